Context: an optimization exercise on an open-source flow, tuned for small area. The choices shown serve that exercise and are no tape-out recipe.
At most, simulation tests tie the RTL to the original design; equivalence was not proved.
Order is by start time. A run may have started before the one above it ended, and the first run may already hold edits.
The series may have gaps, and a smaller design here may also do less where the tests do not look.
Only the layout flow was run in run 1; the RTL was not checked for function there.
The clock cells of runs 26 to 31 come from the design's own scripts or RTL, not from TritonCTS.
No driver is modelled on the clock port, so clock power and skew are understated where the tree is cut down; a real chip needs a root buffer or a tree.

==> design/flow/design.v <==
module sccb_target #(
  parameter logic [7:0] DEV_ADDR = 8'h60
) (
  input  logic       clk,
  input  logic       reset,
  input  logic       scl,
  input  logic       sda_in,
  output logic       sda,
  output logic       sda_oe,
  output logic       wr_stb,
  output logic [7:0] wr_addr,
  output logic [7:0] wr_data,
  output logic       busy
);
  typedef enum logic [3:0] {
    IDLE, DEV, DEV_ACK, SUB, SUB_ACK, WDAT, WDAT_ACK, RDAT, RD_ACK, IGNORE
  } state_t;
  logic       scl_s1, scl_s2, scl_h;
  logic       sda_s1, sda_s2, sda_h;
  logic       scl_rise, scl_fall, bus_start, bus_stop;
  state_t     state, state_n;
  logic [3:0] bit_cnt, bit_cnt_n;
  logic [7:0] shift, shift_n;
  logic [7:0] ptr, ptr_n;
  logic [7:0] wr_addr_n, wr_data_n;
  logic       rw, rw_n;
  logic       sda_oe_n, busy_n, wr_stb_n;
  logic       reg_we;
  logic [7:0] rx_byte, rd_byte;
  logic [7:0] regs [256];
  assign sda = 1'b0;
  assign rx_byte = {shift[6:0], sda_h};
  assign rd_byte = regs[ptr];
  always_ff @(posedge clk or posedge reset) begin
    if (reset) begin
      scl_s1    <= 1'b1;
      scl_s2    <= 1'b1;
      scl_h     <= 1'b1;
      sda_s1    <= 1'b1;
      sda_s2    <= 1'b1;
      sda_h     <= 1'b1;
      scl_rise  <= 1'b0;
      scl_fall  <= 1'b0;
      bus_start <= 1'b0;
      bus_stop  <= 1'b0;
    end else begin
      scl_s1    <= scl;
      scl_s2    <= scl_s1;
      scl_h     <= scl_s2;
      sda_s1    <= sda_in;
      sda_s2    <= sda_s1;
      sda_h     <= sda_s2;
      scl_rise  <= scl_s2 & ~scl_h;
      scl_fall  <= ~scl_s2 & scl_h;
      bus_start <= scl_s2 & scl_h & sda_h & ~sda_s2;
      bus_stop  <= scl_s2 & scl_h & ~sda_h & sda_s2;
    end
  end
  always_ff @(posedge clk or posedge reset) begin
    if (reset) begin
      state   <= IDLE;
      bit_cnt <= 4'd0;
      shift   <= 8'h00;
      ptr     <= 8'h00;
      rw      <= 1'b0;
      sda_oe  <= 1'b0;
      busy    <= 1'b0;
      wr_stb  <= 1'b0;
      wr_addr <= 8'h00;
      wr_data <= 8'h00;
    end else begin
      state   <= state_n;
      bit_cnt <= bit_cnt_n;
      shift   <= shift_n;
      ptr     <= ptr_n;
      rw      <= rw_n;
      sda_oe  <= sda_oe_n;
      busy    <= busy_n;
      wr_stb  <= wr_stb_n;
      wr_addr <= wr_addr_n;
      wr_data <= wr_data_n;
    end
  end
  always_ff @(posedge clk) begin
    if (reg_we) regs[ptr] <= wr_data_n;
  end
  always_comb begin
    state_n   = state;
    bit_cnt_n = bit_cnt;
    shift_n   = shift;
    ptr_n     = ptr;
    rw_n      = rw;
    sda_oe_n  = sda_oe;
    busy_n    = busy;
    wr_stb_n  = 1'b0;
    wr_addr_n = wr_addr;
    wr_data_n = wr_data;
    reg_we    = 1'b0;
    if (bus_start) begin
      state_n   = DEV;
      bit_cnt_n = 4'd0;
      sda_oe_n  = 1'b0;
    end else if (bus_stop) begin
      state_n  = IDLE;
      sda_oe_n = 1'b0;
      busy_n   = 1'b0;
    end else begin
      case (state)
        DEV: if (scl_rise) begin
          shift_n   = rx_byte;
          bit_cnt_n = bit_cnt + 4'd1;
          if (bit_cnt == 4'd7) begin
            bit_cnt_n = 4'd0;
            if (rx_byte[7:1] == DEV_ADDR[7:1]) begin
              state_n = DEV_ACK;
              busy_n  = 1'b1;
              rw_n    = rx_byte[0];
            end else begin
              state_n = IGNORE;
            end
          end
        end
        DEV_ACK: if (scl_fall) begin
          if (!sda_oe) begin
            sda_oe_n = 1'b1;
          end else if (rw) begin
            state_n   = RDAT;
            shift_n   = {rd_byte[6:0], 1'b0};
            sda_oe_n  = ~rd_byte[7];
            bit_cnt_n = 4'd1;
          end else begin
            state_n   = SUB;
            sda_oe_n  = 1'b0;
            bit_cnt_n = 4'd0;
          end
        end
        SUB: if (scl_rise) begin
          shift_n   = rx_byte;
          bit_cnt_n = bit_cnt + 4'd1;
          if (bit_cnt == 4'd7) begin
            bit_cnt_n = 4'd0;
            ptr_n     = rx_byte;
            state_n   = SUB_ACK;
          end
        end
        SUB_ACK, WDAT_ACK: if (scl_fall) begin
          if (!sda_oe) begin
            sda_oe_n = 1'b1;
          end else begin
            state_n   = WDAT;
            sda_oe_n  = 1'b0;
            bit_cnt_n = 4'd0;
          end
        end
        WDAT: if (scl_rise) begin
          shift_n   = rx_byte;
          bit_cnt_n = bit_cnt + 4'd1;
          if (bit_cnt == 4'd7) begin
            bit_cnt_n = 4'd0;
            reg_we    = 1'b1;
            wr_stb_n  = 1'b1;
            wr_addr_n = ptr;
            wr_data_n = rx_byte;
            state_n   = WDAT_ACK;
            ptr_n     = ptr + 8'd1;
          end
        end
        RDAT: if (scl_fall) begin
          if (bit_cnt == 4'd8) begin
            sda_oe_n = 1'b0;
            state_n  = RD_ACK;
          end else begin
            sda_oe_n  = ~shift[7];
            shift_n   = {shift[6:0], 1'b0};
            bit_cnt_n = bit_cnt + 4'd1;
          end
        end
        RD_ACK: if (scl_rise) begin
          if (!sda_h) begin
            state_n   = RDAT;
            bit_cnt_n = 4'd0;
            ptr_n     = ptr + 8'd1;
            shift_n   = regs[ptr_n];
          end else begin
            state_n = IGNORE;
          end
        end
        IDLE, IGNORE: sda_oe_n = 1'b0;
        default: begin
          state_n  = IDLE;
          sda_oe_n = 1'b0;
        end
      endcase
    end
  end
endmodule
==> design/flow/run.sh <==
#!/bin/bash
# synth_recipe.tcl (not shown) runs the flow's synth.tcl, then flattens the netlist and writes it again
# the make line also repeats each setting of config.mk as NAME=value (left out here)
make -C /OpenROAD-flow-scripts/flow DESIGN_CONFIG=/design/flow/config.mk WORK_HOME=/design/flow/orfs CLKGATE_MAP_FILE= SYNTH_SCRIPT=/design/flow/synth_recipe.tcl finish
==> design/flow/config.mk <==
export PLATFORM = sky130hd
export DESIGN_NAME = sccb_target
export DESIGN_NICKNAME = sccb_target
export VERILOG_FILES = /design/flow/design.v
export SDC_FILE = /design/flow/constraint.sdc
export NUM_CORES = 4
export LEC_CHECK = 0
export CAP_MARGIN = 20
export CORE_MARGIN = 2
export CORE_UTILIZATION = 45
export PLACE_DENSITY = 0.6
export SLEW_MARGIN = 20
==> design/flow/constraint.sdc <==
create_clock -name core_clock -period 10.0 [get_ports {clk}]
set_input_delay 2.0000 -clock core_clock [delete_from_list [all_inputs] [get_ports {clk}]]
set_output_delay 2.0000 -clock core_clock [all_outputs]
set_load 0.01 [all_outputs]
==> run notes, run 1 <==
----------------------------------------------------
[STA]
  Worst Max-Slew Pin Slew ... roughly 1.3 ns
  Setup TNS ... 0 ns
  Final number of setup-violating endpoints ... 0
  Final clock period utilization by the worst path ... 58.6%
  Setup skew after layout ... between 0.04 and 0.05 ns
  Final Hold Vio Count ... 0
  Post-route worst hold slack ... 0.359 ns
  Final min period ... roughly 5.9 ns
  Final-report max-slew violation count ... 0
  Relative max-transition margin ... between 10% and 20%
  F_max ... around 0.17 GHz
  Unrepaired setup endpoints after global routing ... false

[Status]
  Status ... no timing/DRC/antenna violations

[Clock network]
  Inserted Clock Buffers ... 220
  Clock slew at the register clock pins of the worst setup and hold paths ... 0.06 ns
  # clock sinks ... approximately 2100
  Number of hold buffers added after cts ... 0
  H-tree lvl count ... 4
  Clock latency on the worst-skew pair ... about 0.88 ns
  Clock tree from TritonCTS ... done
  Buffers inserted by post-CTS timing repair ... 0
  Cells resized by post-CTS repair ... 0
  Clock Tree Buf Depth ... 3
  Clock tree root driver cell ... clkbuf_16

[Placement]
  Final HPWL from detailed placement ... 235000 um
  RD Place Congestion ... 0.997
  Number of I/O port buffers ... 22
  Instance area after placement ... approximately 100000 um^2

[Route]
  First drt pass iteration count ... 6
  DRC ... 0
  Drt total wl ... 360000 um
  DR iter-0 viols ... around 10000
  Post-DR vias/cell ... between 7 and 8
  Antenna Violating Nets Remaining ... 0
  Number of vias in the routed layout ... a little over 60000
  Routed WL per cell ... between 40 and 50 um

[Synthesis]
  Post-synthesis share of cell area spent on and, or, nand and nor gates ... under 10%
  Cell types occupying the most area after synthesis ... edfxtp_1 62%, mux4_2 24%, nand2_1 2.0%
  Cell type with the highest aggregate area in the netlist ... edfxtp_1
  Synth Area per Inst ... about 18 um^2
  Combinational family with the most area after synthesis ... multiplexers
  Mapped Nets ... 5512
  Cells after Synth ... 5502
  Sequential fraction of the synthesis area ... ~63%
  Flops & latches, synth ... ~2100
  Warnings from Yosys ... 1
  XOR/XNOR share of the synthesized area ... less than 1%
  Post-synth top flop ... edfxtp_1
  Count of flip-flops with a built-in enable after synthesis ... 2048
  Multiplexer area fraction after synthesis ... between 20% and 30%
  Most frequently used cell type in the post-synthesis netlist ... edfxtp_1
  Post-synth cell types ... 84
  Synth top area share ... approximately three fifths
  Share of synthesized cell area in full adder, half adder and majority cells ... less than 1%
  Share of the synthesized area in compound gates (AO/OA/AOI/OAI) ... 3.21%
  FFs w/ async S/R, synth ... ~2.6%
  Netlist area before placement ... between 90000 and 100000 um^2
  Most frequent cells after synthesis ... 2048 x edfxtp_1, 1052 x mux4_2, 540 x nand2_1

[Worst setup path]
  Dominant delay contributor by cell family on the critical path ... buffers and inverters
  Startpoint-to-endpoint class of the critical path ... reg2reg
  Type of element launching the critical path ... flop
  Worst flop-to-flop path startpoint ... ptr[1]
  Startpoint of the worst setup timing path ... ptr[1]
  CP most frequent cell ... buf_4
  Reg-to-reg setup timing slack ... a little over 4 ns
  WP buf/inv ... 3
  Slowest cell on the critical path ... buf_4
  Crit-path max FO ... 46
  Critical Path Sink Type ... flop
  Worst-path cell chain ... buf_4 > buf_4 > buf_4 > mux4_2 > mux4_2 > mux2i_1 > nor3_1 > a2111oi_1 > nor2_1 > a31oi_1 > nand3_1
  Req. time, crit path ... 10.73 ns
  Arrival time reported for the critical path endpoint ... between 6 and 7 ns
  Slowest stage delay, CP ... 0.79 ns

[Die]
  Top-level port count ... 24
  Area of the die ... 225000 um^2
  Core area ... between 200000 and 250000 um^2
  X dimension of the die ... ~470 um
  Number of cell rows ... 172
  Vert. Die Dim ... ~470 um
  Initial standard-cell utilization of the core ... a little under half

[Global routing]
  Wire length of the first global-routing pass ... a little under 500000 um
  Pin count of the biggest net entering global routing ... approximately 150
  Vias in the first global route ... slightly below 60000
  Number of antenna violations at the first check in global routing ... 23
  Combined global-route utilization of all metal layers ... between 30% and 40%
  GRT Residual Overflow ... 0

[Finish]
  Filler cells ... ~18000
  Area added between synthesis and finish ... 10.8%
  Number of nets in the layout ... 5472
  Final standard cell area without fillers ... ~110000 um^2
  Ratio of cells with drive above 1 in the final layout ... between 20% and 30%

[Worst hold path]
  Hold crit path type ... reg2reg
  Startpoint of the most critical hold path ... scl_s1

[Flow run]
  Max Cap Violations ... 0

----------------------------------------------------
==> placed cells by master, fill, tap and decap left out, types with 9 or more instances in the layout <==
cell	netlist	routed
edfxtp_1	2048	2048
mux4_2	1052	1052
nand2_1	540	539
nor2_1	327	309
clkbuf_16	0	222
nand3_1	214	198
buf_4	129	153
mux2i_1	100	99
a22oi_1	93	93
a21oi_1	78	78
clkbuf_1	139	57
o21ai_0	50	49
nand4_1	48	48
clkinv_2	0	46
dfrtp_1	48	40
clkinv_1	0	36
a311oi_1	38	35
and3_1	34	34
nor3_1	28	27
a31oi_1	26	26
bufinv_16	0	26
clkdlybuf4s50_1	0	22
a221oi_1	21	21
o2111ai_1	18	18
mux2_2	23	15
buf_12	2	15
o22ai_1	14	14
nor2b_1	15	13
inv_1	14	13
nor2_2	0	13
nand3_2	0	12
o211ai_1	11	11
nor4_1	12	11
diode_2	0	10
nand2b_1	9	9
o32ai_1	9	9
a22o_1	9	9
a211oi_1	9	9
==> stage by stage <==
stage	worst slack, ns	cells	util, %
2_1_floorplan	5.72	5502	-
3_3_place_gp	3.89	8194	46.8
3_5_place_dp	4.19	8196	46.8
4_1_cts	4.19	8610	50.2
5_1_grt	3.84	8616	50.2
6_report	4.14	8622	50.2
==> layout make-up <==
cell class	instances	area, um^2	area share (%)
inverters	16	65.1	0.0589
clock buffers	287	5880	5.32
flip-flops and latches	2102	62900	56.9
clock inverters	127	1470	1.33
multi-input cells	2926	34600	31.4
repair buffers	196	1770	1.61
well taps	2958	3700	3.35
diodes	10	25.0	0.0227
==> registers in the layout (all words and copies together), names as in the netlist, 4 cells and up <==
name,flops
bit_cnt,4
ptr,8
regs,2048
shift,8
state,4
wr_addr,8
wr_data,8
==> per-layer routing <==
metal	wire length, um	track usage, %	vias to the layer above
met1	132000	43.0	32600
met3	44000	9.42	932
met2	160000	46.9	4348
met4	24300	17.6	16
li1	-	-	23000
met5	94	0	-
==> logic make-up (layout without fill, tap and decap cells) <==
| kind of cell | count (synthesis) | in the layout |
|---|---|---|
| other cells | 1 | 11 |
| simple gates | 1283 | 1283 |
| compound gates | 447 | 447 |
| buf+inv | 474 | 626 |
| flops | 2102 | 2102 |
| mux | 1177 | 1177 |
| xor+xnor | 12 | 12 |
| fa+ha+maj | 6 | 6 |
==> path summary, 6_finish.rpt <==
| kind | cells after the start | to |
|---|---|---|
| setup / recovery | 11 | shift[5] |
| hold / removal | 0 | scl_s2 |
| setup reg to reg | 11 | shift[5] |
| hold reg to reg | 0 | scl_s2 |
| max in group asynchronous | 3 | ptr[2] |
| min in group asynchronous | 3 | wr_addr[3] |
Power of run 1 is not shown: the default activity estimate is doubtful for this run.
==> run 2: changes to the inputs <==
--- a/design/flow/design.v
+++ b/design/flow/design.v
@@ -15,74 +15,92 @@
   typedef enum logic [3:0] {
     IDLE, DEV, DEV_ACK, SUB, SUB_ACK, WDAT, WDAT_ACK, RDAT, RD_ACK, IGNORE
   } state_t;
-  logic       scl_s1, scl_s2, scl_h;
-  logic       sda_s1, sda_s2, sda_h;
+  logic       scl_s1, scl_s2, scl_h, scl_h2;
+  logic       sda_s1, sda_s2, sda_h, sda_h2;
   logic       scl_rise, scl_fall, bus_start, bus_stop;
   state_t     state, state_n;
   logic [3:0] bit_cnt, bit_cnt_n;
   logic [7:0] shift, shift_n;
   logic [7:0] ptr, ptr_n;
-  logic [7:0] wr_addr_n, wr_data_n;
   logic       rw, rw_n;
   logic       sda_oe_n, busy_n, wr_stb_n;
-  logic       reg_we;
+  logic       reg_we, wr_vld;
   logic [7:0] rx_byte, rd_byte;
-  logic [7:0] regs [256];
+  logic [127:0][7:0] bank0, bank1;
+  logic [6:0] phase;
+  logic       pend;
+  logic [7:0] pend_addr, pend_data;
+  logic [7:0] rbuf, ra;
+  logic       commit;
+  logic [7:0] head0, head1;
   assign sda = 1'b0;
   assign rx_byte = {shift[6:0], sda_h};
-  assign rd_byte = regs[ptr];
+  assign rd_byte = rbuf;
+  assign scl_rise  = scl_h & ~scl_h2;
+  assign scl_fall  = ~scl_h & scl_h2;
+  assign bus_start = scl_h & scl_h2 & sda_h2 & ~sda_h;
+  assign bus_stop  = scl_h & scl_h2 & ~sda_h2 & sda_h;
   always_ff @(posedge clk or posedge reset) begin
     if (reset) begin
-      scl_s1    <= 1'b1;
-      scl_s2    <= 1'b1;
-      scl_h     <= 1'b1;
-      sda_s1    <= 1'b1;
-      sda_s2    <= 1'b1;
-      sda_h     <= 1'b1;
-      scl_rise  <= 1'b0;
-      scl_fall  <= 1'b0;
-      bus_start <= 1'b0;
-      bus_stop  <= 1'b0;
+      scl_s1 <= 1'b1;
+      scl_s2 <= 1'b1;
+      scl_h  <= 1'b1;
+      scl_h2 <= 1'b1;
+      sda_s1 <= 1'b1;
+      sda_s2 <= 1'b1;
+      sda_h  <= 1'b1;
+      sda_h2 <= 1'b1;
     end else begin
-      scl_s1    <= scl;
-      scl_s2    <= scl_s1;
-      scl_h     <= scl_s2;
-      sda_s1    <= sda_in;
-      sda_s2    <= sda_s1;
-      sda_h     <= sda_s2;
-      scl_rise  <= scl_s2 & ~scl_h;
-      scl_fall  <= ~scl_s2 & scl_h;
-      bus_start <= scl_s2 & scl_h & sda_h & ~sda_s2;
-      bus_stop  <= scl_s2 & scl_h & ~sda_h & sda_s2;
+      scl_s1 <= scl;
+      scl_s2 <= scl_s1;
+      scl_h  <= scl_s2;
+      scl_h2 <= scl_h;
+      sda_s1 <= sda_in;
+      sda_s2 <= sda_s1;
+      sda_h  <= sda_s2;
+      sda_h2 <= sda_h;
     end
   end
   always_ff @(posedge clk or posedge reset) begin
     if (reset) begin
-      state   <= IDLE;
-      bit_cnt <= 4'd0;
-      shift   <= 8'h00;
-      ptr     <= 8'h00;
-      rw      <= 1'b0;
-      sda_oe  <= 1'b0;
-      busy    <= 1'b0;
-      wr_stb  <= 1'b0;
-      wr_addr <= 8'h00;
-      wr_data <= 8'h00;
+      state  <= IDLE;
+      ptr    <= 8'h00;
+      sda_oe <= 1'b0;
+      busy   <= 1'b0;
+      wr_stb <= 1'b0;
+      wr_vld <= 1'b0;
     end else begin
-      state   <= state_n;
-      bit_cnt <= bit_cnt_n;
-      shift   <= shift_n;
-      ptr     <= ptr_n;
-      rw      <= rw_n;
-      sda_oe  <= sda_oe_n;
-      busy    <= busy_n;
-      wr_stb  <= wr_stb_n;
-      wr_addr <= wr_addr_n;
-      wr_data <= wr_data_n;
+      state  <= state_n;
+      ptr    <= ptr_n;
+      sda_oe <= sda_oe_n;
+      busy   <= busy_n;
+      wr_stb <= wr_stb_n;
+      if (reg_we) wr_vld <= 1'b1;
     end
   end
   always_ff @(posedge clk) begin
-    if (reg_we) regs[ptr] <= wr_data_n;
+    bit_cnt <= bit_cnt_n;
+    shift   <= shift_n;
+    rw      <= rw_n;
+  end
+  assign wr_addr = wr_vld ? pend_addr : 8'h00;
+  assign wr_data = wr_vld ? pend_data : 8'h00;
+  assign ra = (state == RDAT || state == RD_ACK) ? ptr + 8'd1 : ptr;
+  assign commit = pend && (pend_addr[6:0] == phase);
+  assign head0  = (commit && !pend_addr[7]) ? pend_data : bank0[127];
+  assign head1  = (commit &&  pend_addr[7]) ? pend_data : bank1[127];
+  always_ff @(posedge clk) begin
+    phase <= phase + 7'd1;
+    bank0 <= {bank0[126:0], head0};
+    bank1 <= {bank1[126:0], head1};
+    if (reg_we) begin
+      pend      <= 1'b1;
+      pend_addr <= ptr;
+      pend_data <= rx_byte;
+    end else if (commit) begin
+      pend <= 1'b0;
+    end
+    if (ra[6:0] == phase) rbuf <= ra[7] ? head1 : head0;
   end
   always_comb begin
     state_n   = state;
@@ -93,8 +111,6 @@
     sda_oe_n  = sda_oe;
     busy_n    = busy;
     wr_stb_n  = 1'b0;
-    wr_addr_n = wr_addr;
-    wr_data_n = wr_data;
     reg_we    = 1'b0;
     if (bus_start) begin
       state_n   = DEV;
@@ -159,8 +175,6 @@
             bit_cnt_n = 4'd0;
             reg_we    = 1'b1;
             wr_stb_n  = 1'b1;
-            wr_addr_n = ptr;
-            wr_data_n = rx_byte;
             state_n   = WDAT_ACK;
             ptr_n     = ptr + 8'd1;
           end
@@ -180,7 +194,7 @@
             state_n   = RDAT;
             bit_cnt_n = 4'd0;
             ptr_n     = ptr + 8'd1;
-            shift_n   = regs[ptr_n];
+            shift_n   = rbuf;
           end else begin
             state_n = IGNORE;
           end
==> run 2 against run 1 <==
  * Still clean
  * Register-to-register slack better by 2.6 ns
  * Final area down 52%
  * Flip-flop and latch count up 15
  * Worst hold slack worse by 0.045 ns
  * Critical path depth down 9
  * Global-route usage down 21 points
  * Worst setup slack better by 1.8 ns
  * Wire length down 86%
  * Die area down 54%
  * First-iteration DRC count down 91%
  * Sequential share of layout area up 24 points
  * Maximum frequency up 46%
  * Critical path type is now reg2out
  * Largest cell class unchanged
==> run notes, run 2 <==
----------------------------------------------------
[Global routing]
  Number of antenna violations at the first check in global routing ... 1
  Combined global-route utilization of all metal layers ... roughly a tenth
  Vias in the first global route ... 17200
  GRT Residual Overflow ... 0
  Pin count of the biggest net entering global routing ... 25
  Wire length of the first global-routing pass ... slightly below 90000 um

[Synthesis]
  Most frequent cells after synthesis ... 2060 x dfxtp_1, 33 x edfxtp_1, 31 x nand2_1
  Cell type with the highest aggregate area in the netlist ... dfxtp_1
  Synth top area share ... between 90% and 100%
  Sequential fraction of the synthesis area ... a little over nine tenths
  Most frequently used cell type in the post-synthesis netlist ... dfxtp_1
  Mapped Nets ... approximately 2500
  Warnings from Yosys ... 1
  Count of flip-flops with a built-in enable after synthesis ... 33
  Flops & latches, synth ... about 2100
  Post-synth cell types ... 64
  Post-synth top flop ... dfxtp_1
  Cell types occupying the most area after synthesis ... dfxtp_1 92%, edfxtp_1 2.2%, dfrtp_1 0.89%
  Cells after Synth ... between 2000 and 2500
  Synth Area per Inst ... 18.4 um^2
  Netlist area before placement ... 45100 um^2
  FFs w/ async S/R, synth ... roughly 1.1%

[Worst setup path]
  Startpoint of the worst setup timing path ... pend_addr[7]
  Startpoint-to-endpoint class of the critical path ... reg2out
  Worst flop-to-flop path startpoint ... state[0]
  Slowest cell on the critical path ... edfxtp_1
  Worst-path cell chain ... and2_1 > clkdlybuf4s50_1
  Instance count on the critical path ... 2
  Dominant delay contributor by cell family on the critical path ... flip-flops
  Reg-to-reg setup timing slack ... about 6.7 ns
  Req. time, crit path ... around 8 ns
  Crit-path max FO ... 11
  Depth of the most critical reg-to-reg path ... 6
  R2R Path End ... state[1]
  Slowest stage delay, CP ... roughly 0.57 ns
  WP buf/inv ... 1
  Type of element launching the critical path ... flop
  Arrival time reported for the critical path endpoint ... between 2 and 2.5 ns
  Critical Path Sink Type ... output port
  Worst setup path endpoint ... wr_addr[7]

[Clock network]
  Number of hold buffers added after cts ... 0
  Clock slew at the register clock pins of the worst setup and hold paths ... ~0.07 ns
  Clock tree from TritonCTS ... done
  Inserted Clock Buffers ... roughly 180
  Clock Tree Buf Depth ... 3
  Clock tree root driver cell ... clkbuf_16
  # clock sinks ... about 2100
  Buffers inserted by post-CTS timing repair ... 0
  Clock latency on the worst-skew pair ... around 0.74 ns
  Cells resized by post-CTS repair ... 0
  H-tree lvl count ... 4

[Worst hold path]
  Hold crit path type ... reg2reg

[Route]
  First drt pass iteration count ... 6
  Routed WL per cell ... around 13 um
  DRC ... 0
  Drt total wl ... roughly 52000 um
  Post-DR vias/cell ... approximately 4
  Number of vias in the routed layout ... about 17000
  Antenna Violating Nets Remaining ... 0
  DR iter-0 viols ... 956

[Placement]
  Setup WS pre-CTS ... approximately 6.7 ns
  Number of I/O port buffers ... 22
  RD Place Congestion ... between 0.7 and 0.8
  Instance area after placement ... about 47000 um^2
  Final HPWL from detailed placement ... between 20000 and 30000 um

[STA]
  F_max ... 0.249 GHz
  Smallest setup slack after layout ... 5.98 ns
  Final number of setup-violating endpoints ... 0
  Setup TNS ... 0 ns
  Final Hold Vio Count ... 0
  Final clock period utilization by the worst path ... roughly two fifths
  Final min period ... ~4 ns
  Unrepaired setup endpoints after global routing ... false
  Setup skew after layout ... between 0.015 and 0.02 ns
  Relative max-transition margin ... 25.8%
  Post-route worst hold slack ... approximately 0.31 ns
  Worst Max-Slew Pin Slew ... 1.11 ns
  Final-report max-slew violation count ... 0

[Die]
  Number of cell rows ... about 120
  Vert. Die Dim ... 320 um
  X dimension of the die ... approximately 320 um
  Core area ... around 100000 um^2
  Top-level port count ... 24
  Initial standard-cell utilization of the core ... a little under half
  Area of the die ... around 100000 um^2

[Finish]
  Leading registers by flop count ... bank0 (1024), bank1 (1024)
  Count of antenna diodes in the layout ... 0
  Most frequent cells in the layout ... 2060 x dfxtp_1, 180 x clkbuf_16, 37 x clkbuf_8, 36 x clkbuf_1, 33 x edfxtp_1
  Ratio of cells with drive above 1 in the final layout ... approximately an eighth
  Area added between synthesis and finish ... 17.4%
  Number of nets in the layout ... 2640
  Commonest non-fill, non-tap cell in the layout ... dfxtp_1
  Filler cells ... approximately 7700
  Final standard cell area without fillers ... between 50000 and 60000 um^2

[Flow run]
  Max Cap Violations ... 0

[Status]
  Status ... no timing/DRC/antenna violations

----------------------------------------------------
==> run 2: cell count changes in the layout (fill, tap and decap cells not counted), moves of 76 or more <==
cell / change
mux2i_1: -89
dfxtp_1: +2060
nor2_1: -286
a22oi_1: -76
nand2_1: -508
buf_4: -149
mux4_2: -1052
edfxtp_1: -2015
nand3_1: -189
==> run 2: worst min path at each step <==
stage | startpoint | endpoint | slack [ns] | depth (start not counted)
2_1_floorplan | bank0[992] | bank0[1000] | 0.31 | 0
3_3_place_gp | bank0[744] | bank0[752] | 0.31 | 0
3_5_place_dp | bank0[124] | bank0[132] | 0.31 | 0
4_1_cts | bank0[925] | bank0[933] | 0.31 | 0
5_1_grt | bank1[918] | bank1[926] | 0.32 | 0
6_report | bank0[925] | bank0[933] | 0.31 | 0
==> run 2: final cells by class <==
type | count | area (um^2) | area share (%)
Tap cell | 1298 | 1620 | 3.07
Clock inverter | 68 | 896 | 1.69
Timing Repair Buffer | 26 | 250 | 0.473
Sequential cell | 2117 | 42800 | 81.0
Multi-Input combinational cell | 299 | 2080 | 3.94
Inverter | 12 | 45.0 | 0.0852
Clock buffer | 253 | 5150 | 9.73
==> run 2: cell families (layout without fill, tap and decap cells) <==
kind of cell             after synthesis  after routing  synth area share [%]
other                                  1              1               0.00832
multiplexers                          26             26                 0.622
AO/OA/AOI/OAI                        113            113                  1.77
XOR/XNOR                              24             24                 0.508
AND/OR/NAND/NOR                      131            131                  1.59
flip-flops                          2117           2117                  95.1
buffers and inverters                 35            359                 0.333
adder cells (fa/ha/maj)                4              4                 0.111
==> run 2: metrics by stage <==
step                util, %  instances
floorplan                 -       2451
global placement       47.0       3752
detailed placement     47.0       3752
CTS                    53.0       4073
global route           53.0       4073
finish                 53.0       4073
==> run 2: metal layers <==
layer | wire length (um) | GRT usage (%)
met1 | 26700 | 15.0
met2 | 20700 | 14.4
met3 | 2970 | 3.18
met4 | 1720 | 5.26
met5 | 0 | 0
Power of run 2 is not shown: the default activity estimate is doubtful for this run.
==> run 3: changes to the inputs <==
--- a/design/flow/design.v
+++ b/design/flow/design.v
@@ -19,13 +19,13 @@
   logic       sda_s1, sda_s2, sda_h, sda_h2;
   logic       scl_rise, scl_fall, bus_start, bus_stop;
   state_t     state, state_n;
-  logic [3:0] bit_cnt, bit_cnt_n;
-  logic [7:0] shift, shift_n;
+  logic [8:0] shift, shift_n;
   logic [7:0] ptr, ptr_n;
   logic       rw, rw_n;
   logic       sda_oe_n, busy_n, wr_stb_n;
   logic       reg_we, wr_vld;
   logic [7:0] rx_byte, rd_byte;
+  logic       rx_last, tx_done;
   logic [127:0][7:0] bank0, bank1;
   logic [6:0] phase;
   logic       pend;
@@ -35,6 +35,8 @@
   logic [7:0] head0, head1;
   assign sda = 1'b0;
   assign rx_byte = {shift[6:0], sda_h};
+  assign rx_last = shift[7];
+  assign tx_done = (shift[7:0] == 8'h00);
   assign rd_byte = rbuf;
   assign scl_rise  = scl_h & ~scl_h2;
   assign scl_fall  = ~scl_h & scl_h2;
@@ -79,7 +81,6 @@
     end
   end
   always_ff @(posedge clk) begin
-    bit_cnt <= bit_cnt_n;
     shift   <= shift_n;
     rw      <= rw_n;
   end
@@ -104,7 +105,6 @@
   end
   always_comb begin
     state_n   = state;
-    bit_cnt_n = bit_cnt;
     shift_n   = shift;
     ptr_n     = ptr;
     rw_n      = rw;
@@ -114,7 +114,7 @@
     reg_we    = 1'b0;
     if (bus_start) begin
       state_n   = DEV;
-      bit_cnt_n = 4'd0;
+      shift_n   = 9'h001;
       sda_oe_n  = 1'b0;
     end else if (bus_stop) begin
       state_n  = IDLE;
@@ -123,10 +123,8 @@
     end else begin
       case (state)
         DEV: if (scl_rise) begin
-          shift_n   = rx_byte;
-          bit_cnt_n = bit_cnt + 4'd1;
-          if (bit_cnt == 4'd7) begin
-            bit_cnt_n = 4'd0;
+          shift_n   = {shift[7:0], sda_h};
+          if (rx_last) begin
             if (rx_byte[7:1] == DEV_ADDR[7:1]) begin
               state_n = DEV_ACK;
               busy_n  = 1'b1;
@@ -141,20 +139,17 @@
             sda_oe_n = 1'b1;
           end else if (rw) begin
             state_n   = RDAT;
-            shift_n   = {rd_byte[6:0], 1'b0};
+            shift_n   = {rd_byte[6:0], 2'b10};
             sda_oe_n  = ~rd_byte[7];
-            bit_cnt_n = 4'd1;
           end else begin
             state_n   = SUB;
             sda_oe_n  = 1'b0;
-            bit_cnt_n = 4'd0;
+            shift_n   = 9'h001;
           end
         end
         SUB: if (scl_rise) begin
-          shift_n   = rx_byte;
-          bit_cnt_n = bit_cnt + 4'd1;
-          if (bit_cnt == 4'd7) begin
-            bit_cnt_n = 4'd0;
+          shift_n   = {shift[7:0], sda_h};
+          if (rx_last) begin
             ptr_n     = rx_byte;
             state_n   = SUB_ACK;
           end
@@ -165,14 +160,12 @@
           end else begin
             state_n   = WDAT;
             sda_oe_n  = 1'b0;
-            bit_cnt_n = 4'd0;
+            shift_n   = 9'h001;
           end
         end
         WDAT: if (scl_rise) begin
-          shift_n   = rx_byte;
-          bit_cnt_n = bit_cnt + 4'd1;
-          if (bit_cnt == 4'd7) begin
-            bit_cnt_n = 4'd0;
+          shift_n   = {shift[7:0], sda_h};
+          if (rx_last) begin
             reg_we    = 1'b1;
             wr_stb_n  = 1'b1;
             state_n   = WDAT_ACK;
@@ -180,21 +173,19 @@
           end
         end
         RDAT: if (scl_fall) begin
-          if (bit_cnt == 4'd8) begin
+          if (tx_done) begin
             sda_oe_n = 1'b0;
             state_n  = RD_ACK;
           end else begin
-            sda_oe_n  = ~shift[7];
-            shift_n   = {shift[6:0], 1'b0};
-            bit_cnt_n = bit_cnt + 4'd1;
+            sda_oe_n = ~shift[8];
+            shift_n  = {shift[7:0], 1'b0};
           end
         end
         RD_ACK: if (scl_rise) begin
           if (!sda_h) begin
             state_n   = RDAT;
-            bit_cnt_n = 4'd0;
             ptr_n     = ptr + 8'd1;
-            shift_n   = rbuf;
+            shift_n   = {rbuf, 1'b1};
           end else begin
             state_n = IGNORE;
           end
--- a/design/flow/config.mk
+++ b/design/flow/config.mk
@@ -7,6 +7,6 @@
 export LEC_CHECK = 0
 export CAP_MARGIN = 20
 export CORE_MARGIN = 2
-export CORE_UTILIZATION = 45
-export PLACE_DENSITY = 0.6
+export CORE_UTILIZATION = 70
+export PLACE_DENSITY = 0.8
 export SLEW_MARGIN = 20
==> run 3 against run 2 <==
  * Critical endpoint unchanged
  * Global-route usage up 19 points
  * Flip-flop and latch count down 3
  * Via count up 8.0%
==> run notes, run 3 <==
----------------------------------------------------
[Status]
  Status ... no timing/DRC/antenna violations

[Synthesis]
  Most frequent cells after synthesis ... 2065 x dfxtp_1, 41 x nand2_1, 28 x nor2_1
  XOR/XNOR share of the synthesized area ... less than 1%
  Synth Area per Inst ... roughly 18 um^2
  Share of the synthesized area in compound gates (AO/OA/AOI/OAI) ... about 1.6%
  Most frequently used cell type in the post-synthesis netlist ... dfxtp_1
  Mapped Nets ... 2445
  Sequential fraction of the synthesis area ... between 90% and 100%
  Flops & latches, synth ... between 2000 and 2500
  Post-synth cell types ... 67
  Share of synthesized cell area in full adder, half adder and majority cells ... 0.0559%
  Post-synthesis share of cell area spent on and, or, nand and nor gates ... 1.80%
  Cells after Synth ... approximately 2400
  Warnings from Yosys ... 1
  Cell type with the highest aggregate area in the netlist ... dfxtp_1
  Post-synth top flop ... dfxtp_1
  Netlist area before placement ... 44800 um^2
  Multiplexer area fraction after synthesis ... less than 1%
  Combinational family with the most area after synthesis ... simple AND/OR/NAND/NOR gates
  Count of flip-flops with a built-in enable after synthesis ... 25
  Synth top area share ... between 90 and 100%
  FFs w/ async S/R, synth ... ~1.1%
  Cell types occupying the most area after synthesis ... dfxtp_1 92%, edfxtp_1 1.7%, dfrtp_1 0.89%

[Route]
  Number of vias in the routed layout ... between 15000 and 20000
  DR iter-0 viols ... roughly 1500
  Routed WL per cell ... 26.0 um
  DRC ... 0
  Drt total wl ... ~93000 um
  First drt pass iteration count ... 7
  Post-DR vias/cell ... 4.99
  Antenna Violating Nets Remaining ... 0

[Worst setup path]
  Crit-path max FO ... 12
  Depth of the most critical reg-to-reg path ... 6
  Worst flop-to-flop path startpoint ... state[3]
  Type of element launching the critical path ... flop
  Instance count on the critical path ... 2
  Worst-path cell chain ... and2_1 > clkdlybuf4s50_1
  Critical Path Sink Type ... output port
  Startpoint-to-endpoint class of the critical path ... reg2out
  Startpoint of the worst setup timing path ... pend_addr[7]
  Slowest cell on the critical path ... edfxtp_1
  Req. time, crit path ... ~8.0 ns
  WP buf/inv ... 1
  Slowest stage delay, CP ... around 0.73 ns
  Arrival time reported for the critical path endpoint ... between 2 and 2.5 ns
  Dominant delay contributor by cell family on the critical path ... flip-flops

[Clock network]
  Clock Tree Buf Depth ... 3
  Number of hold buffers added after cts ... 0
  # clock sinks ... 2114
  Inserted Clock Buffers ... 170
  Clock tree from TritonCTS ... done
  Buffers inserted by post-CTS timing repair ... 0
  Clock slew at the register clock pins of the worst setup and hold paths ... 0.08 ns
  Clock latency on the worst-skew pair ... 0.77 ns
  H-tree lvl count ... 4
  Cells resized by post-CTS repair ... 0
  Clock tree root driver cell ... clkbuf_16

[Finish]
  Area added between synthesis and finish ... 15.5%
  Most frequent cells in the layout ... 2065 x dfxtp_1, 172 x clkbuf_16, 42 x clkbuf_1, 41 x nand2_1, 35 x clkbuf_8
  Count of antenna diodes in the layout ... 0
  Leading registers by flop count ... bank0 (1024), bank1 (1024), shift (9)
  Commonest non-fill, non-tap cell in the layout ... dfxtp_1
  Ratio of cells with drive above 1 in the final layout ... between 10% and 20%
  Number of nets in the layout ... 2622
  Combined area of the multi-input logic cells ... around 1900 um^2
  Filler cells ... 2523
  Register area ... approximately 43000 um^2

[Die]
  Vert. Die Dim ... around 260 um
  Number of cell rows ... 92
  Initial standard-cell utilization of the core ... 70.9%
  Area of the die ... approximately 66000 um^2
  Top-level port count ... 24
  X dimension of the die ... between 200 and 300 um
  Core area ... between 60000 and 70000 um^2

[Global routing]
  Combined global-route utilization of all metal layers ... slightly below 30%
  Met1 demand-to-capacity share in global routing ... a little over a third
  Number of antenna violations at the first check in global routing ... 8
  Global-route track usage on met2 ... between 50% and 60%
  Vias in the first global route ... between 20000 and 25000
  Pin count of the biggest net entering global routing ... 20
  Wire length of the first global-routing pass ... approximately 140000 um
  GRT Residual Overflow ... 0
  Routing layer with the top usage in global route ... met2
  Met3 usage ... 8.22%

[STA]
  Setup skew after layout ... about 0.055 ns
  F_max ... between 0.2 and 0.25 GHz
  Unrepaired setup endpoints after global routing ... false
  Final-report max-slew violation count ... 0
  Final number of setup-violating endpoints ... 0
  Relative max-transition margin ... between 30% and 40%
  Worst Max-Slew Pin Slew ... 0.915 ns
  Final min period ... roughly 4.2 ns
  Setup TNS ... 0 ns
  Final clock period utilization by the worst path ... between 40 and 50%
  Final Hold Vio Count ... 0

[Worst hold path]
  Hold crit path type ... reg2reg
  Startpoint of the most critical hold path ... bank1[970]
  Worst Hold Path Cells ... 0

[Placement]
  RD Place Congestion ... 0.743
  Number of I/O port buffers ... 22
  Final HPWL from detailed placement ... between 30000 and 40000 um

[Flow run]
  Max Cap Violations ... 0

----------------------------------------------------
[run 3: cells by family after synthesis]
| logic type | count (synthesis) |
|---|---|
| buffers and inverters | 30 |
| XOR/XNOR | 29 |
| AO/OA/AOI/OAI | 101 |
| other | 1 |
| multiplexers | 9 |
| adder cells (fa/ha/maj) | 2 |
| AND/OR/NAND/NOR | 153 |
| flip-flops | 2114 |
[run 3: cell type report]
| cell class | instances | area share, % |
|---|---|---|
| Inverter | 7 | 0.0508 |
| Sequential cell | 2114 | 82.6 |
| Tap cell | 846 | 2.05 |
| Multi-Input combinational cell | 295 | 3.77 |
| Timing Repair Buffer | 28 | 0.542 |
| Clock inverter | 59 | 1.47 |
| Clock buffer | 249 | 9.56 |
[run 3: routing by layer]
layer  up-vias  wire length, um
met4         8             3360
met2       694            47200
li1       8142                -
met1      8881            36600
met5         -               45
met3       238             6250
[run 3: path summary, 6_finish.rpt]
kind                                    to  slack, ns
worst max-delay path            wr_addr[7]       5.78
worst min-delay path            bank1[978]       0.29
worst max register to register     rbuf[2]       6.28
worst min register to register  bank1[978]       0.29
max in group asynchronous           scl_h2       7.72
min in group asynchronous             busy       1.66
[run 3: metrics by stage]
stage	instance area, um^2	utilization, %	hold slack, ns	instances	worst slack (ns)
after global placement	46000	72.7	0.310	3287	6.55
after floorplan	44800	-	0.310	2439	7.18
after detailed placement	46000	72.8	0.312	3289	6.52
after CTS	51700	81.8	0.296	3597	5.74
after global routing	51700	81.8	0.303	3598	5.70
final	51700	81.8	0.293	3598	5.78
Power of run 3 is not shown: the default activity estimate is doubtful for this run.
==> run 4: changes to the inputs <==
--- a/design/flow/design.v
+++ b/design/flow/design.v
@@ -12,8 +12,8 @@
   output logic [7:0] wr_data,
   output logic       busy
 );
-  typedef enum logic [3:0] {
-    IDLE, DEV, DEV_ACK, SUB, SUB_ACK, WDAT, WDAT_ACK, RDAT, RD_ACK, IGNORE
+  typedef enum logic [2:0] {
+    IDLE, DEV, DEV_ACK, SUB, WACK, WDAT, RDAT, RD_ACK
   } state_t;
   logic       scl_s1, scl_s2, scl_h, scl_h2;
   logic       sda_s1, sda_s2, sda_h, sda_h2;
@@ -21,17 +21,15 @@
   state_t     state, state_n;
   logic [8:0] shift, shift_n;
   logic [7:0] ptr, ptr_n;
-  logic       rw, rw_n;
   logic       sda_oe_n, busy_n, wr_stb_n;
   logic       reg_we, wr_vld;
   logic [7:0] rx_byte, rd_byte;
   logic       rx_last, tx_done;
   logic [127:0][7:0] bank0, bank1;
   logic [6:0] phase;
-  logic       pend;
   logic [7:0] pend_addr, pend_data;
-  logic [7:0] rbuf, ra;
-  logic       commit;
+  logic [7:0] rbuf, ptr_inc;
+  logic       commit, reading, at_ptr, after_ptr, rd_bank;
   logic [7:0] head0, head1;
   assign sda = 1'b0;
   assign rx_byte = {shift[6:0], sda_h};
@@ -82,12 +80,14 @@
   end
   always_ff @(posedge clk) begin
     shift   <= shift_n;
-    rw      <= rw_n;
   end
   assign wr_addr = wr_vld ? pend_addr : 8'h00;
   assign wr_data = wr_vld ? pend_data : 8'h00;
-  assign ra = (state == RDAT || state == RD_ACK) ? ptr + 8'd1 : ptr;
-  assign commit = pend && (pend_addr[6:0] == phase);
+  assign ptr_inc   = ptr + 8'd1;
+  assign reading   = (state == RDAT || state == RD_ACK);
+  assign at_ptr    = (ptr[6:0] == phase);
+  assign rd_bank   = reading ? ptr_inc[7] : ptr[7];
+  assign commit = (pend_addr[6:0] == phase);
   assign head0  = (commit && !pend_addr[7]) ? pend_data : bank0[127];
   assign head1  = (commit &&  pend_addr[7]) ? pend_data : bank1[127];
   always_ff @(posedge clk) begin
@@ -95,19 +95,16 @@
     bank0 <= {bank0[126:0], head0};
     bank1 <= {bank1[126:0], head1};
     if (reg_we) begin
-      pend      <= 1'b1;
       pend_addr <= ptr;
       pend_data <= rx_byte;
-    end else if (commit) begin
-      pend <= 1'b0;
     end
-    if (ra[6:0] == phase) rbuf <= ra[7] ? head1 : head0;
+    after_ptr <= at_ptr;
+    if (reading ? after_ptr : at_ptr) rbuf <= rd_bank ? head1 : head0;
   end
   always_comb begin
     state_n   = state;
     shift_n   = shift;
     ptr_n     = ptr;
-    rw_n      = rw;
     sda_oe_n  = sda_oe;
     busy_n    = busy;
     wr_stb_n  = 1'b0;
@@ -128,16 +125,15 @@
             if (rx_byte[7:1] == DEV_ADDR[7:1]) begin
               state_n = DEV_ACK;
               busy_n  = 1'b1;
-              rw_n    = rx_byte[0];
             end else begin
-              state_n = IGNORE;
+              state_n = IDLE;
             end
           end
         end
         DEV_ACK: if (scl_fall) begin
           if (!sda_oe) begin
             sda_oe_n = 1'b1;
-          end else if (rw) begin
+          end else if (shift[0]) begin   
             state_n   = RDAT;
             shift_n   = {rd_byte[6:0], 2'b10};
             sda_oe_n  = ~rd_byte[7];
@@ -151,10 +147,10 @@
           shift_n   = {shift[7:0], sda_h};
           if (rx_last) begin
             ptr_n     = rx_byte;
-            state_n   = SUB_ACK;
+            state_n   = WACK;
           end
         end
-        SUB_ACK, WDAT_ACK: if (scl_fall) begin
+        WACK: if (scl_fall) begin
           if (!sda_oe) begin
             sda_oe_n = 1'b1;
           end else begin
@@ -168,8 +164,8 @@
           if (rx_last) begin
             reg_we    = 1'b1;
             wr_stb_n  = 1'b1;
-            state_n   = WDAT_ACK;
-            ptr_n     = ptr + 8'd1;
+            state_n   = WACK;
+            ptr_n     = ptr_inc;
           end
         end
         RDAT: if (scl_fall) begin
@@ -184,17 +180,13 @@
         RD_ACK: if (scl_rise) begin
           if (!sda_h) begin
             state_n   = RDAT;
-            ptr_n     = ptr + 8'd1;
+            ptr_n     = ptr_inc;
             shift_n   = {rbuf, 1'b1};
           end else begin
-            state_n = IGNORE;
+            state_n = IDLE;
           end
         end
-        IDLE, IGNORE: sda_oe_n = 1'b0;
-        default: begin
-          state_n  = IDLE;
-          sda_oe_n = 1'b0;
-        end
+        default: sda_oe_n = 1'b0;   
       endcase
     end
   end
==> design/flow/flow/run.sh (new file) <==
#!/bin/bash
# The standard layout (standard.sh, standard synthesis) with a leaner clock tree:
# CTS without dummy loads, small port buffers, and after global routing any leaf clock
# buffer whose flip-flop clock pins would see too much slew is upsized (fixclk.tcl).
# Each run's full output goes to a log file in the folder this runs in.
set -euo pipefail
here=$(pwd)
cts="-sink_clustering_enable -repair_clock_nets -dont_use_dummy_load"
cts="$cts -buf_list sky130_fd_sc_hd__clkbuf_8 -sink_clustering_size 22 -sink_clustering_max_diameter 50"
bash standard.sh finish \
  "CTS_ARGS=$cts" \
  "BUFFER_PORTS_ARGS=-buffer_cell sky130_fd_sc_hd__buf_1" \
  "POST_GLOBAL_ROUTE_TCL=$here/flow/fixclk.tcl" > "$here/standard.log" 2>&1
==> design/flow/flow/fixclk.tcl (new file) <==
# Sourced by ORFS's global_route.tcl after global routing (POST_GLOBAL_ROUTE_TCL).
# Upsizes clock buffers whose loads would see too much slew, estimated from the global
# routes: first the buffers that drive other clock buffers, then those that drive
# flip-flops. Then it legalises, reroutes the changed nets and rewrites the route guides.
set fix_target 0.110
set fix_ladder {sky130_fd_sc_hd__clkbuf_1 sky130_fd_sc_hd__clkbuf_2 sky130_fd_sc_hd__clkbuf_4
  sky130_fd_sc_hd__clkbuf_8 sky130_fd_sc_hd__clkbuf_16}

proc fix_pin_slew {pin} {
  set w 0
  foreach e {rise fall} {
    foreach a {min max} {
      set s [get_property $pin slew_${a}_$e]
      if {$s > $w} { set w $s }
    }
  }
  return $w
}

# Upsize the clock tree buffers of one kind (leaf 1: driving anything but clock buffers)
# whose loads are over the target.
proc fix_pass {leaf} {
  global fix_target fix_ladder
  set n 0
  foreach inst [get_cells -quiet clkbuf_*] {
    set m [get_property $inst ref_name]
    set i [lsearch -exact $fix_ladder $m]
    if {$i < 0} { continue }
    set out [get_pins -of_objects $inst -filter "direction==output"]
    set loads [get_pins -quiet -of_objects [get_nets -of_objects $out] -filter "direction==input"]
    set to_ff 0
    set w 0
    foreach p $loads {
      if {[lsearch -exact $fix_ladder [get_property [get_cells -of_objects $p] ref_name]] < 0} { set to_ff 1 }
      set s [fix_pin_slew $p]
      if {$s > $w} { set w $s }
    }
    if {$to_ff != $leaf || $w <= $fix_target} { continue }
    set name [get_full_name $inst]
    if {$i == [llength $fix_ladder] - 1} {
      puts "fixclk: $name ($m) slew $w left as is"
      continue
    }
    set nm [lindex $fix_ladder [expr {$i + 1}]]
    puts "fixclk: $name $m -> $nm (slew $w)"
    replace_cell $inst $nm
    incr n
  }
  return $n
}

set_propagated_clock [all_clocks]
global_route -start_incremental
foreach leaf {0 1} {
  for {set it 0} {$it < 4} {incr it} {
    estimate_parasitics -global_routing
    set n [fix_pass $leaf]
    puts "fixclk: leaf $leaf pass $it upsized $n"
    if {$n == 0} { break }
  }
}
detailed_placement
check_placement -verbose
global_route -end_incremental
estimate_parasitics -global_routing
write_guides $::env(RESULTS_DIR)/route.guide
==> design/flow/standard.sh (new file) <==
#!/bin/bash
# synth_recipe.tcl (not shown) runs the flow's synth.tcl, then flattens the netlist and writes it again
# the make line also repeats each setting of config.mk as NAME=value (left out here)
make -C /OpenROAD-flow-scripts/flow DESIGN_CONFIG=/design/flow/config.mk WORK_HOME=/design/flow/orfs CLKGATE_MAP_FILE= SYNTH_SCRIPT=/design/flow/synth_recipe.tcl "${@:-finish}"
removed: design/flow/run.sh
==> run 4 against run 3 <==
  * The flow now stops in 5_1_grt
  * Synthesized area down 0.38%
  * Synthesized cell count decreased by 1.0%
==> run notes, run 4 <==
----------------------------------------------------
[Clock network]
  Clock Tree Buf Depth ... 3
  Number of hold buffers added after cts ... 0
  # clock sinks ... ~2100
  H-tree lvl count ... 3
  Cells resized by post-CTS repair ... 0
  Buffers inserted by post-CTS timing repair ... 0
  Clock tree root driver cell ... clkbuf_8
  Inserted Clock Buffers ... approximately 120

[Synthesis]
  Mapped Nets ... roughly 2400
  Post-synthesis share of cell area spent on and, or, nand and nor gates ... 1.55%
  Most frequently used cell type in the post-synthesis netlist ... dfxtp_1
  Netlist area before placement ... between 40000 and 50000 um^2
  Share of synthesized cell area in full adder, half adder and majority cells ... less than 1%
  Cell types occupying the most area after synthesis ... dfxtp_1 93%, edfxtp_1 1.6%, dfrtp_1 0.84%
  Synth top area share ... ~93%
  Share of the synthesized area in compound gates (AO/OA/AOI/OAI) ... 1.76%
  Post-synth top flop ... dfxtp_1
  Flops & latches, synth ... between 2000 and 2500
  Multiplexer area fraction after synthesis ... less than 1%
  Sequential fraction of the synthesis area ... 95.6%
  Synth Area per Inst ... ~18 um^2
  Count of flip-flops with a built-in enable after synthesis ... 24
  Most frequent cells after synthesis ... 2065 x dfxtp_1, 37 x a21oi_1, 24 x edfxtp_1
  Post-synth cell types ... 58
  Cell type with the highest aggregate area in the netlist ... dfxtp_1
  Combinational family with the most area after synthesis ... compound AO/OA/AOI/OAI gates
  FFs w/ async S/R, synth ... between 1 and 1.5%
  XOR/XNOR share of the synthesized area ... 0.393%
  Warnings from Yosys ... 1
  Cells after Synth ... around 2400

[Die]
  Top-level port count ... 24
  X dimension of the die ... 256 um
  Vert. Die Dim ... about 260 um
  Initial standard-cell utilization of the core ... between 70% and 80%
  Number of cell rows ... 92

[Placement]
  Final HPWL from detailed placement ... between 30000 and 40000 um
  RD Place Congestion ... about 0.8
  Number of I/O port buffers ... 22

[Status]
  Run Error ... Error: global_route.tcl, 121 can't read "fix_ladder": no such variable
  Status ... stopped before the end
  Halt point of the flow ... 5_1_grt

[Global routing]
  Number of antenna violations at the first check in global routing ... 4
  Pin count of the biggest net entering global routing ... 24

----------------------------------------------------
[run 4: cell count changes after synthesis, sizes merged, moves of 9 or more]
cell | previous run | this run
a21oi | 15 | 37
nand2 | 42 | 22
nor2 | 29 | 12
a2111oi | 1 | 16
and3 | 6 | 20
a211oi | 10 | 1
[run 4: cell families after synthesis]
| kind of cell | after synthesis |
|---|---|
| buffers and inverters | 35 |
| adders and majority gates | 3 |
| muxes | 12 |
| and+or+nand+nor | 123 |
| xor gates and xnor gates | 20 |
| DFF | 2112 |
| other | 1 |
| AOI/OAI and AO/OA | 108 |
[run 4: how the worst min path moves through the flow]
stage,startpoint,endpoint,slack [ns],cells after the start
after floorplan,bank0[992],bank0[1000],0.31,0
after global placement,bank1[921],bank1[929],0.31,0
after detailed placement,bank0[231],bank0[239],0.31,0
after CTS,bank0[335],bank0[343],0.28,0
[run 4: per-stage QoR]
step | setup slack (ns) | std cells | hold WS (ns) | instance area [um^2]
2_1_floorplan | 6.99 | 2414 | 0.310 | 44600
3_3_place_gp | 6.76 | 3264 | 0.310 | 45700
3_5_place_dp | 6.67 | 3264 | 0.312 | 45700
4_1_cts | 6.03 | 3381 | 0.281 | 47300
==> run 5: changes to the inputs <==
--- a/design/flow/flow/run.sh
+++ b/design/flow/flow/run.sh
@@ -6,7 +6,7 @@
 set -euo pipefail
 here=$(pwd)
 cts="-sink_clustering_enable -repair_clock_nets -dont_use_dummy_load"
-cts="$cts -buf_list sky130_fd_sc_hd__clkbuf_8 -sink_clustering_size 22 -sink_clustering_max_diameter 50"
+cts="$cts -buf_list sky130_fd_sc_hd__clkbuf_8 -sink_clustering_size 22 -sink_clustering_max_diameter 50 -root_buf sky130_fd_sc_hd__clkbuf_16 -tree_buf sky130_fd_sc_hd__clkbuf_16"
 bash standard.sh finish \
   "CTS_ARGS=$cts" \
   "BUFFER_PORTS_ARGS=-buffer_cell sky130_fd_sc_hd__buf_1" \
==> run 5 against run 4 <==
  * Synthesized area unchanged
  * The run again fails in 5_1_grt
  * Synthesized cell count unchanged
==> run notes, run 5 <==
----------------------------------------------------
[Die]
  Initial standard-cell utilization of the core ... a little over two thirds
  Number of cell rows ... around 90
  Vert. Die Dim ... 256 um
  X dimension of the die ... ~260 um
  Top-level port count ... 24

[Clock network]
  Buffers inserted by post-CTS timing repair ... 0
  Clock tree root driver cell ... clkbuf_16
  Inserted Clock Buffers ... 117
  Clock Tree Buf Depth ... 3
  # clock sinks ... about 2100
  Cells resized by post-CTS repair ... 0
  Number of hold buffers added after cts ... 0
  H-tree lvl count ... 3

[Synthesis]
  Flops & latches, synth ... between 2000 and 2500
  Post-synth top flop ... dfxtp_1
  Most frequently used cell type in the post-synthesis netlist ... dfxtp_1
  Netlist area before placement ... around 45000 um^2
  Most frequent cells after synthesis ... 2065 x dfxtp_1, 37 x a21oi_1, 24 x edfxtp_1
  Sequential fraction of the synthesis area ... 95.6%
  Cell type with the highest aggregate area in the netlist ... dfxtp_1
  Synth top area share ... 92.7%
  Cells after Synth ... approximately 2400
  FFs w/ async S/R, synth ... under 10%
  Warnings from Yosys ... 1
  Cell types occupying the most area after synthesis ... dfxtp_1 93%, edfxtp_1 1.6%, dfrtp_1 0.84%
  Mapped Nets ... approximately 2400
  Synth Area per Inst ... 18.5 um^2
  Count of flip-flops with a built-in enable after synthesis ... 24
  Post-synth cell types ... between 50 and 60

[Global routing]
  Pin count of the biggest net entering global routing ... 24
  Number of antenna violations at the first check in global routing ... 3

[Placement]
  Final HPWL from detailed placement ... between 30000 and 40000 um
  Instance area after placement ... ~46000 um^2
  RD Place Congestion ... 0.792
  Number of I/O port buffers ... 22

[Status]
  Halt point of the flow ... 5_1_grt
  Status ... stopped before the end
  Run Error ... Error: global_route.tcl, 121 can't read "fix_ladder": no such variable

----------------------------------------------------
## run 5: cell counts after synthesis
Identical to the previous run, type by type.
## run 5: worst max path at each step
| stage | startpoint | endpoint | depth (start not counted) |
|---|---|---|---|
| after global placement | phase[3] | rbuf[4] | 5 |
| after detailed placement | state[2] | rbuf[4] | 5 |
| after floorplan | pend_addr[7] | wr_addr[7] | 3 |
| after CTS | pend_addr[7] | wr_addr[7] | 2 |
## run 5: cells by family after synthesis
logic type	share of synthesized area (%)
flip-flops	95.6
AND/OR/NAND/NOR	1.55
AO/OA/AOI/OAI	1.76
buffers and inverters	0.328
XOR/XNOR	0.393
multiplexers	0.297
adder cells (fa/ha/maj)	0.0785
other	0.00841
## run 5: through the flow
step           std cells  hold slack, ns  util, %  setup WS, ns
4_1_cts             3381           0.294     75.1          6.15
3_5_place_dp        3264           0.312     72.4          6.67
2_1_floorplan       2414           0.310        -          6.99
3_3_place_gp        3264           0.310     72.4          6.76
==> run 6: changes to the inputs <==
--- a/design/flow/flow/fixclk.tcl
+++ b/design/flow/flow/fixclk.tcl
@@ -2,8 +2,8 @@
 # Upsizes clock buffers whose loads would see too much slew, estimated from the global
 # routes: first the buffers that drive other clock buffers, then those that drive
 # flip-flops. Then it legalises, reroutes the changed nets and rewrites the route guides.
-set fix_target 0.110
-set fix_ladder {sky130_fd_sc_hd__clkbuf_1 sky130_fd_sc_hd__clkbuf_2 sky130_fd_sc_hd__clkbuf_4
+set ::fix_target 0.110
+set ::fix_ladder {sky130_fd_sc_hd__clkbuf_1 sky130_fd_sc_hd__clkbuf_2 sky130_fd_sc_hd__clkbuf_4
   sky130_fd_sc_hd__clkbuf_8 sky130_fd_sc_hd__clkbuf_16}
 
 proc fix_pin_slew {pin} {
==> run 6 against run 5 <==
  * The run now finishes clean
  * Synthesized area stayed put
  * Synthesized cell count unchanged
==> run notes, run 6 <==
----------------------------------------------------
[Die]
  Initial standard-cell utilization of the core ... approximately 70%
  Number of cell rows ... a little over 90
  Vert. Die Dim ... between 200 and 300 um
  X dimension of the die ... ~260 um
  Core area ... 63100 um^2
  Area of the die ... 65800 um^2
  Top-level port count ... 24

[Worst setup path]
  Crit-path max FO ... 20
  Arrival time reported for the critical path endpoint ... ~1.9 ns
  WP buf/inv ... 1
  Slowest cell on the critical path ... edfxtp_1
  Critical Path Sink Type ... output port
  Worst-path cell chain ... and2_1 > buf_1
  Reg-to-reg setup timing slack ... approximately 6.4 ns
  Type of element launching the critical path ... flop
  Req. time, crit path ... 8.00 ns
  Dominant delay contributor by cell family on the critical path ... flip-flops
  Slowest stage delay, CP ... about 0.79 ns
  Startpoint-to-endpoint class of the critical path ... reg2out

[Global routing]
  GRT Residual Overflow ... 0
  Wire length of the first global-routing pass ... around 110000 um
  Number of antenna violations at the first check in global routing ... 3
  Vias in the first global route ... between 15000 and 20000
  Pin count of the biggest net entering global routing ... 24
  Combined global-route utilization of all metal layers ... ~22%

[Synthesis]
  Most frequently used cell type in the post-synthesis netlist ... dfxtp_1
  Warnings from Yosys ... 1
  Sequential fraction of the synthesis area ... around 96%
  Count of flip-flops with a built-in enable after synthesis ... 24
  Post-synth cell types ... 58
  Flops & latches, synth ... approximately 2100
  Synth top area share ... between 90% and 100%
  Post-synth top flop ... dfxtp_1
  Netlist area before placement ... 44600 um^2
  Mapped Nets ... ~2400
  FFs w/ async S/R, synth ... about 1.1%
  Most frequent cells after synthesis ... 2065 x dfxtp_1, 37 x a21oi_1, 24 x edfxtp_1
  Cell type with the highest aggregate area in the netlist ... dfxtp_1
  Cells after Synth ... between 2000 and 2500
  Cell types occupying the most area after synthesis ... dfxtp_1 93%, edfxtp_1 1.6%, dfrtp_1 0.84%
  Synth Area per Inst ... between 15 and 20 um^2

[STA]
  Relative max-transition margin ... around 9%
  Final min period ... between 3 and 4 ns
  Final number of setup-violating endpoints ... 0
  Worst Max-Slew Pin Slew ... 1.36 ns
  Final-report max-slew violation count ... 0
  Final clock period utilization by the worst path ... slightly below 40%
  Post-route worst hold slack ... around 0.28 ns
  Setup TNS ... 0 ns
  Final Hold Vio Count ... 0
  Setup skew after layout ... 0.120 ns
  F_max ... around 0.26 GHz

[Clock network]
  Clock slew at the register clock pins of the worst setup and hold paths ... approximately 0.090 ns
  Number of hold buffers added after cts ... 0
  Clock tree from TritonCTS ... done
  Inserted Clock Buffers ... 117
  Clock latency on the worst-skew pair ... roughly 0.7 ns
  # clock sinks ... roughly 2100
  Cells resized by post-CTS repair ... 0
  Clock tree root driver cell ... clkbuf_16
  Buffers inserted by post-CTS timing repair ... 0
  Clock Tree Buf Depth ... 3
  H-tree lvl count ... 3

[Route]
  DRC ... 0
  Antenna Violating Nets Remaining ... 0
  First drt pass iteration count ... 9
  Drt total wl ... about 90000 um
  Number of vias in the routed layout ... between 15000 and 20000
  Post-DR vias/cell ... ~5
  DR iter-0 viols ... approximately 1400
  Routed WL per cell ... about 26 um

[Finish]
  Commonest non-fill, non-tap cell in the layout ... dfxtp_1
  Final standard cell area without fillers ... just under 50000 um^2
  Post-Layout Cell Count ... between 3000 and 4000
  Filler cells ... between 3000 and 4000
  Area added between synthesis and finish ... 8.49%
  Register area ... between 40000 and 50000 um^2
  Number of nets in the layout ... between 2000 and 3000
  Combined area of the multi-input logic cells ... between 1500 and 2000 um^2
  Most frequent cells in the layout ... 2065 x dfxtp_1, 96 x clkbuf_16, 36 x a21oi_1, 24 x edfxtp_1, 22 x buf_1
  Leading registers by flop count ... bank0 (1024), bank1 (1024), shift (9)
  Ratio of cells with drive above 1 in the final layout ... 5.80%

[Placement]
  Cell Count Post-Placement ... 3264
  RD Place Congestion ... around 0.8
  Instance area after placement ... about 46000 um^2
  Final HPWL from detailed placement ... between 30000 and 40000 um
  Number of I/O port buffers ... 22

[Status]
  Status ... no timing/DRC/antenna violations

[Worst hold path]
  Hold crit path type ... reg2reg

[Flow run]
  Max Cap Violations ... 0

----------------------------------------------------
==> run 6: cell counts after synthesis <==
Identical to the previous run, type by type.
==> run 6: area by class of cell <==
type                            count  share of cell area (%)
Multi-Input combinational cell    267                    3.78
Sequential cell                  2112                    88.1
Timing Repair Buffer               24                   0.202
Inverter                           15                   0.116
Tap cell                          846                    2.19
Antenna cell                        8                  0.0414
Clock buffer                      117                    5.56
==> run 6: through the flow <==
step	utilization, %	setup slack, ns
global placement	72.4	6.76
CTS	75.1	6.15
finish	76.7	6.15
detailed placement	72.4	6.67
floorplan	-	6.99
==> run 6: final timing paths <==
path / startpoint / to / depth (start not counted)
setup / recovery: pend_addr[7] / wr_addr[7] / 2
hold / removal: bank0[182] / bank0[190] / 0
min in group asynchronous: reset / busy / 2
hold reg to reg: bank0[182] / bank0[190] / 0
setup reg to reg: state[2] / rbuf[4] / 5
max in group asynchronous: reset / ptr[4] / 2
==> run 6: cells by family (layout without fill, tap and decap cells) <==
logic type / Yosys count / in the layout / share of synthesized area, %
other: 1 / 9 / 0.00841
AOI/OAI and AO/OA: 108 / 108 / 1.76
adders and majority gates: 3 / 3 / 0.0785
buffers and inverters: 35 / 156 / 0.328
xor gates and xnor gates: 20 / 20 / 0.393
and+or+nand+nor: 123 / 123 / 1.55
muxes: 12 / 12 / 0.297
DFF: 2112 / 2112 / 95.6
==> run 6: per-layer routing <==
layer  track usage (%)  wire length (um)  vias to the layer above
li1                  -                 -                     7806
met1              29.9             35200                     8402
met2              37.5             44200                      665
met3              3.83              5290                      273
met4              7.78              3800                        0
met5                 0                 0                        -
Power of run 6 is not shown: the default activity estimate is doubtful for this run.
==> run 7: changes to the inputs <==
--- a/design/flow/flow/run.sh
+++ b/design/flow/flow/run.sh
@@ -6,7 +6,7 @@
 set -euo pipefail
 here=$(pwd)
 cts="-sink_clustering_enable -repair_clock_nets -dont_use_dummy_load"
-cts="$cts -buf_list sky130_fd_sc_hd__clkbuf_8 -sink_clustering_size 22 -sink_clustering_max_diameter 50 -root_buf sky130_fd_sc_hd__clkbuf_16 -tree_buf sky130_fd_sc_hd__clkbuf_16"
+cts="$cts -buf_list sky130_fd_sc_hd__clkbuf_8 -sink_clustering_size 22 -sink_clustering_max_diameter 50"
 bash standard.sh finish \
   "CTS_ARGS=$cts" \
   "BUFFER_PORTS_ARGS=-buffer_cell sky130_fd_sc_hd__buf_1" \
==> run 7 against run 6 <==
  * Via count rose by 0.55%
  * First-iteration DRC count rose by 8.6%
  * Global-route usage fell by 0.59 points
  * Synthesized cell count did not move
  * Die area did not move
  * Highest routed layer unchanged
  * Largest cell class unchanged
  * Critical path depth did not move
  * Flip-flop and latch count did not move
  * Clock-buffer cell count did not move
==> run notes, run 7 <==
----------------------------------------------------
[Worst setup path]
  Req. time, crit path ... 8.00 ns
  WP buf/inv ... 1
  Critical Path Sink Type ... output port
  Crit-path max FO ... 20
  Slowest cell on the critical path ... edfxtp_1
  Arrival time reported for the critical path endpoint ... ~1.9 ns
  Worst-path cell chain ... and2_1 > buf_1
  Slowest stage delay, CP ... about 0.82 ns
  Startpoint-to-endpoint class of the critical path ... reg2out
  Type of element launching the critical path ... flop
  Dominant delay contributor by cell family on the critical path ... flip-flops

[Clock network]
  H-tree lvl count ... 3
  Clock slew at the register clock pins of the worst setup and hold paths ... 0.10 ns
  Buffers inserted by post-CTS timing repair ... 0
  Inserted Clock Buffers ... ~120
  Clock Tree Buf Depth ... 3
  Number of hold buffers added after cts ... 0
  Clock tree root driver cell ... clkbuf_8
  Cells resized by post-CTS repair ... 0
  Clock latency on the worst-skew pair ... around 0.69 ns
  # clock sinks ... 2112
  Clock tree from TritonCTS ... done

[Route]
  First drt pass iteration count ... 7
  Number of vias in the routed layout ... about 17000
  DRC ... 0
  Antenna Violating Nets Remaining ... 0
  Drt total wl ... around 88000 um
  Routed WL per cell ... 25.9 um
  DR iter-0 viols ... between 1500 and 2000
  Post-DR vias/cell ... 5.08

[Global routing]
  GRT Residual Overflow ... 0
  Combined global-route utilization of all metal layers ... 21.8%
  Number of antenna violations at the first check in global routing ... 4
  Pin count of the biggest net entering global routing ... 24
  Wire length of the first global-routing pass ... ~110000 um
  Vias in the first global route ... around 18000

[STA]
  Final clock period utilization by the worst path ... between 30% and 40%
  Final min period ... 3.88 ns
  F_max ... roughly 0.26 GHz
  Worst Max-Slew Pin Slew ... ~1.4 ns
  Final Hold Vio Count ... 0
  Setup TNS ... 0 ns
  Final number of setup-violating endpoints ... 0
  Post-route worst hold slack ... about 0.28 ns
  Setup skew after layout ... ~0.12 ns
  Relative max-transition margin ... 4.91%
  Final-report max-slew violation count ... 0

[Synthesis]
  Warnings from Yosys ... 1
  Synth top area share ... 92.7%
  Sequential fraction of the synthesis area ... a little over nine tenths
  Post-synth top flop ... dfxtp_1
  Netlist area before placement ... around 45000 um^2
  Mapped Nets ... roughly 2400
  FFs w/ async S/R, synth ... 1.09%
  Most frequent cells after synthesis ... 2065 x dfxtp_1, 37 x a21oi_1, 24 x edfxtp_1
  Cell type with the highest aggregate area in the netlist ... dfxtp_1
  Most frequently used cell type in the post-synthesis netlist ... dfxtp_1
  Post-synth cell types ... 58
  Cell types occupying the most area after synthesis ... dfxtp_1 93%, edfxtp_1 1.6%, dfrtp_1 0.84%
  Flops & latches, synth ... ~2100
  Count of flip-flops with a built-in enable after synthesis ... 24
  Synth Area per Inst ... roughly 18 um^2
  Cells after Synth ... ~2400

[Finish]
  Commonest non-fill, non-tap cell in the layout ... dfxtp_1
  Ratio of cells with drive above 1 in the final layout ... 5.80%
  Number of nets in the layout ... 2543
  Most frequent cells in the layout ... 2065 x dfxtp_1, 96 x clkbuf_16, 36 x a21oi_1, 24 x edfxtp_1, 22 x buf_1
  Register area ... roughly 43000 um^2
  Combined area of the multi-input logic cells ... roughly 1800 um^2
  Post-Layout Cell Count ... around 3400
  Area added between synthesis and finish ... 8.50%
  Leading registers by flop count ... bank0 (1024), bank1 (1024), shift (9)
  Filler cells ... approximately 3000

[Placement]
  RD Place Congestion ... just under 0.8
  Cell Count Post-Placement ... around 3300
  Final HPWL from detailed placement ... ~37000 um
  Number of I/O port buffers ... 22

[Die]
  X dimension of the die ... 256 um
  Number of cell rows ... 92
  Core area ... ~63000 um^2
  Area of the die ... approximately 66000 um^2
  Vert. Die Dim ... approximately 260 um
  Top-level port count ... 24
  Initial standard-cell utilization of the core ... between 70% and 80%

[Status]
  Status ... no timing/DRC/antenna violations

[Flow run]
  Max Cap Violations ... 0

[Worst hold path]
  Hold crit path type ... reg2reg

----------------------------------------------------
## run 7: cell counts after synthesis
Identical to the previous run, type by type.
## run 7: worst paths after layout
check | startpoint | end | slack [ns] | depth (start not counted)
max in group asynchronous | reset | ptr[4] | 7.74 | 2
worst min register to register | bank0[1004] | bank0[1012] | 0.28 | 0
worst max-delay path | pend_addr[7] | wr_addr[7] | 6.12 | 2
worst max register to register | state[2] | rbuf[4] | 6.32 | 5
min in group asynchronous | reset | state[2] | 1.53 | 2
worst min-delay path | bank0[1004] | bank0[1012] | 0.28 | 0
## run 7: through the flow
| step | setup WS, ns | instance area, um^2 | util (%) |
|---|---|---|---|
| 4_1_cts | 6.03 | 47300 | 75.0 |
| 3_5_place_dp | 6.67 | 45700 | 72.4 |
| 3_3_place_gp | 6.76 | 45700 | 72.4 |
| 2_1_floorplan | 6.99 | 44600 | - |
| 6_report | 6.12 | 48400 | 76.7 |
## run 7: worst reg2reg max path, cell delays in order, from the launching register on
cell and delay, ns:
dfrtp_1 0.75, nand2_2 0.35, nor4_2 0.90, nor2_1 0.42
nor2_1 0.70, a311o_1 0.32
## run 7: cell type report
| type | count | share of cell area (%) |
|---|---|---|
| multi-input combinational | 267 | 3.78 |
| inverter | 15 | 0.116 |
| tap | 846 | 2.19 |
| timing repair buffer | 24 | 0.202 |
| clock buffer | 117 | 5.56 |
| antenna | 10 | 0.0517 |
| sequential | 2112 | 88.1 |
## run 7: logic make-up (layout without fill, tap and decap cells)
group           Yosys count  in the layout  synth area share, %
compound gates          108            108                 1.76
mux                      12             12                0.297
fa+ha+maj                 3              3               0.0785
flops                  2112           2112                 95.6
simple gates            123            123                 1.55
other cells               1             11              0.00841
xor+xnor                 20             20                0.393
buf+inv                  35            156                0.328
## run 7: metal layers
metal / GRT usage (%) / vias to the layer above / wire (um)
li1: - / 7819 / -
met1: 30.0 / 8485 / 35300
met2: 36.0 / 691 / 44100
met3: 3.65 / 246 / 5120
met4: 6.62 / 0 / 3150
met5: 0 / - / 0
Power of run 7 is not shown: the default activity estimate is doubtful for this run.
==> run 8: changes to the inputs <==
--- a/design/flow/flow/run.sh
+++ b/design/flow/flow/run.sh
@@ -6,7 +6,7 @@
 set -euo pipefail
 here=$(pwd)
 cts="-sink_clustering_enable -repair_clock_nets -dont_use_dummy_load"
-cts="$cts -buf_list sky130_fd_sc_hd__clkbuf_8 -sink_clustering_size 22 -sink_clustering_max_diameter 50"
+cts="$cts -buf_list sky130_fd_sc_hd__clkbuf_8 -sink_clustering_size 18 -sink_clustering_max_diameter 45"
 bash standard.sh finish \
   "CTS_ARGS=$cts" \
   "BUFFER_PORTS_ARGS=-buffer_cell sky130_fd_sc_hd__buf_1" \
==> run 8 against run 7 <==
  * Cell count up 0.74%
  * Wire length is 6.1% higher
  * Via count increased by 2.7%
  * Sequential share of layout area shrank 0.73 points
  * Flip-flop and latch count unchanged
  * Final area up 0.83%
  * Still clean
  * Worst hold slack got worse by 0.0017 ns
  * Register-to-register slack about the same
==> run notes, run 8 <==
----------------------------------------------------
[Status]
  Status ... no timing/DRC/antenna violations

[Synthesis]
  FFs w/ async S/R, synth ... around 1.1%
  Mapped Nets ... 2420
  Post-synth top flop ... dfxtp_1
  Most frequently used cell type in the post-synthesis netlist ... dfxtp_1
  Most frequent cells after synthesis ... 2065 x dfxtp_1, 37 x a21oi_1, 24 x edfxtp_1
  Warnings from Yosys ... 1
  Sequential fraction of the synthesis area ... a little over nine tenths
  Cell types occupying the most area after synthesis ... dfxtp_1 93%, edfxtp_1 1.6%, dfrtp_1 0.84%
  Post-synth cell types ... 58
  Count of flip-flops with a built-in enable after synthesis ... 24
  Flops & latches, synth ... ~2100
  Netlist area before placement ... 44600 um^2
  Cell type with the highest aggregate area in the netlist ... dfxtp_1
  Cells after Synth ... 2414
  Synth Area per Inst ... between 15 and 20 um^2
  Synth top area share ... a little over 90%

[Clock network]
  Number of hold buffers added after cts ... 0
  Clock latency on the worst-skew pair ... ~0.74 ns
  # clock sinks ... roughly 2100
  H-tree lvl count ... 4
  Cells resized by post-CTS repair ... 0
  Buffers inserted by post-CTS timing repair ... 0
  Clock slew at the register clock pins of the worst setup and hold paths ... between 0.1 and 0.15 ns
  Clock tree root driver cell ... clkbuf_8
  Clock Tree Buf Depth ... 3
  Clock tree from TritonCTS ... done
  Inserted Clock Buffers ... 140

[Global routing]
  Wire length of the first global-routing pass ... between 100000 and 150000 um
  Pin count of the biggest net entering global routing ... 24
  Number of antenna violations at the first check in global routing ... 6
  Combined global-route utilization of all metal layers ... around 22%
  GRT Residual Overflow ... 0
  Vias in the first global route ... around 18000

[Worst setup path]
  Slowest cell on the critical path ... edfxtp_1
  Req. time, crit path ... about 8 ns
  Worst-path cell chain ... and2_1 > buf_1
  Crit-path max FO ... 20
  Type of element launching the critical path ... flop
  WP buf/inv ... 1
  Dominant delay contributor by cell family on the critical path ... flip-flops
  Reg-to-reg setup timing slack ... about 6.3 ns
  Arrival time reported for the critical path endpoint ... 1.87 ns
  Startpoint-to-endpoint class of the critical path ... reg2out
  Slowest stage delay, CP ... slightly below 0.8 ns
  Critical Path Sink Type ... output port

[Route]
  DR iter-0 viols ... 1615
  Antenna Violating Nets Remaining ... 0
  Drt total wl ... 93100 um
  Post-DR vias/cell ... just over 5
  First drt pass iteration count ... 6
  DRC ... 0
  Highest layer used for signal routing ... met4
  Number of vias in the routed layout ... approximately 18000
  Met3 Wirelength ... 5460 um
  Met2 wire length ... approximately 46000 um
  Routed WL per cell ... roughly 27 um
  Total routed wire length on the met1 layer ... ~37000 um

[Finish]
  Commonest non-fill, non-tap cell in the layout ... dfxtp_1
  Leading registers by flop count ... bank0 (1024), bank1 (1024), shift (9)
  Number of nets in the layout ... between 2000 and 3000
  Most frequent cells in the layout ... 2065 x dfxtp_1, 102 x clkbuf_16, 38 x clkbuf_8, 36 x a21oi_1, 24 x edfxtp_1
  Ratio of cells with drive above 1 in the final layout ... 6.68%
  Area added between synthesis and finish ... 9.40%

[STA]
  Worst Max-Slew Pin Slew ... about 1.4 ns
  Final Hold Vio Count ... 0
  Final clock period utilization by the worst path ... between 30% and 40%
  Final-report max-slew violation count ... 0
  Relative max-transition margin ... around 8.3%
  F_max ... 0.259 GHz
  Final min period ... about 3.9 ns
  Setup skew after layout ... 0.117 ns
  Setup TNS ... 0 ns
  Final number of setup-violating endpoints ... 0

[Die]
  Initial standard-cell utilization of the core ... 70.7%
  Number of cell rows ... 92
  Area of the die ... between 60000 and 70000 um^2
  X dimension of the die ... around 260 um
  Core area ... between 60000 and 70000 um^2
  Top-level port count ... 24
  Vert. Die Dim ... ~260 um

[Flow run]
  Max Cap Violations ... 0

[Placement]
  Final HPWL from detailed placement ... between 30000 and 40000 um
  RD Place Congestion ... slightly below 0.8
  Number of I/O port buffers ... 22

[Worst hold path]
  Hold crit path type ... reg2reg

----------------------------------------------------
[run 8: cell count changes in the layout (fill, tap and decap cells not counted)]
cell / delta
clkbuf_8: +17
clkbuf_16: +6
buf_8: +1
diode_2: +1
[run 8: final cells by class]
type / count / area, um^2
flip-flops and latches: 2112 / 42600
fillers: 2945 / 14300
clock buffers: 140 / 3080
multi-input cells: 267 / 1830
well taps: 846 / 1060
repair buffers: 25 / 113
inverters: 15 / 56.3
diodes: 11 / 27.5
[run 8: metal layers]
metal,vias to the layer above,track usage [%]
met5,-,0
met4,0,8.19
met3,307,4.19
met2,744,36.9
met1,8784,30.2
li1,7870,-
[run 8: kinds of logic (layout without fill, tap and decap cells)]
family          Yosys count  after routing  synth area share (%)
xor+xnor                 20             20                 0.393
fa+ha+maj                 3              3                0.0785
simple gates            123            123                  1.55
other cells               1             12               0.00841
compound gates          108            108                  1.76
buf+inv                  35            180                 0.328
flops                  2112           2112                  95.6
mux                      12             12                 0.297
[run 8: worst register-to-register path: stages (launching register included)]
cell and delay, ns:
dfrtp_1 0.77, nand2_2 0.36, nor4_2 0.89, nor2_1 0.41, nor2_1 0.72, a311o_1 0.32
[run 8: stage by stage]
| stage | setup WS, ns | area [um^2] | util, % | instances | hold WS [ns] |
|---|---|---|---|---|---|
| floorplan | 6.99 | 44600 | - | 2414 | 0.310 |
| global placement | 6.76 | 45700 | 72.4 | 3264 | 0.310 |
| detailed placement | 6.67 | 45700 | 72.4 | 3264 | 0.312 |
| CTS | 5.96 | 47600 | 75.5 | 3404 | 0.252 |
| finish | 6.13 | 48800 | 77.4 | 3416 | 0.274 |
[run 8: path summary, 6_finish.rpt]
check | from | to | depth (start not counted)
max reg2reg | state[2] | rbuf[4] | 5
min | bank0[704] | bank0[712] | 0
max | pend_addr[7] | wr_addr[7] | 2
min in group asynchronous | reset | state[2] | 2
min reg2reg | bank0[704] | bank0[712] | 0
max in group asynchronous | reset | scl_h | 3
Power of run 8 is not shown: the default activity estimate is doubtful for this run.
==> run 9: changes to the inputs <==
--- a/design/flow/flow/fixclk.tcl
+++ b/design/flow/flow/fixclk.tcl
@@ -2,7 +2,7 @@
 # Upsizes clock buffers whose loads would see too much slew, estimated from the global
 # routes: first the buffers that drive other clock buffers, then those that drive
 # flip-flops. Then it legalises, reroutes the changed nets and rewrites the route guides.
-set ::fix_target 0.110
+set ::fix_target 0.120
 set ::fix_ladder {sky130_fd_sc_hd__clkbuf_1 sky130_fd_sc_hd__clkbuf_2 sky130_fd_sc_hd__clkbuf_4
   sky130_fd_sc_hd__clkbuf_8 sky130_fd_sc_hd__clkbuf_16}
 
--- a/design/flow/config.mk
+++ b/design/flow/config.mk
@@ -5,6 +5,7 @@
 export SDC_FILE = /design/flow/constraint.sdc
 export NUM_CORES = 4
 export LEC_CHECK = 0
+export ABC_AREA = 1
 export CAP_MARGIN = 20
 export CORE_MARGIN = 2
 export CORE_UTILIZATION = 70
==> run 9 against run 8 <==
  * Die area up 0.43%
  * Global-route usage down 4.9 points
  * Clock skew down 0.046 ns
  * Synthesized area up 0.43%
  * Critical path depth up 1
  * Largest cell class unchanged
==> run notes, run 9 <==
----------------------------------------------------
[Worst setup path]
  Critical Path Sink Type ... output port
  Startpoint-to-endpoint class of the critical path ... reg2out
  Type of element launching the critical path ... flop
  Crit-path max FO ... 17
  Arrival time reported for the critical path endpoint ... 1.59 ns
  Req. time, crit path ... around 8 ns

[Die]
  Top-level port count ... 24
  Vert. Die Dim ... 257 um
  X dimension of the die ... approximately 260 um
  Initial standard-cell utilization of the core ... 70.9%
  Core area ... ~63000 um^2
  Number of cell rows ... 92
  Area of the die ... 66000 um^2

[Worst hold path]
  Hold crit path type ... reg2reg

[STA]
  Smallest setup slack after layout ... approximately 6.4 ns
  Final number of setup-violating endpoints ... 0
  Final min period ... 3.59 ns
  Final-report max-slew violation count ... 0
  Setup skew after layout ... ~0.071 ns
  Final clock period utilization by the worst path ... a little over a third
  Setup TNS ... 0 ns
  Final Hold Vio Count ... 0
  F_max ... 0.278 GHz
  Relative max-transition margin ... between 40% and 50%
  Worst Max-Slew Pin Slew ... about 0.85 ns

[Clock network]
  H-tree lvl count ... 4
  Clock tree root driver cell ... clkbuf_8
  Clock Tree Buf Depth ... 3
  Cells resized by post-CTS repair ... 0
  Number of hold buffers added after cts ... 0
  Inserted Clock Buffers ... around 140
  Buffers inserted by post-CTS timing repair ... 0
  # clock sinks ... approximately 2100
  Clock slew at the register clock pins of the worst setup and hold paths ... 0.10 ns
  Clock latency on the worst-skew pair ... around 0.68 ns
  Clock tree from TritonCTS ... done

[Synthesis]
  Synth top area share ... 92.3%
  Most frequent cells after synthesis ... 2065 x dfxtp_1, 153 x nand2_1, 86 x inv_1
  Post-synth top flop ... dfxtp_1
  Flops & latches, synth ... 2112
  Most frequently used cell type in the post-synthesis netlist ... dfxtp_1
  Netlist area before placement ... between 40000 and 50000 um^2
  Synth Area per Inst ... roughly 17 um^2
  Count of flip-flops with a built-in enable after synthesis ... 24
  Mapped Nets ... 2567
  Sequential fraction of the synthesis area ... 95.2%
  Post-synth cell types ... 36
  Cells after Synth ... around 2600
  Cell type with the highest aggregate area in the netlist ... dfxtp_1
  Warnings from Yosys ... 1
  Cell types occupying the most area after synthesis ... dfxtp_1 92%, edfxtp_1 1.6%, nand2_1 1.3%
  FFs w/ async S/R, synth ... about 1.1%

[Global routing]
  Number of antenna violations at the first check in global routing ... 2
  GRT Residual Overflow ... 0
  Pin count of the biggest net entering global routing ... 24
  Wire length of the first global-routing pass ... approximately 90000 um
  Vias in the first global route ... about 17000
  Combined global-route utilization of all metal layers ... 17.6%

[Route]
  Routed WL per cell ... around 17 um
  DR iter-0 viols ... 707
  First drt pass iteration count ... 5
  Post-DR vias/cell ... around 4.5
  Drt total wl ... between 60000 and 70000 um
  Antenna Violating Nets Remaining ... 0
  DRC ... 0
  Number of vias in the routed layout ... ~16000

[Placement]
  Final HPWL from detailed placement ... 31600 um
  Instance area after placement ... 45900 um^2
  Number of I/O port buffers ... 22
  RD Place Congestion ... between 0.8 and 0.9
  Setup WS pre-CTS ... between 7 and 8 ns
  Cell Count Post-Placement ... between 3000 and 4000

[Finish]
  Number of nets in the layout ... between 2000 and 3000
  Commonest non-fill, non-tap cell in the layout ... dfxtp_1
  Final standard cell area without fillers ... 47900 um^2
  Post-Layout Cell Count ... between 3000 and 4000
  Most frequent cells in the layout ... 2065 x dfxtp_1, 153 x nand2_1, 130 x clkbuf_8, 86 x inv_1, 44 x nor2_1
  Leading registers by flop count ... bank0 (1024), bank1 (1024), shift (9)
  Ratio of cells with drive above 1 in the final layout ... about 6.3%
  Area added between synthesis and finish ... 6.95%
  Filler cells ... roughly 3200

[Flow run]
  Max Cap Violations ... 0

[Status]
  Status ... no timing/DRC/antenna violations

----------------------------------------------------
-- run 9: cell count changes after synthesis, moves of 23 or more --
cell     delta
nand3_1    +23
a21oi_1    -34
nor2_1     +33
nand2_1   +132
inv_1      +72
-- run 9: routing by layer --
metal	vias to the layer above	global-route usage [%]	wire (um)
li1	8065	-	-
met3	136	3.67	2360
met2	289	27.1	29800
met4	0	7.69	1710
met1	7665	24.4	26600
met5	-	0	0
-- run 9: kinds of logic after synthesis --
family,count (synthesis),synth area share (%)
AOI/OAI and AO/OA,31,0.424
adders and majority gates,2,0.0558
other,1,0.00837
xor gates and xnor gates,19,0.371
buffers and inverters,104,0.963
and+or+nand+nor,292,3.00
DFF,2112,95.2
-- run 9: final cells by class --
type	count	area, um^2	share of cell area (%)
Antenna cell	1	2.50	0.00522
Clock buffer	141	2060	4.31
Inverter	90	338	0.705
Multi-Input combinational cell	345	1730	3.61
Sequential cell	2112	42600	89.0
Tap cell	846	1060	2.21
Timing Repair Buffer	22	82.6	0.172
-- run 9: final timing paths --
check	startpoint	to	cells after the start	slack (ns)
hold reg to reg	bank1[625]	bank1[633]	0	0.29
setup reg to reg	sda_h	ptr[5]	9	7.31
setup / recovery	wr_vld	wr_data[5]	3	6.41
max in group asynchronous	reset	ptr[7]	2	7.94
min in group asynchronous	reset	ptr[1]	2	1.49
hold / removal	bank1[625]	bank1[633]	0	0.29
-- run 9: worst max-delay path, cell delays in order, from the launching register on --
cell,delay [ns]
dfrtp_1,0.62
nand2_1,0.10
inv_1,0.07
buf_1,0.16
-- run 9: per-stage QoR --
stage | hold slack [ns] | utilization (%)
after floorplan | 0.310 | -
after global placement | 0.311 | 72.6
final | 0.294 | 75.8
after CTS | 0.280 | 75.6
after detailed placement | 0.312 | 72.6
Power of run 9 is not shown: the default activity estimate is doubtful for this run.
==> run 10: changes to the inputs <==
--- a/design/flow/flow/fixclk.tcl
+++ b/design/flow/flow/fixclk.tcl
@@ -1,7 +1,8 @@
 # Sourced by ORFS's global_route.tcl after global routing (POST_GLOBAL_ROUTE_TCL).
 # Upsizes clock buffers whose loads would see too much slew, estimated from the global
 # routes: first the buffers that drive other clock buffers, then those that drive
-# flip-flops. Then it legalises, reroutes the changed nets and rewrites the route guides.
+# flip-flops. Then it legalises, reroutes the changed nets, checks again, and rewrites the
+# route guides.
 set ::fix_target 0.120
 set ::fix_ladder {sky130_fd_sc_hd__clkbuf_1 sky130_fd_sc_hd__clkbuf_2 sky130_fd_sc_hd__clkbuf_4
   sky130_fd_sc_hd__clkbuf_8 sky130_fd_sc_hd__clkbuf_16}
@@ -50,17 +51,24 @@
 }
 
 set_propagated_clock [all_clocks]
-global_route -start_incremental
-foreach leaf {0 1} {
-  for {set it 0} {$it < 4} {incr it} {
-    estimate_parasitics -global_routing
-    set n [fix_pass $leaf]
-    puts "fixclk: leaf $leaf pass $it upsized $n"
-    if {$n == 0} { break }
+# The reroute after legalising can change other clock nets, so check again until a round
+# changes nothing.
+for {set round 0} {$round < 4} {incr round} {
+  set changed 0
+  global_route -start_incremental
+  foreach leaf {0 1} {
+    for {set it 0} {$it < 4} {incr it} {
+      estimate_parasitics -global_routing
+      set n [fix_pass $leaf]
+      puts "fixclk: round $round leaf $leaf pass $it upsized $n"
+      incr changed $n
+      if {$n == 0} { break }
+    }
   }
+  detailed_placement
+  global_route -end_incremental
+  if {$changed == 0} { break }
 }
-detailed_placement
 check_placement -verbose
-global_route -end_incremental
 estimate_parasitics -global_routing
 write_guides $::env(RESULTS_DIR)/route.guide
==> run 10 against run 9 <==
  * Still clean on timing, DRC and antenna
  * Critical path depth stayed put
  * Highest routed layer unchanged
  * Flip-flop and latch count stayed put
  * Global-route usage stayed put
  * Final area is 0.40% higher
  * Die area stayed put
  * Critical endpoint unchanged
  * Critical path type unchanged
  * First-iteration DRC count is 17% higher
  * Synthesized area stayed put
  * Sequential share of layout area is 0.36 points lower
  * Worst hold slack worse by 0.0066 ns
==> run notes, run 10 <==
----------------------------------------------------
[Worst hold path]
  Hold crit path type ... reg2reg

[Route]
  First drt pass iteration count ... 5
  DR iter-0 viols ... 824
  Met3 Wirelength ... about 2400 um
  Antenna Violating Nets Remaining ... 0
  Highest layer used for signal routing ... met4
  Total routed wire length on the met1 layer ... 27300 um
  Number of vias in the routed layout ... 16300
  Drt total wl ... 64300 um
  Met2 wire length ... 32900 um
  Post-DR vias/cell ... 4.59
  Routed WL per cell ... between 15 and 20 um
  DRC ... 0

[STA]
  Post-route worst hold slack ... 0.287 ns
  Final clock period utilization by the worst path ... a little over a third
  Setup skew after layout ... between 0.07 and 0.08 ns
  Final min period ... between 3 and 4 ns
  Final-report max-slew violation count ... 0
  Final Hold Vio Count ... 0
  F_max ... about 0.28 GHz
  Setup TNS ... 0 ns
  Worst Max-Slew Pin Slew ... around 0.85 ns
  Final number of setup-violating endpoints ... 0
  Relative max-transition margin ... a little over two fifths

[Worst setup path]
  Crit-path max FO ... 17
  Req. time, crit path ... 8.00 ns
  Arrival time reported for the critical path endpoint ... about 1.6 ns
  Startpoint-to-endpoint class of the critical path ... reg2out
  Type of element launching the critical path ... flop
  Critical Path Sink Type ... output port

[Clock network]
  # clock sinks ... 2112
  Clock Tree Buf Depth ... 3
  Cells resized by post-CTS repair ... 0
  Inserted Clock Buffers ... 141
  Clock slew at the register clock pins of the worst setup and hold paths ... 0.10 ns
  H-tree lvl count ... 4
  Number of hold buffers added after cts ... 0
  Buffers inserted by post-CTS timing repair ... 0
  Clock tree from TritonCTS ... done
  Clock tree root driver cell ... clkbuf_8
  Clock latency on the worst-skew pair ... between 0.6 and 0.7 ns

[Synthesis]
  Post-synth top flop ... dfxtp_1
  Mapped Nets ... approximately 2600
  Synth top area share ... a little over 90%
  Flops & latches, synth ... 2112
  Count of flip-flops with a built-in enable after synthesis ... 24
  Sequential fraction of the synthesis area ... 95.2%
  Most frequently used cell type in the post-synthesis netlist ... dfxtp_1
  Netlist area before placement ... ~45000 um^2
  Warnings from Yosys ... 1
  Cell types occupying the most area after synthesis ... dfxtp_1 92%, edfxtp_1 1.6%, nand2_1 1.3%
  Cells after Synth ... roughly 2600
  Most frequent cells after synthesis ... 2065 x dfxtp_1, 153 x nand2_1, 86 x inv_1
  Synth Area per Inst ... approximately 17 um^2
  Post-synth cell types ... 36
  FFs w/ async S/R, synth ... 1.09%
  Cell type with the highest aggregate area in the netlist ... dfxtp_1

[Global routing]
  Combined global-route utilization of all metal layers ... between 10% and 20%
  Vias in the first global route ... between 15000 and 20000
  Pin count of the biggest net entering global routing ... 24
  Number of antenna violations at the first check in global routing ... 2
  Wire length of the first global-routing pass ... between 90000 and 100000 um
  GRT Residual Overflow ... 0

[Die]
  X dimension of the die ... ~260 um
  Top-level port count ... 24
  Area of the die ... approximately 66000 um^2
  Vert. Die Dim ... about 260 um
  Core area ... between 60000 and 70000 um^2
  Number of cell rows ... 92
  Initial standard-cell utilization of the core ... 70.9%

[Finish]
  Combined area of the multi-input logic cells ... between 1500 and 2000 um^2
  Ratio of cells with drive above 1 in the final layout ... 6.27%
  Commonest non-fill, non-tap cell in the layout ... dfxtp_1
  Post-route core utilization ... 76.1%
  Most frequent cells in the layout ... 2065 x dfxtp_1, 153 x nand2_1, 113 x clkbuf_8, 86 x inv_1, 44 x nor2_1
  Leading registers by flop count ... bank0 (1024), bank1 (1024), shift (9)
  Filler cells ... 3173
  Area added between synthesis and finish ... 7.38%
  Register area ... approximately 43000 um^2
  Number of nets in the layout ... 2718
  Post-Layout Cell Count ... 3558

[Status]
  Status ... no timing/DRC/antenna violations

[Flow run]
  Max Cap Violations ... 0

[Placement]
  Final HPWL from detailed placement ... approximately 32000 um
  Number of I/O port buffers ... 22
  RD Place Congestion ... 0.821
  Cell Count Post-Placement ... about 3400

----------------------------------------------------
run 10: cells by family after synthesis:
| logic type | Yosys count | synth area share (%) |
|---|---|---|
| flops | 2112 | 95.2 |
| simple gates | 292 | 3.00 |
| buf+inv | 104 | 0.963 |
| compound gates | 31 | 0.424 |
| xor+xnor | 19 | 0.371 |
| fa+ha+maj | 2 | 0.0558 |
| other cells | 1 | 0.00837 |
run 10: final timing paths:
kind	endpoint	from	cells past startpoint	slack, ns
max	wr_data[5]	wr_vld	3	6.39
min	bank1[757]	bank1[749]	0	0.29
max reg2reg	ptr[5]	sda_h	9	7.27
min reg2reg	bank1[757]	bank1[749]	0	0.29
max in group asynchronous	ptr[7]	reset	2	7.95
min in group asynchronous	ptr[1]	reset	2	1.47
run 10: area by class of cell:
type                            count  area share, %
Sequential cell                  2112           88.6
Tap cell                          846           2.20
Clock buffer                      141           4.69
Inverter                           90          0.702
Antenna cell                        2         0.0104
Timing Repair Buffer               22          0.172
Multi-Input combinational cell    345           3.59
run 10: routing by layer:
layer	vias up	track usage, %
met3	124	3.67
met4	0	7.69
met1	7839	24.4
met5	-	0
met2	309	27.1
li1	8070	-
run 10: critical path, stage by stage, from the launching register on:
cell and delay [ns]:
dfrtp_1 0.62, nand2_1 0.10, inv_1 0.07, buf_1 0.16
run 10: stage by stage:
stage | area (um^2) | setup slack (ns)
finish | 48100 | 6.39
CTS | 47800 | 6.18
detailed placement | 45900 | 7.08
global placement | 45900 | 7.10
floorplan | 44800 | 7.04
Power of run 10 is not shown: the default activity estimate is doubtful for this run.
==> run 11: changes to the inputs <==
--- a/design/flow/flow/run.sh
+++ b/design/flow/flow/run.sh
@@ -6,7 +6,7 @@
 set -euo pipefail
 here=$(pwd)
 cts="-sink_clustering_enable -repair_clock_nets -dont_use_dummy_load"
-cts="$cts -buf_list sky130_fd_sc_hd__clkbuf_8 -sink_clustering_size 18 -sink_clustering_max_diameter 45"
+cts="$cts -buf_list sky130_fd_sc_hd__clkbuf_8 -sink_clustering_size 16 -sink_clustering_max_diameter 40"
 bash standard.sh finish \
   "CTS_ARGS=$cts" \
   "BUFFER_PORTS_ARGS=-buffer_cell sky130_fd_sc_hd__buf_1" \
==> run 11 against run 10 <==
  * Wire length decreased by 7.0%
  * Worst hold slack gained 0.0025 ns
  * Still clean on timing, DRC and antenna
  * Global-route usage rose by 0.94 points
  * Flip-flop and latch count unchanged
  * Synthesized area unchanged
  * Die area stayed put
  * Cell count increased by 0.53%
  * Critical endpoint is now wr_data[6]
==> run notes, run 11 <==
----------------------------------------------------
[Synthesis]
  Mapped Nets ... 2567
  FFs w/ async S/R, synth ... about 1.1%
  Cells after Synth ... between 2000 and 3000
  Synth top area share ... between 90% and 100%
  Most frequently used cell type in the post-synthesis netlist ... dfxtp_1
  Synth Area per Inst ... around 17 um^2
  Cell type with the highest aggregate area in the netlist ... dfxtp_1
  Warnings from Yosys ... 1
  Flops & latches, synth ... 2112
  Netlist area before placement ... around 45000 um^2
  Most frequent cells after synthesis ... 2065 x dfxtp_1, 153 x nand2_1, 86 x inv_1
  Cell types occupying the most area after synthesis ... dfxtp_1 92%, edfxtp_1 1.6%, nand2_1 1.3%
  Post-synth cell types ... 36
  Post-synth top flop ... dfxtp_1
  Count of flip-flops with a built-in enable after synthesis ... 24
  Sequential fraction of the synthesis area ... a little over nine tenths

[Die]
  Number of cell rows ... 92
  Core area ... approximately 63000 um^2
  X dimension of the die ... 257 um
  Initial standard-cell utilization of the core ... a little under three quarters
  Vert. Die Dim ... about 260 um
  Area of the die ... approximately 66000 um^2
  Top-level port count ... 24

[Clock network]
  Inserted Clock Buffers ... about 160
  Buffers inserted by post-CTS timing repair ... 0
  Clock latency on the worst-skew pair ... 0.69 ns
  # clock sinks ... approximately 2100
  Clock tree root driver cell ... clkbuf_8
  Clock tree from TritonCTS ... done
  H-tree lvl count ... 4
  Clock slew at the register clock pins of the worst setup and hold paths ... roughly 0.09 ns
  Number of hold buffers added after cts ... 0
  Cells resized by post-CTS repair ... 0
  Clock Tree Buf Depth ... 3

[Worst setup path]
  Startpoint-to-endpoint class of the critical path ... reg2out
  Arrival time reported for the critical path endpoint ... 1.62 ns
  Instance count on the critical path ... 3
  Slowest stage delay, CP ... roughly 0.61 ns
  Worst-path cell chain ... nand2_1 > inv_1 > buf_1
  Depth of the most critical reg-to-reg path ... 9
  Critical Path Sink Type ... output port
  Slowest cell on the critical path ... dfrtp_1
  WP buf/inv ... 2
  Req. time, crit path ... roughly 8.0 ns
  Crit-path max FO ... 17
  Dominant delay contributor by cell family on the critical path ... flip-flops
  Type of element launching the critical path ... flop

[Finish]
  Most frequent cells in the layout ... 2065 x dfxtp_1, 153 x nand2_1, 151 x clkbuf_8, 86 x inv_1, 44 x nor2_1
  Area added between synthesis and finish ... 7.59%
  Final standard cell area without fillers ... 48200 um^2
  Count of antenna diodes in the layout ... 0
  Commonest non-fill, non-tap cell in the layout ... dfxtp_1
  Leading registers by flop count ... bank0 (1024), bank1 (1024), shift (9)
  Number of nets in the layout ... 2739
  Ratio of cells with drive above 1 in the final layout ... approximately 7%

[STA]
  Final number of setup-violating endpoints ... 0
  Final-report max-slew violation count ... 0
  Setup TNS ... 0 ns
  F_max ... 0.277 GHz
  Final Hold Vio Count ... 0
  Relative max-transition margin ... a little over two fifths
  Final min period ... 3.62 ns
  Smallest setup slack after layout ... 6.38 ns
  Worst Max-Slew Pin Slew ... 0.868 ns
  Setup skew after layout ... about 0.08 ns
  Final clock period utilization by the worst path ... between 30% and 40%

[Global routing]
  Pin count of the biggest net entering global routing ... 24
  Wire length of the first global-routing pass ... between 90000 and 100000 um
  Combined global-route utilization of all metal layers ... 18.5%
  Number of antenna violations at the first check in global routing ... 1
  GRT Residual Overflow ... 0
  Vias in the first global route ... 17500

[Route]
  First drt pass iteration count ... 5
  Post-DR vias/cell ... around 4.5
  Antenna Violating Nets Remaining ... 0
  DRC ... 0
  Routed WL per cell ... roughly 17 um
  DR iter-0 viols ... between 600 and 700
  Drt total wl ... roughly 60000 um
  Number of vias in the routed layout ... ~16000

[Placement]
  RD Place Congestion ... just over 0.8
  Number of I/O port buffers ... 22
  Final HPWL from detailed placement ... 31600 um
  Instance area after placement ... around 46000 um^2
  Setup WS pre-CTS ... around 7.1 ns

[Worst hold path]
  Worst Hold Path Cells ... 0
  Hold crit path type ... reg2reg

[Status]
  Status ... no timing/DRC/antenna violations

[Flow run]
  Max Cap Violations ... 0

----------------------------------------------------
run 11: kinds of logic (layout without fill, tap and decap cells):
| logic type | after synthesis | after routing | synth area share [%] |
|---|---|---|---|
| adders and majority gates | 2 | 2 | 0.0558 |
| AOI/OAI and AO/OA | 31 | 31 | 0.424 |
| DFF | 2112 | 2112 | 95.2 |
| other | 1 | 1 | 0.00837 |
| and+or+nand+nor | 292 | 292 | 3.00 |
| buffers and inverters | 104 | 274 | 0.963 |
| xor gates and xnor gates | 19 | 19 | 0.371 |
run 11: layout make-up:
class | count | area [um^2]
fill | 3154 | 15000
inverter | 90 | 338
timing repair buffer | 22 | 82.6
clock buffer | 162 | 2350
sequential | 2112 | 42600
tap | 846 | 1060
multi-input combinational | 345 | 1730
run 11: through the flow:
stage,utilization [%],std cells,hold slack (ns)
floorplan,-,2561,0.310
global placement,72.6,3415,0.311
detailed placement,72.6,3415,0.312
CTS,76.1,3577,0.291
finish,76.3,3577,0.290
run 11: worst paths after layout:
kind                            start          to  slack, ns
hold reg to reg            bank0[103]  bank0[111]       0.29
hold / removal             bank0[103]  bank0[111]       0.29
setup / recovery               wr_vld  wr_data[6]       6.38
setup reg to reg                sda_h      ptr[5]       7.30
max in group asynchronous       reset      sda_oe       7.93
min in group asynchronous       reset      ptr[1]       1.47
run 11: per-layer routing:
layer / GRT usage [%] / up-vias / wire, um
met5: 0 / - / 0
met4: 7.57 / 0 / 1640
met3: 3.47 / 143 / 2100
met2: 29.4 / 282 / 29000
met1: 25.4 / 7741 / 27000
li1: - / 8107 / -
run 11: worst reg2reg max path, cell delays in order (launching register included):
cell,delay [ns]
dfstp_2,0.63
inv_1,0.09
nand3_1,0.40
nand2_1,0.18
inv_1,0.23
nand2_1,0.09
nor2_1,0.55
inv_1,0.24
nand2_1,0.11
nand2_1,0.06
Power of run 11 is not shown: the default activity estimate is doubtful for this run.
==> run 12: changes to the inputs <==
==> design/flow/flow/run.sh (replaced) <==
#!/bin/bash
# The standard layout (standard.sh) with an area-oriented logic mapping and a leaner
# clock tree:
# - synthesis is the standard flow's own script with ABC's default area mapping (synth_area.tcl);
# - CTS without dummy loads, clustered onto clkbuf_8 leaf buffers;
# - small port buffers;
# - after global routing, clock buffers whose loads would see too much slew are upsized
#   (fixclk.tcl).
# Each run's full output goes to a log file in the folder this runs in.
set -euo pipefail
here=$(pwd)
export FLOW_WORK=$here
cts="-sink_clustering_enable -repair_clock_nets -dont_use_dummy_load"
cts="$cts -buf_list sky130_fd_sc_hd__clkbuf_8 -sink_clustering_size 18 -sink_clustering_max_diameter 45"
bash standard.sh finish \
  "SYNTH_SCRIPT=$here/flow/synth_area.tcl" \
  "CTS_ARGS=$cts" \
  "BUFFER_PORTS_ARGS=-buffer_cell sky130_fd_sc_hd__buf_1" \
  "POST_GLOBAL_ROUTE_TCL=$here/flow/fixclk.tcl" > "$here/standard.log" 2>&1
==> design/flow/flow/synth_area.tcl (new file) <==
# The standard flow's synthesis script (synth_recipe.tcl, which runs ORFS's synth.tcl) with one change:
# ABC maps the logic with Yosys's default (area-oriented) script instead of ORFS's
# delay-oriented one, as the design has several ns of setup slack. Flip-flops are mapped
# before ABC runs, so the registers, their names and cells are those of the standard synthesis.
proc abc {args} {
  set keep {}
  for {set i 0} {$i < [llength $args]} {incr i} {
    set a [lindex $args $i]
    if {$a eq "-script" || $a eq "-constr"} { incr i; continue }
    lappend keep $a
  }
  yosys abc {*}$keep
}
source $::env(FLOW_WORK)/synth_recipe.tcl
--- a/design/flow/config.mk
+++ b/design/flow/config.mk
@@ -5,7 +5,6 @@
 export SDC_FILE = /design/flow/constraint.sdc
 export NUM_CORES = 4
 export LEC_CHECK = 0
-export ABC_AREA = 1
 export CAP_MARGIN = 20
 export CORE_MARGIN = 2
 export CORE_UTILIZATION = 70
==> run 12 against run 11 <==
  * Still clean on timing, DRC and antenna
  * Core utilization shrank 0.60 points
  * Synthesized area shrank 1.4%
  * Die area shrank 1.4%
  * Worst setup slack gained 0.082 ns
  * Wire length shrank 9.1%
  * Final area shrank 1.5%
  * Register-to-register slack gained 0.10 ns
  * Cell count shrank 6.2%
  * Worst hold slack lost 0.034 ns
  * Flip-flop and latch count is the same
  * Sequential share of layout area grew 1.4 points
  * Synthesized cell count shrank 8.5%
  * Critical path type unchanged
==> run notes, run 12 <==
----------------------------------------------------
[Global routing]
  Pin count of the biggest net entering global routing ... 24
  Number of antenna violations at the first check in global routing ... 3
  Met1 demand-to-capacity share in global routing ... approximately a quarter
  Global-route track usage on met2 ... approximately 27%
  Vias in the first global route ... ~16000
  Combined global-route utilization of all metal layers ... between 10% and 20%
  Routing layer with the top usage in global route ... met2
  GRT Residual Overflow ... 0
  Wire length of the first global-routing pass ... 85000 um
  Met3 usage ... 3.54%

[STA]
  Final min period ... 3.53 ns
  Final clock period utilization by the worst path ... 35.3%
  Worst Max-Slew Pin Slew ... 1.07 ns
  F_max ... around 0.28 GHz
  Final-report max-slew violation count ... 0
  Setup TNS ... 0 ns
  Smallest setup slack after layout ... ~6.5 ns
  Setup skew after layout ... between 0.07 and 0.08 ns
  Relative max-transition margin ... ~29%
  Final number of setup-violating endpoints ... 0
  Final Hold Vio Count ... 0

[Clock network]
  # clock sinks ... 2112
  Clock tree from TritonCTS ... done
  Inserted Clock Buffers ... ~140
  Number of hold buffers added after cts ... 0
  Cells resized by post-CTS repair ... 0
  H-tree lvl count ... 4
  Clock tree root driver cell ... clkbuf_8
  Clock latency on the worst-skew pair ... 0.68 ns
  Clock Tree Buf Depth ... 3
  Clock slew at the register clock pins of the worst setup and hold paths ... approximately 0.10 ns
  Buffers inserted by post-CTS timing repair ... 0

[Worst setup path]
  Depth of the most critical reg-to-reg path ... 5
  Dominant delay contributor by cell family on the critical path ... flip-flops
  Critical Path Sink Type ... output port
  WP buf/inv ... 1
  Req. time, crit path ... 8.00 ns
  Startpoint-to-endpoint class of the critical path ... reg2out
  Arrival time reported for the critical path endpoint ... 1.53 ns
  Crit-path max FO ... 17
  Slowest stage delay, CP ... 0.55 ns
  Type of element launching the critical path ... flop
  Reg-to-reg setup timing slack ... around 7.4 ns
  Slowest cell on the critical path ... dfrtp_1
  Worst-path cell chain ... and2_0 > buf_1
  Instance count on the critical path ... 2

[Route]
  Drt total wl ... ~54000 um
  Routed WL per cell ... 16.2 um
  DR iter-0 viols ... between 600 and 700
  Post-DR vias/cell ... around 4.5
  DRC ... 0
  Antenna Violating Nets Remaining ... 0
  First drt pass iteration count ... 6
  Number of vias in the routed layout ... between 15000 and 20000

[Synthesis]
  Netlist area before placement ... 44200 um^2
  Post-synth top flop ... dfxtp_1
  Synth Area per Inst ... 18.9 um^2
  Most frequently used cell type in the post-synthesis netlist ... dfxtp_1
  Most frequent cells after synthesis ... 2065 x dfxtp_1, 25 x mux2_1, 24 x edfxtp_1, 24 x nor2_1, 22 x nand2_1
  Synth top area share ... between 90% and 100%
  FFs w/ async S/R, synth ... 1.09%
  Post-synth cell types ... 46
  Flops & latches, synth ... 2112
  Count of flip-flops with a built-in enable after synthesis ... 24
  Sequential fraction of the synthesis area ... between 90% and 100%
  Mapped Nets ... 2349
  Cell type with the highest aggregate area in the netlist ... dfxtp_1
  Cells after Synth ... ~2300
  Cell types occupying the most area after synthesis ... dfxtp_1 94%, edfxtp_1 1.6%, dfrtp_1 0.85%
  Warnings from Yosys ... 1

[Finish]
  Most frequent cells in the layout ... 2065 x dfxtp_1, 124 x clkbuf_8, 25 x mux2_1, 24 x nor2_1, 24 x edfxtp_1
  Post-route core utilization ... 75.7%
  Area added between synthesis and finish ... 7.46%
  Number of nets in the layout ... 2515
  Leading registers by flop count ... bank0 (1024), bank1 (1024), shift (9)
  Commonest non-fill, non-tap cell in the layout ... dfxtp_1
  Ratio of cells with drive above 1 in the final layout ... under 10%

[Die]
  Area of the die ... around 65000 um^2
  Initial standard-cell utilization of the core ... between 70% and 80%
  X dimension of the die ... between 200 and 300 um
  Core area ... roughly 63000 um^2
  Vert. Die Dim ... between 200 and 300 um
  Number of cell rows ... 92
  Top-level port count ... 24

[Worst hold path]
  Worst Hold Path Cells ... 0
  Hold crit path type ... reg2reg

[Flow run]
  Max Cap Violations ... 0

[Placement]
  Setup WS pre-CTS ... roughly 7.1 ns
  Number of I/O port buffers ... 22
  RD Place Congestion ... slightly above 0.8
  Final HPWL from detailed placement ... approximately 30000 um

[Status]
  Status ... no timing/DRC/antenna violations

----------------------------------------------------
==> run 12: changes by cell type after synthesis, sizes merged, moves of 5 or more <==
cell    change
a21o        +5
a21oi       +9
a22o        +6
a31oi       +7
buf         -9
inv        -88
mux2       +25
nand2     -136
nand3      -27
nand4      -17
nor2       -25
o21ai       -7
o221ai      -6
xnor2       +5
==> run 12: per-layer routing <==
metal,routed length [um],vias to the layer above
li1,-,7595
met1,25300,7248
met2,25600,226
met3,2040,104
met4,1400,0
met5,0,-
==> run 12: final timing paths <==
kind	from	to
max	wr_vld	wr_addr[1]
min	bank1[19]	bank1[27]
max reg2reg	ptr[2]	rbuf[0]
min reg2reg	bank1[19]	bank1[27]
max in group asynchronous	reset	wr_vld
min in group asynchronous	reset	ptr[0]
==> run 12: through the flow <==
stage	hold slack (ns)	cell area [um^2]	cells
2_1_floorplan	0.310	44200	2343
3_3_place_gp	0.313	45300	3212
3_5_place_dp	0.312	45300	3212
4_1_cts	0.249	47300	3353
6_report	0.256	47500	3354
==> run 12: cells by family (layout without fill, tap and decap cells) <==
kind of cell    after synthesis  after routing  synth area share, %
flops                      2112           2112                 96.5
simple gates                110            110                 1.28
compound gates               61             61                0.929
mux                          28             28                0.705
xor+xnor                     22             22                0.436
buf+inv                       7            171               0.0680
fa+ha+maj                     2              2               0.0566
other cells                   1              2              0.00849
==> run 12: area by class of cell <==
| class | instances | area, um^2 |
|---|---|---|
| Clock buffer | 141 | 2130 |
| Tap cell | 846 | 1060 |
| Timing Repair Buffer | 24 | 97.6 |
| Multi-Input combinational cell | 224 | 1520 |
| Inverter | 6 | 22.5 |
| Sequential cell | 2112 | 42600 |
| Antenna cell | 1 | 2.50 |
| Fill cell | 3281 | 15300 |
Power of run 12 is not shown: the default activity estimate is doubtful for this run.
==> run 13: changes to the inputs <==
==> design/flow/flow/synth_area.tcl (replaced) <==
# The standard flow's synthesis script (synth_recipe.tcl, which runs ORFS's synth.tcl) with one change:
# ABC maps the logic with Yosys's default (area-oriented) script instead of ORFS's
# delay-oriented one and without its delay target, as the design has several ns of setup slack. Flip-flops are mapped
# before ABC runs, so the registers, their names and cells are those of the standard synthesis.
proc abc {args} {
  set keep {}
  for {set i 0} {$i < [llength $args]} {incr i} {
    set a [lindex $args $i]
    if {$a in {-script -constr -D}} { incr i; continue }
    lappend keep $a
  }
  yosys abc {*}$keep
}
source $::env(FLOW_WORK)/synth_recipe.tcl
==> run 13 against run 12 <==
  * Final area stayed put
  * Synthesized area stayed put
  * Flip-flop and latch count stayed put
  * Non-clock buffer count stayed put
  * Global-route usage stayed put
  * Die area stayed put
  * Maximum frequency stayed put
  * Critical endpoint unchanged
  * Synthesized cell count stayed put
  * First-iteration DRC count stayed put
==> run notes, run 13 <==
----------------------------------------------------
[Clock network]
  Clock slew at the register clock pins of the worst setup and hold paths ... about 0.10 ns
  Clock tree root driver cell ... clkbuf_8
  H-tree lvl count ... 4
  Clock latency on the worst-skew pair ... slightly below 0.7 ns
  Buffers inserted by post-CTS timing repair ... 0
  Inserted Clock Buffers ... ~140
  Cells resized by post-CTS repair ... 0
  # clock sinks ... around 2100
  Clock Tree Buf Depth ... 3
  Clock tree from TritonCTS ... done
  Number of hold buffers added after cts ... 0

[Global routing]
  Vias in the first global route ... around 16000
  Wire length of the first global-routing pass ... approximately 85000 um
  Pin count of the biggest net entering global routing ... 24
  Combined global-route utilization of all metal layers ... around 17%
  Number of antenna violations at the first check in global routing ... 3
  GRT Residual Overflow ... 0

[Finish]
  Register area ... approximately 43000 um^2
  Most frequent cells in the layout ... 2065 x dfxtp_1, 124 x clkbuf_8, 25 x mux2_1, 24 x nor2_1, 24 x edfxtp_1
  Filler cells ... approximately 3300
  Leading registers by flop count ... bank0 (1024), bank1 (1024), shift (9)
  Commonest non-fill, non-tap cell in the layout ... dfxtp_1
  Area added between synthesis and finish ... 7.46%
  Combined area of the multi-input logic cells ... approximately 1500 um^2
  Final standard cell area without fillers ... between 40000 and 50000 um^2
  Number of nets in the layout ... 2515
  Ratio of cells with drive above 1 in the final layout ... just over 6%

[Worst setup path]
  Dominant delay contributor by cell family on the critical path ... flip-flops
  Worst flop-to-flop path startpoint ... ptr[2]
  Arrival time reported for the critical path endpoint ... between 1.5 and 2 ns
  Req. time, crit path ... 8.00 ns
  Depth of the most critical reg-to-reg path ... 5
  Reg-to-reg setup timing slack ... roughly 7.4 ns
  Slowest stage delay, CP ... ~0.55 ns
  Type of element launching the critical path ... flop
  Slowest cell on the critical path ... dfrtp_1
  Startpoint of the worst setup timing path ... wr_vld
  Crit-path max FO ... 17
  Startpoint-to-endpoint class of the critical path ... reg2out
  WP buf/inv ... 1
  R2R Path End ... rbuf[0]
  Critical Path Sink Type ... output port
  Worst-path cell chain ... and2_0 > buf_1

[Synthesis]
  Count of flip-flops with a built-in enable after synthesis ... 24
  Most frequently used cell type in the post-synthesis netlist ... dfxtp_1
  Synth Area per Inst ... between 15 and 20 um^2
  Cell type with the highest aggregate area in the netlist ... dfxtp_1
  Cell types occupying the most area after synthesis ... dfxtp_1 94%, edfxtp_1 1.6%, dfrtp_1 0.85%
  Mapped Nets ... ~2300
  Synth top area share ... 93.6%
  Netlist area before placement ... 44200 um^2
  Post-synth cell types ... 46
  Sequential fraction of the synthesis area ... between 90% and 100%
  Post-synth top flop ... dfxtp_1
  Warnings from Yosys ... 1
  Flops & latches, synth ... 2112
  Most frequent cells after synthesis ... 2065 x dfxtp_1, 25 x mux2_1, 24 x edfxtp_1, 24 x nor2_1, 22 x nand2_1
  FFs w/ async S/R, synth ... 1.09%
  Cells after Synth ... around 2300

[Flow run]
  Max Cap Violations ... 0

[Route]
  Number of vias in the routed layout ... roughly 15000
  DRC ... 0
  Post-DR vias/cell ... about 4.5
  Antenna Violating Nets Remaining ... 0
  DR iter-0 viols ... 670
  Routed WL per cell ... 16.2 um
  First drt pass iteration count ... 6
  Drt total wl ... 54300 um

[Die]
  Number of cell rows ... between 90 and 100
  Initial standard-cell utilization of the core ... roughly 70%
  Vert. Die Dim ... between 200 and 300 um
  X dimension of the die ... 255 um
  Top-level port count ... 24
  Area of the die ... about 65000 um^2
  Core area ... between 60000 and 70000 um^2

[Placement]
  Instance area after placement ... approximately 45000 um^2
  Final HPWL from detailed placement ... about 29000 um
  Number of I/O port buffers ... 22
  RD Place Congestion ... 0.809

[Status]
  Status ... no timing/DRC/antenna violations

[STA]
  Final-report max-slew violation count ... 0
  F_max ... around 0.28 GHz
  Final min period ... between 3 and 4 ns
  Final number of setup-violating endpoints ... 0
  Setup TNS ... 0 ns
  Final Hold Vio Count ... 0
  Worst Max-Slew Pin Slew ... approximately 1.1 ns
  Setup skew after layout ... 0.0786 ns
  Final clock period utilization by the worst path ... around 35%
  Relative max-transition margin ... roughly 29%

[Worst hold path]
  End of the worst hold path ... bank1[27]
  Startpoint of the most critical hold path ... bank1[19]
  Hold crit path type ... reg2reg
  Worst Hold Path Cells ... 0

----------------------------------------------------
run 13: kinds of logic (layout without fill, tap and decap cells):
kind of cell / Yosys count / in the layout / share of synthesized area [%]
other cells: 1 / 2 / 0.00849
xor+xnor: 22 / 22 / 0.436
buf+inv: 7 / 171 / 0.0680
compound gates: 61 / 61 / 0.929
flops: 2112 / 2112 / 96.5
simple gates: 110 / 110 / 1.28
mux: 28 / 28 / 0.705
fa+ha+maj: 2 / 2 / 0.0566
run 13: worst max-delay path by stage:
stage                      end  slack (ns)  cells past startpoint
floorplan           wr_data[7]        7.30                      1
finish              wr_addr[1]        6.47                      2
global placement    wr_addr[6]        7.17                      2
CTS                 wr_addr[1]        6.27                      2
detailed placement  wr_addr[1]        7.12                      2
run 13: cell type report:
cell class,instances,share of cell area (%)
timing repair buffer,24,0.206
multi-input combinational,224,3.20
sequential,2112,89.8
tap,846,2.23
antenna,1,0.00527
inverter,6,0.0474
clock buffer,141,4.49
run 13: per-stage QoR:
stage                     hold slack, ns  cells  utilization (%)  setup WS [ns]
final                              0.256   3354             75.7           6.47
after CTS                          0.249   3353             75.4           6.27
after detailed placement           0.312   3212             72.3           7.12
after global placement             0.313   3212             72.3           7.17
after floorplan                    0.310   2343                -           7.30
run 13: per-layer routing:
metal	global-route usage, %	wire length [um]	up-vias
met2	27.0	25600	226
met4	7.42	1400	0
met5	0	0	-
met3	3.54	2040	104
li1	-	-	7595
met1	23.4	25300	7248
Power of run 13 is not shown: the default activity estimate is doubtful for this run.
==> run 14: changes to the inputs <==
--- a/design/flow/config.mk
+++ b/design/flow/config.mk
@@ -7,6 +7,6 @@
 export LEC_CHECK = 0
 export CAP_MARGIN = 20
 export CORE_MARGIN = 2
-export CORE_UTILIZATION = 70
-export PLACE_DENSITY = 0.8
+export CORE_UTILIZATION = 80
+export PLACE_DENSITY = 0.9
 export SLEW_MARGIN = 20
==> run 14 against run 13 <==
  * The flow now stops in 3_5_place_dp
  * Synthesized area is the same
  * Synthesized cell count stayed put
==> run notes, run 14 <==
----------------------------------------------------
[Synthesis]
  Cell type with the highest aggregate area in the netlist ... dfxtp_1
  FFs w/ async S/R, synth ... ~1.1%
  Most frequent cells after synthesis ... 2065 x dfxtp_1, 25 x mux2_1, 24 x edfxtp_1, 24 x nor2_1, 22 x nand2_1
  Flops & latches, synth ... between 2000 and 2500
  Sequential fraction of the synthesis area ... around 97%
  Count of flip-flops with a built-in enable after synthesis ... 24
  Most frequently used cell type in the post-synthesis netlist ... dfxtp_1
  Mapped Nets ... 2349
  Cell types occupying the most area after synthesis ... dfxtp_1 94%, edfxtp_1 1.6%, dfrtp_1 0.85%
  Synth top area share ... between 90 and 100%
  Post-synth top flop ... dfxtp_1
  Cells after Synth ... 2343
  Netlist area before placement ... 44200 um^2
  Synth Area per Inst ... about 19 um^2
  Post-synth cell types ... 46
  Warnings from Yosys ... 1

[Die]
  Number of cell rows ... 86
  X dimension of the die ... approximately 240 um
  Vert. Die Dim ... approximately 240 um
  Top-level port count ... 24
  Initial standard-cell utilization of the core ... about four fifths

[Placement]
  Final HPWL from detailed placement ... 50000 um
  RD Place Congestion ... 0.790
  Number of I/O port buffers ... 22

[Status]
  Run Error ... [ERROR DPL-0033] detailed placement checks failed during check placement.
  Halt point of the flow ... 3_5_place_dp
  Status ... stopped before the end

----------------------------------------------------
[run 14: kinds of logic after synthesis]
group | count (synthesis) | share of synthesized area (%)
multiplexers | 28 | 0.705
AO/OA/AOI/OAI | 61 | 0.929
flip-flops | 2112 | 96.5
other | 1 | 0.00849
adder cells (fa/ha/maj) | 2 | 0.0566
AND/OR/NAND/NOR | 110 | 1.28
XOR/XNOR | 22 | 0.436
buffers and inverters | 7 | 0.0680
[run 14: worst max path at each step]
stage | start | endpoint | slack (ns) | cells after the start
after floorplan | wr_vld | wr_data[7] | 7.30 | 1
after global placement | wr_vld | wr_addr[7] | 7.17 | 2
[run 14: through the flow]
step / setup slack (ns) / hold WS, ns
global placement: 7.17 / 0.312
floorplan: 7.30 / 0.310
==> run 15: changes to the inputs <==
--- a/design/flow/flow/run.sh
+++ b/design/flow/flow/run.sh
@@ -11,7 +11,7 @@
 here=$(pwd)
 export FLOW_WORK=$here
 cts="-sink_clustering_enable -repair_clock_nets -dont_use_dummy_load"
-cts="$cts -buf_list sky130_fd_sc_hd__clkbuf_8 -sink_clustering_size 18 -sink_clustering_max_diameter 45"
+cts="$cts -buf_list sky130_fd_sc_hd__clkbuf_8 -sink_clustering_size 20 -sink_clustering_max_diameter 50"
 bash standard.sh finish \
   "SYNTH_SCRIPT=$here/flow/synth_area.tcl" \
   "CTS_ARGS=$cts" \
--- a/design/flow/config.mk
+++ b/design/flow/config.mk
@@ -7,6 +7,6 @@
 export LEC_CHECK = 0
 export CAP_MARGIN = 20
 export CORE_MARGIN = 2
-export CORE_UTILIZATION = 80
-export PLACE_DENSITY = 0.9
+export CORE_UTILIZATION = 70
+export PLACE_DENSITY = 0.8
 export SLEW_MARGIN = 20
==> run 15 against run 14 <==
  * Now clean on timing, DRC and antenna
  * Synthesized area is the same
  * Synthesized cell count is the same
==> run notes, run 15 <==
----------------------------------------------------
[STA]
  Relative max-transition margin ... between 20% and 30%
  Worst Max-Slew Pin Slew ... about 1.0 ns
  Final-report max-slew violation count ... 0
  Final min period ... 3.61 ns
  Final number of setup-violating endpoints ... 0
  Setup skew after layout ... ~0.056 ns
  Final clock period utilization by the worst path ... approximately 36%
  F_max ... about 0.28 GHz
  Final Hold Vio Count ... 0
  Setup TNS ... 0 ns

[Synthesis]
  Post-synth top flop ... dfxtp_1
  Most frequent cells after synthesis ... 2065 x dfxtp_1, 25 x mux2_1, 24 x edfxtp_1, 24 x nor2_1, 22 x nand2_1
  FFs w/ async S/R, synth ... about 1.1%
  Warnings from Yosys ... 1
  Synth top area share ... approximately 94%
  Cell type with the highest aggregate area in the netlist ... dfxtp_1
  Synth Area per Inst ... 18.9 um^2
  Cell types occupying the most area after synthesis ... dfxtp_1 94%, edfxtp_1 1.6%, dfrtp_1 0.85%
  Flops & latches, synth ... 2112
  Most frequently used cell type in the post-synthesis netlist ... dfxtp_1
  Post-synth cell types ... 46
  Count of flip-flops with a built-in enable after synthesis ... 24
  Mapped Nets ... about 2300
  Cells after Synth ... approximately 2300
  Sequential fraction of the synthesis area ... a little over nine tenths
  Netlist area before placement ... about 44000 um^2

[Clock network]
  Buffers inserted by post-CTS timing repair ... 0
  # clock sinks ... between 2000 and 2500
  H-tree lvl count ... 4
  Clock latency on the worst-skew pair ... about 0.72 ns
  Inserted Clock Buffers ... 130
  Clock tree root driver cell ... clkbuf_8
  Clock tree from TritonCTS ... done
  Clock Tree Buf Depth ... 3
  Clock slew at the register clock pins of the worst setup and hold paths ... around 0.090 ns
  Number of hold buffers added after cts ... 0
  Cells resized by post-CTS repair ... 0

[Worst setup path]
  Slowest cell on the critical path ... dfrtp_1
  WP buf/inv ... 1
  Req. time, crit path ... approximately 8 ns
  Type of element launching the critical path ... flop
  Worst-path cell chain ... and2_0 > buf_1
  Crit-path max FO ... 17
  Startpoint-to-endpoint class of the critical path ... reg2out
  Dominant delay contributor by cell family on the critical path ... flip-flops
  Slowest stage delay, CP ... ~0.56 ns
  Critical Path Sink Type ... output port
  Arrival time reported for the critical path endpoint ... approximately 1.6 ns

[Global routing]
  Met3 usage ... between 3 and 4%
  Routing layer with the top usage in global route ... met2
  Number of antenna violations at the first check in global routing ... 3
  Pin count of the biggest net entering global routing ... 24
  Combined global-route utilization of all metal layers ... between 10% and 20%
  Global-route track usage on met2 ... around a quarter
  Vias in the first global route ... roughly 16000
  Wire length of the first global-routing pass ... around 84000 um
  GRT Residual Overflow ... 0
  Met1 demand-to-capacity share in global routing ... a little under a quarter

[Die]
  Area of the die ... 65100 um^2
  Top-level port count ... 24
  X dimension of the die ... about 260 um
  Number of cell rows ... 92
  Initial standard-cell utilization of the core ... just over 70%
  Vert. Die Dim ... about 260 um
  Core area ... between 60000 and 70000 um^2

[Placement]
  Number of I/O port buffers ... 22
  Final HPWL from detailed placement ... 29100 um
  RD Place Congestion ... between 0.8 and 0.9

[Finish]
  Leading registers by flop count ... bank0 (1024), bank1 (1024), shift (9)
  Ratio of cells with drive above 1 in the final layout ... around 5.7%
  Number of nets in the layout ... approximately 2500
  Most frequent cells in the layout ... 2065 x dfxtp_1, 99 x clkbuf_16, 31 x clkbuf_8, 25 x mux2_1
  Commonest non-fill, non-tap cell in the layout ... dfxtp_1
  Area added between synthesis and finish ... 9.21%

[Flow run]
  Max Cap Violations ... 0

[Route]
  Drt total wl ... approximately 67000 um
  DR iter-0 viols ... 820
  Post-DR vias/cell ... approximately 4.6
  Routed WL per cell ... roughly 20 um
  Antenna Violating Nets Remaining ... 0
  First drt pass iteration count ... 5
  DRC ... 0
  Number of vias in the routed layout ... 15500

[Worst hold path]
  Hold crit path type ... reg2reg

[Status]
  Status ... no timing/DRC/antenna violations

----------------------------------------------------
run 15: cell counts after synthesis:
Identical to the previous run, type by type.
run 15: final timing paths:
path	startpoint	to	slack (ns)	cells past startpoint
worst max-delay path	wr_vld	wr_addr[1]	6.39	2
worst min-delay path	bank1[19]	bank1[27]	0.27	0
worst max register to register	ptr[2]	rbuf[3]	7.37	5
worst min register to register	bank1[19]	bank1[27]	0.27	0
max in group asynchronous	reset	ptr[3]	8.25	2
min in group asynchronous	reset	ptr[0]	1.32	2
run 15: through the flow:
step	instances	instance area (um^2)	utilization, %	setup slack (ns)	hold WS (ns)
2_1_floorplan	2343	44200	-	7.30	0.310
3_3_place_gp	3212	45300	72.3	7.17	0.313
3_5_place_dp	3212	45300	72.3	7.12	0.312
4_1_cts	3342	47100	75.1	6.24	0.242
6_report	3344	48300	76.9	6.39	0.270
run 15: cell families after synthesis:
family / after synthesis / synth area share, %
compound gates: 61 / 0.929
xor+xnor: 22 / 0.436
fa+ha+maj: 2 / 0.0566
buf+inv: 7 / 0.0680
flops: 2112 / 96.5
mux: 28 / 0.705
other cells: 1 / 0.00849
simple gates: 110 / 1.28
run 15: area by class of cell:
type	count	area [um^2]
Multi-Input combinational cell	224	1520
Timing Repair Buffer	24	97.6
Fill cell	3168	14500
Tap cell	846	1060
Clock buffer	130	2900
Antenna cell	2	5.00
Sequential cell	2112	42600
Inverter	6	22.5
run 15: routing by layer:
metal,vias up,share of wire (%)
li1,7590,-
met1,7571,42
met2,238,52
met3,117,3.6
met4,0,2.1
met5,-,0
Power of run 15 is not shown: the default activity estimate is doubtful for this run.
==> run 16: changes to the inputs <==
--- a/design/flow/flow/run.sh
+++ b/design/flow/flow/run.sh
@@ -11,7 +11,7 @@
 here=$(pwd)
 export FLOW_WORK=$here
 cts="-sink_clustering_enable -repair_clock_nets -dont_use_dummy_load"
-cts="$cts -buf_list sky130_fd_sc_hd__clkbuf_8 -sink_clustering_size 20 -sink_clustering_max_diameter 50"
+cts="$cts -buf_list sky130_fd_sc_hd__clkbuf_8 -sink_clustering_size 18 -sink_clustering_max_diameter 45"
 bash standard.sh finish \
   "SYNTH_SCRIPT=$here/flow/synth_area.tcl" \
   "CTS_ARGS=$cts" \
--- a/design/flow/config.mk
+++ b/design/flow/config.mk
@@ -7,6 +7,6 @@
 export LEC_CHECK = 0
 export CAP_MARGIN = 20
 export CORE_MARGIN = 2
-export CORE_UTILIZATION = 70
-export PLACE_DENSITY = 0.8
+export CORE_UTILIZATION = 75
+export PLACE_DENSITY = 0.85
 export SLEW_MARGIN = 20
==> run 16 against run 15 <==
  * Non-clock buffer count is 2 higher
  * Cell count shrank 1.8%
  * Critical path depth stayed put
  * Wire length is 30% higher
  * Final area fell by 0.75%
  * Synthesized area unchanged
  * Clock skew is 0.013 ns higher
  * Register-to-register slack lost 0.54 ns
  * Still clean on timing, DRC and antenna
  * Die area decreased by 6.6%
==> run notes, run 16 <==
----------------------------------------------------
[Status]
  Status ... no timing/DRC/antenna violations

[Synthesis]
  Post-synth top flop ... dfxtp_1
  Synth Area per Inst ... between 15 and 20 um^2
  Cell types occupying the most area after synthesis ... dfxtp_1 94%, edfxtp_1 1.6%, dfrtp_1 0.85%
  Synth top area share ... between 90% and 100%
  Post-synth cell types ... 46
  Most frequent cells after synthesis ... 2065 x dfxtp_1, 25 x mux2_1, 24 x edfxtp_1, 24 x nor2_1, 22 x nand2_1
  Most frequently used cell type in the post-synthesis netlist ... dfxtp_1
  Netlist area before placement ... around 44000 um^2
  Mapped Nets ... ~2300
  Sequential fraction of the synthesis area ... a little over nine tenths
  Flops & latches, synth ... between 2000 and 2500
  FFs w/ async S/R, synth ... under 10%
  Count of flip-flops with a built-in enable after synthesis ... 24
  Cell type with the highest aggregate area in the netlist ... dfxtp_1
  Cells after Synth ... between 2000 and 2500
  Warnings from Yosys ... 1

[STA]
  Worst Max-Slew Pin Slew ... around 1.3 ns
  Smallest setup slack after layout ... around 6.4 ns
  Final min period ... about 3.6 ns
  Final Hold Vio Count ... 0
  Final clock period utilization by the worst path ... between 30% and 40%
  Setup skew after layout ... ~0.069 ns
  Setup TNS ... 0 ns
  Post-route worst hold slack ... roughly 0.29 ns
  Relative max-transition margin ... 11.1%
  Final number of setup-violating endpoints ... 0
  Final-report max-slew violation count ... 0
  F_max ... approximately 0.28 GHz

[Worst hold path]
  Worst Hold Path Cells ... 0
  Hold crit path type ... reg2reg
  End of the worst hold path ... bank0[854]
  Startpoint of the most critical hold path ... bank0[846]

[Worst setup path]
  Worst flop-to-flop path startpoint ... state[2]
  Startpoint-to-endpoint class of the critical path ... reg2out
  Req. time, crit path ... 8.00 ns
  Type of element launching the critical path ... flop
  Arrival time reported for the critical path endpoint ... between 1.5 and 2 ns
  Startpoint of the worst setup timing path ... wr_vld
  Crit-path max FO ... 17
  Critical Path Sink Type ... output port
  Slowest stage delay, CP ... 0.55 ns
  Slowest cell on the critical path ... dfrtp_1
  R2R Path End ... shift[6]
  Reg-to-reg setup timing slack ... approximately 6.8 ns
  Worst-path cell chain ... and2_0 > buf_1
  Depth of the most critical reg-to-reg path ... 5

[Global routing]
  Combined global-route utilization of all metal layers ... between 20% and 30%
  GRT Residual Overflow ... 0
  Vias in the first global route ... roughly 17000
  Number of antenna violations at the first check in global routing ... 5
  Pin count of the biggest net entering global routing ... 24
  Wire length of the first global-routing pass ... between 90000 and 100000 um

[Finish]
  Number of nets in the layout ... between 2000 and 3000
  Ratio of cells with drive above 1 in the final layout ... around 6.2%
  Leading registers by flop count ... bank0 (1024), bank1 (1024), shift (9)
  Register area ... between 40000 and 50000 um^2
  Area added between synthesis and finish ... 8.38%
  Filler cells ... ~2300
  Commonest non-fill, non-tap cell in the layout ... dfxtp_1
  Post-route core utilization ... 82.5%
  Most frequent cells in the layout ... 2065 x dfxtp_1, 80 x clkbuf_8, 60 x clkbuf_16, 25 x mux2_1
  Combined area of the multi-input logic cells ... 1530 um^2

[Clock network]
  Clock slew at the register clock pins of the worst setup and hold paths ... 0.11 ns
  Number of hold buffers added after cts ... 0
  Cells resized by post-CTS repair ... 0
  # clock sinks ... between 2000 and 2500
  Clock Tree Buf Depth ... 3
  H-tree lvl count ... 4
  Clock latency on the worst-skew pair ... 0.71 ns
  Buffers inserted by post-CTS timing repair ... 0
  Clock tree from TritonCTS ... done
  Inserted Clock Buffers ... 140
  Clock tree root driver cell ... clkbuf_8

[Die]
  Vert. Die Dim ... between 200 and 250 um
  Area of the die ... a little over 60000 um^2
  Core area ... about 58000 um^2
  X dimension of the die ... about 250 um
  Number of cell rows ... ~90
  Initial standard-cell utilization of the core ... between 70% and 80%
  Top-level port count ... 24

[Route]
  Routed WL per cell ... between 20 and 30 um
  Post-DR vias/cell ... around 5.1
  Drt total wl ... about 87000 um
  DR iter-0 viols ... about 1200
  DRC ... 0
  First drt pass iteration count ... 5
  Number of vias in the routed layout ... around 17000
  Antenna Violating Nets Remaining ... 0

[Placement]
  Final HPWL from detailed placement ... about 40000 um
  Setup WS pre-CTS ... around 7 ns
  RD Place Congestion ... just under 0.8
  Number of I/O port buffers ... 22

[Flow run]
  Max Cap Violations ... 0

----------------------------------------------------
==> run 16: worst max-delay path: cells and delay by family (launching register included) <==
| family | cells | cell delay, ns |
|---|---|---|
| DFF | 1 | 0.55 |
| and+or+nand+nor | 1 | 0.18 |
| buffers and inverters | 1 | 0.16 |
==> run 16: worst max path at each step <==
| stage | endpoint | slack (ns) | cells past startpoint |
|---|---|---|---|
| after floorplan | wr_data[7] | 7.30 | 1 |
| after global placement | wr_addr[1] | 7.16 | 2 |
| after detailed placement | wr_data[4] | 7.12 | 2 |
| after CTS | wr_addr[0] | 6.27 | 2 |
| final | wr_addr[0] | 6.41 | 2 |
==> run 16: layer usage <==
layer  routed length [um]  track usage (%)  up-vias
met5                   90                0        -
met4                 4040             8.47        2
met3                 4320             4.81      231
met2                47000             38.9      566
met1                31700             27.4     8309
li1                     -                -     7620
==> run 16: per-stage QoR <==
step,cell area [um^2],cells
final,47900,3283
after CTS,47200,3273
after detailed placement,45200,3133
after global placement,45200,3133
after floorplan,44200,2343
==> run 16: cell families (layout without fill, tap and decap cells) <==
family / Yosys count / in the layout / share of synthesized area [%]
flip-flops: 2112 / 2112 / 96.5
AND/OR/NAND/NOR: 110 / 110 / 1.28
AO/OA/AOI/OAI: 61 / 61 / 0.929
multiplexers: 28 / 28 / 0.705
XOR/XNOR: 22 / 22 / 0.436
buffers and inverters: 7 / 172 / 0.0680
adder cells (fa/ha/maj): 2 / 2 / 0.0566
other: 1 / 11 / 0.00849
==> run 16: layout make-up <==
cell class / instances / share of cell area [%]
Tap cell: 765 / 2.00
Sequential cell: 2112 / 89.0
Multi-Input combinational cell: 224 / 3.18
Antenna cell: 10 / 0.0523
Inverter: 6 / 0.0470
Clock buffer: 140 / 5.43
Timing Repair Buffer: 26 / 0.235
Power of run 16 is not shown: the default activity estimate is doubtful for this run.
==> run 17: changes to the inputs <==
--- a/design/flow/flow/run.sh
+++ b/design/flow/flow/run.sh
@@ -11,7 +11,7 @@
 here=$(pwd)
 export FLOW_WORK=$here
 cts="-sink_clustering_enable -repair_clock_nets -dont_use_dummy_load"
-cts="$cts -buf_list sky130_fd_sc_hd__clkbuf_8 -sink_clustering_size 18 -sink_clustering_max_diameter 45"
+cts="$cts -buf_list sky130_fd_sc_hd__clkbuf_16 -sink_clustering_size 26 -sink_clustering_max_diameter 50"
 bash standard.sh finish \
   "SYNTH_SCRIPT=$here/flow/synth_area.tcl" \
   "CTS_ARGS=$cts" \
--- a/design/flow/flow/fixclk.tcl
+++ b/design/flow/flow/fixclk.tcl
@@ -1,7 +1,7 @@
 # Sourced by ORFS's global_route.tcl after global routing (POST_GLOBAL_ROUTE_TCL).
 # Upsizes clock buffers whose loads would see too much slew, estimated from the global
 # routes: first the buffers that drive other clock buffers, then those that drive
-# flip-flops. Then it legalises, reroutes the changed nets, checks again, and rewrites the
+# flip-flops, and then tries smaller buffers where the slew allows. Then it legalises, reroutes the changed nets, checks again, and rewrites the
 # route guides.
 set ::fix_target 0.120
 set ::fix_ladder {sky130_fd_sc_hd__clkbuf_1 sky130_fd_sc_hd__clkbuf_2 sky130_fd_sc_hd__clkbuf_4
@@ -16,6 +16,38 @@
     }
   }
   return $w
+}
+
+proc fix_load_slew {inst} {
+  set out [get_pins -of_objects $inst -filter "direction==output"]
+  set w 0
+  foreach p [get_pins -quiet -of_objects [get_nets -of_objects $out] -filter "direction==input"] {
+    set s [fix_pin_slew $p]
+    if {$s > $w} { set w $s }
+  }
+  return $w
+}
+
+# Try one size smaller for each buffer that drives flip-flops; keep it if its loads stay
+# under the target.
+proc fix_down {} {
+  global fix_target fix_ladder
+  set n 0
+  foreach inst [get_cells -quiet clkbuf_leaf_*] {
+    set m [get_property $inst ref_name]
+    set i [lsearch -exact $fix_ladder $m]
+    if {$i <= 0} { continue }
+    set nm [lindex $fix_ladder [expr {$i - 1}]]
+    replace_cell $inst $nm
+    set w [fix_load_slew $inst]
+    if {$w > $fix_target - 0.003} {
+      replace_cell $inst $m
+    } else {
+      puts "fixclk: [get_full_name $inst] $m -> $nm (slew $w)"
+      incr n
+    }
+  }
+  return $n
 }
 
 # Upsize the clock tree buffers of one kind (leaf 1: driving anything but clock buffers)
@@ -65,6 +97,14 @@
       if {$n == 0} { break }
     }
   }
+  if {$round == 0} {
+    set n [fix_down]
+    puts "fixclk: round $round downsized $n"
+    incr changed $n
+    estimate_parasitics -global_routing
+    set n [fix_pass 1]
+    puts "fixclk: round $round after downsizing upsized $n"
+  }
   detailed_placement
   global_route -end_incremental
   if {$changed == 0} { break }
--- a/design/flow/config.mk
+++ b/design/flow/config.mk
@@ -7,6 +7,6 @@
 export LEC_CHECK = 0
 export CAP_MARGIN = 20
 export CORE_MARGIN = 2
-export CORE_UTILIZATION = 75
-export PLACE_DENSITY = 0.85
+export CORE_UTILIZATION = 70
+export PLACE_DENSITY = 0.8
 export SLEW_MARGIN = 20
==> run 17 against run 16 <==
  * Global-route usage decreased by 2.2 points
  * Die area increased by 7.0%
  * Clock skew increased by 0.0078 ns
  * Worst hold slack got worse by 0.039 ns
  * Synthesized cell count unchanged
  * Wire length decreased by 28%
  * Sequential share of layout area about the same
  * Via count decreased by 8.2%
  * Core utilization decreased by 6.2 points
==> run notes, run 17 <==
----------------------------------------------------
[Clock network]
  Clock slew at the register clock pins of the worst setup and hold paths ... roughly 0.090 ns
  Clock Tree Buf Depth ... 3
  Clock tree root driver cell ... clkbuf_16
  Clock tree from TritonCTS ... done
  Clock latency on the worst-skew pair ... between 0.6 and 0.7 ns
  Cells resized by post-CTS repair ... 0
  Buffers inserted by post-CTS timing repair ... 0
  H-tree lvl count ... 3
  # clock sinks ... roughly 2100
  Inserted Clock Buffers ... 114
  Number of hold buffers added after cts ... 0

[Worst hold path]
  Startpoint of the most critical hold path ... bank1[19]
  Hold crit path type ... reg2reg

[Finish]
  Final standard cell area without fillers ... around 48000 um^2
  Leading registers by flop count ... bank0 (1024), bank1 (1024), shift (9)
  Count of antenna diodes in the layout ... 0
  Ratio of cells with drive above 1 in the final layout ... 5.12%
  Post-Layout Cell Count ... approximately 3300
  Commonest non-fill, non-tap cell in the layout ... dfxtp_1
  Number of nets in the layout ... about 2500
  Most frequent cells in the layout ... 2065 x dfxtp_1, 86 x clkbuf_16, 28 x clkbuf_8, 25 x mux2_1
  Area added between synthesis and finish ... 8.38%

[Placement]
  Cell Count Post-Placement ... approximately 3200
  Instance area after placement ... approximately 45000 um^2
  Final HPWL from detailed placement ... ~29000 um
  Number of I/O port buffers ... 22
  RD Place Congestion ... ~0.81

[Route]
  DR iter-0 viols ... slightly above 700
  DRC ... 0
  Number of vias in the routed layout ... between 15000 and 20000
  Antenna Violating Nets Remaining ... 0
  Drt total wl ... 62500 um
  First drt pass iteration count ... 5
  Post-DR vias/cell ... between 4 and 5
  Routed WL per cell ... 18.8 um

[Synthesis]
  Netlist area before placement ... approximately 44000 um^2
  Sequential fraction of the synthesis area ... a little over nine tenths
  Cells after Synth ... about 2300
  Warnings from Yosys ... 1
  Synth Area per Inst ... between 15 and 20 um^2
  Post-synth top flop ... dfxtp_1
  Most frequent cells after synthesis ... 2065 x dfxtp_1, 25 x mux2_1, 24 x edfxtp_1, 24 x nor2_1, 22 x nand2_1
  Count of flip-flops with a built-in enable after synthesis ... 24
  Cell types occupying the most area after synthesis ... dfxtp_1 94%, edfxtp_1 1.6%, dfrtp_1 0.85%
  Post-synth cell types ... 46
  Cell type with the highest aggregate area in the netlist ... dfxtp_1
  Flops & latches, synth ... approximately 2100
  Mapped Nets ... ~2300
  Synth top area share ... between 90% and 100%
  Most frequently used cell type in the post-synthesis netlist ... dfxtp_1
  FFs w/ async S/R, synth ... ~1.1%

[STA]
  Worst Max-Slew Pin Slew ... roughly 1.1 ns
  Setup TNS ... 0 ns
  Setup skew after layout ... 0.0766 ns
  Relative max-transition margin ... a little over a quarter
  Final clock period utilization by the worst path ... roughly a third
  Final min period ... between 3 and 4 ns
  Final Hold Vio Count ... 0
  Post-route worst hold slack ... ~0.25 ns
  F_max ... around 0.29 GHz
  Final number of setup-violating endpoints ... 0
  Final-report max-slew violation count ... 0

[Worst setup path]
  Req. time, crit path ... approximately 8.0 ns
  Critical Path Sink Type ... output port
  Slowest stage delay, CP ... roughly 0.55 ns
  Crit-path max FO ... 17
  Startpoint-to-endpoint class of the critical path ... reg2out
  Startpoint of the worst setup timing path ... wr_vld
  Arrival time reported for the critical path endpoint ... 1.49 ns
  WP buf/inv ... 1
  Slowest cell on the critical path ... dfrtp_1
  Type of element launching the critical path ... flop
  Dominant delay contributor by cell family on the critical path ... flip-flops
  Worst flop-to-flop path startpoint ... ptr[0]
  Worst-path cell chain ... and2_0 > buf_1

[Global routing]
  Wire length of the first global-routing pass ... approximately 100000 um
  Number of antenna violations at the first check in global routing ... 1
  Pin count of the biggest net entering global routing ... 27
  Combined global-route utilization of all metal layers ... a little over 20%
  GRT Residual Overflow ... 0
  Vias in the first global route ... around 17000

[Die]
  Top-level port count ... 24
  X dimension of the die ... between 200 and 300 um
  Core area ... roughly 63000 um^2
  Vert. Die Dim ... between 200 and 300 um
  Number of cell rows ... 92
  Initial standard-cell utilization of the core ... 70.4%
  Area of the die ... 65100 um^2

[Flow run]
  Max Cap Violations ... 0

[Status]
  Status ... no timing/DRC/antenna violations

----------------------------------------------------
run 17: path summary, 6_finish.rpt:
check	endpoint	slack [ns]	cells after the start
max	wr_addr[1]	6.51	2
max reg2reg	rbuf[0]	7.34	5
min reg2reg	bank1[27]	0.25	0
max in group asynchronous	wr_vld	8.16	2
min	bank1[27]	0.25	0
min in group asynchronous	ptr[0]	1.38	2
run 17: cells by family (layout without fill, tap and decap cells):
| kind of cell | Yosys count | count (layout) | synth area share, % |
|---|---|---|---|
| compound gates | 61 | 61 | 0.929 |
| flops | 2112 | 2112 | 96.5 |
| mux | 28 | 28 | 0.705 |
| xor+xnor | 22 | 22 | 0.436 |
| other cells | 1 | 1 | 0.00849 |
| buf+inv | 7 | 145 | 0.0680 |
| simple gates | 110 | 110 | 1.28 |
| fa+ha+maj | 2 | 2 | 0.0566 |
run 17: layout make-up:
type | count | area (um^2)
fill | 3221 | 14800
inverter | 6 | 22.5
clock buffer | 114 | 2540
sequential | 2112 | 42600
timing repair buffer | 25 | 103
tap | 846 | 1060
multi-input combinational | 224 | 1520
run 17: through the flow:
stage	setup slack (ns)	utilization, %
3_5_place_dp	7.12	72.3
3_3_place_gp	7.17	72.3
2_1_floorplan	7.30	-
4_1_cts	6.48	76.8
6_report	6.51	76.3
run 17: per-layer routing:
metal	wire, um	share of wire [%]	global-route usage, %	up-vias
li1	-	-	-	7547
met1	27100	43	26.0	7457
met2	31900	51	35.4	240
met3	2170	3.5	3.44	116
met4	1410	2.2	5.58	0
met5	0	0	0	-
run 17: worst register-to-register path, cell delays in order (launching register included):
cell and delay (ns):
dfrtp_1 0.51, and4_1 0.30, nand4_1 0.14, xnor2_1 0.18, mux2i_1 0.84, mux2_1 0.40
Power of run 17 is not shown: the default activity estimate is doubtful for this run.
==> run 18: changes to the inputs <==
--- a/design/flow/flow/run.sh
+++ b/design/flow/flow/run.sh
@@ -11,7 +11,7 @@
 here=$(pwd)
 export FLOW_WORK=$here
 cts="-sink_clustering_enable -repair_clock_nets -dont_use_dummy_load"
-cts="$cts -buf_list sky130_fd_sc_hd__clkbuf_16 -sink_clustering_size 26 -sink_clustering_max_diameter 50"
+cts="$cts -buf_list sky130_fd_sc_hd__clkbuf_8 -sink_clustering_size 17 -sink_clustering_max_diameter 40"
 bash standard.sh finish \
   "SYNTH_SCRIPT=$here/flow/synth_area.tcl" \
   "CTS_ARGS=$cts" \
--- a/design/flow/flow/fixclk.tcl
+++ b/design/flow/flow/fixclk.tcl
@@ -1,7 +1,7 @@
 # Sourced by ORFS's global_route.tcl after global routing (POST_GLOBAL_ROUTE_TCL).
 # Upsizes clock buffers whose loads would see too much slew, estimated from the global
 # routes: first the buffers that drive other clock buffers, then those that drive
-# flip-flops, and then tries smaller buffers where the slew allows. Then it legalises, reroutes the changed nets, checks again, and rewrites the
+# flip-flops. Then it legalises, reroutes the changed nets, checks again, and rewrites the
 # route guides.
 set ::fix_target 0.120
 set ::fix_ladder {sky130_fd_sc_hd__clkbuf_1 sky130_fd_sc_hd__clkbuf_2 sky130_fd_sc_hd__clkbuf_4
@@ -16,38 +16,6 @@
     }
   }
   return $w
-}
-
-proc fix_load_slew {inst} {
-  set out [get_pins -of_objects $inst -filter "direction==output"]
-  set w 0
-  foreach p [get_pins -quiet -of_objects [get_nets -of_objects $out] -filter "direction==input"] {
-    set s [fix_pin_slew $p]
-    if {$s > $w} { set w $s }
-  }
-  return $w
-}
-
-# Try one size smaller for each buffer that drives flip-flops; keep it if its loads stay
-# under the target.
-proc fix_down {} {
-  global fix_target fix_ladder
-  set n 0
-  foreach inst [get_cells -quiet clkbuf_leaf_*] {
-    set m [get_property $inst ref_name]
-    set i [lsearch -exact $fix_ladder $m]
-    if {$i <= 0} { continue }
-    set nm [lindex $fix_ladder [expr {$i - 1}]]
-    replace_cell $inst $nm
-    set w [fix_load_slew $inst]
-    if {$w > $fix_target - 0.003} {
-      replace_cell $inst $m
-    } else {
-      puts "fixclk: [get_full_name $inst] $m -> $nm (slew $w)"
-      incr n
-    }
-  }
-  return $n
 }
 
 # Upsize the clock tree buffers of one kind (leaf 1: driving anything but clock buffers)
@@ -97,14 +65,6 @@
       if {$n == 0} { break }
     }
   }
-  if {$round == 0} {
-    set n [fix_down]
-    puts "fixclk: round $round downsized $n"
-    incr changed $n
-    estimate_parasitics -global_routing
-    set n [fix_pass 1]
-    puts "fixclk: round $round after downsizing upsized $n"
-  }
   detailed_placement
   global_route -end_incremental
   if {$changed == 0} { break }
==> run 18 against run 17 <==
  * Cell count increased by 1.2%
  * Worst hold slack improved by 0.024 ns
  * Wire length decreased by 10%
  * Clock skew decreased by 0.015 ns
  * Core utilization decreased by 0.46 points
  * Critical path depth unchanged
  * Worst setup slack got worse by 0.094 ns
  * Synthesized area unchanged
  * Still clean
  * Register-to-register slack improved by 0.05 ns
  * Die area unchanged
  * Flip-flop and latch count unchanged
==> run notes, run 18 <==
----------------------------------------------------
[Status]
  Status ... no timing/DRC/antenna violations

[STA]
  Final min period ... 3.58 ns
  Worst Max-Slew Pin Slew ... 1.06 ns
  Setup skew after layout ... ~0.062 ns
  Setup TNS ... 0 ns
  Final-report max-slew violation count ... 0
  Final Hold Vio Count ... 0
  Final clock period utilization by the worst path ... between 30 and 40%
  F_max ... roughly 0.28 GHz
  Final number of setup-violating endpoints ... 0
  Relative max-transition margin ... approximately 29%

[Route]
  First drt pass iteration count ... 5
  Antenna Violating Nets Remaining ... 0
  Drt total wl ... approximately 56000 um
  DRC ... 0
  Routed WL per cell ... between 15 and 20 um
  DR iter-0 viols ... 624
  Number of vias in the routed layout ... roughly 15000
  Post-DR vias/cell ... 4.54

[Synthesis]
  Mapped Nets ... between 2000 and 2500
  Cell type with the highest aggregate area in the netlist ... dfxtp_1
  Sequential fraction of the synthesis area ... 96.5%
  Flops & latches, synth ... ~2100
  Count of flip-flops with a built-in enable after synthesis ... 24
  Netlist area before placement ... roughly 44000 um^2
  Warnings from Yosys ... 1
  Synth top area share ... just over 90%
  FFs w/ async S/R, synth ... 1.09%
  Most frequently used cell type in the post-synthesis netlist ... dfxtp_1
  Most frequent cells after synthesis ... 2065 x dfxtp_1, 25 x mux2_1, 24 x edfxtp_1, 24 x nor2_1, 22 x nand2_1
  Synth Area per Inst ... around 19 um^2
  Post-synth top flop ... dfxtp_1
  Cell types occupying the most area after synthesis ... dfxtp_1 94%, edfxtp_1 1.6%, dfrtp_1 0.85%
  Cells after Synth ... approximately 2300
  Post-synth cell types ... between 40 and 50

[Die]
  Area of the die ... roughly 65000 um^2
  Top-level port count ... 24
  Initial standard-cell utilization of the core ... between 70% and 80%
  X dimension of the die ... approximately 260 um
  Vert. Die Dim ... about 260 um
  Core area ... between 60000 and 70000 um^2
  Number of cell rows ... 92

[Finish]
  Number of nets in the layout ... 2527
  Final standard cell area without fillers ... 47600 um^2
  Leading registers by flop count ... bank0 (1024), bank1 (1024), shift (9)
  Most frequent cells in the layout ... 2065 x dfxtp_1, 140 x clkbuf_8, 25 x mux2_1, 24 x nor2_1, 24 x edfxtp_1
  Area added between synthesis and finish ... 7.73%
  Ratio of cells with drive above 1 in the final layout ... 6.55%
  Commonest non-fill, non-tap cell in the layout ... dfxtp_1

[Clock network]
  Cells resized by post-CTS repair ... 0
  H-tree lvl count ... 4
  Inserted Clock Buffers ... roughly 150
  # clock sinks ... roughly 2100
  Clock latency on the worst-skew pair ... ~0.69 ns
  Clock tree root driver cell ... clkbuf_8
  Clock tree from TritonCTS ... done
  Clock slew at the register clock pins of the worst setup and hold paths ... roughly 0.090 ns
  Clock Tree Buf Depth ... 3
  Number of hold buffers added after cts ... 0
  Buffers inserted by post-CTS timing repair ... 0

[Placement]
  Number of I/O port buffers ... 22
  RD Place Congestion ... 0.809
  Instance area after placement ... roughly 45000 um^2
  Final HPWL from detailed placement ... slightly below 30000 um

[Global routing]
  Number of antenna violations at the first check in global routing ... 3
  Vias in the first global route ... ~16000
  Pin count of the biggest net entering global routing ... 24
  GRT Residual Overflow ... 0
  Combined global-route utilization of all metal layers ... between 10% and 20%
  Wire length of the first global-routing pass ... just under 90000 um

[Worst setup path]
  Startpoint-to-endpoint class of the critical path ... reg2out
  Arrival time reported for the critical path endpoint ... around 1.6 ns
  Type of element launching the critical path ... flop
  Req. time, crit path ... 8.00 ns
  Critical Path Sink Type ... output port
  Crit-path max FO ... 17

[Worst hold path]
  Hold crit path type ... reg2reg

[Flow run]
  Max Cap Violations ... 0

----------------------------------------------------
run 18: through the flow:
stage | worst slack [ns] | util, % | instances | hold WS [ns]
after CTS | 6.25 | 75.6 | 3365 | 0.223
after floorplan | 7.30 | - | 2343 | 0.310
after global placement | 7.17 | 72.3 | 3212 | 0.313
final | 6.42 | 75.9 | 3366 | 0.273
after detailed placement | 7.12 | 72.3 | 3212 | 0.312
run 18: worst paths after layout:
path / depth (start not counted) / slack, ns / to / from
max in group asynchronous: 2 / 8.19 / ptr[6] / reset
min in group asynchronous: 2 / 1.36 / state[0] / reset
worst max-delay path: 2 / 6.42 / wr_addr[1] / wr_vld
worst max register to register: 5 / 7.39 / rbuf[3] / ptr[2]
worst min-delay path: 0 / 0.27 / bank1[27] / bank1[19]
worst min register to register: 0 / 0.27 / bank1[27] / bank1[19]
run 18: layer usage:
layer | share of wire, % | up-vias | wire, um | global-route usage, %
li1 | - | 7619 | - | -
met1 | 45 | 7295 | 25400 | 23.7
met2 | 48 | 246 | 26900 | 28.8
met4 | 2.9 | 2 | 1640 | 8.59
met5 | 0.020 | - | 11 | 0
met3 | 4.0 | 133 | 2260 | 3.74
run 18: cell families (layout without fill, tap and decap cells):
logic type	Yosys count	after routing	share of synthesized area, %
multiplexers	28	28	0.705
adder cells (fa/ha/maj)	2	2	0.0566
XOR/XNOR	22	22	0.436
AO/OA/AOI/OAI	61	61	0.929
other	1	2	0.00849
flip-flops	2112	2112	96.5
AND/OR/NAND/NOR	110	110	1.28
buffers and inverters	7	183	0.0680
run 18: cell type report:
| cell class | count | area [um^2] |
|---|---|---|
| sequential | 2112 | 42600 |
| antenna | 1 | 2.50 |
| clock buffer | 153 | 2250 |
| inverter | 6 | 22.5 |
| multi-input combinational | 224 | 1520 |
| tap | 846 | 1060 |
| timing repair buffer | 24 | 97.6 |
| fill | 3256 | 15100 |
run 18: critical path, stage by stage, from the launching register on:
cell     delay, ns
dfrtp_1       0.55
and2_0        0.20
buf_1         0.16
Power of run 18 is not shown: the default activity estimate is doubtful for this run.
==> run 19: changes to the inputs <==
--- a/design/flow/flow/run.sh
+++ b/design/flow/flow/run.sh
@@ -11,7 +11,7 @@
 here=$(pwd)
 export FLOW_WORK=$here
 cts="-sink_clustering_enable -repair_clock_nets -dont_use_dummy_load"
-cts="$cts -buf_list sky130_fd_sc_hd__clkbuf_8 -sink_clustering_size 17 -sink_clustering_max_diameter 40"
+cts="$cts -buf_list sky130_fd_sc_hd__clkbuf_8 -sink_clustering_size 18 -sink_clustering_max_diameter 60"
 bash standard.sh finish \
   "SYNTH_SCRIPT=$here/flow/synth_area.tcl" \
   "CTS_ARGS=$cts" \
==> run 19 against run 18 <==
  * Still clean
  * Wire length is 4.6% lower
  * Critical path depth is the same
  * Cell count fell by 0.51%
  * Clock skew decreased by 0.012 ns
==> run notes, run 19 <==
----------------------------------------------------
[Status]
  Status ... no timing/DRC/antenna violations

[Route]
  Routed WL per cell ... about 16 um
  DRC ... 0
  DR iter-0 viols ... slightly below 700
  Antenna Violating Nets Remaining ... 0
  Number of vias in the routed layout ... roughly 15000
  First drt pass iteration count ... 5
  Drt total wl ... 53600 um
  Post-DR vias/cell ... 4.49

[STA]
  F_max ... about 0.28 GHz
  Setup TNS ... 0 ns
  Final clock period utilization by the worst path ... ~35%
  Final Hold Vio Count ... 0
  Setup skew after layout ... between 0.04 and 0.05 ns
  Worst Max-Slew Pin Slew ... between 1 and 1.5 ns
  Relative max-transition margin ... approximately a quarter
  Final-report max-slew violation count ... 0
  Final number of setup-violating endpoints ... 0
  Final min period ... roughly 3.5 ns

[Clock network]
  Cells resized by post-CTS repair ... 0
  Number of hold buffers added after cts ... 0
  Buffers inserted by post-CTS timing repair ... 0
  Clock tree from TritonCTS ... done
  Clock Tree Buf Depth ... 3
  H-tree lvl count ... 4
  Clock latency on the worst-skew pair ... 0.68 ns
  Clock slew at the register clock pins of the worst setup and hold paths ... roughly 0.1 ns
  Clock tree root driver cell ... clkbuf_8
  Inserted Clock Buffers ... roughly 140
  # clock sinks ... about 2100

[Synthesis]
  Share of synthesized cell area in full adder, half adder and majority cells ... less than 1%
  Cells after Synth ... between 2000 and 2500
  Post-synth top flop ... dfxtp_1
  Synth top area share ... between 90% and 100%
  FFs w/ async S/R, synth ... approximately 1.1%
  Combinational family with the most area after synthesis ... simple AND/OR/NAND/NOR gates
  Share of the synthesized area in compound gates (AO/OA/AOI/OAI) ... less than 1%
  Sequential fraction of the synthesis area ... ~97%
  Mapped Nets ... roughly 2300
  Cell types occupying the most area after synthesis ... dfxtp_1 94%, edfxtp_1 1.6%, dfrtp_1 0.85%
  XOR/XNOR share of the synthesized area ... 0.436%
  Most frequently used cell type in the post-synthesis netlist ... dfxtp_1
  Multiplexer area fraction after synthesis ... less than 1%
  Synth Area per Inst ... 18.9 um^2
  Count of flip-flops with a built-in enable after synthesis ... 24
  Netlist area before placement ... roughly 44000 um^2
  Warnings from Yosys ... 1
  Post-synth cell types ... 46
  Most frequent cells after synthesis ... 2065 x dfxtp_1, 25 x mux2_1, 24 x edfxtp_1, 24 x nor2_1, 22 x nand2_1
  Post-synthesis share of cell area spent on and, or, nand and nor gates ... around 1.3%
  Cell type with the highest aggregate area in the netlist ... dfxtp_1
  Flops & latches, synth ... ~2100

[Finish]
  Area added between synthesis and finish ... 7.22%
  Number of nets in the layout ... between 2000 and 3000
  Ratio of cells with drive above 1 in the final layout ... slightly below 6%
  Most frequent cells in the layout ... 2065 x dfxtp_1, 122 x clkbuf_8, 25 x mux2_1, 24 x nor2_1, 24 x edfxtp_1
  Commonest non-fill, non-tap cell in the layout ... dfxtp_1
  Leading registers by flop count ... bank0 (1024), bank1 (1024), shift (9)
  Filler cells ... between 3000 and 4000

[Worst setup path]
  Type of element launching the critical path ... flop
  Critical Path Sink Type ... output port
  Startpoint-to-endpoint class of the critical path ... reg2out
  Req. time, crit path ... roughly 8 ns
  Crit-path max FO ... 17
  Arrival time reported for the critical path endpoint ... ~1.5 ns

[Die]
  Initial standard-cell utilization of the core ... between 70% and 80%
  X dimension of the die ... between 200 and 300 um
  Vert. Die Dim ... 255 um
  Number of cell rows ... around 90
  Area of the die ... approximately 65000 um^2
  Core area ... roughly 63000 um^2
  Top-level port count ... 24

[Global routing]
  Routing layer with the top usage in global route ... met2
  Vias in the first global route ... approximately 16000
  Number of antenna violations at the first check in global routing ... 3
  Wire length of the first global-routing pass ... 83400 um
  Global-route track usage on met2 ... between 20% and 30%
  Met1 demand-to-capacity share in global routing ... around a quarter
  GRT Residual Overflow ... 0
  Combined global-route utilization of all metal layers ... between 10% and 20%
  Pin count of the biggest net entering global routing ... 24
  Met3 usage ... approximately 3.5%

[Placement]
  RD Place Congestion ... about 0.81
  Final HPWL from detailed placement ... roughly 30000 um
  Number of I/O port buffers ... 22

[Worst hold path]
  Hold crit path type ... reg2reg

[Flow run]
  Max Cap Violations ... 0

----------------------------------------------------
[run 19: changes by cell type in the layout (fill, tap and decap cells not counted)]
cell / before / now
clkbuf_16: 13 / 14
clkbuf_8: 140 / 122
[run 19: cells by family (layout without fill, tap and decap cells)]
| logic type | after synthesis | count (layout) |
|---|---|---|
| mux | 28 | 28 |
| fa+ha+maj | 2 | 2 |
| compound gates | 61 | 61 |
| other cells | 1 | 2 |
| simple gates | 110 | 110 |
| flops | 2112 | 2112 |
| xor+xnor | 22 | 22 |
| buf+inv | 7 | 166 |
[run 19: final timing paths]
kind,start,end,slack (ns),cells after the start
setup / recovery,wr_vld,wr_addr[1],6.46,2
hold / removal,bank0[536],bank0[544],0.27,0
setup reg to reg,ptr[2],rbuf[0],7.38,5
hold reg to reg,bank0[536],bank0[544],0.27,0
max in group asynchronous,reset,wr_vld,8.21,2
min in group asynchronous,reset,ptr[0],1.35,2
[run 19: routing by layer]
metal / vias to the layer above / share of wire, %
li1: 7587 / -
met1: 7110 / 48
met2: 230 / 45
met3: 113 / 3.8
met4: 0 / 2.5
met5: - / 0
[run 19: cell type report]
class	count	area (um^2)	share of cell area [%]
Antenna cell	1	2.50	0.00528
Clock buffer	136	2030	4.28
Inverter	6	22.5	0.0475
Multi-Input combinational cell	224	1520	3.21
Sequential cell	2112	42600	90.0
Tap cell	846	1060	2.23
Timing Repair Buffer	24	97.6	0.206
[run 19: worst max-delay path, cell delays in order (launching register included)]
cell and delay (ns):
dfrtp_1 0.55, and2_0 0.20, buf_1 0.16
[run 19: stage by stage]
step,utilization [%],instances,area (um^2),setup slack [ns],hold slack (ns)
3_3_place_gp,72.3,3212,45300,7.17,0.313
3_5_place_dp,72.3,3212,45300,7.12,0.312
4_1_cts,75.3,3348,47200,6.25,0.244
6_report,75.5,3349,47400,6.46,0.269
2_1_floorplan,-,2343,44200,7.30,0.310
Power of run 19 is not shown: the default activity estimate is doubtful for this run.
==> run 20: changes to the inputs <==
--- a/design/flow/flow/run.sh
+++ b/design/flow/flow/run.sh
@@ -11,7 +11,7 @@
 here=$(pwd)
 export FLOW_WORK=$here
 cts="-sink_clustering_enable -repair_clock_nets -dont_use_dummy_load"
-cts="$cts -buf_list sky130_fd_sc_hd__clkbuf_8 -sink_clustering_size 18 -sink_clustering_max_diameter 60"
+cts="$cts -buf_list sky130_fd_sc_hd__clkbuf_8 -sink_clustering_size 18 -sink_clustering_max_diameter 90"
 bash standard.sh finish \
   "SYNTH_SCRIPT=$here/flow/synth_area.tcl" \
   "CTS_ARGS=$cts" \
==> run 20 against run 19 <==
  * Synthesized cell count unchanged
  * Wire length decreased by 0.66%
  * Worst setup slack got worse by 0.0072 ns
  * Critical path depth unchanged
  * Maximum frequency decreased by 0.20%
  * Clock-buffer cell count decreased by 1
  * Register-to-register slack improved by 0.02 ns
  * Worst hold slack improved by 0.0040 ns
  * Die area unchanged
  * Still clean on timing, DRC and antenna
  * Global-route usage about the same
  * First-iteration DRC count increased by 1.7%
  * Critical path type unchanged
  * Sequential share of layout area about the same
==> run notes, run 20 <==
----------------------------------------------------
[Global routing]
  Vias in the first global route ... about 16000
  Pin count of the biggest net entering global routing ... 24
  Number of antenna violations at the first check in global routing ... 3
  GRT Residual Overflow ... 0
  Wire length of the first global-routing pass ... roughly 83000 um
  Combined global-route utilization of all metal layers ... 16.8%

[Route]
  Post-DR vias/cell ... approximately 4.5
  Number of vias in the routed layout ... roughly 15000
  Routed WL per cell ... ~16 um
  Antenna Violating Nets Remaining ... 0
  Drt total wl ... about 53000 um
  First drt pass iteration count ... 6
  DR iter-0 viols ... between 600 and 700
  DRC ... 0

[Finish]
  Number of nets in the layout ... around 2500
  Area added between synthesis and finish ... 7.24%
  Ratio of cells with drive above 1 in the final layout ... slightly below 6%
  Post-Layout Cell Count ... about 3300
  Final standard cell area without fillers ... 47400 um^2
  Most frequent cells in the layout ... 2065 x dfxtp_1, 119 x clkbuf_8, 25 x mux2_1, 24 x nor2_1, 24 x edfxtp_1
  Commonest non-fill, non-tap cell in the layout ... dfxtp_1
  Leading registers by flop count ... bank0 (1024), bank1 (1024), shift (9)

[Clock network]
  Clock Tree Buf Depth ... 3
  H-tree lvl count ... 4
  # clock sinks ... approximately 2100
  Buffers inserted by post-CTS timing repair ... 0
  Inserted Clock Buffers ... 135
  Clock tree root driver cell ... clkbuf_8
  Clock latency on the worst-skew pair ... 0.65 ns
  Clock tree from TritonCTS ... done
  Number of hold buffers added after cts ... 0
  Clock slew at the register clock pins of the worst setup and hold paths ... 0.10 ns
  Cells resized by post-CTS repair ... 0

[Worst setup path]
  Type of element launching the critical path ... flop
  Worst flop-to-flop path startpoint ... ptr[2]
  Critical Path Sink Type ... output port
  Slowest cell on the critical path ... dfrtp_1
  Reg-to-reg setup timing slack ... roughly 7.4 ns
  Req. time, crit path ... 8.00 ns
  Slowest stage delay, CP ... approximately 0.56 ns
  Arrival time reported for the critical path endpoint ... approximately 1.6 ns
  Depth of the most critical reg-to-reg path ... 5
  Crit-path max FO ... 17
  Startpoint-to-endpoint class of the critical path ... reg2out
  Worst-path cell chain ... and2_0 > buf_1
  R2R Path End ... rbuf[0]

[Synthesis]
  Post-synth top flop ... dfxtp_1
  Most frequent cells after synthesis ... 2065 x dfxtp_1, 25 x mux2_1, 24 x edfxtp_1, 24 x nor2_1, 22 x nand2_1
  Synth Area per Inst ... between 15 and 20 um^2
  Cell types occupying the most area after synthesis ... dfxtp_1 94%, edfxtp_1 1.6%, dfrtp_1 0.85%
  Mapped Nets ... 2349
  Netlist area before placement ... ~44000 um^2
  Cells after Synth ... 2343
  Most frequently used cell type in the post-synthesis netlist ... dfxtp_1
  Post-synth cell types ... 46
  Cell type with the highest aggregate area in the netlist ... dfxtp_1
  FFs w/ async S/R, synth ... 1.09%
  Synth top area share ... 93.6%
  Warnings from Yosys ... 1
  Flops & latches, synth ... approximately 2100
  Sequential fraction of the synthesis area ... between 90% and 100%
  Count of flip-flops with a built-in enable after synthesis ... 24

[Die]
  Area of the die ... roughly 65000 um^2
  Number of cell rows ... just over 90
  X dimension of the die ... 255 um
  Initial standard-cell utilization of the core ... between 70% and 80%
  Vert. Die Dim ... between 200 and 300 um
  Top-level port count ... 24
  Core area ... 62700 um^2

[Status]
  Status ... no timing/DRC/antenna violations

[STA]
  F_max ... 0.282 GHz
  Final Hold Vio Count ... 0
  Setup skew after layout ... 0.0425 ns
  Post-route worst hold slack ... approximately 0.27 ns
  Final-report max-slew violation count ... 0
  Relative max-transition margin ... 26.7%
  Final number of setup-violating endpoints ... 0
  Setup TNS ... 0 ns
  Final min period ... 3.55 ns
  Worst Max-Slew Pin Slew ... approximately 1.1 ns
  Final clock period utilization by the worst path ... roughly 36%

[Placement]
  Number of I/O port buffers ... 22
  RD Place Congestion ... approximately 0.8
  Instance area after placement ... ~45000 um^2
  Final HPWL from detailed placement ... just under 30000 um
  Cell Count Post-Placement ... about 3200

[Worst hold path]
  Hold crit path type ... reg2reg
  Worst Hold Path Cells ... 0
  Startpoint of the most critical hold path ... bank0[536]
  End of the worst hold path ... bank0[544]

[Flow run]
  Max Cap Violations ... 0

----------------------------------------------------
-- run 20: routing by layer --
metal	wire length [um]	GRT usage, %	up-vias	share of wire, %
met5	0	0	-	0
met4	1360	7.18	0	2.6
met3	1990	3.79	103	3.7
met2	24100	25.9	230	45
met1	25800	23.4	7155	48
li1	-	-	7587	-
-- run 20: worst max-delay path, delay by kind of cell, from the launching register on --
kind / cells / cell delay (ns)
flip-flops: 1 / 0.56
buffers and inverters: 1 / 0.16
AND/OR/NAND/NOR: 1 / 0.20
-- run 20: how the worst max path moves through the flow --
stage / startpoint / endpoint / depth (start not counted)
after floorplan: wr_vld / wr_data[7] / 1
after global placement: wr_vld / wr_addr[6] / 2
after detailed placement: wr_vld / wr_addr[1] / 2
after CTS: wr_vld / wr_addr[1] / 2
final: wr_vld / wr_addr[1] / 2
-- run 20: metrics by stage --
step | utilization, % | worst slack (ns)
detailed placement | 72.3 | 7.12
CTS | 75.2 | 6.22
global placement | 72.3 | 7.17
floorplan | - | 7.30
finish | 75.5 | 6.45
-- run 20: cells by family after synthesis --
group	count (synthesis)	synth area share (%)
xor+xnor	22	0.436
buf+inv	7	0.0680
other cells	1	0.00849
simple gates	110	1.28
compound gates	61	0.929
flops	2112	96.5
fa+ha+maj	2	0.0566
mux	28	0.705
-- run 20: area by class of cell --
class	count	area, um^2
diodes	1	2.50
flip-flops and latches	2112	42600
inverters	6	22.5
well taps	846	1060
clock buffers	135	2040
repair buffers	24	97.6
multi-input cells	224	1520
fillers	3281	15300
Power of run 20 is not shown: the default activity estimate is doubtful for this run.
==> run 21: changes to the inputs <==
--- a/design/flow/flow/run.sh
+++ b/design/flow/flow/run.sh
@@ -11,7 +11,7 @@
 here=$(pwd)
 export FLOW_WORK=$here
 cts="-sink_clustering_enable -repair_clock_nets -dont_use_dummy_load"
-cts="$cts -buf_list sky130_fd_sc_hd__clkbuf_8 -sink_clustering_size 18 -sink_clustering_max_diameter 90"
+cts="$cts -buf_list sky130_fd_sc_hd__clkbuf_8 -sink_clustering_size 20 -sink_clustering_max_diameter 60"
 bash standard.sh finish \
   "SYNTH_SCRIPT=$here/flow/synth_area.tcl" \
   "CTS_ARGS=$cts" \
==> run 21 against run 20 <==
  * Non-clock buffer count unchanged
  * Synthesized area did not move
  * Maximum frequency grew 0.85%
  * Critical endpoint unchanged
==> run notes, run 21 <==
----------------------------------------------------
[Status]
  Status ... no timing/DRC/antenna violations

[Clock network]
  Clock tree from TritonCTS ... done
  Clock slew at the register clock pins of the worst setup and hold paths ... roughly 0.08 ns
  Buffers inserted by post-CTS timing repair ... 0
  Inserted Clock Buffers ... between 100 and 150
  Clock tree root driver cell ... clkbuf_8
  Number of hold buffers added after cts ... 0
  Cells resized by post-CTS repair ... 0
  Clock latency on the worst-skew pair ... approximately 0.67 ns
  H-tree lvl count ... 3
  Clock Tree Buf Depth ... 3
  # clock sinks ... 2112

[Worst setup path]
  Worst setup path endpoint ... wr_addr[1]
  Arrival time reported for the critical path endpoint ... 1.52 ns
  WP buf/inv ... 1
  Worst-path cell chain ... and2_0 > buf_1
  Reg-to-reg setup timing slack ... around 7.3 ns
  Depth of the most critical reg-to-reg path ... 5
  Critical Path Sink Type ... output port
  Crit-path max FO ... 17
  Startpoint of the worst setup timing path ... wr_vld
  Slowest stage delay, CP ... ~0.55 ns
  Startpoint-to-endpoint class of the critical path ... reg2out
  R2R Path End ... rbuf[0]
  Dominant delay contributor by cell family on the critical path ... flip-flops
  Type of element launching the critical path ... flop
  Worst flop-to-flop path startpoint ... ptr[0]
  Instance count on the critical path ... 2
  Slowest cell on the critical path ... dfrtp_1
  Req. time, crit path ... 8.00 ns

[Synthesis]
  Most frequently used cell type in the post-synthesis netlist ... dfxtp_1
  Synth top area share ... between 90% and 100%
  FFs w/ async S/R, synth ... about 1.1%
  Cell type with the highest aggregate area in the netlist ... dfxtp_1
  Cell types occupying the most area after synthesis ... dfxtp_1 94%, edfxtp_1 1.6%, dfrtp_1 0.85%
  Most frequent cells after synthesis ... 2065 x dfxtp_1, 25 x mux2_1, 24 x edfxtp_1, 24 x nor2_1, 22 x nand2_1
  Mapped Nets ... around 2300
  Cells after Synth ... between 2000 and 2500
  Synth Area per Inst ... about 19 um^2
  Post-synth cell types ... 46
  Netlist area before placement ... around 44000 um^2
  Post-synth top flop ... dfxtp_1
  Flops & latches, synth ... about 2100
  Warnings from Yosys ... 1
  Count of flip-flops with a built-in enable after synthesis ... 24
  Sequential fraction of the synthesis area ... 96.5%

[Finish]
  Number of nets in the layout ... ~2500
  Register area ... around 43000 um^2
  Combined area of the multi-input logic cells ... between 1500 and 2000 um^2
  Ratio of cells with drive above 1 in the final layout ... 5.20%
  Filler cells ... 3202
  Commonest non-fill, non-tap cell in the layout ... dfxtp_1
  Area added between synthesis and finish ... 9.06%
  Most frequent cells in the layout ... 2065 x dfxtp_1, 109 x clkbuf_16, 25 x mux2_1, 24 x nor2_1, 24 x edfxtp_1
  Leading registers by flop count ... bank0 (1024), bank1 (1024), shift (9)

[Placement]
  RD Place Congestion ... a little over 0.8
  Number of I/O port buffers ... 22
  Final HPWL from detailed placement ... approximately 30000 um

[Global routing]
  Combined global-route utilization of all metal layers ... between 10% and 20%
  GRT Residual Overflow ... 0
  Wire length of the first global-routing pass ... roughly 84000 um
  Pin count of the biggest net entering global routing ... 24
  Vias in the first global route ... approximately 16000
  Number of antenna violations at the first check in global routing ... 4

[STA]
  Relative max-transition margin ... about a quarter
  Worst Max-Slew Pin Slew ... 1.13 ns
  Setup skew after layout ... just under 0.07 ns
  Final min period ... roughly 3.5 ns
  Final number of setup-violating endpoints ... 0
  Final Hold Vio Count ... 0
  Final-report max-slew violation count ... 0
  Setup TNS ... 0 ns
  F_max ... between 0.2 and 0.3 GHz
  Final clock period utilization by the worst path ... about a third

[Die]
  Top-level port count ... 24
  Number of cell rows ... approximately 90
  Vert. Die Dim ... between 200 and 300 um
  X dimension of the die ... about 260 um
  Initial standard-cell utilization of the core ... 70.4%
  Area of the die ... 65100 um^2
  Core area ... about 63000 um^2

[Route]
  DR iter-0 viols ... about 800
  First drt pass iteration count ... 5
  Post-DR vias/cell ... approximately 4.6
  Antenna Violating Nets Remaining ... 0
  Number of vias in the routed layout ... approximately 15000
  Routed WL per cell ... 19.5 um
  DRC ... 0
  Drt total wl ... about 65000 um

[Flow run]
  Max Cap Violations ... 0

[Worst hold path]
  Hold crit path type ... reg2reg

----------------------------------------------------
run 21: kinds of logic after synthesis:
group,count (synthesis),share of synthesized area (%)
DFF,2112,96.5
and+or+nand+nor,110,1.28
AOI/OAI and AO/OA,61,0.929
muxes,28,0.705
xor gates and xnor gates,22,0.436
buffers and inverters,7,0.0680
adders and majority gates,2,0.0566
other,1,0.00849
run 21: worst reg2reg max path, stage by stage (launching register included):
cell and delay [ns]:
dfrtp_1 0.51, and4_1 0.31, nand4_1 0.15, xnor2_1 0.18
mux2i_1 0.83, mux2_1 0.39
run 21: through the flow:
stage	hold WS, ns	cell area (um^2)	util, %	cells	worst slack, ns
floorplan	0.310	44200	-	2343	7.30
global placement	0.313	45300	72.3	3212	7.17
detailed placement	0.312	45300	72.3	3212	7.12
CTS	0.259	47000	74.8	3329	6.31
finish	0.273	48200	76.8	3331	6.48
run 21: layer usage:
layer / part of all wire, % / track usage, % / routed length, um / up-vias
met5: 0 / 0 / 0 / -
met4: 2.0 / 5.43 / 1290 / 0
met3: 3.2 / 3.27 / 2100 / 100
met2: 52 / 26.5 / 33800 / 231
met1: 43 / 23.4 / 27800 / 7533
li1: - / - / - / 7552
run 21: how the worst min path moves through the flow:
stage / cells past startpoint / slack [ns] / endpoint / start
floorplan: 0 / 0.31 / bank0[1000] / bank0[992]
global placement: 0 / 0.31 / bank0[443] / bank0[435]
detailed placement: 0 / 0.31 / bank0[223] / bank0[215]
CTS: 0 / 0.26 / bank1[27] / bank1[19]
finish: 0 / 0.27 / bank1[236] / bank1[228]
run 21: final cells by class:
type                    instances  share of cell area [%]
diodes                          2                  0.0104
clock buffers                 117                    5.89
inverters                       6                  0.0467
multi-input cells             224                    3.16
flip-flops and latches       2112                    88.5
well taps                     846                    2.20
repair buffers                 24                   0.203
Power of run 21 is not shown: the default activity estimate is doubtful for this run.
==> run 22: changes to the inputs <==
==> design/flow/flow/run.sh (replaced) <==
#!/bin/bash
# The standard layout (standard.sh) with an area-oriented logic mapping and a leaner
# clock tree:
# - synthesis is the standard flow's own script with ABC's default area mapping (synth_area.tcl);
# - CTS without dummy loads, clustered onto clkbuf_8 leaf buffers (18 flip-flops each);
# - small port buffers;
# - after global routing, clock buffers whose loads would see too much slew are upsized
#   (fixclk.tcl).
# Each run's full output goes to a log file in the folder this runs in.
set -euo pipefail
here=$(pwd)
export FLOW_WORK=$here
cts="-sink_clustering_enable -repair_clock_nets -dont_use_dummy_load"
cts="$cts -buf_list sky130_fd_sc_hd__clkbuf_8 -sink_clustering_size 18 -sink_clustering_max_diameter 60"
bash standard.sh finish \
  "SYNTH_SCRIPT=$here/flow/synth_area.tcl" \
  "CTS_ARGS=$cts" \
  "BUFFER_PORTS_ARGS=-buffer_cell sky130_fd_sc_hd__buf_1" \
  "POST_GLOBAL_ROUTE_TCL=$here/flow/fixclk.tcl" > "$here/standard.log" 2>&1
==> run 22 against run 21 <==
  * Still clean on timing, DRC and antenna
  * Clock-buffer cell count up 19
  * Cell count up 0.54%
  * Worst setup slack worse by 0.023 ns
  * Global-route usage up 0.15 points
  * Highest routed layer unchanged
==> run notes, run 22 <==
----------------------------------------------------
[Route]
  First drt pass iteration count ... 5
  Drt total wl ... around 54000 um
  DR iter-0 viols ... slightly below 700
  Number of vias in the routed layout ... ~15000
  DRC ... 0
  Routed WL per cell ... 16.0 um
  Post-DR vias/cell ... around 4.5
  Antenna Violating Nets Remaining ... 0

[Worst setup path]
  Type of element launching the critical path ... flop
  Dominant delay contributor by cell family on the critical path ... flip-flops
  Arrival time reported for the critical path endpoint ... 1.54 ns
  Critical Path Sink Type ... output port
  Startpoint-to-endpoint class of the critical path ... reg2out
  Req. time, crit path ... around 8.0 ns
  Worst-path cell chain ... and2_0 > buf_1
  Slowest cell on the critical path ... dfrtp_1
  Crit-path max FO ... 17
  Slowest stage delay, CP ... around 0.55 ns
  WP buf/inv ... 1

[STA]
  Final-report max-slew violation count ... 0
  Setup skew after layout ... 0.0499 ns
  Smallest setup slack after layout ... between 6 and 7 ns
  Final clock period utilization by the worst path ... 35.4%
  Relative max-transition margin ... between 20% and 30%
  Setup TNS ... 0 ns
  F_max ... approximately 0.28 GHz
  Final min period ... between 3 and 4 ns
  Final Hold Vio Count ... 0
  Worst Max-Slew Pin Slew ... between 1 and 1.5 ns
  Final number of setup-violating endpoints ... 0

[Flow run]
  Max Cap Violations ... 0

[Die]
  Number of cell rows ... 92
  Area of the die ... between 60000 and 70000 um^2
  Core area ... about 63000 um^2
  Vert. Die Dim ... roughly 260 um
  Initial standard-cell utilization of the core ... slightly above 70%
  X dimension of the die ... about 260 um
  Top-level port count ... 24

[Global routing]
  Number of antenna violations at the first check in global routing ... 3
  Combined global-route utilization of all metal layers ... 16.8%
  Wire length of the first global-routing pass ... approximately 83000 um
  Pin count of the biggest net entering global routing ... 24
  Vias in the first global route ... 15800
  GRT Residual Overflow ... 0

[Clock network]
  Number of hold buffers added after cts ... 0
  Clock tree root driver cell ... clkbuf_8
  Buffers inserted by post-CTS timing repair ... 0
  H-tree lvl count ... 4
  Inserted Clock Buffers ... between 100 and 150
  Clock latency on the worst-skew pair ... approximately 0.68 ns
  Clock slew at the register clock pins of the worst setup and hold paths ... 0.10 ns
  Clock Tree Buf Depth ... 3
  Cells resized by post-CTS repair ... 0
  Clock tree from TritonCTS ... done
  # clock sinks ... 2112

[Worst hold path]
  Hold crit path type ... reg2reg

[Synthesis]
  Synth top area share ... between 90 and 100%
  Count of flip-flops with a built-in enable after synthesis ... 24
  Cell type with the highest aggregate area in the netlist ... dfxtp_1
  Post-synth cell types ... 46
  Flops & latches, synth ... 2112
  Netlist area before placement ... roughly 44000 um^2
  Warnings from Yosys ... 1
  Most frequently used cell type in the post-synthesis netlist ... dfxtp_1
  Post-synth top flop ... dfxtp_1
  Cells after Synth ... between 2000 and 2500
  Synth Area per Inst ... 18.9 um^2
  Cell types occupying the most area after synthesis ... dfxtp_1 94%, edfxtp_1 1.6%, dfrtp_1 0.85%
  Most frequent cells after synthesis ... 2065 x dfxtp_1, 25 x mux2_1, 24 x edfxtp_1, 24 x nor2_1, 22 x nand2_1
  FFs w/ async S/R, synth ... 1.09%
  Mapped Nets ... 2349
  Sequential fraction of the synthesis area ... a little over nine tenths

[Status]
  Status ... no timing/DRC/antenna violations

[Finish]
  Number of nets in the layout ... about 2500
  Post-route core utilization ... roughly three quarters
  Most frequent cells in the layout ... 2065 x dfxtp_1, 122 x clkbuf_8, 25 x mux2_1, 24 x nor2_1, 24 x edfxtp_1
  Ratio of cells with drive above 1 in the final layout ... ~5.9%
  Filler cells ... about 3300
  Register area ... roughly 43000 um^2
  Area added between synthesis and finish ... 7.22%
  Leading registers by flop count ... bank0 (1024), bank1 (1024), shift (9)
  Commonest non-fill, non-tap cell in the layout ... dfxtp_1
  Combined area of the multi-input logic cells ... about 1500 um^2

[Placement]
  Setup WS pre-CTS ... 7.12 ns
  Final HPWL from detailed placement ... 29100 um
  Number of I/O port buffers ... 22
  RD Place Congestion ... roughly 0.81

----------------------------------------------------
==> run 22: cell counts after synthesis <==
No cell type changed its count.
==> run 22: metal layers <==
metal,global-route usage (%),up-vias,part of all wire (%),wire [um]
met5,0,-,0,0
met3,3.52,113,3.8,2030
met1,23.4,7110,48,25900
met2,25.9,230,45,24300
met4,7.40,0,2.5,1340
li1,-,7587,-,-
==> run 22: cell families (layout without fill, tap and decap cells) <==
logic type | Yosys count | in the layout | share of synthesized area, %
compound gates | 61 | 61 | 0.929
xor+xnor | 22 | 22 | 0.436
fa+ha+maj | 2 | 2 | 0.0566
buf+inv | 7 | 166 | 0.0680
flops | 2112 | 2112 | 96.5
mux | 28 | 28 | 0.705
other cells | 1 | 2 | 0.00849
simple gates | 110 | 110 | 1.28
==> run 22: area by class of cell <==
type	count	share of cell area, %
Inverter	6	0.0475
Timing Repair Buffer	24	0.206
Clock buffer	136	4.28
Multi-Input combinational cell	224	3.21
Antenna cell	1	0.00528
Sequential cell	2112	90.0
Tap cell	846	2.23
==> run 22: worst register-to-register path, stage by stage, from the launching register on <==
cell     delay (ns)
dfrtp_1        0.54
and4_1         0.31
nand4_1        0.14
xnor2_1        0.18
mux2i_1        0.80
mux2_1         0.39
==> run 22: worst paths after layout <==
check | cells past startpoint | to | slack [ns] | startpoint
setup / recovery | 2 | wr_addr[1] | 6.46 | wr_vld
hold / removal | 0 | bank0[544] | 0.27 | bank0[536]
setup reg to reg | 5 | rbuf[0] | 7.38 | ptr[2]
max in group asynchronous | 2 | wr_vld | 8.21 | reset
hold reg to reg | 0 | bank0[544] | 0.27 | bank0[536]
min in group asynchronous | 2 | ptr[0] | 1.35 | reset
==> run 22: stage by stage <==
| step | hold slack [ns] | std cells | cell area [um^2] |
|---|---|---|---|
| finish | 0.269 | 3349 | 47400 |
| global placement | 0.313 | 3212 | 45300 |
| floorplan | 0.310 | 2343 | 44200 |
| CTS | 0.244 | 3348 | 47200 |
| detailed placement | 0.312 | 3212 | 45300 |
Power of run 22 is not shown: the default activity estimate is doubtful for this run.
==> run 23: changes to the inputs <==
==> design/flow/flow/fixclk.tcl (replaced) <==
# Sourced by ORFS's global_route.tcl after global routing (POST_GLOBAL_ROUTE_TCL).
# Sizes the clock tree buffers from the global routes' parasitics: the buffers that drive
# flip-flops (leaf buffers) are upsized until the flip-flop clock pins are under
# fix_target, and the buffers that drive only other clock buffers (upper buffers) are
# made as small as their loads allow (input slew of the leaf buffers at most fix_upper,
# and the leaf buffers' own loads still under fix_target). Then it legalises, reroutes the
# changed nets, checks again, and rewrites the route guides.
set ::fix_target 0.120
set ::fix_upper 0.200
set ::fix_ladder {sky130_fd_sc_hd__clkbuf_1 sky130_fd_sc_hd__clkbuf_2 sky130_fd_sc_hd__clkbuf_4
  sky130_fd_sc_hd__clkbuf_8 sky130_fd_sc_hd__clkbuf_16}

proc fix_pin_slew {pin} {
  set w 0
  foreach e {rise fall} {
    foreach a {min max} {
      set s [get_property $pin slew_${a}_$e]
      if {$s > $w} { set w $s }
    }
  }
  return $w
}

proc fix_loads {inst} {
  set out [get_pins -of_objects $inst -filter "direction==output"]
  return [get_pins -quiet -of_objects [get_nets -of_objects $out] -filter "direction==input"]
}

proc fix_load_slew {inst} {
  set w 0
  foreach p [fix_loads $inst] {
    set s [fix_pin_slew $p]
    if {$s > $w} { set w $s }
  }
  return $w
}

# 1 if every load of inst is a clock tree buffer.
proc fix_is_upper {inst} {
  global fix_ladder
  foreach p [fix_loads $inst] {
    if {[lsearch -exact $fix_ladder [get_property [get_cells -of_objects $p] ref_name]] < 0} {
      return 0
    }
  }
  return 1
}

proc fix_resize {inst step} {
  global fix_ladder
  set m [get_property $inst ref_name]
  set i [expr {[lsearch -exact $fix_ladder $m] + $step}]
  if {$i < 0 || $i >= [llength $fix_ladder]} { return "" }
  set nm [lindex $fix_ladder $i]
  replace_cell $inst $nm
  return $nm
}

# Upsize each leaf buffer whose flip-flops are over the target.
proc fix_up_leaves {} {
  global fix_target
  set n 0
  foreach inst [get_cells -quiet clkbuf_*] {
    if {[fix_is_upper $inst]} { continue }
    set w [fix_load_slew $inst]
    if {$w <= $fix_target} { continue }
    set m [get_property $inst ref_name]
    set nm [fix_resize $inst 1]
    if {$nm eq ""} {
      puts "fixclk: [get_full_name $inst] ($m) slew $w left as is"
      continue
    }
    puts "fixclk: [get_full_name $inst] $m -> $nm (slew $w)"
    incr n
  }
  return $n
}

# Upsize each upper buffer whose loads are over fix_upper.
proc fix_up_upper {} {
  global fix_upper
  set n 0
  foreach inst [get_cells -quiet clkbuf_*] {
    if {![fix_is_upper $inst]} { continue }
    set w [fix_load_slew $inst]
    if {$w <= $fix_upper} { continue }
    set m [get_property $inst ref_name]
    set nm [fix_resize $inst 1]
    if {$nm eq ""} { continue }
    puts "fixclk: [get_full_name $inst] $m -> $nm (slew $w)"
    incr n
  }
  return $n
}

# Downsize each upper buffer while its loads and its leaf buffers' loads stay in bounds.
proc fix_down_upper {} {
  global fix_target fix_upper
  set n 0
  foreach inst [get_cells -quiet clkbuf_*] {
    if {![fix_is_upper $inst]} { continue }
    while {1} {
      set m [get_property $inst ref_name]
      set nm [fix_resize $inst -1]
      if {$nm eq ""} { break }
      set ok [expr {[fix_load_slew $inst] <= $fix_upper - 0.005}]
      if {$ok} {
        foreach p [fix_loads $inst] {
          set c [get_cells -of_objects $p]
          if {![fix_is_upper $c] && [fix_load_slew $c] > $fix_target - 0.003} { set ok 0; break }
        }
      }
      if {!$ok} {
        replace_cell $inst $m
        break
      }
      puts "fixclk: [get_full_name $inst] $m -> $nm (down)"
      incr n
    }
  }
  return $n
}

set_propagated_clock [all_clocks]
# The reroute after legalising can change other clock nets, so check again until a round
# changes nothing.
for {set round 0} {$round < 4} {incr round} {
  set changed 0
  global_route -start_incremental
  estimate_parasitics -global_routing
  if {$round == 0} {
    set n [fix_down_upper]
    puts "fixclk: round $round downsized $n upper buffers"
    incr changed $n
  }
  for {set it 0} {$it < 4} {incr it} {
    set n [expr {[fix_up_upper] + [fix_up_leaves]}]
    puts "fixclk: round $round pass $it upsized $n"
    incr changed $n
    if {$n == 0} { break }
  }
  detailed_placement
  global_route -end_incremental
  if {$changed == 0} { break }
}
check_placement -verbose
estimate_parasitics -global_routing
write_guides $::env(RESULTS_DIR)/route.guide
==> run 23 against run 22 <==
  * Wire length about the same
  * Non-clock buffer count is the same
  * Critical path depth unchanged
  * Via count grew 0.50%
  * Die area unchanged
  * Worst hold slack got worse by 0.024 ns
  * Flip-flop and latch count unchanged
  * Core utilization shrank 0.17 points
  * Sequential share of layout area rose by 0.20 points
  * Synthesized cell count unchanged
  * Highest routed layer unchanged
==> run notes, run 23 <==
----------------------------------------------------
[Route]
  Drt total wl ... approximately 54000 um
  Post-DR vias/cell ... approximately 4.5
  First drt pass iteration count ... 5
  DR iter-0 viols ... around 680
  DRC ... 0
  Number of vias in the routed layout ... ~15000
  Antenna Violating Nets Remaining ... 0
  Routed WL per cell ... around 16 um

[STA]
  Setup TNS ... 0 ns
  Relative max-transition margin ... 27.9%
  F_max ... 0.284 GHz
  Setup skew after layout ... roughly 0.11 ns
  Final min period ... 3.52 ns
  Final clock period utilization by the worst path ... 35.2%
  Worst Max-Slew Pin Slew ... 1.08 ns
  Final number of setup-violating endpoints ... 0
  Final-report max-slew violation count ... 0
  Final Hold Vio Count ... 0

[Die]
  Initial standard-cell utilization of the core ... 70.4%
  Core area ... around 63000 um^2
  Vert. Die Dim ... 255 um
  Number of cell rows ... 92
  Area of the die ... about 65000 um^2
  X dimension of the die ... approximately 260 um
  Top-level port count ... 24

[Synthesis]
  Warnings from Yosys ... 1
  Synth top area share ... slightly above 90%
  FFs w/ async S/R, synth ... under 10%
  Most frequently used cell type in the post-synthesis netlist ... dfxtp_1
  Count of flip-flops with a built-in enable after synthesis ... 24
  Post-synth top flop ... dfxtp_1
  Sequential fraction of the synthesis area ... 96.5%
  Most frequent cells after synthesis ... 2065 x dfxtp_1, 25 x mux2_1, 24 x edfxtp_1, 24 x nor2_1, 22 x nand2_1
  Post-synth cell types ... 46
  Cells after Synth ... 2343
  Mapped Nets ... 2349
  Flops & latches, synth ... approximately 2100
  Cell types occupying the most area after synthesis ... dfxtp_1 94%, edfxtp_1 1.6%, dfrtp_1 0.85%
  Netlist area before placement ... 44200 um^2
  Cell type with the highest aggregate area in the netlist ... dfxtp_1
  Synth Area per Inst ... between 15 and 20 um^2

[Global routing]
  Vias in the first global route ... between 15000 and 20000
  Number of antenna violations at the first check in global routing ... 3
  Wire length of the first global-routing pass ... ~83000 um
  Pin count of the biggest net entering global routing ... 24
  Combined global-route utilization of all metal layers ... between 15 and 20%
  GRT Residual Overflow ... 0

[Worst hold path]
  Startpoint of the most critical hold path ... bank1[95]
  Worst Hold Path Cells ... 0
  Hold crit path type ... reg2reg
  End of the worst hold path ... bank1[103]

[Finish]
  Area added between synthesis and finish ... 6.99%
  Final standard cell area without fillers ... between 40000 and 50000 um^2
  Most frequent cells in the layout ... 2065 x dfxtp_1, 124 x clkbuf_8, 25 x mux2_1, 24 x nor2_1, 24 x edfxtp_1
  Ratio of cells with drive above 1 in the final layout ... between 5 and 6%
  Commonest non-fill, non-tap cell in the layout ... dfxtp_1
  Filler cells ... 3294
  Leading registers by flop count ... bank0 (1024), bank1 (1024), shift (9)
  Number of nets in the layout ... between 2000 and 3000

[Clock network]
  Clock tree from TritonCTS ... done
  Buffers inserted by post-CTS timing repair ... 0
  Number of hold buffers added after cts ... 0
  # clock sinks ... roughly 2100
  Inserted Clock Buffers ... between 100 and 150
  Clock latency on the worst-skew pair ... 0.71 ns
  H-tree lvl count ... 4
  Clock slew at the register clock pins of the worst setup and hold paths ... about 0.10 ns
  Clock tree root driver cell ... clkbuf_8
  Cells resized by post-CTS repair ... 0
  Clock Tree Buf Depth ... 3

[Worst setup path]
  Worst flop-to-flop path startpoint ... ptr[0]
  Arrival time reported for the critical path endpoint ... 1.52 ns
  Depth of the most critical reg-to-reg path ... 5
  R2R Path End ... rbuf[0]
  Type of element launching the critical path ... flop
  Crit-path max FO ... 17
  Startpoint-to-endpoint class of the critical path ... reg2out
  Reg-to-reg setup timing slack ... ~7.3 ns
  Req. time, crit path ... approximately 8 ns
  Critical Path Sink Type ... output port

[Placement]
  Instance area after placement ... approximately 45000 um^2
  Final HPWL from detailed placement ... approximately 29000 um
  RD Place Congestion ... roughly 0.8
  Number of I/O port buffers ... 22

[Status]
  Status ... no timing/DRC/antenna violations

[Flow run]
  Max Cap Violations ... 0

----------------------------------------------------
==> run 23: cell counts after synthesis <==
Identical to the previous run, type by type.
==> run 23: final cells by class <==
| type | instances | area (um^2) | share of cell area [%] |
|---|---|---|---|
| timing repair buffer | 24 | 97.6 | 0.206 |
| inverter | 6 | 22.5 | 0.0476 |
| clock buffer | 136 | 1920 | 4.06 |
| tap | 846 | 1060 | 2.24 |
| sequential | 2112 | 42600 | 90.2 |
| multi-input combinational | 224 | 1520 | 3.22 |
| antenna | 3 | 7.51 | 0.0159 |
==> run 23: logic make-up (layout without fill, tap and decap cells) <==
logic type	Yosys count	count (layout)	synth area share, %
flip-flops	2112	2112	96.5
AND/OR/NAND/NOR	110	110	1.28
AO/OA/AOI/OAI	61	61	0.929
multiplexers	28	28	0.705
XOR/XNOR	22	22	0.436
buffers and inverters	7	166	0.0680
adder cells (fa/ha/maj)	2	2	0.0566
other	1	4	0.00849
==> run 23: through the flow <==
step / std cells / hold slack (ns) / util, % / setup slack (ns)
floorplan: 2343 / 0.310 / - / 7.30
CTS: 3348 / 0.244 / 75.3 / 6.25
global placement: 3212 / 0.313 / 72.3 / 7.17
finish: 3351 / 0.246 / 75.4 / 6.48
detailed placement: 3212 / 0.312 / 72.3 / 7.12
==> run 23: worst max-delay path by stage <==
stage / from / endpoint / slack, ns / cells after the start
2_1_floorplan: wr_vld / wr_data[7] / 7.30 / 1
3_3_place_gp: wr_vld / wr_addr[6] / 7.17 / 2
3_5_place_dp: wr_vld / wr_addr[1] / 7.12 / 2
4_1_cts: wr_vld / wr_addr[1] / 6.25 / 2
6_report: wr_vld / wr_addr[1] / 6.48 / 2
==> run 23: per-layer routing <==
metal | global-route usage (%) | vias up | routed length [um] | share of wire, %
met5 | 0 | - | 0 | 0
met4 | 7.40 | 0 | 1350 | 2.5
met3 | 3.52 | 118 | 1840 | 3.4
met2 | 25.9 | 222 | 24600 | 46
met1 | 23.4 | 7188 | 25800 | 48
li1 | - | 7587 | - | -
==> run 23: worst max-delay path, cell delays in order (launching register included) <==
cell,delay [ns]
dfrtp_1,0.56
and2_0,0.20
buf_1,0.16
Power of run 23 is not shown: the default activity estimate is doubtful for this run.
==> run 24: changes to the inputs <==
--- a/design/flow/flow/run.sh
+++ b/design/flow/flow/run.sh
@@ -4,7 +4,7 @@
 # - synthesis is the standard flow's own script with ABC's default area mapping (synth_area.tcl);
 # - CTS without dummy loads, clustered onto clkbuf_8 leaf buffers (18 flip-flops each);
 # - small port buffers;
-# - after global routing, clock buffers whose loads would see too much slew are upsized
+# - after global routing, the clock buffers are resized to the slew their loads allow
 #   (fixclk.tcl).
 # Each run's full output goes to a log file in the folder this runs in.
 set -euo pipefail
==> run 24 against run 23 <==
  * Critical path type unchanged
  * Sequential share of layout area unchanged
  * Maximum frequency unchanged
  * Core utilization unchanged
  * Final area unchanged
  * Die area unchanged
  * Global-route usage unchanged
  * Still clean on timing, DRC and antenna
  * First-iteration DRC count unchanged
  * Wire length unchanged
  * Worst setup slack unchanged
==> run notes, run 24 <==
----------------------------------------------------
[Status]
  Status ... no timing/DRC/antenna violations

[STA]
  Relative max-transition margin ... ~28%
  Worst Max-Slew Pin Slew ... approximately 1.1 ns
  F_max ... 0.284 GHz
  Setup skew after layout ... around 0.11 ns
  Final Hold Vio Count ... 0
  Final clock period utilization by the worst path ... a little over a third
  Final min period ... 3.52 ns
  Final number of setup-violating endpoints ... 0
  Setup TNS ... 0 ns
  Final-report max-slew violation count ... 0

[Die]
  Core area ... between 60000 and 70000 um^2
  Top-level port count ... 24
  Initial standard-cell utilization of the core ... 70.4%
  Area of the die ... around 65000 um^2
  Number of cell rows ... 92
  Vert. Die Dim ... around 260 um
  X dimension of the die ... approximately 260 um

[Finish]
  Ratio of cells with drive above 1 in the final layout ... approximately 5.9%
  Post-route core utilization ... about three quarters
  Most frequent cells in the layout ... 2065 x dfxtp_1, 124 x clkbuf_8, 25 x mux2_1, 24 x nor2_1, 24 x edfxtp_1
  Leading registers by flop count ... bank0 (1024), bank1 (1024), shift (9)
  Commonest non-fill, non-tap cell in the layout ... dfxtp_1
  Post-Layout Cell Count ... approximately 3400
  Number of nets in the layout ... approximately 2500
  Area added between synthesis and finish ... 6.99%

[Synthesis]
  Most frequently used cell type in the post-synthesis netlist ... dfxtp_1
  Share of the synthesized area in compound gates (AO/OA/AOI/OAI) ... less than 1%
  Synth Area per Inst ... between 15 and 20 um^2
  Warnings from Yosys ... 1
  Post-synth cell types ... between 40 and 50
  Count of flip-flops with a built-in enable after synthesis ... 24
  Cell types occupying the most area after synthesis ... dfxtp_1 94%, edfxtp_1 1.6%, dfrtp_1 0.85%
  Flops & latches, synth ... about 2100
  Post-synthesis share of cell area spent on and, or, nand and nor gates ... 1.28%
  Synth top area share ... between 90% and 100%
  FFs w/ async S/R, synth ... 1.09%
  Sequential fraction of the synthesis area ... between 90% and 100%
  Cells after Synth ... around 2300
  Mapped Nets ... ~2300
  Share of synthesized cell area in full adder, half adder and majority cells ... less than 1%
  Most frequent cells after synthesis ... 2065 x dfxtp_1, 25 x mux2_1, 24 x edfxtp_1, 24 x nor2_1, 22 x nand2_1
  XOR/XNOR share of the synthesized area ... less than 1%
  Netlist area before placement ... 44200 um^2
  Post-synth top flop ... dfxtp_1
  Combinational family with the most area after synthesis ... simple AND/OR/NAND/NOR gates
  Cell type with the highest aggregate area in the netlist ... dfxtp_1
  Multiplexer area fraction after synthesis ... less than 1%

[Worst setup path]
  Req. time, crit path ... 8.00 ns
  Arrival time reported for the critical path endpoint ... 1.52 ns
  Dominant delay contributor by cell family on the critical path ... flip-flops
  Crit-path max FO ... 17
  Type of element launching the critical path ... flop
  Worst-path cell chain ... and2_0 > buf_1
  Critical Path Sink Type ... output port
  Startpoint-to-endpoint class of the critical path ... reg2out
  WP buf/inv ... 1
  Slowest stage delay, CP ... 0.56 ns
  Slowest cell on the critical path ... dfrtp_1

[Route]
  Antenna Violating Nets Remaining ... 0
  First drt pass iteration count ... 5
  Routed WL per cell ... roughly 16 um
  DRC ... 0
  Number of vias in the routed layout ... between 15000 and 20000
  Drt total wl ... between 50000 and 60000 um
  Post-DR vias/cell ... about 4.5
  DR iter-0 viols ... just under 700

[Clock network]
  Clock tree root driver cell ... clkbuf_8
  Cells resized by post-CTS repair ... 0
  H-tree lvl count ... 4
  Buffers inserted by post-CTS timing repair ... 0
  Clock tree from TritonCTS ... done
  Inserted Clock Buffers ... ~140
  # clock sinks ... ~2100
  Clock latency on the worst-skew pair ... around 0.7 ns
  Number of hold buffers added after cts ... 0
  Clock Tree Buf Depth ... 3
  Clock slew at the register clock pins of the worst setup and hold paths ... about 0.1 ns

[Global routing]
  Pin count of the biggest net entering global routing ... 24
  Wire length of the first global-routing pass ... 83400 um
  Combined global-route utilization of all metal layers ... between 10% and 20%
  GRT Residual Overflow ... 0
  Vias in the first global route ... around 16000
  Number of antenna violations at the first check in global routing ... 3

[Worst hold path]
  Hold crit path type ... reg2reg

[Placement]
  Number of I/O port buffers ... 22
  Cell Count Post-Placement ... 3212
  Final HPWL from detailed placement ... ~29000 um
  RD Place Congestion ... approximately 0.8

[Flow run]
  Max Cap Violations ... 0

----------------------------------------------------
## run 24: logic make-up (layout without fill, tap and decap cells)
family | after synthesis | count (layout)
other cells | 1 | 4
xor+xnor | 22 | 22
mux | 28 | 28
compound gates | 61 | 61
simple gates | 110 | 110
buf+inv | 7 | 166
fa+ha+maj | 2 | 2
flops | 2112 | 2112
## run 24: layout make-up
class	instances	area [um^2]
fillers	3294	15500
clock buffers	136	1920
inverters	6	22.5
repair buffers	24	97.6
diodes	3	7.51
well taps	846	1060
multi-input cells	224	1520
flip-flops and latches	2112	42600
## run 24: final timing paths
check,to,cells past startpoint,startpoint,slack [ns]
setup / recovery,wr_addr[1],2,wr_vld,6.48
hold / removal,bank1[103],0,bank1[95],0.25
setup reg to reg,rbuf[0],5,ptr[0],7.34
hold reg to reg,bank1[103],0,bank1[95],0.25
max in group asynchronous,wr_vld,2,reset,8.19
min in group asynchronous,ptr[0],2,reset,1.34
## run 24: layer usage
metal | share of wire, % | track usage (%) | vias to the layer above | wire length, um
met4 | 2.5 | 7.40 | 0 | 1350
met1 | 48 | 23.4 | 7188 | 25800
met3 | 3.4 | 3.52 | 118 | 1840
met5 | 0 | 0 | - | 0
li1 | - | - | 7587 | -
met2 | 46 | 25.9 | 222 | 24600
## run 24: per-stage QoR
stage / area (um^2) / hold WS, ns / worst slack, ns
after floorplan: 44200 / 0.310 / 7.30
after global placement: 45300 / 0.313 / 7.17
after detailed placement: 45300 / 0.312 / 7.12
after CTS: 47200 / 0.244 / 6.25
final: 47300 / 0.246 / 6.48
## run 24: worst register-to-register path: stages, from the launching register on
cell	delay [ns]
dfrtp_1	0.52
and4_1	0.31
nand4_1	0.15
xnor2_1	0.18
mux2i_1	0.79
mux2_1	0.39
Power of run 24 is not shown: the default activity estimate is doubtful for this run.
==> run 25: changes to the inputs <==
--- a/design/flow/flow/run.sh
+++ b/design/flow/flow/run.sh
@@ -11,7 +11,7 @@
 here=$(pwd)
 export FLOW_WORK=$here
 cts="-sink_clustering_enable -repair_clock_nets -dont_use_dummy_load"
-cts="$cts -buf_list sky130_fd_sc_hd__clkbuf_8 -sink_clustering_size 18 -sink_clustering_max_diameter 60"
+cts="$cts -buf_list sky130_fd_sc_hd__clkbuf_8 -sink_clustering_size 20 -sink_clustering_max_diameter 60"
 bash standard.sh finish \
   "SYNTH_SCRIPT=$here/flow/synth_area.tcl" \
   "CTS_ARGS=$cts" \
==> run 25 against run 24 <==
  * Synthesized cell count is the same
  * Via count grew 2.3%
  * Still clean
  * Non-clock buffer count is the same
  * Register-to-register slack gained 0.02 ns
==> run notes, run 25 <==
----------------------------------------------------
[Status]
  Status ... no timing/DRC/antenna violations

[Worst setup path]
  Crit-path max FO ... 17
  Startpoint-to-endpoint class of the critical path ... reg2out
  Type of element launching the critical path ... flop
  Depth of the most critical reg-to-reg path ... 5
  Arrival time reported for the critical path endpoint ... approximately 1.5 ns
  Critical Path Sink Type ... output port
  R2R Path End ... rbuf[0]
  Reg-to-reg setup timing slack ... 7.36 ns
  Worst flop-to-flop path startpoint ... ptr[0]
  Req. time, crit path ... around 8.0 ns

[Synthesis]
  Mapped Nets ... about 2300
  Warnings from Yosys ... 1
  Post-synth cell types ... 46
  Most frequent cells after synthesis ... 2065 x dfxtp_1, 25 x mux2_1, 24 x edfxtp_1, 24 x nor2_1, 22 x nand2_1
  Flops & latches, synth ... approximately 2100
  Synth Area per Inst ... 18.9 um^2
  FFs w/ async S/R, synth ... 1.09%
  Synth top area share ... 93.6%
  Sequential fraction of the synthesis area ... between 90% and 100%
  Cells after Synth ... 2343
  Cell types occupying the most area after synthesis ... dfxtp_1 94%, edfxtp_1 1.6%, dfrtp_1 0.85%
  Most frequently used cell type in the post-synthesis netlist ... dfxtp_1
  Netlist area before placement ... 44200 um^2
  Count of flip-flops with a built-in enable after synthesis ... 24
  Cell type with the highest aggregate area in the netlist ... dfxtp_1
  Post-synth top flop ... dfxtp_1

[Placement]
  RD Place Congestion ... just over 0.8
  Setup WS pre-CTS ... 7.12 ns
  Number of I/O port buffers ... 22
  Final HPWL from detailed placement ... just under 30000 um

[Finish]
  Register area ... roughly 43000 um^2
  Combined area of the multi-input logic cells ... 1520 um^2
  Number of nets in the layout ... roughly 2500
  Area added between synthesis and finish ... 9.05%
  Ratio of cells with drive above 1 in the final layout ... under 10%
  Filler cells ... about 3200
  Commonest non-fill, non-tap cell in the layout ... dfxtp_1
  Leading registers by flop count ... bank0 (1024), bank1 (1024), shift (9)
  Most frequent cells in the layout ... 2065 x dfxtp_1, 109 x clkbuf_16, 25 x mux2_1, 24 x nor2_1, 24 x edfxtp_1

[Die]
  X dimension of the die ... around 260 um
  Top-level port count ... 24
  Vert. Die Dim ... approximately 260 um
  Initial standard-cell utilization of the core ... slightly above 70%
  Core area ... 62700 um^2
  Number of cell rows ... 92
  Area of the die ... approximately 65000 um^2

[Clock network]
  Clock Tree Buf Depth ... 3
  Clock tree root driver cell ... clkbuf_8
  Buffers inserted by post-CTS timing repair ... 0
  # clock sinks ... ~2100
  Cells resized by post-CTS repair ... 0
  Inserted Clock Buffers ... approximately 120
  H-tree lvl count ... 3
  Number of hold buffers added after cts ... 0
  Clock latency on the worst-skew pair ... around 0.68 ns
  Clock tree from TritonCTS ... done
  Clock slew at the register clock pins of the worst setup and hold paths ... about 0.09 ns

[Route]
  DR iter-0 viols ... 933
  Number of vias in the routed layout ... 15500
  Post-DR vias/cell ... 4.64
  Antenna Violating Nets Remaining ... 0
  DRC ... 0
  Drt total wl ... about 66000 um
  Routed WL per cell ... roughly 20 um
  First drt pass iteration count ... 7

[STA]
  Setup skew after layout ... between 0.06 and 0.07 ns
  Final-report max-slew violation count ... 0
  Final Hold Vio Count ... 0
  Final clock period utilization by the worst path ... a little over a third
  Smallest setup slack after layout ... about 6.5 ns
  Final min period ... around 3.5 ns
  Setup TNS ... 0 ns
  Worst Max-Slew Pin Slew ... a little over 1 ns
  Relative max-transition margin ... a little under 30%
  F_max ... roughly 0.28 GHz
  Final number of setup-violating endpoints ... 0

[Worst hold path]
  End of the worst hold path ... bank1[236]
  Worst Hold Path Cells ... 0
  Startpoint of the most critical hold path ... bank1[228]
  Hold crit path type ... reg2reg

[Global routing]
  GRT Residual Overflow ... 0
  Pin count of the biggest net entering global routing ... 24
  Met3 usage ... approximately 3.3%
  Wire length of the first global-routing pass ... 83600 um
  Global-route track usage on met2 ... roughly a quarter
  Vias in the first global route ... 15700
  Number of antenna violations at the first check in global routing ... 4
  Routing layer with the top usage in global route ... met2
  Met1 demand-to-capacity share in global routing ... 23.4%
  Combined global-route utilization of all metal layers ... around 17%

[Flow run]
  Max Cap Violations ... 0

----------------------------------------------------
[run 25: changes by cell type in the layout (fill, tap and decap cells not counted), sizes merged]
cell    previous run  this run
clkbuf           136       117
diode              3         1
[run 25: cells by family after synthesis]
logic type | share of synthesized area (%)
other | 0.00849
DFF | 96.5
muxes | 0.705
buffers and inverters | 0.0680
and+or+nand+nor | 1.28
AOI/OAI and AO/OA | 0.929
adders and majority gates | 0.0566
xor gates and xnor gates | 0.436
[run 25: metal layers]
| layer | up-vias | share of wire [%] |
|---|---|---|
| li1 | 7557 | - |
| met1 | 7560 | 42 |
| met2 | 242 | 52 |
| met3 | 107 | 3.1 |
| met4 | 0 | 2.4 |
| met5 | - | 0 |
[run 25: per-stage QoR]
stage	cell area [um^2]	util (%)	hold WS, ns	instances
floorplan	44200	-	0.310	2343
global placement	45300	72.3	0.313	3212
detailed placement	45300	72.3	0.312	3212
CTS	47000	74.8	0.259	3329
finish	48200	76.8	0.270	3330
[run 25: area by class of cell]
| type | instances | share of cell area, % |
|---|---|---|
| tap | 846 | 2.20 |
| sequential | 2112 | 88.5 |
| inverter | 6 | 0.0467 |
| timing repair buffer | 24 | 0.203 |
| multi-input combinational | 224 | 3.16 |
| clock buffer | 117 | 5.89 |
| antenna | 1 | 0.00519 |
[run 25: worst max path at each step]
stage,slack (ns),to,startpoint
floorplan,7.30,wr_data[7],wr_vld
global placement,7.17,wr_addr[6],wr_vld
detailed placement,7.12,wr_addr[1],wr_vld
CTS,6.31,wr_addr[1],wr_vld
finish,6.47,wr_addr[1],wr_vld
[run 25: worst max-delay path, stage by stage (launching register included)]
cell	delay, ns
dfrtp_1	0.56
and2_0	0.19
buf_1	0.16
Power of run 25 is not shown: the default activity estimate is doubtful for this run.
==> run 26: changes to the inputs <==
==> design/flow/flow/run.sh (replaced) <==
#!/bin/bash
# The standard layout (standard.sh) with an area-oriented logic mapping and a leaner
# clock tree:
# - synthesis is the standard flow's own script with ABC's default area mapping (synth_area.tcl);
# - CTS without dummy loads, clustered onto clkbuf_8 leaf buffers (18 flip-flops each);
# - small port buffers;
# - after global routing, the leaf clock buffers become inverters (and the root buffer
#   too, so each flip-flop still sees two inversions), and the clock tree cells are
#   resized to the slew their loads allow (fixclk.tcl).
# Each run's full output goes to a log file in the folder this runs in.
set -euo pipefail
here=$(pwd)
export FLOW_WORK=$here
cts="-sink_clustering_enable -repair_clock_nets -dont_use_dummy_load"
cts="$cts -buf_list sky130_fd_sc_hd__clkbuf_8 -sink_clustering_size 18 -sink_clustering_max_diameter 60"
bash standard.sh finish \
  "SYNTH_SCRIPT=$here/flow/synth_area.tcl" \
  "CTS_ARGS=$cts" \
  "BUFFER_PORTS_ARGS=-buffer_cell sky130_fd_sc_hd__buf_1" \
  "POST_GLOBAL_ROUTE_TCL=$here/flow/fixclk.tcl" > "$here/standard.log" 2>&1
--- a/design/flow/flow/fixclk.tcl
+++ b/design/flow/flow/fixclk.tcl
@@ -1,5 +1,6 @@
 # Sourced by ORFS's global_route.tcl after global routing (POST_GLOBAL_ROUTE_TCL).
-# Sizes the clock tree buffers from the global routes' parasitics: the buffers that drive
+# Turns the leaf clock buffers (and the root buffer, to keep the clock's polarity) into
+# inverters, which drive the same load in less area, then sizes the clock tree cells from the global routes' parasitics: the buffers that drive
 # flip-flops (leaf buffers) are upsized until the flip-flop clock pins are under
 # fix_target, and the buffers that drive only other clock buffers (upper buffers) are
 # made as small as their loads allow (input slew of the leaf buffers at most fix_upper,
@@ -9,6 +10,16 @@
 set ::fix_upper 0.200
 set ::fix_ladder {sky130_fd_sc_hd__clkbuf_1 sky130_fd_sc_hd__clkbuf_2 sky130_fd_sc_hd__clkbuf_4
   sky130_fd_sc_hd__clkbuf_8 sky130_fd_sc_hd__clkbuf_16}
+set ::fix_inv_ladder {sky130_fd_sc_hd__inv_2 sky130_fd_sc_hd__inv_4 sky130_fd_sc_hd__inv_6
+  sky130_fd_sc_hd__inv_8 sky130_fd_sc_hd__inv_12 sky130_fd_sc_hd__inv_16}
+
+# The sizes a clock tree cell of master m may take, or {} for any other cell.
+proc fix_sizes {m} {
+  global fix_ladder fix_inv_ladder
+  if {[lsearch -exact $fix_ladder $m] >= 0} { return $fix_ladder }
+  if {[lsearch -exact $fix_inv_ladder $m] >= 0} { return $fix_inv_ladder }
+  return {}
+}
 
 proc fix_pin_slew {pin} {
   set w 0
@@ -37,9 +48,8 @@
 
 # 1 if every load of inst is a clock tree buffer.
 proc fix_is_upper {inst} {
-  global fix_ladder
   foreach p [fix_loads $inst] {
-    if {[lsearch -exact $fix_ladder [get_property [get_cells -of_objects $p] ref_name]] < 0} {
+    if {[fix_sizes [get_property [get_cells -of_objects $p] ref_name]] eq {}} {
       return 0
     }
   }
@@ -47,11 +57,11 @@
 }
 
 proc fix_resize {inst step} {
-  global fix_ladder
   set m [get_property $inst ref_name]
-  set i [expr {[lsearch -exact $fix_ladder $m] + $step}]
-  if {$i < 0 || $i >= [llength $fix_ladder]} { return "" }
-  set nm [lindex $fix_ladder $i]
+  set sizes [fix_sizes $m]
+  set i [expr {[lsearch -exact $sizes $m] + $step}]
+  if {$i < 0 || $i >= [llength $sizes]} { return "" }
+  set nm [lindex $sizes $i]
   replace_cell $inst $nm
   return $nm
 }
@@ -121,6 +131,85 @@
   return $n
 }
 
+# Replace clock buffer inst by an inverter of master m in the same place, on the same nets.
+proc fix_to_inverter {inst m} {
+  set blk [ord::get_db_block]
+  set old [$blk findInst $inst]
+  set in_net [[$old findITerm A] getNet]
+  set out_net [[$old findITerm X] getNet]
+  set loc [$old getLocation]
+  odb::dbInst_destroy $old
+  set new [odb::dbInst_create $blk [[ord::get_db] findMaster $m] "${inst}_inv"]
+  $new setLocation [lindex $loc 0] [lindex $loc 1]
+  $new setPlacementStatus PLACED
+  [$new findITerm A] connect $in_net
+  [$new findITerm Y] connect $out_net
+}
+
+# Inverting leaf buffers need the same number of inverters above them: the root buffer
+# (the one the clock port drives) becomes an inverter too, so every flip-flop still sees
+# two inversions. Done only if every clock tree cell is either a leaf driving only
+# flip-flops or a buffer driving only clock tree cells.
+proc fix_invert_tree {} {
+  set leaves {}
+  set root ""
+  foreach inst [get_cells -quiet clkbuf_*] {
+    set n_buf 0
+    set n_ff 0
+    foreach p [fix_loads $inst] {
+      set c [get_cells -of_objects $p]
+      if {[fix_sizes [get_property $c ref_name]] ne {}} {
+        incr n_buf
+      } elseif {[get_property $p is_clock]} {
+        incr n_ff
+      } else {
+        puts "fixclk: [get_full_name $inst] drives [get_full_name $p], tree kept"
+        return 0
+      }
+    }
+    if {$n_buf > 0 && $n_ff > 0} {
+      puts "fixclk: [get_full_name $inst] drives both buffers and flip-flops, tree kept"
+      return 0
+    }
+    if {$n_ff > 0} { lappend leaves [get_full_name $inst] }
+    set drv [get_pins -quiet -of_objects [get_nets -of_objects [get_pins -of_objects $inst -filter "direction==input"]] -filter "direction==output"]
+    if {[llength $drv] == 0} {
+      if {$root ne ""} { puts "fixclk: two roots, tree kept"; return 0 }
+      set root [get_full_name $inst]
+    }
+  }
+  if {$root eq "" || [llength $leaves] == 0 || [lsearch -exact $leaves $root] >= 0} {
+    puts "fixclk: no separate root, tree kept"
+    return 0
+  }
+  fix_to_inverter $root sky130_fd_sc_hd__inv_16
+  foreach inst $leaves {
+    fix_to_inverter $inst sky130_fd_sc_hd__inv_8
+  }
+  puts "fixclk: root $root and [llength $leaves] leaf buffers made inverters"
+  return 1
+}
+
+# Downsize each leaf while its flip-flops stay under the target.
+proc fix_down_leaves {} {
+  global fix_target
+  set n 0
+  foreach inst [get_cells -quiet clkbuf_*] {
+    if {[fix_is_upper $inst]} { continue }
+    while {1} {
+      set m [get_property $inst ref_name]
+      set nm [fix_resize $inst -1]
+      if {$nm eq ""} { break }
+      if {[fix_load_slew $inst] > $fix_target - 0.003} {
+        replace_cell $inst $m
+        break
+      }
+      incr n
+    }
+  }
+  return $n
+}
+
 set_propagated_clock [all_clocks]
 # The reroute after legalising can change other clock nets, so check again until a round
 # changes nothing.
@@ -129,6 +218,11 @@
   global_route -start_incremental
   estimate_parasitics -global_routing
   if {$round == 0} {
+    if {[fix_invert_tree]} {
+      estimate_parasitics -global_routing
+      set n [fix_down_leaves]
+      puts "fixclk: round $round downsized $n leaf inverters"
+    }
     set n [fix_down_upper]
     puts "fixclk: round $round downsized $n upper buffers"
     incr changed $n
==> run 26 against run 25 <==
  * Synthesized cell count stayed put
  * Die area stayed put
  * Via count is 2.0% lower
  * Critical path type unchanged
  * Still clean on timing, DRC and antenna
  * Critical path depth stayed put
==> run notes, run 26 <==
----------------------------------------------------
[Status]
  Status ... no timing/DRC/antenna violations

[Route]
  Number of vias in the routed layout ... between 15000 and 20000
  Routed WL per cell ... about 16 um
  Antenna Violating Nets Remaining ... 0
  Post-DR vias/cell ... between 4 and 5
  Drt total wl ... 53400 um
  First drt pass iteration count ... 4
  DR iter-0 viols ... around 700
  DRC ... 0

[Clock network]
  Buffers inserted by post-CTS timing repair ... 0
  Cells resized by post-CTS repair ... 0
  # clock sinks ... 2112
  Clock slew at the register clock pins of the worst setup and hold paths ... 0.09 ns
  Number of hold buffers added after cts ... 0
  Clock latency on the worst-skew pair ... approximately 0.47 ns

[Die]
  Area of the die ... 65100 um^2
  Top-level port count ... 24
  X dimension of the die ... 255 um
  Core area ... ~63000 um^2
  Number of cell rows ... just over 90
  Initial standard-cell utilization of the core ... approximately 70%
  Vert. Die Dim ... 255 um

[Global routing]
  Combined global-route utilization of all metal layers ... between 10% and 20%
  Vias in the first global route ... 15800
  Pin count of the biggest net entering global routing ... 24
  Wire length of the first global-routing pass ... ~83000 um
  GRT Residual Overflow ... 0
  Number of antenna violations at the first check in global routing ... 3

[Synthesis]
  Post-synth cell types ... 46
  Sequential fraction of the synthesis area ... between 90% and 100%
  Cell type with the highest aggregate area in the netlist ... dfxtp_1
  Most frequently used cell type in the post-synthesis netlist ... dfxtp_1
  Warnings from Yosys ... 1
  Cell types occupying the most area after synthesis ... dfxtp_1 94%, edfxtp_1 1.6%, dfrtp_1 0.85%
  Mapped Nets ... 2349
  Flops & latches, synth ... 2112
  FFs w/ async S/R, synth ... approximately 1.1%
  Synth top area share ... 93.6%
  Post-synth top flop ... dfxtp_1
  Most frequent cells after synthesis ... 2065 x dfxtp_1, 25 x mux2_1, 24 x edfxtp_1, 24 x nor2_1, 22 x nand2_1
  Count of flip-flops with a built-in enable after synthesis ... 24
  Synth Area per Inst ... roughly 19 um^2
  Cells after Synth ... roughly 2300
  Netlist area before placement ... approximately 44000 um^2

[Worst setup path]
  Req. time, crit path ... around 8.0 ns
  Critical Path Sink Type ... output port
  Type of element launching the critical path ... flop
  Crit-path max FO ... 17
  Arrival time reported for the critical path endpoint ... approximately 1.3 ns
  Startpoint-to-endpoint class of the critical path ... reg2out

[STA]
  Final clock period utilization by the worst path ... about 33%
  Setup skew after layout ... ~0.078 ns
  Final Hold Vio Count ... 0
  Setup TNS ... 0 ns
  Worst Max-Slew Pin Slew ... 1.06 ns
  F_max ... between 0.3 and 0.4 GHz
  Final min period ... approximately 3.3 ns
  Final-report max-slew violation count ... 0
  Relative max-transition margin ... between 20 and 30%
  Final number of setup-violating endpoints ... 0

[Placement]
  Number of I/O port buffers ... 22
  Final HPWL from detailed placement ... 29100 um
  RD Place Congestion ... 0.809

[Finish]
  Number of nets in the layout ... around 2500
  Most frequent cells in the layout ... 2065 x dfxtp_1, 106 x inv_8, 25 x mux2_1, 24 x nor2_1, 24 x edfxtp_1
  Commonest non-fill, non-tap cell in the layout ... dfxtp_1
  Post-route core utilization ... between 70% and 80%
  Ratio of cells with drive above 1 in the final layout ... ~5.9%
  Area added between synthesis and finish ... 6.50%
  Leading registers by flop count ... bank0 (1024), bank1 (1024), shift (9)

[Worst hold path]
  Hold crit path type ... reg2reg

[Flow run]
  Max Cap Violations ... 0

----------------------------------------------------
-- run 26: cell counts after synthesis --
No cell type changed its count.
-- run 26: routing by layer --
layer  vias up  global-route usage (%)  wire length (um)
met1      7165                    23.4             25500
met5         -                       0                 0
li1       7650                       -                 -
met3       118                    3.52              1890
met4         0                    7.40              1420
met2       216                    25.9             24600
-- run 26: final timing paths --
kind                       startpoint    endpoint  slack, ns  cells after the start
max reg2reg                    ptr[0]     rbuf[0]       7.35                      5
max in group asynchronous       reset        busy       7.97                      2
min                        bank1[634]  bank1[642]       0.28                      0
max                            wr_vld  wr_addr[1]       6.68                      2
min reg2reg                bank1[634]  bank1[642]       0.28                      0
min in group asynchronous       reset      ptr[0]       1.56                      2
-- run 26: through the flow --
step	setup WS (ns)	cells	hold slack, ns	instance area [um^2]
after detailed placement	7.12	3212	0.312	45300
final	6.68	3349	0.279	47100
after floorplan	7.30	2343	0.310	44200
after global placement	7.17	3212	0.313	45300
after CTS	6.25	3348	0.244	47200
-- run 26: area by class of cell --
type / count / area [um^2]
inverters: 126 / 1340
well taps: 846 / 1060
flip-flops and latches: 2112 / 42600
fillers: 3402 / 15700
repair buffers: 24 / 97.6
diodes: 1 / 2.50
multi-input cells: 224 / 1520
clock buffers: 16 / 389
-- run 26: logic make-up after synthesis --
kind of cell    share of synthesized area (%)
other cells                           0.00849
simple gates                             1.28
mux                                     0.705
compound gates                          0.929
xor+xnor                                0.436
fa+ha+maj                              0.0566
flops                                    96.5
buf+inv                                0.0680
-- run 26: critical path, stage by stage, from the launching register on --
cell and delay, ns:
dfrtp_1 0.56, and2_0 0.20, buf_1 0.16
Power of run 26 is not shown: the default activity estimate is doubtful for this run.
==> run 27: changes to the inputs <==
--- a/design/flow/flow/run.sh
+++ b/design/flow/flow/run.sh
@@ -12,7 +12,7 @@
 here=$(pwd)
 export FLOW_WORK=$here
 cts="-sink_clustering_enable -repair_clock_nets -dont_use_dummy_load"
-cts="$cts -buf_list sky130_fd_sc_hd__clkbuf_8 -sink_clustering_size 18 -sink_clustering_max_diameter 60"
+cts="$cts -buf_list sky130_fd_sc_hd__clkbuf_8 -sink_clustering_size 24 -sink_clustering_max_diameter 60"
 bash standard.sh finish \
   "SYNTH_SCRIPT=$here/flow/synth_area.tcl" \
   "CTS_ARGS=$cts" \
==> run 27 against run 26 <==
  * Still clean on timing, DRC and antenna
  * Register-to-register slack worse by 0.04 ns
  * Cell count is 1.1% lower
  * Non-clock buffer count stayed put
  * Core utilization is 0.062 points lower
  * Wire length is 9.2% higher
  * Flip-flop and latch count stayed put
  * Synthesized cell count stayed put
  * Clock-buffer cell count is 8 lower
  * Clock skew is 0.031 ns higher
==> run notes, run 27 <==
----------------------------------------------------
[Status]
  Status ... no timing/DRC/antenna violations

[Synthesis]
  Cell type with the highest aggregate area in the netlist ... dfxtp_1
  Share of synthesized cell area in full adder, half adder and majority cells ... less than 1%
  Most frequently used cell type in the post-synthesis netlist ... dfxtp_1
  Combinational family with the most area after synthesis ... simple AND/OR/NAND/NOR gates
  Synth Area per Inst ... around 19 um^2
  Share of the synthesized area in compound gates (AO/OA/AOI/OAI) ... less than 1%
  Mapped Nets ... ~2300
  FFs w/ async S/R, synth ... about 1.1%
  Post-synth cell types ... between 40 and 50
  Multiplexer area fraction after synthesis ... less than 1%
  Cells after Synth ... around 2300
  Synth top area share ... between 90% and 100%
  Count of flip-flops with a built-in enable after synthesis ... 24
  Cell types occupying the most area after synthesis ... dfxtp_1 94%, edfxtp_1 1.6%, dfrtp_1 0.85%
  Sequential fraction of the synthesis area ... a little over nine tenths
  Post-synthesis share of cell area spent on and, or, nand and nor gates ... 1.28%
  Most frequent cells after synthesis ... 2065 x dfxtp_1, 25 x mux2_1, 24 x edfxtp_1, 24 x nor2_1, 22 x nand2_1
  Post-synth top flop ... dfxtp_1
  Netlist area before placement ... approximately 44000 um^2
  Flops & latches, synth ... approximately 2100
  XOR/XNOR share of the synthesized area ... less than 1%
  Warnings from Yosys ... 1

[STA]
  Setup TNS ... 0 ns
  F_max ... approximately 0.3 GHz
  Final clock period utilization by the worst path ... about a third
  Final Hold Vio Count ... 0
  Final number of setup-violating endpoints ... 0
  Final-report max-slew violation count ... 0
  Final min period ... around 3.4 ns
  Setup skew after layout ... about 0.11 ns
  Relative max-transition margin ... between 20 and 30%
  Worst Max-Slew Pin Slew ... 1.12 ns

[Die]
  Top-level port count ... 24
  Core area ... roughly 63000 um^2
  Initial standard-cell utilization of the core ... a little over two thirds
  Area of the die ... 65100 um^2
  Vert. Die Dim ... roughly 260 um
  X dimension of the die ... 255 um
  Number of cell rows ... 92

[Worst setup path]
  Worst flop-to-flop path startpoint ... ptr[0]
  Reg-to-reg setup timing slack ... between 7 and 8 ns
  Arrival time reported for the critical path endpoint ... roughly 1.4 ns
  Slowest cell on the critical path ... dfrtp_1
  Startpoint of the worst setup timing path ... wr_vld
  Req. time, crit path ... approximately 8.0 ns
  Startpoint-to-endpoint class of the critical path ... reg2out
  Dominant delay contributor by cell family on the critical path ... flip-flops
  Critical Path Sink Type ... output port
  Slowest stage delay, CP ... ~0.57 ns
  Crit-path max FO ... 17
  WP buf/inv ... 1
  Type of element launching the critical path ... flop
  Worst-path cell chain ... and2_0 > buf_1

[Finish]
  Leading registers by flop count ... bank0 (1024), bank1 (1024), shift (9)
  Most frequent cells in the layout ... 2065 x dfxtp_1, 81 x inv_12, 25 x mux2_1, 24 x nor2_1, 24 x edfxtp_1
  Commonest non-fill, non-tap cell in the layout ... dfxtp_1
  Area added between synthesis and finish ... 6.41%
  Number of nets in the layout ... around 2500
  Ratio of cells with drive above 1 in the final layout ... under 10%
  Register area ... 42600 um^2
  Filler cells ... 3341
  Combined area of the multi-input logic cells ... about 1500 um^2

[Route]
  Number of vias in the routed layout ... 15200
  Antenna Violating Nets Remaining ... 0
  Post-DR vias/cell ... about 4.6
  First drt pass iteration count ... 4
  Routed WL per cell ... roughly 18 um
  DR iter-0 viols ... around 820
  Drt total wl ... around 58000 um
  DRC ... 0

[Placement]
  RD Place Congestion ... approximately 0.81
  Final HPWL from detailed placement ... a little under 30000 um
  Number of I/O port buffers ... 22

[Global routing]
  Combined global-route utilization of all metal layers ... 16.5%
  GRT Residual Overflow ... 0
  Pin count of the biggest net entering global routing ... 25
  Wire length of the first global-routing pass ... about 83000 um
  Number of antenna violations at the first check in global routing ... 3
  Vias in the first global route ... between 15000 and 20000

[Flow run]
  Max Cap Violations ... 0

[Clock network]
  Cells resized by post-CTS repair ... 0
  # clock sinks ... between 2000 and 2500
  Clock latency on the worst-skew pair ... approximately 0.55 ns
  Buffers inserted by post-CTS timing repair ... 0
  Clock slew at the register clock pins of the worst setup and hold paths ... ~0.1 ns
  Number of hold buffers added after cts ... 0

[Worst hold path]
  Startpoint of the most critical hold path ... bank1[219]
  Hold crit path type ... reg2reg

----------------------------------------------------
## run 27: cell counts after synthesis
No cell type changed its count.
## run 27: final timing paths
kind	endpoint	cells after the start
min in group asynchronous	ptr[0]	2
hold / removal	bank1[227]	0
setup reg to reg	rbuf[1]	5
hold reg to reg	bank1[227]	0
max in group asynchronous	busy	2
setup / recovery	wr_addr[1]	2
## run 27: cells by family after synthesis
logic type,after synthesis
xor+xnor,22
simple gates,110
compound gates,61
mux,28
buf+inv,7
other cells,1
flops,2112
fa+ha+maj,2
## run 27: layer usage
| layer | track usage (%) | part of all wire, % | up-vias |
|---|---|---|---|
| met3 | 2.73 | 2.7 | 110 |
| met4 | 5.88 | 2.5 | 0 |
| met5 | 0 | 0 | - |
| met1 | 23.3 | 45 | 7268 |
| li1 | - | - | 7566 |
| met2 | 26.3 | 50 | 214 |
## run 27: worst register-to-register path: stages, from the launching register on
cell and delay [ns]:
dfrtp_1 0.53, and4_1 0.31, nand4_1 0.14, xnor2_1 0.18, mux2i_1 0.80, mux2_1 0.39
## run 27: area by class of cell
| cell class | count | area share (%) |
|---|---|---|
| antenna | 1 | 0.00532 |
| clock buffer | 8 | 0.426 |
| inverter | 98 | 3.17 |
| multi-input combinational | 224 | 3.24 |
| sequential | 2112 | 90.7 |
| tap | 846 | 2.25 |
| timing repair buffer | 24 | 0.208 |
## run 27: per-stage QoR
step                cell area, um^2  hold slack, ns  utilization [%]  setup slack (ns)  cells
floorplan                     44200           0.310                -              7.30   2343
global placement              45300           0.313             72.3              7.17   3212
detailed placement            45300           0.312             72.3              7.12   3212
CTS                           46700           0.289             74.5              6.31   3312
finish                        47000           0.238             74.9              6.63   3313
Power of run 27 is not shown: the default activity estimate is doubtful for this run.
==> run 28: changes to the inputs <==
--- a/design/flow/flow/run.sh
+++ b/design/flow/flow/run.sh
@@ -12,7 +12,7 @@
 here=$(pwd)
 export FLOW_WORK=$here
 cts="-sink_clustering_enable -repair_clock_nets -dont_use_dummy_load"
-cts="$cts -buf_list sky130_fd_sc_hd__clkbuf_8 -sink_clustering_size 24 -sink_clustering_max_diameter 60"
+cts="$cts -buf_list sky130_fd_sc_hd__clkbuf_8 -sink_clustering_size 30 -sink_clustering_max_diameter 70"
 bash standard.sh finish \
   "SYNTH_SCRIPT=$here/flow/synth_area.tcl" \
   "CTS_ARGS=$cts" \
--- a/design/flow/flow/fixclk.tcl
+++ b/design/flow/flow/fixclk.tcl
@@ -213,7 +213,7 @@
 set_propagated_clock [all_clocks]
 # The reroute after legalising can change other clock nets, so check again until a round
 # changes nothing.
-for {set round 0} {$round < 4} {incr round} {
+for {set round 0} {$round < 6} {incr round} {
   set changed 0
   global_route -start_incremental
   estimate_parasitics -global_routing
==> run 28 against run 27 <==
  * Synthesized cell count stayed put
  * Critical endpoint unchanged
  * Register-to-register slack improved by 0.04 ns
  * First-iteration DRC count rose by 2.3%
==> run notes, run 28 <==
----------------------------------------------------
[Status]
  Status ... no timing/DRC/antenna violations

[Synthesis]
  Post-synth top flop ... dfxtp_1
  Count of flip-flops with a built-in enable after synthesis ... 24
  Synth top area share ... between 90 and 100%
  Post-synth cell types ... 46
  Most frequently used cell type in the post-synthesis netlist ... dfxtp_1
  Synth Area per Inst ... roughly 19 um^2
  Netlist area before placement ... 44200 um^2
  FFs w/ async S/R, synth ... between 1 and 1.5%
  Cells after Synth ... between 2000 and 2500
  Cell type with the highest aggregate area in the netlist ... dfxtp_1
  Warnings from Yosys ... 1
  Cell types occupying the most area after synthesis ... dfxtp_1 94%, edfxtp_1 1.6%, dfrtp_1 0.85%
  Flops & latches, synth ... around 2100
  Sequential fraction of the synthesis area ... 96.5%
  Most frequent cells after synthesis ... 2065 x dfxtp_1, 25 x mux2_1, 24 x edfxtp_1, 24 x nor2_1, 22 x nand2_1
  Mapped Nets ... ~2300

[Worst setup path]
  Worst-path cell chain ... and2_0 > buf_1
  Type of element launching the critical path ... flop
  Arrival time reported for the critical path endpoint ... approximately 1.4 ns
  Startpoint-to-endpoint class of the critical path ... reg2out
  Critical Path Sink Type ... output port
  Slowest cell on the critical path ... dfrtp_1
  Dominant delay contributor by cell family on the critical path ... flip-flops
  WP buf/inv ... 1
  Crit-path max FO ... 17
  Req. time, crit path ... 8.00 ns
  Slowest stage delay, CP ... approximately 0.56 ns

[STA]
  Setup skew after layout ... between 0.1 and 0.15 ns
  Relative max-transition margin ... a little over a quarter
  Final-report max-slew violation count ... 0
  Final Hold Vio Count ... 0
  F_max ... a little under 0.3 GHz
  Final number of setup-violating endpoints ... 0
  Setup TNS ... 0 ns
  Final min period ... about 3.4 ns
  Worst Max-Slew Pin Slew ... 1.09 ns
  Final clock period utilization by the worst path ... ~34%

[Die]
  Core area ... ~63000 um^2
  X dimension of the die ... between 200 and 300 um
  Area of the die ... ~65000 um^2
  Top-level port count ... 24
  Vert. Die Dim ... ~260 um
  Number of cell rows ... between 90 and 100
  Initial standard-cell utilization of the core ... a little over 70%

[Route]
  Drt total wl ... a little under 60000 um
  Antenna Violating Nets Remaining ... 0
  First drt pass iteration count ... 5
  DR iter-0 viols ... between 800 and 900
  Number of vias in the routed layout ... 15000
  Post-DR vias/cell ... between 4 and 5
  Routed WL per cell ... 17.6 um
  DRC ... 0

[Global routing]
  Combined global-route utilization of all metal layers ... 16.4%
  Wire length of the first global-routing pass ... a little over 80000 um
  Number of antenna violations at the first check in global routing ... 3
  Pin count of the biggest net entering global routing ... 31
  GRT Residual Overflow ... 0
  Vias in the first global route ... around 15000

[Finish]
  Leading registers by flop count ... bank0 (1024), bank1 (1024), shift (9)
  Area added between synthesis and finish ... 6.28%
  Ratio of cells with drive above 1 in the final layout ... about 3.8%
  Number of nets in the layout ... 2456
  Commonest non-fill, non-tap cell in the layout ... dfxtp_1
  Post-Layout Cell Count ... between 3000 and 4000
  Most frequent cells in the layout ... 2065 x dfxtp_1, 64 x inv_16, 25 x mux2_1, 24 x nor2_1, 24 x edfxtp_1
  Final standard cell area without fillers ... approximately 47000 um^2

[Clock network]
  Buffers inserted by post-CTS timing repair ... 0
  # clock sinks ... roughly 2100
  Cells resized by post-CTS repair ... 0
  Clock latency on the worst-skew pair ... 0.57 ns
  Number of hold buffers added after cts ... 0
  Clock slew at the register clock pins of the worst setup and hold paths ... between 0.1 and 0.15 ns

[Placement]
  Cell Count Post-Placement ... roughly 3200
  Instance area after placement ... about 45000 um^2
  Number of I/O port buffers ... 22
  Final HPWL from detailed placement ... just under 30000 um
  RD Place Congestion ... 0.809

[Worst hold path]
  Hold crit path type ... reg2reg

[Flow run]
  Max Cap Violations ... 0

----------------------------------------------------
run 28: cell count changes in the layout (fill, tap and decap cells not counted):
cell,previous run,this run
inv_16,5,64
inv_4,2,0
inv_12,81,5
inv_6,2,3
run 28: cells by family after synthesis:
group | synth area share [%]
AO/OA/AOI/OAI | 0.929
other | 0.00849
buffers and inverters | 0.0680
adder cells (fa/ha/maj) | 0.0566
multiplexers | 0.705
XOR/XNOR | 0.436
AND/OR/NAND/NOR | 1.28
flip-flops | 96.5
run 28: stage by stage:
step | utilization, % | setup slack (ns) | hold slack, ns
3_5_place_dp | 72.3 | 7.12 | 0.312
3_3_place_gp | 72.3 | 7.17 | 0.313
6_report | 74.9 | 6.65 | 0.199
2_1_floorplan | - | 7.30 | 0.310
4_1_cts | 74.1 | 6.33 | 0.280
run 28: final timing paths:
check,from,endpoint,slack [ns],cells past startpoint
max in group asynchronous,reset,wr_stb,8.01,2
worst max-delay path,wr_vld,wr_addr[1],6.65,2
min in group asynchronous,reset,ptr[0],1.50,2
worst min-delay path,bank1[205],bank1[213],0.20,0
worst min register to register,bank1[205],bank1[213],0.20,0
worst max register to register,ptr[0],rbuf[0],7.35,5
run 28: cell type report:
| cell class | instances | area (um^2) |
|---|---|---|
| antenna | 1 | 2.50 |
| clock buffer | 8 | 200 |
| fill | 3349 | 15800 |
| inverter | 80 | 1430 |
| multi-input combinational | 224 | 1520 |
| sequential | 2112 | 42600 |
| tap | 846 | 1060 |
| timing repair buffer | 24 | 97.6 |
run 28: layer usage:
metal	GRT usage, %	share of wire [%]	up-vias
li1	-	-	7519
met3	2.65	2.7	86
met4	5.46	2.4	0
met5	0	0	-
met1	23.3	46	7190
met2	26.0	49	198
Power of run 28 is not shown: the default activity estimate is doubtful for this run.
==> run 29: changes to the inputs <==
==> design/flow/flow/run.sh (replaced) <==
#!/bin/bash
# The standard layout (standard.sh) with an area-oriented logic mapping and a leaner
# clock tree:
# - synthesis is the standard flow's own script with ABC's default area mapping (synth_area.tcl);
# - CTS without dummy loads, clustered into leaf buffers of 24 flip-flops each;
# - small port buffers;
# - after global routing, the leaf clock buffers become inverters (and the root buffer
#   too, so each flip-flop still sees two inversions), and the clock tree cells are
#   resized to the slew their loads allow (fixclk.tcl).
# Each run's full output goes to a log file in the folder this runs in.
set -euo pipefail
here=$(pwd)
export FLOW_WORK=$here
cts="-sink_clustering_enable -repair_clock_nets -dont_use_dummy_load"
cts="$cts -buf_list sky130_fd_sc_hd__clkbuf_8 -sink_clustering_size 24 -sink_clustering_max_diameter 60"
bash standard.sh finish \
  "SYNTH_SCRIPT=$here/flow/synth_area.tcl" \
  "CTS_ARGS=$cts" \
  "BUFFER_PORTS_ARGS=-buffer_cell sky130_fd_sc_hd__buf_1" \
  "POST_GLOBAL_ROUTE_TCL=$here/flow/fixclk.tcl" > "$here/standard.log" 2>&1
--- a/design/flow/flow/fixclk.tcl
+++ b/design/flow/flow/fixclk.tcl
@@ -1,11 +1,11 @@
 # Sourced by ORFS's global_route.tcl after global routing (POST_GLOBAL_ROUTE_TCL).
 # Turns the leaf clock buffers (and the root buffer, to keep the clock's polarity) into
-# inverters, which drive the same load in less area, then sizes the clock tree cells from the global routes' parasitics: the buffers that drive
-# flip-flops (leaf buffers) are upsized until the flip-flop clock pins are under
-# fix_target, and the buffers that drive only other clock buffers (upper buffers) are
-# made as small as their loads allow (input slew of the leaf buffers at most fix_upper,
-# and the leaf buffers' own loads still under fix_target). Then it legalises, reroutes the
-# changed nets, checks again, and rewrites the route guides.
+# inverters, which drive the same load in less area. Then it sizes the clock tree cells
+# from the global routes' parasitics: the leaf cells (driving flip-flops) are upsized
+# until the flip-flop clock pins are under fix_target, and the upper cells (driving only
+# other clock tree cells) are made as small as their loads allow (input slew of the leaf
+# cells at most fix_upper, and the leaf cells' own loads still under fix_target). Then it
+# legalises, reroutes the changed nets, checks again, and rewrites the route guides.
 set ::fix_target 0.120
 set ::fix_upper 0.200
 set ::fix_ladder {sky130_fd_sc_hd__clkbuf_1 sky130_fd_sc_hd__clkbuf_2 sky130_fd_sc_hd__clkbuf_4
==> run 29 against run 28 <==
  * Still clean on timing, DRC and antenna
  * Clock skew decreased by 0.024 ns
  * Synthesized cell count did not move
  * Die area did not move
  * Sequential share of layout area down 0.13 points
  * Worst setup slack got worse by 0.019 ns
  * Core utilization increased by 0.11 points
  * Worst hold slack better by 0.028 ns
  * Wire length grew 0.25%
  * Critical path depth unchanged
  * Non-clock buffer count unchanged
  * Register-to-register slack lost 0.03 ns
==> run notes, run 29 <==
----------------------------------------------------
[Synthesis]
  Cell type with the highest aggregate area in the netlist ... dfxtp_1
  Cell types occupying the most area after synthesis ... dfxtp_1 94%, edfxtp_1 1.6%, dfrtp_1 0.85%
  Most frequently used cell type in the post-synthesis netlist ... dfxtp_1
  FFs w/ async S/R, synth ... under 10%
  Netlist area before placement ... about 44000 um^2
  Count of flip-flops with a built-in enable after synthesis ... 24
  Post-synth cell types ... 46
  Mapped Nets ... 2349
  Synth top area share ... between 90% and 100%
  Post-synth top flop ... dfxtp_1
  Warnings from Yosys ... 1
  Cells after Synth ... approximately 2300
  Most frequent cells after synthesis ... 2065 x dfxtp_1, 25 x mux2_1, 24 x edfxtp_1, 24 x nor2_1, 22 x nand2_1
  Synth Area per Inst ... ~19 um^2
  Flops & latches, synth ... about 2100
  Sequential fraction of the synthesis area ... about 97%

[STA]
  Final number of setup-violating endpoints ... 0
  Relative max-transition margin ... between 20% and 30%
  Final clock period utilization by the worst path ... about 34%
  F_max ... just under 0.3 GHz
  Final min period ... around 3.4 ns
  Worst Max-Slew Pin Slew ... 1.09 ns
  Final Hold Vio Count ... 0
  Setup TNS ... 0 ns
  Setup skew after layout ... 0.116 ns
  Final-report max-slew violation count ... 0

[Clock network]
  # clock sinks ... between 2000 and 2500
  Clock latency on the worst-skew pair ... ~0.55 ns
  Number of hold buffers added after cts ... 0
  Buffers inserted by post-CTS timing repair ... 0
  Clock slew at the register clock pins of the worst setup and hold paths ... about 0.11 ns
  Cells resized by post-CTS repair ... 0

[Global routing]
  Number of antenna violations at the first check in global routing ... 3
  Met3 usage ... 2.73%
  GRT Residual Overflow ... 0
  Routing layer with the top usage in global route ... met2
  Met1 demand-to-capacity share in global routing ... a little under a quarter
  Pin count of the biggest net entering global routing ... 25
  Combined global-route utilization of all metal layers ... between 10% and 20%
  Global-route track usage on met2 ... 26.3%
  Vias in the first global route ... roughly 15000
  Wire length of the first global-routing pass ... roughly 83000 um

[Die]
  Top-level port count ... 24
  Number of cell rows ... 92
  Vert. Die Dim ... 255 um
  Core area ... about 63000 um^2
  Area of the die ... 65100 um^2
  Initial standard-cell utilization of the core ... between 70 and 80%
  X dimension of the die ... 255 um

[Route]
  DRC ... 0
  Drt total wl ... 58300 um
  Routed WL per cell ... 17.6 um
  DR iter-0 viols ... between 700 and 800
  Post-DR vias/cell ... 4.57
  First drt pass iteration count ... 4
  Antenna Violating Nets Remaining ... 0
  Number of vias in the routed layout ... ~15000

[Worst hold path]
  Hold crit path type ... reg2reg

[Finish]
  Commonest non-fill, non-tap cell in the layout ... dfxtp_1
  Number of nets in the layout ... roughly 2500
  Ratio of cells with drive above 1 in the final layout ... roughly 4.5%
  Post-route core utilization ... roughly 75%
  Area added between synthesis and finish ... 6.43%
  Post-Layout Cell Count ... around 3300
  Most frequent cells in the layout ... 2065 x dfxtp_1, 79 x inv_12, 25 x mux2_1, 24 x nor2_1, 24 x edfxtp_1
  Leading registers by flop count ... bank0 (1024), bank1 (1024), shift (9)

[Worst setup path]
  Arrival time reported for the critical path endpoint ... approximately 1.4 ns
  Req. time, crit path ... 8.00 ns
  Type of element launching the critical path ... flop
  Crit-path max FO ... 17
  Critical Path Sink Type ... output port
  Startpoint-to-endpoint class of the critical path ... reg2out

[Placement]
  Number of I/O port buffers ... 22
  RD Place Congestion ... approximately 0.8
  Cell Count Post-Placement ... 3212
  Final HPWL from detailed placement ... about 30000 um

[Flow run]
  Max Cap Violations ... 0

[Status]
  Status ... no timing/DRC/antenna violations

----------------------------------------------------
## run 29: cell counts after synthesis
Identical to the previous run, type by type.
## run 29: layer usage
metal,up-vias,routed length (um)
li1,7566,-
met3,111,1510
met4,0,1500
met1,7261,26400
met2,189,28900
met5,-,0
## run 29: kinds of logic after synthesis
group | Yosys count | synth area share, %
adder cells (fa/ha/maj) | 2 | 0.0566
AND/OR/NAND/NOR | 110 | 1.28
XOR/XNOR | 22 | 0.436
AO/OA/AOI/OAI | 61 | 0.929
buffers and inverters | 7 | 0.0680
multiplexers | 28 | 0.705
flip-flops | 2112 | 96.5
other | 1 | 0.00849
## run 29: final timing paths
kind / start / cells past startpoint / slack [ns] / endpoint
worst max register to register: ptr[0] / 5 / 7.32 / rbuf[1]
min in group asynchronous: reset / 2 / 1.51 / ptr[0]
worst min register to register: bank1[219] / 0 / 0.23 / bank1[227]
max in group asynchronous: reset / 2 / 8.00 / busy
worst max-delay path: wr_vld / 2 / 6.63 / wr_addr[1]
worst min-delay path: bank1[219] / 0 / 0.23 / bank1[227]
## run 29: area by class of cell
cell class                      instances  area (um^2)
Tap cell                              846         1060
Timing Repair Buffer                   24         97.6
Fill cell                            3340        15700
Sequential cell                      2112        42600
Antenna cell                            1         2.50
Inverter                               98         1500
Multi-Input combinational cell        224         1520
Clock buffer                            8          200
## run 29: per-stage QoR
stage	setup WS [ns]	hold slack, ns	instance area, um^2
6_report	6.63	0.227	47000
4_1_cts	6.31	0.289	46700
3_3_place_gp	7.17	0.313	45300
3_5_place_dp	7.12	0.312	45300
2_1_floorplan	7.30	0.310	44200
## run 29: worst max-delay path, cell delays in order, from the launching register on
cell     delay, ns
dfrtp_1       0.57
and2_0        0.20
buf_1         0.16
Power of run 29 is not shown: the default activity estimate is doubtful for this run.
==> run 30: changes to the inputs <==
--- a/design/flow/flow/fixclk.tcl
+++ b/design/flow/flow/fixclk.tcl
@@ -7,7 +7,7 @@
 # cells at most fix_upper, and the leaf cells' own loads still under fix_target). Then it
 # legalises, reroutes the changed nets, checks again, and rewrites the route guides.
 set ::fix_target 0.120
-set ::fix_upper 0.200
+set ::fix_upper 0.250
 set ::fix_ladder {sky130_fd_sc_hd__clkbuf_1 sky130_fd_sc_hd__clkbuf_2 sky130_fd_sc_hd__clkbuf_4
   sky130_fd_sc_hd__clkbuf_8 sky130_fd_sc_hd__clkbuf_16}
 set ::fix_inv_ladder {sky130_fd_sc_hd__inv_2 sky130_fd_sc_hd__inv_4 sky130_fd_sc_hd__inv_6
==> run 30 against run 29 <==
  * Worst setup slack got worse by 0.019 ns
  * Non-clock buffer count stayed put
  * Die area stayed put
  * Final area about the same
  * Register-to-register slack better by 0.02 ns
  * Critical path depth unchanged
  * Largest cell class unchanged
  * Highest routed layer unchanged
==> run notes, run 30 <==
----------------------------------------------------
[Status]
  Status ... no timing/DRC/antenna violations

[Placement]
  Cell Count Post-Placement ... 3212
  Final HPWL from detailed placement ... 29100 um
  Instance area after placement ... 45300 um^2
  RD Place Congestion ... approximately 0.81
  Number of I/O port buffers ... 22

[Clock network]
  Cells resized by post-CTS repair ... 0
  # clock sinks ... 2112
  Clock slew at the register clock pins of the worst setup and hold paths ... around 0.1 ns
  Buffers inserted by post-CTS timing repair ... 0
  Number of hold buffers added after cts ... 0
  Clock latency on the worst-skew pair ... between 0.5 and 0.6 ns

[Global routing]
  Pin count of the biggest net entering global routing ... 25
  Number of antenna violations at the first check in global routing ... 3
  Vias in the first global route ... ~15000
  Combined global-route utilization of all metal layers ... 16.5%
  GRT Residual Overflow ... 0
  Wire length of the first global-routing pass ... about 83000 um

[Synthesis]
  Cell types occupying the most area after synthesis ... dfxtp_1 94%, edfxtp_1 1.6%, dfrtp_1 0.85%
  FFs w/ async S/R, synth ... between 1 and 1.5%
  XOR/XNOR share of the synthesized area ... less than 1%
  Flops & latches, synth ... roughly 2100
  Post-synthesis share of cell area spent on and, or, nand and nor gates ... roughly 1.3%
  Share of the synthesized area in compound gates (AO/OA/AOI/OAI) ... less than 1%
  Post-synth cell types ... 46
  Most frequent cells after synthesis ... 2065 x dfxtp_1, 25 x mux2_1, 24 x edfxtp_1, 24 x nor2_1, 22 x nand2_1
  Warnings from Yosys ... 1
  Sequential fraction of the synthesis area ... 96.5%
  Cells after Synth ... about 2300
  Most frequently used cell type in the post-synthesis netlist ... dfxtp_1
  Mapped Nets ... 2349
  Netlist area before placement ... between 40000 and 50000 um^2
  Count of flip-flops with a built-in enable after synthesis ... 24
  Multiplexer area fraction after synthesis ... 0.705%
  Share of synthesized cell area in full adder, half adder and majority cells ... less than 1%
  Synth top area share ... roughly 94%
  Cell type with the highest aggregate area in the netlist ... dfxtp_1
  Post-synth top flop ... dfxtp_1
  Combinational family with the most area after synthesis ... simple AND/OR/NAND/NOR gates
  Synth Area per Inst ... roughly 19 um^2

[Route]
  Drt total wl ... 58100 um
  Post-DR vias/cell ... about 4.6
  Antenna Violating Nets Remaining ... 0
  Number of vias in the routed layout ... 15100
  First drt pass iteration count ... 5
  DR iter-0 viols ... ~800
  DRC ... 0
  Routed WL per cell ... approximately 18 um

[Worst setup path]
  Worst flop-to-flop path startpoint ... ptr[0]
  Reg-to-reg setup timing slack ... between 7 and 8 ns
  Arrival time reported for the critical path endpoint ... 1.39 ns
  Type of element launching the critical path ... flop
  R2R Path End ... rbuf[1]
  Critical Path Sink Type ... output port
  Startpoint of the worst setup timing path ... wr_vld
  Worst setup path endpoint ... wr_addr[1]
  Depth of the most critical reg-to-reg path ... 5
  Req. time, crit path ... ~8 ns
  Startpoint-to-endpoint class of the critical path ... reg2out
  Crit-path max FO ... 17

[STA]
  Setup skew after layout ... 0.111 ns
  Final clock period utilization by the worst path ... about a third
  Final Hold Vio Count ... 0
  Final-report max-slew violation count ... 0
  Worst Max-Slew Pin Slew ... approximately 1.1 ns
  Relative max-transition margin ... between 20 and 30%
  F_max ... between 0.2 and 0.3 GHz
  Setup TNS ... 0 ns
  Final number of setup-violating endpoints ... 0
  Final min period ... roughly 3.4 ns

[Finish]
  Most frequent cells in the layout ... 2065 x dfxtp_1, 77 x inv_12, 25 x mux2_1, 24 x nor2_1, 24 x edfxtp_1
  Area added between synthesis and finish ... 6.43%
  Post-route core utilization ... between 70% and 80%
  Commonest non-fill, non-tap cell in the layout ... dfxtp_1
  Number of nets in the layout ... between 2000 and 2500
  Leading registers by flop count ... bank0 (1024), bank1 (1024), shift (9)
  Post-Layout Cell Count ... roughly 3300
  Ratio of cells with drive above 1 in the final layout ... 4.54%
  Final standard cell area without fillers ... around 47000 um^2

[Die]
  Core area ... approximately 63000 um^2
  Area of the die ... around 65000 um^2
  X dimension of the die ... about 260 um
  Initial standard-cell utilization of the core ... a little over two thirds
  Vert. Die Dim ... 255 um
  Number of cell rows ... 92
  Top-level port count ... 24

[Worst hold path]
  Hold crit path type ... reg2reg
  Startpoint of the most critical hold path ... bank1[219]

[Flow run]
  Max Cap Violations ... 0

----------------------------------------------------
run 30: cell count changes in the layout (fill, tap and decap cells not counted):
cell	change
inv_8	+1
inv_12	-2
inv_16	+1
run 30: area by class of cell:
type	instances	area, um^2
flip-flops and latches	2112	42600
fillers	3326	15700
multi-input cells	224	1520
inverters	98	1500
well taps	846	1060
clock buffers	8	200
repair buffers	24	97.6
diodes	1	2.50
run 30: cell families (layout without fill, tap and decap cells):
logic type                 Yosys count  after routing
DFF                               2112           2112
and+or+nand+nor                    110            110
AOI/OAI and AO/OA                   61             61
muxes                               28             28
xor gates and xnor gates            22             22
buffers and inverters                7            130
adders and majority gates            2              2
other                                1              2
run 30: worst max-delay path, cell delays in order, from the launching register on:
cell and delay (ns):
dfrtp_1 0.57, and2_0 0.20, buf_1 0.16
run 30: worst min path at each step:
stage                  endpoint  slack, ns  depth (start not counted)
global placement     bank0[443]       0.31                          0
CTS                   bank1[27]       0.29                          0
detailed placement   bank0[223]       0.31                          0
floorplan           bank0[1000]       0.31                          0
finish               bank1[227]       0.23                          0
run 30: per-layer routing:
metal / vias to the layer above / part of all wire [%] / global-route usage (%)
met4: 0 / 2.5 / 5.88
met2: 186 / 49 / 26.3
met3: 106 / 2.9 / 2.73
met5: - / 0 / 0
met1: 7269 / 45 / 23.3
li1: 7561 / - / -
run 30: stage by stage:
stage                     hold slack, ns  setup slack (ns)
after detailed placement           0.312              7.12
after global placement             0.313              7.17
after CTS                          0.289              6.31
final                              0.229              6.61
after floorplan                    0.310              7.30
Power of run 30 is not shown: the default activity estimate is doubtful for this run.
==> run 31: changes to the inputs <==
--- a/design/flow/flow/run.sh
+++ b/design/flow/flow/run.sh
@@ -12,7 +12,7 @@
 here=$(pwd)
 export FLOW_WORK=$here
 cts="-sink_clustering_enable -repair_clock_nets -dont_use_dummy_load"
-cts="$cts -buf_list sky130_fd_sc_hd__clkbuf_8 -sink_clustering_size 24 -sink_clustering_max_diameter 60"
+cts="$cts -buf_list sky130_fd_sc_hd__clkbuf_8 -sink_clustering_size 27 -sink_clustering_max_diameter 65"
 bash standard.sh finish \
   "SYNTH_SCRIPT=$here/flow/synth_area.tcl" \
   "CTS_ARGS=$cts" \
--- a/design/flow/flow/fixclk.tcl
+++ b/design/flow/flow/fixclk.tcl
@@ -7,7 +7,7 @@
 # cells at most fix_upper, and the leaf cells' own loads still under fix_target). Then it
 # legalises, reroutes the changed nets, checks again, and rewrites the route guides.
 set ::fix_target 0.120
-set ::fix_upper 0.250
+set ::fix_upper 0.200
 set ::fix_ladder {sky130_fd_sc_hd__clkbuf_1 sky130_fd_sc_hd__clkbuf_2 sky130_fd_sc_hd__clkbuf_4
   sky130_fd_sc_hd__clkbuf_8 sky130_fd_sc_hd__clkbuf_16}
 set ::fix_inv_ladder {sky130_fd_sc_hd__inv_2 sky130_fd_sc_hd__inv_4 sky130_fd_sc_hd__inv_6
==> run 31 against run 30 <==
  * First-iteration DRC count increased by 6.4%
  * Worst setup slack improved by 0.049 ns
  * Die area unchanged
  * Worst hold slack got worse by 0.059 ns
  * Highest routed layer unchanged
  * Via count increased by 0.35%
  * Synthesized cell count unchanged
  * Still clean
  * Clock-buffer cell count unchanged
  * Global-route usage increased by 0.097 points
  * Non-clock buffer count unchanged
  * Largest cell class unchanged
  * Core utilization about the same
  * Critical path depth unchanged
  * Critical path type unchanged
  * Synthesized area unchanged
==> run notes, run 31 <==
----------------------------------------------------
[STA]
  Final min period ... about 3.3 ns
  F_max ... 0.299 GHz
  Worst Max-Slew Pin Slew ... approximately 1.2 ns
  Final-report max-slew violation count ... 0
  Relative max-transition margin ... between 20 and 25%
  Final Hold Vio Count ... 0
  Final number of setup-violating endpoints ... 0
  Final clock period utilization by the worst path ... roughly a third
  Setup skew after layout ... between 0.15 and 0.2 ns
  Post-route worst hold slack ... around 0.17 ns
  Setup TNS ... 0 ns

[Die]
  Initial standard-cell utilization of the core ... a little over two thirds
  Area of the die ... approximately 65000 um^2
  Number of cell rows ... slightly above 90
  Core area ... about 63000 um^2
  Vert. Die Dim ... approximately 260 um
  Top-level port count ... 24
  X dimension of the die ... ~260 um

[Route]
  DR iter-0 viols ... ~850
  Drt total wl ... just over 60000 um
  Post-DR vias/cell ... roughly 4.6
  Antenna Violating Nets Remaining ... 0
  Number of vias in the routed layout ... ~15000
  First drt pass iteration count ... 5
  Routed WL per cell ... 18.6 um
  DRC ... 0

[Synthesis]
  Cells after Synth ... roughly 2300
  Post-synth top flop ... dfxtp_1
  Flops & latches, synth ... ~2100
  Synth Area per Inst ... 18.9 um^2
  Post-synth cell types ... 46
  Netlist area before placement ... between 40000 and 50000 um^2
  Warnings from Yosys ... 1
  Synth top area share ... between 90% and 100%
  FFs w/ async S/R, synth ... under 10%
  Most frequently used cell type in the post-synthesis netlist ... dfxtp_1
  Count of flip-flops with a built-in enable after synthesis ... 24
  Cell type with the highest aggregate area in the netlist ... dfxtp_1
  Most frequent cells after synthesis ... 2065 x dfxtp_1, 25 x mux2_1, 24 x edfxtp_1, 24 x nor2_1, 22 x nand2_1
  Sequential fraction of the synthesis area ... between 90% and 100%
  Mapped Nets ... between 2000 and 2500
  Cell types occupying the most area after synthesis ... dfxtp_1 94%, edfxtp_1 1.6%, dfrtp_1 0.85%

[Finish]
  Filler cells ... about 3300
  Number of nets in the layout ... 2464
  Leading registers by flop count ... bank0 (1024), bank1 (1024), shift (9)
  Area added between synthesis and finish ... 6.47%
  Ratio of cells with drive above 1 in the final layout ... under 10%
  Commonest non-fill, non-tap cell in the layout ... dfxtp_1
  Most frequent cells in the layout ... 2065 x dfxtp_1, 53 x inv_16, 25 x mux2_1, 24 x nor2_1, 24 x edfxtp_1

[Global routing]
  Global-route track usage on met2 ... between 20% and 30%
  Met1 demand-to-capacity share in global routing ... a little under a quarter
  Routing layer with the top usage in global route ... met2
  Vias in the first global route ... 15400
  Met3 usage ... under 10%
  Wire length of the first global-routing pass ... approximately 83000 um
  Number of antenna violations at the first check in global routing ... 3
  Combined global-route utilization of all metal layers ... ~17%
  GRT Residual Overflow ... 0
  Pin count of the biggest net entering global routing ... 28

[Clock network]
  Cells resized by post-CTS repair ... 0
  Buffers inserted by post-CTS timing repair ... 0
  # clock sinks ... 2112
  Clock latency on the worst-skew pair ... 0.59 ns
  Clock slew at the register clock pins of the worst setup and hold paths ... 0.11 ns
  Number of hold buffers added after cts ... 0

[Worst setup path]
  Reg-to-reg setup timing slack ... between 7 and 8 ns
  Worst setup path endpoint ... wr_addr[1]
  Req. time, crit path ... 8.00 ns
  Crit-path max FO ... 17
  Depth of the most critical reg-to-reg path ... 5
  Worst flop-to-flop path startpoint ... ptr[0]
  Critical Path Sink Type ... output port
  R2R Path End ... rbuf[0]
  Type of element launching the critical path ... flop
  Startpoint of the worst setup timing path ... wr_vld
  Arrival time reported for the critical path endpoint ... 1.34 ns
  Startpoint-to-endpoint class of the critical path ... reg2out

[Placement]
  Number of I/O port buffers ... 22
  Final HPWL from detailed placement ... 29100 um
  RD Place Congestion ... 0.809

[Worst hold path]
  Hold crit path type ... reg2reg

[Flow run]
  Max Cap Violations ... 0

[Status]
  Status ... no timing/DRC/antenna violations

----------------------------------------------------
==> run 31: cell count changes in the layout (fill, tap and decap cells not counted), sizes merged <==
cell  before  now
inv       92   82
==> run 31: area by class of cell <==
| cell class | instances | area, um^2 | share of cell area (%) |
|---|---|---|---|
| inverter | 88 | 1520 | 3.23 |
| clock buffer | 8 | 200 | 0.426 |
| multi-input combinational | 224 | 1520 | 3.23 |
| tap | 846 | 1060 | 2.25 |
| sequential | 2112 | 42600 | 90.7 |
| antenna | 1 | 2.50 | 0.00532 |
| timing repair buffer | 24 | 97.6 | 0.207 |
==> run 31: worst max-delay path: stages (launching register included) <==
cell     delay [ns]
dfrtp_1        0.56
and2_0         0.20
buf_1          0.16
==> run 31: logic make-up after synthesis <==
family | share of synthesized area, %
AO/OA/AOI/OAI | 0.929
multiplexers | 0.705
buffers and inverters | 0.0680
flip-flops | 96.5
other | 0.00849
XOR/XNOR | 0.436
adder cells (fa/ha/maj) | 0.0566
AND/OR/NAND/NOR | 1.28
==> run 31: per-layer routing <==
layer / vias to the layer above / share of wire, %
met3: 91 / 2.7
met1: 7371 / 44
met4: 0 / 2.2
met2: 172 / 51
met5: - / 0
li1: 7541 / -
==> run 31: worst min path at each step <==
stage,startpoint,cells after the start,slack [ns],endpoint
2_1_floorplan,bank0[992],0,0.31,bank0[1000]
3_3_place_gp,bank0[435],0,0.31,bank0[443]
3_5_place_dp,bank0[215],0,0.31,bank0[223]
4_1_cts,bank1[19],0,0.22,bank1[27]
6_report,bank1[228],0,0.17,bank1[236]
==> run 31: through the flow <==
step | cell area (um^2) | util [%] | worst slack [ns] | instances
after detailed placement | 45300 | 72.3 | 7.12 | 3212
after floorplan | 44200 | - | 7.30 | 2343
final | 47000 | 75.0 | 6.66 | 3303
after global placement | 45300 | 72.3 | 7.17 | 3212
after CTS | 46600 | 74.3 | 6.34 | 3302
Power of run 31 is not shown: the default activity estimate is doubtful for this run.

## static timing again, ports no longer ideal
The results above use ideal ports. As a check the final layouts listed here were re-extracted and re-timed, cells and wires unchanged. Step 1: set_driving_cell puts a clkbuf_16 on clk and a buf_2 on each other input, an assumption about the parent block. Step 2 times the ports against the registers' clock, not the clock port: input delays grow and output delays shrink by t, the midpoint of the rising clock arrivals with the driver on. Slacks: ideal ports / drivers / drivers and shift; pairs: ideal ports / drivers.
run | shift t [ns] | setup slack, ns | cell pins on the clock port's net
run 1 | 0.953 | 4.144 / 4.144 / 4.144 | 1
run 2 | 0.784 | 5.982 / 5.921 / 6.705 | 1
run 3 | 0.828 | 5.781 / 5.710 / 6.281 | 1
run 6 | 0.711 | 6.148 / 6.082 / 6.366 | 1
run 7 | 0.706 | 6.123 / 6.055 / 6.323 | 1
run 8 | 0.767 | 6.133 / 6.060 / 6.306 | 1
run 9 | 0.719 | 6.406 / 6.337 / 7.055 | 1
run 10 | 0.733 | 6.392 / 6.320 / 7.053 | 1
run 11 | 0.713 | 6.384 / 6.326 / 7.038 | 1
run 12 | 0.721 | 6.466 / 6.397 / 7.118 | 1
run 13 | 0.721 | 6.466 / 6.397 / 7.118 | 1
run 15 | 0.766 | 6.392 / 6.321 / 7.087 | 1
run 16 | 0.750 | 6.414 / 6.350 / 6.832 | 1
run 17 | 0.689 | 6.513 / 6.448 / 7.137 | 1
run 18 | 0.723 | 6.419 / 6.360 / 7.083 | 1
run 19 | 0.707 | 6.455 / 6.390 / 7.096 | 1
run 20 | 0.712 | 6.448 / 6.382 / 7.093 | 1
run 21 | 0.709 | 6.478 / 6.412 / 7.120 | 1
run 22 | 0.707 | 6.455 / 6.390 / 7.096 | 1
run 23 | 0.724 | 6.480 / 6.415 / 7.139 | 1
run 24 | 0.724 | 6.480 / 6.415 / 7.139 | 1
run 25 | 0.717 | 6.471 / 6.399 / 7.116 | 1
run 26 | 0.526 | 6.681 / 6.587 / 7.113 | 1
run 27 | 0.575 | 6.628 / 6.539 / 7.114 | 1
run 28 | 0.586 | 6.646 / 6.557 / 7.142 | 1
run 29 | 0.577 | 6.627 / 6.538 / 7.115 | 1
run 30 | 0.590 | 6.608 / 6.528 / 7.117 | 1
run 31 | 0.593 | 6.657 / 6.566 / 7.159 | 1
After both steps setup and hold are still met in every run listed.
